This design comes from an exercise in tuning for small area, a short achievable clock period and few clock cycles per item on the open sky130 flow, not from production work. At most, simulation tests tie the RTL to the original design; equivalence was not proved. Order is by start time. A run may have started before the one above it ended, and the first run may already hold edits. The series may have gaps, and a smaller design here may also do less where the tests do not look. No functional check of the RTL was part of run 3. Power is estimated from default activity; no workload was simulated.

`config.mk`:
```
export PLATFORM = sky130hd
export DESIGN_NAME = elliptic_roi_crop_mask
export DESIGN_NICKNAME = elliptic_roi_crop_mask
export VERILOG_FILES = /design/flow/design.v
export SDC_FILE = /design/flow/constraint.sdc
export NUM_CORES = 4
export LEC_CHECK = 0
export CAP_MARGIN = 20
export CORE_MARGIN = 2
export CORE_UTILIZATION = 40
export SLEW_MARGIN = 20
```
`constraint.sdc`:
```
create_clock -name core_clock -period 11.0 [get_ports {clk}]
set_input_delay 2.2000 -clock core_clock [delete_from_list [all_inputs] [get_ports {clk}]]
set_output_delay 2.2000 -clock core_clock [all_outputs]
set_load 0.01 [all_outputs]
```
`design.v`:
```
package ecm_pkg;
  localparam int PIXEL_BITS      = 8;
  localparam int MAX_DIM_DEFAULT = 4096;
  localparam int DIM_BITS        = 13;
  localparam int POS_BITS        = 12;
  localparam int CFG_IDX_BITS    = 3;
  localparam int CFG_DATA_BITS   = 13;
  localparam logic [DIM_BITS-1:0] RST_FRAME_WIDTH  = 13'd640;
  localparam logic [DIM_BITS-1:0] RST_FRAME_HEIGHT = 13'd480;
  localparam logic [POS_BITS-1:0] RST_CENTRE_X     = 12'd320;
  localparam logic [POS_BITS-1:0] RST_CENTRE_Y     = 12'd240;
  localparam logic [POS_BITS-1:0] RST_RADIUS_X     = 12'd100;
  localparam logic [POS_BITS-1:0] RST_RADIUS_Y     = 12'd100;
  typedef enum logic [CFG_IDX_BITS-1:0] {
    CFG_FRAME_WIDTH  = 3'd0,
    CFG_FRAME_HEIGHT = 3'd1,
    CFG_CENTRE_X     = 3'd2,
    CFG_CENTRE_Y     = 3'd3,
    CFG_RADIUS_X     = 3'd4,
    CFG_RADIUS_Y     = 3'd5
  } cfg_index_t;
  typedef struct packed {
    logic [DIM_BITS-1:0] frame_width;
    logic [DIM_BITS-1:0] frame_height;
    logic [POS_BITS-1:0] centre_x;
    logic [POS_BITS-1:0] centre_y;
    logic [POS_BITS-1:0] radius_x;
    logic [POS_BITS-1:0] radius_y;
  } cfg_t;
  typedef enum logic [3:0] {
    S_IDLE,
    S_LAT_RX,
    S_LAT_RY,
    S_LAT_LIM,
    S_POS,
    S_DIFF,
    S_MUL_XX,
    S_MUL_XR,
    S_MUL_YY,
    S_MUL_YR,
    S_FIN
  } state_t;
  typedef enum logic [2:0] {
    MUL_NONE,
    MUL_RX,
    MUL_RY,
    MUL_LIM,
    MUL_AX,
    MUL_TX,
    MUL_AY,
    MUL_TY
  } mul_sel_t;
  typedef struct packed {
    logic     accept;
    logic     latch_win;
    logic     latch_size;
    logic     pos;
    logic     diff;
    logic     out_load;
    mul_sel_t mul_sel;
  } cmd_t;
  typedef struct packed {
    logic in_win;
    logic out_free;
  } status_t;
endpackage
import ecm_pkg::*;
module ecm_cfg (
  input  logic                     clk,
  input  logic                     rst,
  input  logic                     cfg_write,
  input  logic [CFG_IDX_BITS-1:0]  cfg_index,
  input  logic [CFG_DATA_BITS-1:0] cfg_data,
  output ecm_pkg::cfg_t                     cfg
);
  always_ff @(posedge clk) begin
    if (rst) begin
      cfg.frame_width  <= RST_FRAME_WIDTH;
      cfg.frame_height <= RST_FRAME_HEIGHT;
      cfg.centre_x     <= RST_CENTRE_X;
      cfg.centre_y     <= RST_CENTRE_Y;
      cfg.radius_x     <= RST_RADIUS_X;
      cfg.radius_y     <= RST_RADIUS_Y;
    end else if (cfg_write) begin
      case (cfg_index)
        CFG_FRAME_WIDTH:  cfg.frame_width  <= cfg_data;
        CFG_FRAME_HEIGHT: cfg.frame_height <= cfg_data;
        CFG_CENTRE_X:     cfg.centre_x     <= cfg_data[POS_BITS-1:0];
        CFG_CENTRE_Y:     cfg.centre_y     <= cfg_data[POS_BITS-1:0];
        CFG_RADIUS_X:     cfg.radius_x     <= cfg_data[POS_BITS-1:0];
        CFG_RADIUS_Y:     cfg.radius_y     <= cfg_data[POS_BITS-1:0];
        default: ;
      endcase
    end
  end
endmodule
import ecm_pkg::*;
module ecm_ctrl (
  input  logic    clk,
  input  logic    rst,
  input  logic    in_valid,
  input  logic    in_sof,
  input  ecm_pkg::status_t status,
  output logic    in_ready,
  output ecm_pkg::cmd_t    cmd
);
  ecm_pkg::state_t state, state_next;
  always_ff @(posedge clk) begin
    if (rst) begin
      state <= S_IDLE;
    end else begin
      state <= state_next;
    end
  end
  always_comb begin
    state_next = state;
    in_ready   = 1'b0;
    cmd        = '0;
    cmd.mul_sel = MUL_NONE;
    case (state)
      S_IDLE: begin
        in_ready = 1'b1;
        if (in_valid) begin
          cmd.accept = 1'b1;
          state_next = in_sof ? S_LAT_RX : S_POS;
        end
      end
      S_LAT_RX: begin
        cmd.latch_win = 1'b1;
        cmd.mul_sel   = MUL_RX;
        state_next    = S_LAT_RY;
      end
      S_LAT_RY: begin
        cmd.latch_size = 1'b1;
        cmd.mul_sel    = MUL_RY;
        state_next     = S_LAT_LIM;
      end
      S_LAT_LIM: begin
        cmd.mul_sel = MUL_LIM;
        state_next  = S_POS;
      end
      S_POS: begin
        cmd.pos    = 1'b1;
        state_next = S_DIFF;
      end
      S_DIFF: begin
        cmd.diff   = 1'b1;
        state_next = status.in_win ? S_MUL_XX : S_IDLE;
      end
      S_MUL_XX: begin
        cmd.mul_sel = MUL_AX;
        state_next  = S_MUL_XR;
      end
      S_MUL_XR: begin
        cmd.mul_sel = MUL_TX;
        state_next  = S_MUL_YY;
      end
      S_MUL_YY: begin
        cmd.mul_sel = MUL_AY;
        state_next  = S_MUL_YR;
      end
      S_MUL_YR: begin
        cmd.mul_sel = MUL_TY;
        state_next  = S_FIN;
      end
      S_FIN: begin
        if (status.out_free) begin
          cmd.out_load = 1'b1;
          state_next   = S_IDLE;
        end
      end
      default: begin
        state_next = S_IDLE;
      end
    endcase
  end
endmodule
import ecm_pkg::*;
module ecm_dp #(
  parameter int MAX_DIM = MAX_DIM_DEFAULT
) (
  input  logic                  clk,
  input  logic                  rst,
  input  ecm_pkg::cfg_t                  cfg,
  input  ecm_pkg::cmd_t                  cmd,
  output ecm_pkg::status_t               status,
  input  logic [PIXEL_BITS-1:0] in_pixel,
  input  logic                  in_sof,
  output logic                  out_valid,
  input  logic                  out_ready,
  output logic [PIXEL_BITS-1:0] out_masked_pixel,
  output logic                  out_inside_ellipse,
  output logic [POS_BITS-1:0]   out_crop_col,
  output logic [POS_BITS-1:0]   out_crop_row,
  output logic                  out_last_of_crop
);
  localparam logic [DIM_BITS-1:0] MAX_DIM_V = DIM_BITS'(MAX_DIM);
  logic [PIXEL_BITS-1:0] px;
  logic                  sof;
  logic [POS_BITS-1:0] frame_col, frame_row;
  logic [POS_BITS-1:0] x_start, x_stop, y_start, y_stop;
  logic [DIM_BITS-1:0] num_x, num_y;
  logic                win_ok;
  logic [POS_BITS-1:0] crop_i, crop_j;
  logic                in_win, last_r;
  logic [12:0]         ax, ay;
  logic [23:0]         rx2, ry2;
  logic [49:0]         limit;
  logic [24:0]         sq;
  logic [48:0]         term_x, term_y;
  logic [DIM_BITS-1:0] w_eff, h_eff;
  logic [POS_BITS-1:0] rx_eff, ry_eff;
  always_comb begin
    if (cfg.frame_width == '0)          w_eff = DIM_BITS'(1);
    else if (cfg.frame_width > MAX_DIM_V) w_eff = MAX_DIM_V;
    else                                w_eff = cfg.frame_width;
    if (cfg.frame_height == '0)          h_eff = DIM_BITS'(1);
    else if (cfg.frame_height > MAX_DIM_V) h_eff = MAX_DIM_V;
    else                                 h_eff = cfg.frame_height;
    rx_eff = (cfg.radius_x == '0) ? POS_BITS'(1) : cfg.radius_x;
    ry_eff = (cfg.radius_y == '0) ? POS_BITS'(1) : cfg.radius_y;
  end
  logic [POS_BITS-1:0] xs, ys;
  logic [DIM_BITS-1:0] xe_raw, ye_raw, xe, ye;
  always_comb begin
    xs     = (cfg.centre_x > rx_eff) ? cfg.centre_x - rx_eff : '0;
    ys     = (cfg.centre_y > ry_eff) ? cfg.centre_y - ry_eff : '0;
    xe_raw = {1'b0, cfg.centre_x} + {1'b0, rx_eff};
    ye_raw = {1'b0, cfg.centre_y} + {1'b0, ry_eff};
    xe     = (xe_raw > w_eff - DIM_BITS'(1)) ? w_eff - DIM_BITS'(1) : xe_raw;
    ye     = (ye_raw > h_eff - DIM_BITS'(1)) ? h_eff - DIM_BITS'(1) : ye_raw;
  end
  logic [POS_BITS-1:0] col0, row0, col_eff, row_eff;
  logic [DIM_BITS-1:0] col_inc, row_inc;
  always_comb begin
    col0    = sof ? '0 : frame_col;
    row0    = sof ? '0 : frame_row;
    col_eff = ({1'b0, col0} >= w_eff) ? '0 : col0;
    row_eff = ({1'b0, row0} >= h_eff) ? '0 : row0;
    col_inc = {1'b0, col_eff} + DIM_BITS'(1);
    row_inc = {1'b0, row_eff} + DIM_BITS'(1);
  end
  logic signed [13:0] dx, dy;
  logic [13:0]        dx_abs, dy_abs;
  always_comb begin
    dx     = $signed({1'b0, crop_i, 1'b0}) - $signed({1'b0, num_x});
    dy     = $signed({1'b0, crop_j, 1'b0}) - $signed({1'b0, num_y});
    dx_abs = dx[13] ? 14'(-dx) : dx;
    dy_abs = dy[13] ? 14'(-dy) : dy;
  end
  logic [24:0] mul_a;
  logic [23:0] mul_b;
  logic [48:0] prod;
  always_comb begin
    case (cmd.mul_sel)
      MUL_RX:  begin mul_a = 25'(rx_eff); mul_b = 24'(rx_eff); end
      MUL_RY:  begin mul_a = 25'(ry_eff); mul_b = 24'(ry_eff); end
      MUL_LIM: begin mul_a = {1'b0, rx2}; mul_b = ry2;         end
      MUL_AX:  begin mul_a = 25'(ax);     mul_b = 24'(ax);     end
      MUL_TX:  begin mul_a = sq;          mul_b = ry2;         end
      MUL_AY:  begin mul_a = 25'(ay);     mul_b = 24'(ay);     end
      MUL_TY:  begin mul_a = sq;          mul_b = rx2;         end
      default: begin mul_a = '0;          mul_b = '0;          end
    endcase
  end
  assign prod = mul_a * mul_b;
  logic [49:0] lhs;
  logic        in_ellipse;
  assign lhs        = {1'b0, term_x} + {1'b0, term_y};
  assign in_ellipse = lhs <= limit;
  always_ff @(posedge clk) begin
    if (rst) begin
      frame_col <= '0;
      frame_row <= '0;
      win_ok    <= 1'b0;
      out_valid <= 1'b0;
    end else begin
      if (cmd.latch_win) begin
        win_ok <= ({1'b0, xs} <= xe) && ({1'b0, ys} <= ye);
      end
      if (cmd.pos) begin
        if (col_inc >= w_eff) begin
          frame_col <= '0;
          frame_row <= (row_inc >= h_eff) ? '0 : row_inc[POS_BITS-1:0];
        end else begin
          frame_col <= col_inc[POS_BITS-1:0];
          frame_row <= row_eff;
        end
      end
      if (cmd.out_load) begin
        out_valid <= 1'b1;
      end else if (out_ready) begin
        out_valid <= 1'b0;
      end
    end
  end
  always_ff @(posedge clk) begin
    if (cmd.accept) begin
      px  <= in_pixel;
      sof <= in_sof;
    end
    if (cmd.latch_win) begin
      x_start <= xs;
      x_stop  <= xe[POS_BITS-1:0];
      y_start <= ys;
      y_stop  <= ye[POS_BITS-1:0];
    end
    if (cmd.latch_size) begin
      num_x <= {1'b0, x_stop} - {1'b0, x_start} + DIM_BITS'(1);
      num_y <= {1'b0, y_stop} - {1'b0, y_start} + DIM_BITS'(1);
    end
    if (cmd.pos) begin
      in_win <= win_ok && (col_eff >= x_start) && (col_eff <= x_stop) &&
                (row_eff >= y_start) && (row_eff <= y_stop);
      crop_i <= col_eff - x_start;
      crop_j <= row_eff - y_start;
      last_r <= (col_eff == x_stop) && (row_eff == y_stop);
    end
    if (cmd.diff) begin
      ax <= dx_abs[12:0];
      ay <= dy_abs[12:0];
    end
    case (cmd.mul_sel)
      MUL_RX:  rx2    <= prod[23:0];
      MUL_RY:  ry2    <= prod[23:0];
      MUL_LIM: limit  <= {prod[47:0], 2'b00};
      MUL_AX:  sq     <= prod[24:0];
      MUL_TX:  term_x <= prod;
      MUL_AY:  sq     <= prod[24:0];
      MUL_TY:  term_y <= prod;
      default: ;
    endcase
    if (cmd.out_load) begin
      out_masked_pixel   <= in_ellipse ? px : '0;
      out_inside_ellipse <= in_ellipse;
      out_crop_col       <= crop_i;
      out_crop_row       <= crop_j;
      out_last_of_crop   <= last_r;
    end
  end
  assign status.in_win   = in_win;
  assign status.out_free = !out_valid || out_ready;
endmodule
import ecm_pkg::*;
module elliptic_roi_crop_mask #(
  parameter int MAX_DIM = MAX_DIM_DEFAULT
) (
  input  logic                     clk,
  input  logic                     rst,
  input  logic                     cfg_write,
  input  logic [CFG_IDX_BITS-1:0]  cfg_index,
  input  logic [CFG_DATA_BITS-1:0] cfg_data,
  input  logic                     in_valid,
  output logic                     in_ready,
  input  logic [PIXEL_BITS-1:0]    in_pixel,
  input  logic                     in_sof,
  output logic                     out_valid,
  input  logic                     out_ready,
  output logic [PIXEL_BITS-1:0]    out_masked_pixel,
  output logic                     out_inside_ellipse,
  output logic [POS_BITS-1:0]      out_crop_col,
  output logic [POS_BITS-1:0]      out_crop_row,
  output logic                     out_last_of_crop
);
  ecm_pkg::cfg_t    cfg;
  ecm_pkg::cmd_t    cmd;
  ecm_pkg::status_t status;
  ecm_cfg u_cfg (
    .clk       (clk),
    .rst       (rst),
    .cfg_write (cfg_write),
    .cfg_index (cfg_index),
    .cfg_data  (cfg_data),
    .cfg       (cfg)
  );
  ecm_ctrl u_ctrl (
    .clk      (clk),
    .rst      (rst),
    .in_valid (in_valid),
    .in_sof   (in_sof),
    .status   (status),
    .in_ready (in_ready),
    .cmd      (cmd)
  );
  ecm_dp #(
    .MAX_DIM (MAX_DIM)
  ) u_dp (
    .clk                (clk),
    .rst                (rst),
    .cfg                (cfg),
    .cmd                (cmd),
    .status             (status),
    .in_pixel           (in_pixel),
    .in_sof             (in_sof),
    .out_valid          (out_valid),
    .out_ready          (out_ready),
    .out_masked_pixel   (out_masked_pixel),
    .out_inside_ellipse (out_inside_ellipse),
    .out_crop_col       (out_crop_col),
    .out_crop_row       (out_crop_row),
    .out_last_of_crop   (out_last_of_crop)
  );
endmodule
```
`run.sh`:
```
#!/bin/bash
# synth_recipe.tcl (not shown) runs the flow's synth.tcl, then flattens the netlist and writes it again
# the make line also repeats each setting of config.mk as NAME=value (left out here)
make -C /OpenROAD-flow-scripts/flow DESIGN_CONFIG=/design/flow/config.mk WORK_HOME=/design/flow/orfs CLKGATE_MAP_FILE= SYNTH_SCRIPT=/design/flow/synth_recipe.tcl finish
```
==> results of run 1 <==
per-layer routing:
metal | global-route usage [%] | up-vias
met5 | 0 | -
met4 | 8.630 | 0
met3 | 4.220 | 253
met2 | 37.62 | 1153
met1 | 28.65 | 18310
li1 | - | 17620
metrics by stage:
step / std cells / utilization [%] / instance area [µm²] / power [mW]
detailed placement: 6913 / 42.60 / 52660 / 3.555
global route: 7014 / 44.10 / 54530 / 5.676
finish: 7017 / 44.11 / 54540 / 5.423
CTS: 7013 / 44.09 / 54510 / 5.462
global placement: 6913 / 42.60 / 52660 / 3.542
floorplan: 5298 / - / 49780 / 3.096
worst max path at each step:
stage                                  to  cells after the start  slack [ns]       startpoint
after floorplan            u_dp.limit[48]                     25        1.78  u_ctrl.state[3]
after global placement     u_dp.limit[49]                     31        1.08  u_ctrl.state[1]
after detailed placement  u_dp.term_y[47]                     31        0.91  u_ctrl.state[1]
after CTS                 u_dp.term_x[47]                     31        0.87  u_ctrl.state[1]
after global routing      u_dp.term_y[47]                     31        0.32  u_ctrl.state[1]
final                     u_dp.term_x[47]                     31        0.88  u_ctrl.state[1]
worst max-delay path: cells and delay by family (launching register included):
family | cells | cell delay (ns)
AOI/OAI and AO/OA | 10 | 3.00
adders and majority gates | 8 | 3.94
buffers and inverters | 7 | 0.97
and+or+nand+nor | 5 | 1.21
DFF | 1 | 0.55
xor gates and xnor gates | 1 | 0.16
cells by family after synthesis:
logic type	after synthesis	synth area share [%]
AND/OR/NAND/NOR	1549	13.67
XOR/XNOR	219	3.853
buffers and inverters	1078	8.140
adder cells (fa/ha/maj)	1060	34.41
AO/OA/AOI/OAI	880	11.93
flip-flops	492	27.59
multiplexers	20	0.4172
where the power goes:
part / internal, mW / leakage, nW / switching (mW)
Combinational: 0.456 / 19.4 / 0.846
Clock: 1.11 / 0.889 / 0.784
Sequential: 2.17 / 4.42 / 0.0613
cell usage in the layout (no fill, tap or decap), drive strengths merged, types with 14 or more instances in the layout:
master,Yosys,layout
o21a,51,51
clkdlybuf4s50,0,64
fa,515,515
a31oi,15,15
o211ai,21,21
a22oi,36,36
o21ai,134,134
o21bai,28,28
a22o,34,34
xor2,81,81
buf,15,107
a21o,100,100
a221o,41,41
clkbuf,177,66
or2,15,15
and2,48,48
a211oi,25,25
a21oi,266,266
nor4,19,19
nand2,695,695
nor2,401,401
nand2b,37,37
inv,884,890
and3,24,24
nor2b,85,85
edfxtp,388,388
nor3,88,88
nand3,59,59
dfxtp,104,104
nand4,43,43
xnor2,138,138
mux2i,14,14
a21boi,17,17
a221oi,25,25
ha,545,545
clkinv,2,19
cell usage after synthesis (15+ instances only):
| library cell | instances |
|---|---|
| inv_1 | 884 |
| nand2_1 | 695 |
| ha_1 | 545 |
| fa_1 | 515 |
| nor2_1 | 401 |
| edfxtp_1 | 388 |
| a21oi_1 | 266 |
| clkbuf_1 | 177 |
| xnor2_1 | 138 |
| o21ai_0 | 113 |
| dfxtp_1 | 104 |
| a21o_1 | 100 |
| nor3_1 | 88 |
| nor2b_1 | 85 |
| xor2_1 | 81 |
| nand3_1 | 59 |
| o21a_1 | 51 |
| and2_1 | 48 |
| nand4_1 | 43 |
| a221o_1 | 41 |
| nand2b_1 | 37 |
| a22oi_1 | 36 |
| a22o_1 | 34 |
| o21bai_1 | 28 |
| and3_1 | 24 |
| a211oi_1 | 23 |
| a221oi_1 | 23 |
| o211ai_1 | 21 |
| o21ai_1 | 20 |
| nor4_1 | 19 |
| a21boi_0 | 15 |
layout make-up:
type / instances / area, µm² / area share (%)
clock buffer: 66 / 1449 / 2.657
multi-input combinational: 3728 / 32100 / 58.87
inverter: 886 / 3326 / 6.098
sequential: 492 / 13730 / 25.18
antenna: 3 / 7.507 / 0.01377
tap: 1637 / 2048 / 3.756
clock inverter: 34 / 395.4 / 0.7250
timing repair buffer: 171 / 1474 / 2.703
flip-flops by register name (all words and copies together) (netlist names), 13 cells and up:
name         cells
u_dp.sq         25
u_dp.term_y     49
u_dp.limit      48
u_dp.ay         13
u_dp.num_x      13
u_dp.num_y      13
u_dp.ax         13
u_dp.term_x     49
u_dp.rx2        24
u_dp.ry2        24
u_cfg.cfg       74
==> impl_results.md, run 1 <==
* Max-cap violations at 0
* HP Class: reg2reg
* Crit Path Category: reg2reg
* # Post-CTS Setup Buffers at 0
* Initial antenna violation count at 3
* GPL Wtd Cong at 0.9711
* Global-route wire length before repair at 219700 µm
* Max stage delay cell, worst path: nor3_2
* Root Buffer: clkbuf_16
* Gr ovfl total at 0
* Max IR drop VDD at 0.1293 mV
* Fin Clk Skew at 0.02469 ns
* Pre-CTS WS at 0.9138 ns
* Worst Hold End: u_dp.out_last_of_crop
* Syn Nets at 6388
* Die H at 356.8 µm
* Via count of the first global-routing pass at 37950
* Synthesized area per cell at 9.397 µm²
* Synth top area cells: edfxtp_1 23%, fa_1 21%, ha_1 14%
* Routed wire length at 142500 µm
* Layout cell share with drive strength beyond 1 at 4.575%
* Clk sink count at 492
* Final setup vio count at 0
* Final hold vios at 0
* Clock slew seen by the registers of the worst setup and hold paths at 0.06 ns
* Buffers on Ports at 65
* Lkg Pwr at 24.67 nW
* Min-delay src: u_dp.last_r
* H-tree level count at 2
* Pin count of the biggest net entering global routing at 96
* Startpoint types: flip-flop
* Post-Syn Area at 49780 µm²
* Final worst path period need at 10.12 ns
* Met1 wire length at 59560 µm
* Core area at 123600 µm²
* Die Width at 356.8 µm
* CTS tree: built
* Max Clk Rate at 0.09882 GHz
* I/O pin cnt at 66
* Setup crit end kind: flip-flop
* Vias at 37340
* Reg2reg setup slack at 0.88 ns
* # fillers at 12070
* Sequential fraction of the synthesis area at 27.59%
* CTS-repair resized insts at 0
* CP max stage delay at 0.67 ns
* R2R cell count at 31
* DR WL/cell at 20.30 µm
* Die ar. at 127300 µm²
* Final ANT Viol Nets at 0
* Worst R2R Start: u_ctrl.state[1]
* Final period util at 91.99%
* Cell repeated most along the worst path: fa_1
* Crit path DAT at 10.48 ns
* Critical Path RT at 11.36 ns
* Power Density at 99.43 nW/µm²
* Final setup TNS at 0 ns
* Synth warn at 3
* Fin. max-slew vios at 0
* Rows at 129
* Highest routed layer: met4
* TritonCTS buffer count at 55
* Netlist cell types at 82
* Drt first-iter violations at 2761
* Relative slew slack at 27.97%
* CTS Hold Bufs at 0
* Initial Util at 40.27%
* Synth Register Bits at 492
* Worst Tran Pin Value at 1.074 ns
* Top FF cell, synth: edfxtp_1
* Synth area leader: edfxtp_1
* Met3 routed WL at 9514 µm
* Maximum clock insertion buffer count at 3
* Hold Crit Depth at 0
* DP HPWL at 114200 µm
* RSZ-0062 raised after global routing: false
* Routed wl met2 at 67480 µm
* DRC violations left at 0
* Post-synth ARST share at 0%
* Outcome: finished clean
* Syn Inst Count at 5298
* Total GRT Usage at 22.43%
* Synth top area share at 23.40%
* Final net count at 6424
* R2r endpoint: u_dp.term_x[47]
* Via-per-instance ratio at 5.321
* Drt pass-1 iters at 6
* Worst-path maximum fanout at 16
* PnR worst setup slack at 0.8807 ns
* Post-synth EDFFs at 388
* Worst skew pair latency at 0.64 ns
* Syn-to-layout area delta at 9.545%
* Hold WS at 0.4239 ns
Testbench counts, summed over its fixed seeds: cycles 116,182, items 21,528.
==> run 2, diff against run 1 <==
==> design.v (replaced) <==
package ecm_pkg;
  localparam int PIXEL_BITS      = 8;
  localparam int MAX_DIM_DEFAULT = 4096;
  localparam int DIM_BITS        = 13;
  localparam int POS_BITS        = 12;
  localparam int CFG_IDX_BITS    = 3;
  localparam int CFG_DATA_BITS   = 13;
  localparam logic [DIM_BITS-1:0] RST_FRAME_WIDTH  = 13'd640;
  localparam logic [DIM_BITS-1:0] RST_FRAME_HEIGHT = 13'd480;
  localparam logic [POS_BITS-1:0] RST_CENTRE_X     = 12'd320;
  localparam logic [POS_BITS-1:0] RST_CENTRE_Y     = 12'd240;
  localparam logic [POS_BITS-1:0] RST_RADIUS_X     = 12'd100;
  localparam logic [POS_BITS-1:0] RST_RADIUS_Y     = 12'd100;
  typedef enum logic [CFG_IDX_BITS-1:0] {
    CFG_FRAME_WIDTH  = 3'd0,
    CFG_FRAME_HEIGHT = 3'd1,
    CFG_CENTRE_X     = 3'd2,
    CFG_CENTRE_Y     = 3'd3,
    CFG_RADIUS_X     = 3'd4,
    CFG_RADIUS_Y     = 3'd5
  } cfg_index_t;
  typedef struct packed {
    logic [DIM_BITS-1:0] frame_width;
    logic [DIM_BITS-1:0] frame_height;
    logic [POS_BITS-1:0] centre_x;
    logic [POS_BITS-1:0] centre_y;
    logic [POS_BITS-1:0] radius_x;
    logic [POS_BITS-1:0] radius_y;
  } cfg_t;
  typedef enum logic [3:0] {
    S_IDLE,
    S_LAT_RX,
    S_LAT_RY,
    S_LAT_LIM,
    S_POS,
    S_DIFF,
    S_MUL_XX,
    S_MUL_XR,
    S_MUL_YY,
    S_MUL_YR,
    S_FIN
  } state_t;
  typedef enum logic [2:0] {
    MUL_NONE,
    MUL_RX,
    MUL_RY,
    MUL_LIM,
    MUL_AX,
    MUL_TX,
    MUL_AY,
    MUL_TY
  } mul_sel_t;
  typedef struct packed {
    logic     accept;
    logic     latch_win;
    logic     latch_size;
    logic     pos;
    logic     diff;
    logic     out_load;
    mul_sel_t mul_sel;
  } cmd_t;
  typedef struct packed {
    logic in_win;
    logic out_free;
  } status_t;
endpackage
import ecm_pkg::*;
module elliptic_roi_crop_mask #(
  parameter int MAX_DIM = MAX_DIM_DEFAULT
) (
  input  logic                     clk,
  input  logic                     rst,
  input  logic                     cfg_write,
  input  logic [CFG_IDX_BITS-1:0]  cfg_index,
  input  logic [CFG_DATA_BITS-1:0] cfg_data,
  input  logic                     in_valid,
  output logic                     in_ready,
  input  logic [PIXEL_BITS-1:0]    in_pixel,
  input  logic                     in_sof,
  output logic                     out_valid,
  input  logic                     out_ready,
  output logic [PIXEL_BITS-1:0]    out_masked_pixel,
  output logic                     out_inside_ellipse,
  output logic [POS_BITS-1:0]      out_crop_col,
  output logic [POS_BITS-1:0]      out_crop_row,
  output logic                     out_last_of_crop
);
  localparam logic [12:0] MAX_DIM_V = 13'(MAX_DIM);
  logic [12:0] fw, fh;
  logic [11:0] cx, cy, rxr, ryr;
  always_ff @(posedge clk) begin
    if (rst) begin
      fw  <= RST_FRAME_WIDTH;
      fh  <= RST_FRAME_HEIGHT;
      cx  <= RST_CENTRE_X;
      cy  <= RST_CENTRE_Y;
      rxr <= RST_RADIUS_X;
      ryr <= RST_RADIUS_Y;
    end else if (cfg_write) begin
      case (cfg_index)
        3'd0: fw  <= cfg_data;
        3'd1: fh  <= cfg_data;
        3'd2: cx  <= cfg_data[11:0];
        3'd3: cy  <= cfg_data[11:0];
        3'd4: rxr <= cfg_data[11:0];
        3'd5: ryr <= cfg_data[11:0];
        default: ;
      endcase
    end
  end
  logic [12:0] W, H;
  logic [11:0] rx, ry;
  always_comb begin
    W  = (fw == 13'd0) ? 13'd1 : (fw > MAX_DIM_V) ? MAX_DIM_V : fw;
    H  = (fh == 13'd0) ? 13'd1 : (fh > MAX_DIM_V) ? MAX_DIM_V : fh;
    rx = (rxr == 12'd0) ? 12'd1 : rxr;
    ry = (ryr == 12'd0) ? 12'd1 : ryr;
  end
  logic       in_ready_q;
  logic       k_v, k_sof;
  logic [7:0] k_px;
  logic       s1_v, s1_sof;
  logic [7:0] s1_px;
  logic [1:0] s1_ph;
  assign in_ready = in_ready_q;
  wire accept = in_valid && in_ready_q;
  logic        wv;
  logic [11:0] xs, ys;
  logic [12:0] xe, ye;
  logic [12:0] ny;
  logic [11:0] col, row;
  logic        s2_v, s2_in, s2_last;
  logic [7:0]  s2_px;
  logic [11:0] s2_ci, s2_cj;
  logic               cur_v;
  logic [11:0]        ccur;
  logic signed [14:0] acur, bcur;
  typedef enum logic [3:0] {
    T_IDLE, T_PRE, T_START, T_SQ, T_T, T_MUL, T_END, T_ROW, T_CONV1, T_CONV2, T_SRCH
  } tst_t;
  tst_t               ts;
  logic signed [50:0] F;
  logic signed [37:0] G, Hh;
  logic [23:0]        RX2, RY2;
  logic signed [14:0] at, bt;
  logic [11:0]        trow;
  logic [4:0]         ti;
  logic               rep, sofinit;
  wire inc_c   = !rep && F[50] && !at[14];
  wire dec_c   = rep && !F[50] && (bt > at);
  wire t_ready = (ts == T_SRCH) && !inc_c && !dec_c;
  wire hit_cur = cur_v && (s2_cj == ccur);
  wire hit_t   = t_ready && (s2_cj == trow);
  wire kok     = hit_cur || hit_t;
  wire signed [14:0] a_sel = hit_cur ? acur : at;
  wire signed [14:0] b_sel = hit_cur ? bcur : bt;
  wire signed [14:0] ci2   = $signed({2'b00, s2_ci, 1'b0});
  wire in_ell = (ci2 > a_sel) && (ci2 < b_sel);
  wire out_free = !out_valid || out_ready;
  wire s2_go    = s2_v && (!s2_in || (kok && out_free));
  wire s2_free  = !s2_v || s2_go;
  wire copy     = s2_v && s2_in && !hit_cur && hit_t;
  wire need     = s2_v && s2_in && !kok;
  wire l1     = s1_v && s1_sof && (s1_ph == 2'd0) && s2_free;
  wire l2     = s1_v && s1_sof && (s1_ph == 2'd1);
  wire p_ok   = s1_v && (!s1_sof || (s1_ph == 2'd2));
  wire p_go   = p_ok && s2_free;
  wire s1_free = !s1_v || p_go;
  logic [11:0] col0, row0, ce, re;
  logic [12:0] ce1, re1;
  logic [11:0] col_n, row_n;
  logic        p_in, p_last;
  logic [11:0] p_ci, p_cj;
  always_comb begin
    col0  = s1_sof ? 12'd0 : col;
    row0  = s1_sof ? 12'd0 : row;
    ce    = ({1'b0, col0} >= W) ? 12'd0 : col0;
    re    = ({1'b0, row0} >= H) ? 12'd0 : row0;
    ce1   = {1'b0, ce} + 13'd1;
    re1   = {1'b0, re} + 13'd1;
    if (ce1 >= W) begin
      col_n = 12'd0;
      row_n = (re1 >= H) ? 12'd0 : re1[11:0];
    end else begin
      col_n = ce1[11:0];
      row_n = re;
    end
    p_in   = wv && (ce >= xs) && ({1'b0, ce} <= xe) && (re >= ys) && ({1'b0, re} <= ye);
    p_ci   = ce - xs;
    p_cj   = re - ys;
    p_last = ({1'b0, ce} == xe) && ({1'b0, re} == ye);
  end
  always_ff @(posedge clk) begin
    if (rst) begin
      in_ready_q <= 1'b1;
      k_v        <= 1'b0;
      s1_v       <= 1'b0;
      s1_ph      <= 2'd0;
      s2_v       <= 1'b0;
      out_valid  <= 1'b0;
      col        <= 12'd0;
      row        <= 12'd0;
      wv         <= 1'b0;
      cur_v      <= 1'b0;
    end else begin
      if (s1_free) begin
        if (k_v) begin
          s1_v   <= 1'b1;
          s1_px  <= k_px;
          s1_sof <= k_sof;
        end else begin
          s1_v   <= accept;
          s1_px  <= in_pixel;
          s1_sof <= in_sof;
        end
        s1_ph <= 2'd0;
        k_v   <= 1'b0;
        in_ready_q <= 1'b1;
      end else begin
        if (accept) begin
          k_v  <= 1'b1;
          k_px <= in_pixel;
          k_sof <= in_sof;
        end
        in_ready_q <= !(k_v || accept);
        if (l1) s1_ph <= 2'd1;
        else if (l2) s1_ph <= 2'd2;
      end
      if (l1) begin
        wv    <= 1'b1;
        cur_v <= 1'b0;
      end else if (copy) begin
        cur_v <= 1'b1;
      end
      if (p_go) begin
        col <= col_n;
        row <= row_n;
      end
      if (p_go) s2_v <= 1'b1;
      else if (s2_go) s2_v <= 1'b0;
      if (s2_go && s2_in) out_valid <= 1'b1;
      else if (out_ready) out_valid <= 1'b0;
    end
  end
  always_ff @(posedge clk) begin
    if (l1) begin
      xs <= (cx > rx) ? cx - rx : 12'd0;
      ys <= (cy > ry) ? cy - ry : 12'd0;
      xe <= {1'b0, cx} + {1'b0, rx};
      ye <= {1'b0, cy} + {1'b0, ry};
    end
    if (l2) begin
      if (xe > W - 13'd1) xe <= W - 13'd1;
      if (ye > H - 13'd1) ye <= H - 13'd1;
    end
    if (s1_ph == 2'd2) ny <= ye - {1'b0, ys} + 13'd1;
    if (p_go) begin
      s2_px   <= s1_px;
      s2_in   <= p_in;
      s2_ci   <= p_ci;
      s2_cj   <= p_cj;
      s2_last <= p_last;
    end
    if (copy) begin
      ccur <= trow;
      acur <= at;
      bcur <= bt;
    end
    if (s2_go && s2_in) begin
      out_masked_pixel   <= in_ell ? s2_px : 8'd0;
      out_inside_ellipse <= in_ell;
      out_crop_col       <= s2_ci;
      out_crop_row       <= s2_cj;
      out_last_of_crop   <= s2_last;
    end
  end
  function automatic [4:0] msb_idx(input [23:0] v);
    integer b;
    begin
      msb_idx = 5'd0;
      for (b = 0; b < 24; b = b + 1)
        if (v[b]) msb_idx = b[4:0];
    end
  endfunction
  wire cj_lt    = s2_cj < trow;
  wire cj_gt    = s2_cj > trow;
  wire tracking = (ts == T_ROW) || (ts == T_CONV1) || (ts == T_CONV2) || (ts == T_SRCH);
  wire restart  = need && cj_lt && tracking;
  wire adv_row  = copy || (need && cj_gt && t_ready);
  wire [23:0] rx2_n = sofinit ? F[23:0] : RX2;
  wire [23:0] ry2_n = sofinit ? G[23:0] : RY2;
  wire [12:0] nx    = xe - {1'b0, xs} + 13'd1;
  wire [12:0] rx13  = {1'b0, rx};
  wire [12:0] ry13  = {1'b0, ry};
  always_ff @(posedge clk) begin
    if (rst) begin
      ts <= T_IDLE;
    end else if (l1) begin
      ts <= T_IDLE;
    end else if (l2) begin
      ts      <= T_PRE;
      sofinit <= 1'b1;
    end else if (restart) begin
      ts      <= T_START;
      sofinit <= 1'b0;
      trow    <= 12'd0;
    end else begin
      case (ts)
        T_PRE: ts <= T_START;
        T_START: begin
          F    <= '0;
          G    <= '0;
          Hh   <= '0;
          trow <= 12'd0;
          ti   <= msb_idx({11'd0, {1'b0, rx} | {1'b0, ry} | ny});
          ts   <= T_SQ;
        end
        T_SQ: begin
          F  <= (F <<< 1) + (rx13[ti[3:0]] ? 51'(rx) : 51'd0);
          G  <= (G <<< 1) + (ry13[ti[3:0]] ? 38'(ry) : 38'd0);
          Hh <= (Hh <<< 1) + (ny[ti[3:0]] ? 38'(ny) : 38'd0);
          ti <= ti - 5'd1;
          if (ti == 5'd0) ts <= T_T;
        end
        T_T: begin
          RX2 <= rx2_n;
          RY2 <= ry2_n;
          G   <= Hh - $signed({12'd0, ry2_n, 2'b00});
          F   <= '0;
          Hh  <= '0;
          ti  <= msb_idx(rx2_n | {11'd0, ny});
          ts  <= T_MUL;
        end
        T_MUL: begin
          F  <= (F <<< 1) + (RX2[ti] ? {{13{G[37]}}, G} : 51'd0);
          Hh <= (Hh <<< 1) - ((ti < 5'd13 && ny[ti[3:0]]) ? $signed({14'd0, RX2}) : 38'sd0);
          ti <= ti - 5'd1;
          if (ti == 5'd0) ts <= T_END;
        end
        T_END: begin
          F    <= F - 51'sd1;
          Hh   <= Hh + $signed({14'd0, RX2});
          G    <= $signed({14'd0, RY2});
          at   <= $signed({2'b00, nx});
          bt   <= $signed({2'b00, nx});
          trow <= 12'd0;
          rep  <= 1'b0;
          ts   <= T_SRCH;
        end
        T_ROW: begin
          F    <= F + ({{13{Hh[37]}}, Hh} <<< 2);
          Hh   <= Hh + $signed({13'd0, RX2, 1'b0});
          trow <= trow + 12'd1;
          if (!Hh[37] && !rep) begin
            if (bt > at) ts <= T_CONV1;
            else begin
              rep <= 1'b1;
              ts  <= T_SRCH;
            end
          end else begin
            ts <= T_SRCH;
          end
        end
        T_CONV1: begin
          G  <= G - $signed({13'd0, RY2, 1'b0});
          ts <= T_CONV2;
        end
        T_CONV2: begin
          F   <= F - {{13{G[37]}}, G};
          G   <= G - $signed({13'd0, RY2, 1'b0});
          rep <= 1'b1;
          ts  <= T_SRCH;
        end
        T_SRCH: begin
          if (inc_c) begin
            F  <= F + {{13{G[37]}}, G};
            G  <= G + $signed({13'd0, RY2, 1'b0});
            at <= at - 15'sd1;
            bt <= bt + 15'sd1;
          end else if (dec_c) begin
            F  <= F - {{13{G[37]}}, G};
            G  <= G - $signed({13'd0, RY2, 1'b0});
            at <= at + 15'sd1;
            bt <= bt - 15'sd1;
          end else if (adv_row) begin
            ts <= T_ROW;
          end
        end
        default: ;
      endcase
    end
  end
endmodule
==> run 2 against run 1 <==
Still clean. Fmax rose by 33%. Sequential power rose by 3%. Utilization fell by 0.11 points. Critical endpoint is now F[49]. Largest cell class unchanged.
==> impl_results.md, run 2 <==
* Max-cap violations at 0
* Netlist cell types at 94
* Register with the most flip-flops: F
* RSZ-0062 raised after global routing: false
* Final Util at 44.00%
* Final setup TNS at 0 ns
* Final worst path period need at 7.634 ns
* Drt first-iter violations at 5701
* Gr ovfl total at 0
* Initial Util at 40.32%
* GPL Wtd Cong at 0.9777
* Clock slew seen by the registers of the worst setup and hold paths at 0.06 ns
* Layout cell share with drive strength beyond 1 at 5.154%
* Synth top area cells: edfxtp_1 21%, ha_1 15%, a21oi_1 5.6%
* CTS Hold Bufs at 0
* Worst skew pair latency at 0.71 ns
* Most common library cells after synthesis: 662 x ha_1, 635 x nand2_1, 619 x a21oi_1, 528 x nor2_1, 411 x inv_1
* Syn Nets at 7478
* Buffers on Ports at 65
* Worst-path maximum fanout at 26
* HP Class: reg2reg
* Sequential fraction of the synthesis area at 25.99%
* Startpoint types: flip-flop
* Final Cell Area at 60570 µm²
* Final period util at 69.40%
* Post-synth ARST share at 0%
* Root Buffer: clkbuf_16
* Initial antenna violation count at 4
* DR WL/cell at 24.47 µm
* Global-route wire length before repair at 311700 µm
* H-tree level count at 3
* Final setup vio count at 0
* Synth top area share at 21.05%
* # Post-CTS Setup Buffers at 0
* Placed Area at 58100 µm²
* Routed wire length at 209100 µm
* Syn Inst Count at 6764
* # fillers at 13660
* Leading cell type in the layout, fill and taps excluded: ha_1
* Fin Clk Skew at 0.03482 ns
* Synth Register Bits at 526
* Crit Path Category: reg2reg
* DRC violations left at 0
* Total GRT Usage at 28.51%
* DP HPWL at 159200 µm
* Post-Syn Area at 55500 µm²
* Synth area leader: edfxtp_1
* TritonCTS buffer count at 71
* Vias at 52880
* Final hold vios at 0
* Fin. max-slew vios at 0
* Register area at 14420 µm²
* Core area at 137700 µm²
* Synth warn at 1
* Highest routed layer: met5
* Setup crit end kind: flip-flop
* Outcome: finished clean
* Max Clk Rate at 0.1310 GHz
* Met3 routed WL at 15130 µm
* Final ANT Viol Nets at 0
* Count leader, synth: ha_1
* Drt pass-1 iters at 9
* Crit path DAT at 8.02 ns
* I/O pin cnt at 66
* Final net count at 7407
* Post-synth EDFFs at 389
* Die Width at 376.5 µm
* Multi-input logic area at 38570 µm²
* Hold WS at 0.4101 ns
* Met1 wire length at 90790 µm
* Routed wl met2 at 92950 µm
* Rows at 136
* Syn-to-layout area delta at 9.121%
* Top flop regs: F x51, G x38, Hh x38
* Most frequent cells in the layout: 662 x ha_1, 631 x nand2_1, 616 x a21oi_1
* Via-per-instance ratio at 6.187
* Max IR drop VDD at 0.09859 mV
* Critical Path RT at 11.39 ns
* Pin count of the biggest net entering global routing at 91
* CTS-repair resized insts at 0
* Maximum clock insertion buffer count at 3
* Clk sink count at 526
* Top FF cell, synth: edfxtp_1
* Worst Tran Pin Value at 1.215 ns
* Power Density at 94.13 nW/µm²
* Die H at 376.5 µm
* Total power at 5.701 mW
* Die ar. at 141800 µm²
* Max reg flops at 51
* Via count of the first global-routing pass at 50160
* Lkg Pwr at 24.34 nW
* Synthesized area per cell at 8.206 µm²
* CTS tree: built
* Relative slew slack at 18.98%
[run 2: cell count changes after synthesis, sizes merged, moves of 100 or more]
cell and change:
xnor2 +202, nor3 +100, inv -471, fa -493, o21ai +254, nor2 +127, ha +117, a21oi +358
[run 2: final timing paths]
path / startpoint / end / slack [ns] / cells past startpoint
max: ti[0] / F[49] / 3.37 / 20
min: s1_px[3] / s2_px[3] / 0.41 / 0
max reg2reg: ti[0] / F[49] / 3.37 / 20
min reg2reg: s1_px[3] / s2_px[3] / 0.41 / 0
[run 2: final cells by class]
cell class	count	area share (%)
multi-input cells	5521	63.68
clock inverters	49	0.9648
well taps	1794	3.706
inverters	422	2.615
flip-flops and latches	526	23.82
diodes	1	0.004132
clock buffers	83	3.076
repair buffers	151	2.136
[run 2: cell families (layout without fill, tap and decap cells)]
kind of cell,after synthesis,count (layout),synth area share (%)
adder cells (fa/ha/maj),689,689,15.81
buffers and inverters,717,705,4.876
AO/OA/AOI/OAI,2079,2079,24.42
multiplexers,115,115,2.568
flip-flops,526,526,25.99
AND/OR/NAND/NOR,2123,2123,18.21
other,0,1,0
XOR/XNOR,515,515,8.127
[run 2: critical path, cell delays in order, from the launching register on]
cell and delay (ns):
edfxtp_1 0.97, mux4_1 0.69, mux4_2 0.48, a21oi_2 0.16
buf_4 0.32, nor2_1 0.31, a22o_1 0.29, ha_1 0.20
inv_1 0.09, fa_1 0.20, nand2b_1 0.14, a21oi_1 0.10
o41a_1 0.50, a221oi_1 0.79, o21ai_1 0.43, o21ai_1 0.35
o21ai_1 0.23, a211oi_2 0.38, mux2i_1 0.12, a2111oi_0 0.37
o221ai_1 0.20
[run 2: through the flow]
| stage | cells | setup slack (ns) |
|---|---|---|
| 6_report | 8547 | 3.366 |
| 5_1_grt | 8546 | 3.058 |
| 4_1_cts | 8546 | 3.578 |
| 3_5_place_dp | 8414 | 3.648 |
| 3_3_place_gp | 8413 | 3.745 |
| 2_1_floorplan | 6764 | 3.861 |
[run 2: report_power, final]
part / total, mW / internal (mW) / switching [mW]
clock: 2.49 / 1.44 / 1.05
sequential: 2.30 / 2.21 / 0.0886
combinational: 0.906 / 0.353 / 0.553
[run 2: per-layer routing]
| layer | GRT usage (%) | vias up |
|---|---|---|
| met3 | 4.349 | 456 |
| li1 | - | 24820 |
| met1 | 38.14 | 25410 |
| met5 | 0 | - |
| met4 | 13.37 | 2 |
| met2 | 45.06 | 2202 |
Testbench counts for the RTL of run 2, summed over its fixed seeds: cycles 21,987, items 21,528.
==> run 3, diff against run 2 <==
--- a/design.v
+++ b/design.v
@@ -66,2 +66,41 @@
 endpackage
+module ecm_add #(
+  parameter int N = 8
+) (
+  input  logic [N-1:0] a,
+  input  logic [N-1:0] b,
+  input  logic         ci,
+  output logic [N-1:0] y
+);
+  localparam int L = $clog2(N);
+  logic [N-1:0] p0, g0;
+  logic [N-1:0] p [0:2*L];
+  logic [N-1:0] g [0:2*L];
+  logic [N-1:0] c;
+  assign p0 = a ^ b;
+  assign g0 = a & b;
+  always_comb begin
+    p[0] = p0;
+    g[0] = g0;
+    g[0][0] = g0[0] | (p0[0] & ci);
+    for (int i = 1; i <= L; i++) begin
+      p[i] = p[i-1];
+      g[i] = g[i-1];
+      for (int j = 2**i - 1; j < N; j += 2**i) begin
+        g[i][j] = g[i-1][j] | (p[i-1][j] & g[i-1][j - 2**(i-1)]);
+        p[i][j] = p[i-1][j] & p[i-1][j - 2**(i-1)];
+      end
+    end
+    for (int i = L; i > 0; i--) begin
+      p[2*L-i+1] = p[2*L-i];
+      g[2*L-i+1] = g[2*L-i];
+      for (int j = 2**i + 2**(i-1) - 1; j < N; j += 2**i) begin
+        g[2*L-i+1][j] = g[2*L-i][j] | (p[2*L-i][j] & g[2*L-i][j - 2**(i-1)]);
+        p[2*L-i+1][j] = p[2*L-i][j] & p[2*L-i][j - 2**(i-1)];
+      end
+    end
+    c = {g[2*L][N-2:0], ci};
+  end
+  assign y = p0 ^ c;
+endmodule
 import ecm_pkg::*;
@@ -149,3 +188,3 @@
   wire inc_c   = !rep && F[50] && !at[14];
-  wire dec_c   = rep && !F[50] && (bt > at);
+  wire dec_c   = rep && !F[50] && (bt != at);
   wire t_ready = (ts == T_SRCH) && !inc_c && !dec_c;
@@ -173,2 +212,4 @@
   logic [11:0] p_ci, p_cj;
+  logic        cz, rz;
+  logic [12:0] dcs, drs, dce, dre;
   always_comb begin
@@ -176,9 +217,11 @@
     row0  = s1_sof ? 12'd0 : row;
-    ce    = ({1'b0, col0} >= W) ? 12'd0 : col0;
-    re    = ({1'b0, row0} >= H) ? 12'd0 : row0;
+    cz    = ({1'b0, col0} >= W);
+    rz    = ({1'b0, row0} >= H);
+    ce    = cz ? 12'd0 : col0;
+    re    = rz ? 12'd0 : row0;
     ce1   = {1'b0, ce} + 13'd1;
     re1   = {1'b0, re} + 13'd1;
-    if (ce1 >= W) begin
+    if (ce1 == W) begin
       col_n = 12'd0;
-      row_n = (re1 >= H) ? 12'd0 : re1[11:0];
+      row_n = (re1 == H) ? 12'd0 : re1[11:0];
     end else begin
@@ -187,6 +230,10 @@
     end
-    p_in   = wv && (ce >= xs) && ({1'b0, ce} <= xe) && (re >= ys) && ({1'b0, re} <= ye);
-    p_ci   = ce - xs;
-    p_cj   = re - ys;
-    p_last = ({1'b0, ce} == xe) && ({1'b0, re} == ye);
+    dcs    = {1'b0, ce} - {1'b0, xs};
+    drs    = {1'b0, re} - {1'b0, ys};
+    dce    = {1'b0, ce} - xe;
+    dre    = {1'b0, re} - ye;
+    p_in   = wv && !dcs[12] && dce[12] && !drs[12] && dre[12];
+    p_ci   = dcs[11:0];
+    p_cj   = drs[11:0];
+    p_last = (ce1 == xe) && (re1 == ye);
   end
@@ -244,14 +291,16 @@
   end
+  wire [12:0] dxs = {1'b0, cx} - {1'b0, rx};
+  wire [12:0] dys = {1'b0, cy} - {1'b0, ry};
   always_ff @(posedge clk) begin
     if (l1) begin
-      xs <= (cx > rx) ? cx - rx : 12'd0;
-      ys <= (cy > ry) ? cy - ry : 12'd0;
-      xe <= {1'b0, cx} + {1'b0, rx};
-      ye <= {1'b0, cy} + {1'b0, ry};
+      xs <= dxs[12] ? 12'd0 : dxs[11:0];
+      ys <= dys[12] ? 12'd0 : dys[11:0];
+      xe <= {1'b0, cx} + {1'b0, rx} + 13'd1;
+      ye <= {1'b0, cy} + {1'b0, ry} + 13'd1;
     end
     if (l2) begin
-      if (xe > W - 13'd1) xe <= W - 13'd1;
-      if (ye > H - 13'd1) ye <= H - 13'd1;
+      if (xe > W) xe <= W;
+      if (ye > H) ye <= H;
     end
-    if (s1_ph == 2'd2) ny <= ye - {1'b0, ys} + 13'd1;
+    if (s1_ph == 2'd2) ny <= ye - {1'b0, ys};
     if (p_go) begin
@@ -284,12 +333,80 @@
   endfunction
+  wire cj_eq    = (s2_cj == trow);
   wire cj_lt    = s2_cj < trow;
-  wire cj_gt    = s2_cj > trow;
   wire tracking = (ts == T_ROW) || (ts == T_CONV1) || (ts == T_CONV2) || (ts == T_SRCH);
   wire restart  = need && cj_lt && tracking;
-  wire adv_row  = copy || (need && cj_gt && t_ready);
+  wire adv_row  = copy || (need && !cj_lt && !cj_eq && t_ready);
   wire [23:0] rx2_n = sofinit ? F[23:0] : RX2;
   wire [23:0] ry2_n = sofinit ? G[23:0] : RY2;
-  wire [12:0] nx    = xe - {1'b0, xs} + 13'd1;
+  wire [12:0] nx    = xe - {1'b0, xs};
   wire [12:0] rx13  = {1'b0, rx};
   wire [12:0] ry13  = {1'b0, ry};
+  wire        ld_ti = (ts == T_START) || (ts == T_T);
+  wire [4:0]  tn    = ld_ti ? msb : ti - 5'd1;
+  wire [23:0] msrc  = (ts == T_T) ? rx2_n : RX2;
+  logic       b_f, b_g, b_h;
+  always_ff @(posedge clk) begin
+    if ((ts == T_START) || (ts == T_SQ)) begin
+      b_f <= (tn < 5'd13) && rx13[tn[3:0]];
+      b_g <= (tn < 5'd13) && ry13[tn[3:0]];
+    end else begin
+      b_f <= msrc[tn];
+    end
+    b_h <= (tn < 5'd13) && ny[tn[3:0]];
+  end
+  wire [4:0]  msb   = msb_idx((ts == T_START) ? {11'd0, rx13 | ry13 | ny} : (rx2_n | {11'd0, ny}));
+  logic [50:0] fa, fb;
+  logic        fs;
+  logic [37:0] ga, gb, ha, hb;
+  logic        gs, hs;
+  wire  [51:0] fsum;
+  wire  [38:0] gsum, hsum;
+  ecm_add #(.N(51)) u_fadd (.a(fa), .b(fb ^ {51{fs}}), .ci(fs), .y(fsum[51:1]));
+  ecm_add #(.N(38)) u_gadd (.a(ga), .b(gb ^ {38{gs}}), .ci(gs), .y(gsum[38:1]));
+  ecm_add #(.N(38)) u_hadd (.a(ha), .b(hb ^ {38{hs}}), .ci(hs), .y(hsum[38:1]));
+  assign fsum[0] = 1'b0;
+  assign gsum[0] = 1'b0;
+  assign hsum[0] = 1'b0;
+  wire [50:0] g_x = {{13{G[37]}}, G};
+  wire [50:0] h_x = {{11{Hh[37]}}, Hh, 2'b00};
+  wire [37:0] ry2_2 = {13'd0, RY2, 1'b0};
+  wire [37:0] rx2_1 = {14'd0, RX2};
+  wire [37:0] rx2_2 = {13'd0, RX2, 1'b0};
+  always_comb begin
+    fa = F;  fb = '0; fs = 1'b0;
+    ga = G;  gb = ry2_2; gs = 1'b0;
+    ha = Hh; hb = rx2_2; hs = 1'b0;
+    case (ts)
+      T_SQ: begin
+        fa = {F[49:0], 1'b0};  fb = b_f ? 51'(rx) : '0;
+        ga = {G[36:0], 1'b0};  gb = b_g ? 38'(ry) : '0;
+        ha = {Hh[36:0], 1'b0}; hb = b_h ? 38'(ny) : '0;
+      end
+      T_T: begin
+        ga = Hh; gb = {12'd0, ry2_n, 2'b00}; gs = 1'b1;
+      end
+      T_MUL: begin
+        fa = {F[49:0], 1'b0};  fb = b_f ? g_x : '0;
+        ha = {Hh[36:0], 1'b0}; hb = b_h ? rx2_1 : '0; hs = 1'b1;
+      end
+      T_END: begin
+        fb = '1;
+        hb = rx2_1;
+      end
+      T_ROW: begin
+        fb = h_x;
+      end
+      T_CONV1: begin
+        gs = 1'b1;
+      end
+      T_CONV2: begin
+        fb = g_x; fs = 1'b1; gs = 1'b1;
+      end
+      T_SRCH: begin
+        fb = g_x; fs = !inc_c; gs = !inc_c;
+      end
+      default: ;
+    endcase
+  end
+  wire step = inc_c || dec_c;
   always_ff @(posedge clk) begin
@@ -314,3 +431,3 @@
           trow <= 12'd0;
-          ti   <= msb_idx({11'd0, {1'b0, rx} | {1'b0, ry} | ny});
+          ti   <= msb;
           ts   <= T_SQ;
@@ -318,5 +435,5 @@
         T_SQ: begin
-          F  <= (F <<< 1) + (rx13[ti[3:0]] ? 51'(rx) : 51'd0);
-          G  <= (G <<< 1) + (ry13[ti[3:0]] ? 38'(ry) : 38'd0);
-          Hh <= (Hh <<< 1) + (ny[ti[3:0]] ? 38'(ny) : 38'd0);
+          F  <= fsum[51:1];
+          G  <= gsum[38:1];
+          Hh <= hsum[38:1];
           ti <= ti - 5'd1;
@@ -327,6 +444,6 @@
           RY2 <= ry2_n;
-          G   <= Hh - $signed({12'd0, ry2_n, 2'b00});
+          G   <= gsum[38:1];
           F   <= '0;
           Hh  <= '0;
-          ti  <= msb_idx(rx2_n | {11'd0, ny});
+          ti  <= msb;
           ts  <= T_MUL;
@@ -334,4 +451,4 @@
         T_MUL: begin
-          F  <= (F <<< 1) + (RX2[ti] ? {{13{G[37]}}, G} : 51'd0);
-          Hh <= (Hh <<< 1) - ((ti < 5'd13 && ny[ti[3:0]]) ? $signed({14'd0, RX2}) : 38'sd0);
+          F  <= fsum[51:1];
+          Hh <= hsum[38:1];
           ti <= ti - 5'd1;
@@ -340,4 +457,4 @@
         T_END: begin
-          F    <= F - 51'sd1;
-          Hh   <= Hh + $signed({14'd0, RX2});
+          F    <= fsum[51:1];
+          Hh   <= hsum[38:1];
           G    <= $signed({14'd0, RY2});
@@ -345,3 +462,2 @@
           bt   <= $signed({2'b00, nx});
-          trow <= 12'd0;
           rep  <= 1'b0;
@@ -350,7 +466,7 @@
         T_ROW: begin
-          F    <= F + ({{13{Hh[37]}}, Hh} <<< 2);
-          Hh   <= Hh + $signed({13'd0, RX2, 1'b0});
+          F    <= fsum[51:1];
+          Hh   <= hsum[38:1];
           trow <= trow + 12'd1;
           if (!Hh[37] && !rep) begin
-            if (bt > at) ts <= T_CONV1;
+            if (bt != at) ts <= T_CONV1;
             else begin
@@ -364,3 +480,3 @@
         T_CONV1: begin
-          G  <= G - $signed({13'd0, RY2, 1'b0});
+          G  <= gsum[38:1];
           ts <= T_CONV2;
@@ -368,4 +484,4 @@
         T_CONV2: begin
-          F   <= F - {{13{G[37]}}, G};
-          G   <= G - $signed({13'd0, RY2, 1'b0});
+          F   <= fsum[51:1];
+          G   <= gsum[38:1];
           rep <= 1'b1;
@@ -374,12 +490,7 @@
         T_SRCH: begin
-          if (inc_c) begin
-            F  <= F + {{13{G[37]}}, G};
-            G  <= G + $signed({13'd0, RY2, 1'b0});
-            at <= at - 15'sd1;
-            bt <= bt + 15'sd1;
-          end else if (dec_c) begin
-            F  <= F - {{13{G[37]}}, G};
-            G  <= G - $signed({13'd0, RY2, 1'b0});
-            at <= at + 15'sd1;
-            bt <= bt - 15'sd1;
+          if (step) begin
+            F  <= fsum[51:1];
+            G  <= gsum[38:1];
+            at <= inc_c ? at - 15'sd1 : at + 15'sd1;
+            bt <= inc_c ? bt + 15'sd1 : bt - 15'sd1;
           end else if (adv_row) begin
--- a/config.mk
+++ b/config.mk
@@ -7,2 +7,3 @@
 export LEC_CHECK = 0
+export ABC_CLOCK_PERIOD_IN_PS = 4000
 export CAP_MARGIN = 20
@@ -10,2 +11,3 @@
 export CORE_UTILIZATION = 40
+export SETUP_SLACK_MARGIN = 5
 export SLEW_MARGIN = 20
==> run 3 against run 2 <==
Sequential cell count rose by 3. Clock skew shrank 0.0079 ns. Non-clock buffer count shrank 10. Sequential share of layout area increased by 8.7 points. Routed wire length decreased by 45%. Critical endpoint is now row[5]. Largest cell class unchanged.
==> impl_results.md, run 3 <==
* Outcome: finished clean
* CP bufs+invs at 3
* Synth top area cells: edfxtp_1 29%, ha_1 11%, dfxtp_1 7.0%
* # fillers at 9503
* Netlist cell types at 94
* Initial antenna violation count at 1
* Fin. max-slew vios at 0
* Setup crit end kind: flip-flop
* Hold WS at 0.4183 ns
* Die H at 319.3 µm
* Initial Util at 40.40%
* Critical Path RT at 11.53 ns
* Leading cell type in the layout, fill and taps excluded: nand2_1
* Max reg flops at 51
* HP Class: reg2reg
* Total power at 5.110 mW
* Min-delay src: s1_px[3]
* Final setup TNS at 0 ns
* Max IR drop VDD at 0.09083 mV
* Buffers on Ports at 65
* Synth area leader: edfxtp_1
* GPL Wtd Cong at 0.9161
* Layout cell share with drive strength beyond 1 at 7.921%
* Register area at 14510 µm²
* Gr ovfl total at 0
* Synth warn at 7
* Crit path DAT at 6.29 ns
* DR WL/cell at 20.38 µm
* Sequential fraction of the synthesis area at 36.45%
* Drt pass-1 iters at 5
* Maximum clock insertion buffer count at 3
* Worst R2R Start: fh[6]
* Synthesized area per cell at 9.240 µm²
* Max stage delay cell, worst path: dfxtp_1
* Max Clk Rate at 0.1738 GHz
* Reg2reg setup slack at 5.25 ns
* Power Density at 114.6 nW/µm²
* Clk sink count at 529
* Most frequent cells in the layout: 656 x nand2_1, 390 x edfxtp_1, 353 x ha_1
* Clock slew seen by the registers of the worst setup and hold paths at 0.06 ns
* CTS tree: built
* Count leader, synth: nand2_1
* Post-Syn Area at 39760 µm²
* Routed wire length at 115300 µm
* CP max stage delay at 0.49 ns
* Synth top area share at 29.46%
* Worst Tran Pin Value at 1.076 ns
* Relative slew slack at 28.21%
* Synth Register Bits at 529
* Placed Area at 41730 µm²
* Fin Clk Skew at 0.02694 ns
* Total GRT Usage at 22.24%
* Worst skew pair latency at 0.65 ns
* I/O pin cnt at 66
* Max-cap violations at 0
* Final period util at 52.31%
* Via count of the first global-routing pass at 30660
* Final worst path period need at 5.754 ns
* Multi-input logic area at 24100 µm²
* Global-route wire length before repair at 179800 µm
* Final ANT Viol Nets at 0
* Lkg Pwr at 18.07 nW
* DRC violations left at 0
* Worst Hold End: s2_px[3]
* Top flop regs: F x51, G x38, Hh x38
* Top FF cell, synth: edfxtp_1
* Syn-to-layout area delta at 12.11%
* RSZ-0062 raised after global routing: false
* Syn Inst Count at 4303
* Final hold vios at 0
* Post-synth EDFFs at 390
* DP HPWL at 82960 µm
* Die Width at 319.3 µm
* Via-per-instance ratio at 5.620
* CP top delay family: simple AND/OR/NAND/NOR gates
* Crit Path Category: reg2reg
* Final net count at 4776
* Hold Crit Depth at 0
* Core area at 98420 µm²
* Worst-path maximum fanout at 11
* CTS Hold Bufs at 0
* Post-synth ARST share at 0%
* Syn Nets at 4761
* R2r endpoint: row[5]
* Die ar. at 101900 µm²
* R2R cell count at 26
* Register with the most flip-flops: F
* TritonCTS buffer count at 66
* Vias at 31790
* Final Cell Area at 44570 µm²
* Drt first-iter violations at 2875
* H-tree level count at 3
* Startpoint types: flip-flop
* Rows at 115
* Most common library cells after synthesis: 660 x nand2_1, 390 x edfxtp_1, 355 x ha_1, 283 x nor2_1, 269 x a21oi_1
* Pin count of the biggest net entering global routing at 71
* Final setup vio count at 0
* Root Buffer: clkbuf_16
==> run 3: kinds of logic (layout without fill, tap and decap cells) <==
family / count (synthesis) / count (layout) / share of synthesized area [%]
and+or+nand+nor: 1454 / 1456 / 16.79
adders and majority gates: 428 / 428 / 14.85
DFF: 529 / 529 / 36.45
other: 0 / 1 / 0
xor gates and xnor gates: 307 / 307 / 6.763
buffers and inverters: 430 / 492 / 4.195
muxes: 182 / 182 / 4.799
AOI/OAI and AO/OA: 973 / 974 / 16.15
==> run 3: final cells by class <==
cell class                      count  area share (%)
Tap cell                         1287           3.613
Multi-Input combinational cell   3347           54.07
Inverter                          233           2.046
Clock buffer                       87           3.975
Clock inverter                     31          0.7186
Antenna cell                        1        0.005614
Sequential cell                   529           32.56
Timing Repair Buffer              141           3.012
==> run 3: what timing repair did <==
item                                    in CTS  in global routing
cloned                                       2                  2
resized for setup                           67                 40
setup buffers                               11                 16
endpoints found under the setup margin     112                 40
pin swaps                                    5                  9
hold endpoints to repair                     0                  0
==> run 3: worst max-delay path by stage <==
stage | startpoint | to | slack [ns] | depth (start not counted)
after floorplan | s1_sof | row[0] | 5.04 | 29
after global placement | ts[2] | Hh[37] | 3.21 | 21
after detailed placement | ts[2] | Hh[37] | 3.08 | 21
after CTS | at[14] | G[37] | 5.01 | 24
after global routing | ts[0] | Hh[37] | 4.99 | 22
final | fh[6] | row[5] | 5.25 | 26
==> run 3: where the power goes <==
part           total [mW]  internal, mW  switching [mW]  leakage, nW
clock network        2.16          1.22           0.936         1.01
logic               0.638         0.275           0.363         12.6
registers            2.31          2.21           0.102         4.50
==> run 3: through the flow <==
stage	std cells	setup slack (ns)	util (%)
after floorplan	4303	5.041	-
final	5656	5.246	45.29
after global routing	5655	4.986	45.29
after detailed placement	5504	3.081	42.40
after global placement	5504	3.207	42.40
after CTS	5635	5.006	44.89
==> run 3: per-layer routing <==
layer | share of wire [%] | up-vias | GRT usage [%] | routed length, µm
li1 | - | 15380 | - | -
met1 | 48 | 15330 | 32.44 | 55310
met2 | 44 | 932 | 34.27 | 50270
met3 | 6.2 | 149 | 3.188 | 7091
met4 | 2.3 | 0 | 5.964 | 2618
met5 | 0 | - | 0 | 0
==> run 4, diff against run 3 <==
--- a/design.v
+++ b/design.v
@@ -67,3 +67,4 @@
 module ecm_add #(
-  parameter int N = 8
+  parameter int N = 8,
+  parameter int L = 3
 ) (
@@ -74,3 +75,2 @@
 );
-  localparam int L = $clog2(N);
   logic [N-1:0] p0, g0;
@@ -363,5 +363,5 @@
   wire  [38:0] gsum, hsum;
-  ecm_add #(.N(51)) u_fadd (.a(fa), .b(fb ^ {51{fs}}), .ci(fs), .y(fsum[51:1]));
-  ecm_add #(.N(38)) u_gadd (.a(ga), .b(gb ^ {38{gs}}), .ci(gs), .y(gsum[38:1]));
-  ecm_add #(.N(38)) u_hadd (.a(ha), .b(hb ^ {38{hs}}), .ci(hs), .y(hsum[38:1]));
+  ecm_add #(.N(51), .L(6)) u_fadd (.a(fa), .b(fb ^ {51{fs}}), .ci(fs), .y(fsum[51:1]));
+  ecm_add #(.N(38), .L(6)) u_gadd (.a(ga), .b(gb ^ {38{gs}}), .ci(gs), .y(gsum[38:1]));
+  ecm_add #(.N(38), .L(6)) u_hadd (.a(ha), .b(hb ^ {38{hs}}), .ci(hs), .y(hsum[38:1]));
   assign fsum[0] = 1'b0;
--- a/config.mk
+++ b/config.mk
@@ -7,3 +7,2 @@
 export LEC_CHECK = 0
-export ABC_CLOCK_PERIOD_IN_PS = 4000
 export CAP_MARGIN = 20
@@ -11,3 +10,2 @@
 export CORE_UTILIZATION = 40
-export SETUP_SLACK_MARGIN = 5
 export SLEW_MARGIN = 20
==> run 4 against run 3 <==
Sequential cell count did not move. Total power is 2.0% lower. Die area did not move. Cell count fell by 0.60%. Synthesized cell count did not move. Sequential share of layout area increased by 0.54 points. Area after synthesis did not move. Non-clock buffer count is 25 lower. Hold slack lost 0.00073 ns. Design area decreased by 1.7%. Global-route usage shrank 0.26 points. Clock skew grew 0.034 ns. Critical endpoint is now Hh[36].
==> impl_results.md, run 4 <==
* Syn-to-layout area delta at 10.16%
* Clock slew seen by the registers of the worst setup and hold paths at 0.07 ns
* DR WL/cell at 20.19 µm
* GPL Wtd Cong at 0.9041
* Final worst path period need at 8.057 ns
* Synth top area share at 29.46%
* Die ar. at 101900 µm²
* Vias at 31540
* Setup crit end kind: flip-flop
* Netlist cell types at 94
* Drt pass-1 iters at 5
* Final hold vios at 0
* Post-synth EDFFs at 390
* Critical Path RT at 11.49 ns
* Via-per-instance ratio at 5.610
* Maximum clock insertion buffer count at 3
* CTS Hold Bufs at 0
* Via count of the first global-routing pass at 30360
* Syn Inst Count at 4303
* Min-delay src: s1_px[2]
* Most frequent cells in the layout: 659 x nand2_1, 390 x edfxtp_1, 355 x ha_1
* Fin Clk Skew at 0.06059 ns
* Worst skew pair latency at 0.69 ns
* DP Cell Count at 5506
* Final cell count without fillers at 5622
* Final setup TNS at 0 ns
* I/O pin cnt at 66
* Initial antenna violation count at 1
* TritonCTS buffer count at 61
* CTS-repair resized insts at 0
* Synth top area cells: edfxtp_1 29%, ha_1 11%, dfxtp_1 7.0%
* Reg2reg setup slack at 2.94 ns
* Hold Crit Depth at 0
* HP Class: reg2reg
* Die H at 319.3 µm
* DP HPWL at 84010 µm
* Final setup vio count at 0
* Cell repeated most along the worst path: o21a_1
* Power Density at 114.4 nW/µm²
* Synth warn at 7
* Root Buffer: clkbuf_16
* Max reg flops at 51
* Crit Path Category: reg2reg
* Total GRT Usage at 21.98%
* Synth area leader: edfxtp_1
* H-tree level count at 2
* # fillers at 9487
* Top FF cell, synth: edfxtp_1
* Final net count at 4743
* Pin count of the biggest net entering global routing at 72
* Die Width at 319.3 µm
* CP max stage delay at 0.82 ns
* PnR worst setup slack at 2.943 ns
* Global-route wire length before repair at 178900 µm
* Lkg Pwr at 17.75 nW
* Gr ovfl total at 0
* Layout cell share with drive strength beyond 1 at 5.928%
* RSZ-0062 raised after global routing: false
* Most common library cells after synthesis: 660 x nand2_1, 390 x edfxtp_1, 355 x ha_1, 283 x nor2_1, 269 x a21oi_1
* Worst Hold End: s2_px[2]
* Hold WS at 0.4176 ns
* Register with the most flip-flops: F
* Drt first-iter violations at 2762
* Synthesized area per cell at 9.240 µm²
* Outcome: finished clean
* Pre-CTS WS at 3.033 ns
* Number of diodes at 0
* Multi-input logic area at 23760 µm²
* Max-cap violations at 0
* Worst-path maximum fanout at 35
* Post-Syn Area at 39760 µm²
* CP bufs+invs at 1
* Buffers on Ports at 65
* Final Util at 44.50%
* R2r endpoint: Hh[36]
* Rows at 115
* Routed wire length at 113500 µm
* Synth Register Bits at 529
* Final ANT Viol Nets at 0
* Post-synth ARST share at 0%
* Max IR drop VDD at 0.1278 mV
* Register area at 14490 µm²
* Crit path DAT at 8.55 ns
* DRC violations left at 0
* Max Clk Rate at 0.1241 GHz
* Cells along the critical path: nor2b_1 -> nand2_1 -> inv_2 -> a21o_1 -> a22o_1 -> o21ai_0 -> fa_1 -> a21o_1 -> a21oi_1 -> o21a_1 -> o211ai_1 -> a211oi_1 -> o211ai_1 -> a31oi_1 -> nor2b_1 -> o21a_1 -> o41ai_1 -> o21a_1 -> fa_1 -> nor2_1
* Placed Area at 41730 µm²
* Max stage delay cell, worst path: inv_2
* Count leader, synth: nand2_1
* Initial Util at 40.40%
* Setup crit start: ts[2]
* # Post-CTS Setup Buffers at 0
* Fin. max-slew vios at 0
* Clk sink count at 529
* CP top delay family: compound AO/OA/AOI/OAI gates
* R2R cell count at 20
* Total power at 5.010 mW
* Final Cell Area at 43800 µm²
* Final period util at 73.24%
* Syn Nets at 4761
* Worst Tran Pin Value at 1.053 ns
* Leading cell type in the layout, fill and taps excluded: nand2_1
* Top flop regs: F x51, G x38, Hh x38
* Worst R2R Start: ts[2]
* Relative slew slack at 29.65%
* Startpoint types: flip-flop
* CTS tree: built
* Core area at 98420 µm²
* Sequential fraction of the synthesis area at 36.45%
==> run 4: report_power, final <==
group | switching (mW) | leakage [nW] | internal [mW]
Sequential | 0.104 | 4.50 | 2.21
Combinational | 0.362 | 12.3 | 0.274
Clock | 0.914 | 0.944 | 1.14
Total | 1.38 | 17.7 | 3.63
==> run 4: cell families (layout without fill, tap and decap cells) <==
group | Yosys count | in the layout | share of synthesized area, %
simple gates | 1454 | 1454 | 16.79
buf+inv | 430 | 462 | 4.195
flops | 529 | 529 | 36.45
mux | 182 | 182 | 4.799
xor+xnor | 307 | 307 | 6.763
fa+ha+maj | 428 | 428 | 14.85
compound gates | 973 | 973 | 16.15
==> run 4: worst max path at each step <==
stage | depth (start not counted) | endpoint | slack [ns]
finish | 20 | Hh[36] | 2.94
detailed placement | 21 | Hh[37] | 3.03
floorplan | 9 | F[0] | 4.67
global route | 21 | Hh[37] | 2.27
global placement | 20 | Hh[36] | 3.18
CTS | 20 | Hh[36] | 2.93
==> run 4: routing by layer <==
layer | share of wire [%] | vias up | track usage [%]
met2 | 44 | 893 | 34.50
li1 | - | 15330 | -
met4 | 2.0 | 0 | 5.063
met5 | 0 | - | 0
met1 | 48 | 15170 | 31.95
met3 | 5.9 | 144 | 3.029
==> run 4: area by class of cell <==
| type | instances | share of cell area (%) |
|---|---|---|
| Multi-Input combinational cell | 3344 | 54.24 |
| Tap cell | 1287 | 3.677 |
| Inverter | 233 | 1.997 |
| Timing Repair Buffer | 116 | 2.457 |
| Clock buffer | 79 | 3.711 |
| Sequential cell | 529 | 33.09 |
| Clock inverter | 34 | 0.8228 |
Testbench counts for the RTL of run 4, summed over its fixed seeds: cycles 21,987, items 21,528.
==> run 5, diff against run 4 <==
--- a/design.v
+++ b/design.v
@@ -127,20 +127,22 @@
   localparam logic [12:0] MAX_DIM_V = 13'(MAX_DIM);
-  logic [12:0] fw, fh;
-  logic [11:0] cx, cy, rxr, ryr;
+  logic [12:0] W, H;
+  logic [11:0] cx, cy, rx, ry;
+  wire  [12:0] dim_eff = (cfg_data == 13'd0) ? 13'd1 : (cfg_data > MAX_DIM_V) ? MAX_DIM_V : cfg_data;
+  wire  [11:0] rad_eff = (cfg_data[11:0] == 12'd0) ? 12'd1 : cfg_data[11:0];
   always_ff @(posedge clk) begin
     if (rst) begin
-      fw  <= RST_FRAME_WIDTH;
-      fh  <= RST_FRAME_HEIGHT;
-      cx  <= RST_CENTRE_X;
-      cy  <= RST_CENTRE_Y;
-      rxr <= RST_RADIUS_X;
-      ryr <= RST_RADIUS_Y;
+      W  <= RST_FRAME_WIDTH;
+      H  <= RST_FRAME_HEIGHT;
+      cx <= RST_CENTRE_X;
+      cy <= RST_CENTRE_Y;
+      rx <= RST_RADIUS_X;
+      ry <= RST_RADIUS_Y;
     end else if (cfg_write) begin
       case (cfg_index)
-        3'd0: fw  <= cfg_data;
-        3'd1: fh  <= cfg_data;
-        3'd2: cx  <= cfg_data[11:0];
-        3'd3: cy  <= cfg_data[11:0];
-        3'd4: rxr <= cfg_data[11:0];
-        3'd5: ryr <= cfg_data[11:0];
+        3'd0: W  <= dim_eff;
+        3'd1: H  <= dim_eff;
+        3'd2: cx <= cfg_data[11:0];
+        3'd3: cy <= cfg_data[11:0];
+        3'd4: rx <= rad_eff;
+        3'd5: ry <= rad_eff;
         default: ;
@@ -149,10 +151,2 @@
   end
-  logic [12:0] W, H;
-  logic [11:0] rx, ry;
-  always_comb begin
-    W  = (fw == 13'd0) ? 13'd1 : (fw > MAX_DIM_V) ? MAX_DIM_V : fw;
-    H  = (fh == 13'd0) ? 13'd1 : (fh > MAX_DIM_V) ? MAX_DIM_V : fh;
-    rx = (rxr == 12'd0) ? 12'd1 : rxr;
-    ry = (ryr == 12'd0) ? 12'd1 : ryr;
-  end
   logic       in_ready_q;
@@ -207,33 +201,30 @@
   wire s1_free = !s1_v || p_go;
-  logic [11:0] col0, row0, ce, re;
-  logic [12:0] ce1, re1;
+  logic        cz, rz, c_wrap, r_wrap;
+  logic [12:0] c1, r1, dcs, drs, dce, dre;
   logic [11:0] col_n, row_n;
-  logic        p_in, p_last;
-  logic [11:0] p_ci, p_cj;
-  logic        cz, rz;
-  logic [12:0] dcs, drs, dce, dre;
+  logic        p_in, p_last, in_x, in_y, last_x, last_y;
+  logic [11:0] p_ci, p_cj, cinc, rinc;
   always_comb begin
-    col0  = s1_sof ? 12'd0 : col;
-    row0  = s1_sof ? 12'd0 : row;
-    cz    = ({1'b0, col0} >= W);
-    rz    = ({1'b0, row0} >= H);
-    ce    = cz ? 12'd0 : col0;
-    re    = rz ? 12'd0 : row0;
-    ce1   = {1'b0, ce} + 13'd1;
-    re1   = {1'b0, re} + 13'd1;
-    if (ce1 == W) begin
-      col_n = 12'd0;
-      row_n = (re1 == H) ? 12'd0 : re1[11:0];
-    end else begin
-      col_n = ce1[11:0];
-      row_n = re;
-    end
-    dcs    = {1'b0, ce} - {1'b0, xs};
-    drs    = {1'b0, re} - {1'b0, ys};
-    dce    = {1'b0, ce} - xe;
-    dre    = {1'b0, re} - ye;
-    p_in   = wv && !dcs[12] && dce[12] && !drs[12] && dre[12];
-    p_ci   = dcs[11:0];
-    p_cj   = drs[11:0];
-    p_last = (ce1 == xe) && (re1 == ye);
+    cz     = s1_sof || ({1'b0, col} >= W);
+    rz     = s1_sof || ({1'b0, row} >= H);
+    c1     = {1'b0, col} + 13'd1;
+    r1     = {1'b0, row} + 13'd1;
+    dcs    = {1'b0, col} - {1'b0, xs};
+    drs    = {1'b0, row} - {1'b0, ys};
+    dce    = {1'b0, col} - xe;
+    dre    = {1'b0, row} - ye;
+    c_wrap = cz ? (W == 13'd1) : (c1 == W);
+    cinc   = cz ? 12'd1 : c1[11:0];
+    in_x   = cz ? (xs == 12'd0) : (!dcs[12] && dce[12]);
+    p_ci   = cz ? (12'd0 - xs) : dcs[11:0];
+    last_x = cz ? (xe == 13'd1) : (c1 == xe);
+    r_wrap = rz ? (H == 13'd1) : (r1 == H);
+    rinc   = rz ? 12'd1 : r1[11:0];
+    in_y   = rz ? (ys == 12'd0) : (!drs[12] && dre[12]);
+    p_cj   = rz ? (12'd0 - ys) : drs[11:0];
+    last_y = rz ? (ye == 13'd1) : (r1 == ye);
+    col_n  = c_wrap ? 12'd0 : cinc;
+    row_n  = !c_wrap ? (rz ? 12'd0 : row) : (r_wrap ? 12'd0 : rinc);
+    p_in   = wv && in_x && in_y;
+    p_last = last_x && last_y;
   end
@@ -405,3 +396,3 @@
       T_SRCH: begin
-        fb = g_x; fs = !inc_c; gs = !inc_c;
+        fb = g_x; fs = rep; gs = rep;
       end
--- a/config.mk
+++ b/config.mk
@@ -7,2 +7,3 @@
 export LEC_CHECK = 0
+export ABC_CLOCK_PERIOD_IN_PS = 4000
 export CAP_MARGIN = 20
@@ -10,2 +11,3 @@
 export CORE_UTILIZATION = 40
+export SETUP_SLACK_MARGIN = 5
 export SLEW_MARGIN = 20
==> run 5 against run 4 <==
Clock skew down 0.024 ns. Critical endpoint is now G[37]. Synthesized cell count down 0.70%. Register-to-register slack better by 2.3 ns. Fmax up 41%. Still clean. Largest power group unchanged.
==> impl_results.md, run 5 <==
* Most frequent cells in the layout: 634 x nand2_1, 390 x edfxtp_1, 353 x ha_1
* Leading cell type in the layout, fill and taps excluded: nand2_1
* Final worst path period need at 5.728 ns
* Rows at 115
* Internal power at 3.769 mW
* Max IR drop VDD at 0.1031 mV
* Synth area leader: edfxtp_1
* Hold Crit Depth at 0
* Worst-path maximum fanout at 49
* Crit Path Category: reg2reg
* Register with the most flip-flops: F
* Clock slew seen by the registers of the worst setup and hold paths at 0.06 ns
* Relative slew slack at 27.33%
* Final cell count without fillers at 5623
* Pin count of the biggest net entering global routing at 84
* Final hold vios at 0
* DRC violations left at 0
* Met3 routed WL at 7885 µm
* DP HPWL at 85530 µm
* Count leader, synth: nand2_1
* Synth warn at 7
* Max reg flops at 51
* Compound-cell area share of the yosys netlist at 16.29%
* Global-route wire length before repair at 181300 µm
* Mux contribution to synthesized area at 3.862%
* Routed wl met2 at 49320 µm
* Crit path DAT at 6.09 ns
* Root Buffer: clkbuf_16
* Post-synth EDFFs at 390
* Max Clk Rate at 0.1746 GHz
* Met1 wire length at 55720 µm
* R2R cell count at 24
* Lkg Pwr at 17.71 nW
* Worst Hold End: s2_px[7]
* Initial antenna violation count at 0
* Gr ovfl total at 0
* Post-Syn Area at 39430 µm²
* Max-cap violations at 0
* Critical Path RT at 11.36 ns
* Reg power frac at 44.8%
* Final ANT Viol Nets at 0
* Via-per-instance ratio at 5.678
* Final setup TNS at 0 ns
* Clock share of power at 41.9%
* H-tree level count at 3
* Final period util at 52.08%
* DP Cell Count at 5495
* Net Sw Frac at 28.00%
* Outcome: finished clean
* Clk sink count at 529
* Fin. max-slew vios at 0
* Synthesized area per cell at 9.228 µm²
* TritonCTS buffer count at 66
* Sequential fraction of the synthesis area at 36.76%
* Initial Util at 40.24%
* Fin Clk Skew at 0.03623 ns
* Die ar. at 101100 µm²
* I/O pin cnt at 66
* HP Class: reg2reg
* Die H at 318.0 µm
* Synth top area share at 29.70%
* Syn Inst Count at 4273
* Power Density at 119.1 nW/µm²
* Via count of the first global-routing pass at 30470
* Layout cell share with drive strength beyond 1 at 6.757%
* Die Width at 318.0 µm
* Most common library cells after synthesis: 637 x nand2_1, 390 x edfxtp_1, 353 x ha_1, 331 x nor2_1, 275 x xnor2_1
* Maximum clock insertion buffer count at 3
* R2r endpoint: G[37]
* Netlist cell types at 84
* Combinational family with the most area after synthesis: simple AND/OR/NAND/NOR gates
* Buffers on Ports at 65
* Routed wire length at 116000 µm
* Setup crit end kind: flip-flop
* Logic gate share of total power at 13.4%
* RSZ-0062 raised after global routing: true
* CTS Hold Bufs at 0
* GPL Wtd Cong at 0.9363
* Core area at 97990 µm²
* Reg2reg setup slack at 5.27 ns
* DR WL/cell at 20.62 µm
* Synth top area cells: edfxtp_1 30%, ha_1 11%, dfxtp_1 7.1%
* Highest routed layer: met4
* Top FF cell, synth: edfxtp_1
* Syn Nets at 4729
* Post-synthesis xor/xnor area fraction at 7.441%
* CTS tree: built
* Synth Register Bits at 529
* Final setup vio count at 0
* Vias at 31930
* Top flop regs: F x51, G x38, Hh x38
* Worst Tran Pin Value at 1.087 ns
* Number of diodes at 0
* Post-synth ARST share at 0%
* Final net count at 4740
* Total GRT Usage at 22.70%
* Post-synthesis adder-cell area fraction at 14.91%
* Simple logic cell fraction of the synthesized area at 16.70%
* Min-delay src: s1_px[7]
* Switching power total at 1.466 mW
* Drt pass-1 iters at 6
* Startpoint types: flip-flop
* # fillers at 9360
* Worst R2R Start: ts[3]
* Worst skew pair latency at 0.65 ns
* Drt first-iter violations at 2953
* Syn-to-layout area delta at 11.46%
run 5: changes by cell type in the layout (fill, tap and decap cells not counted), sizes merged, moves of 26 or more:
cell,previous run,this run
o21ai,188,216
nor2,283,332
nor2b,82,56
and2,59,26
xor2,89,60
mux2i,122,82
xnor2,218,275
run 5: power by group through the flow:
| stage | sequential, mW | combinational (mW) | clock (mW) |
|---|---|---|---|
| 2_1_floorplan | 2.32 | 0.522 | 0 |
| 3_3_place_gp | 2.38 | 0.674 | 0 |
| 3_5_place_dp | 2.38 | 0.686 | 0 |
| 4_1_cts | 2.34 | 0.694 | 2.24 |
| 5_1_grt | 2.35 | 0.790 | 2.31 |
| 6_report | 2.34 | 0.700 | 2.19 |
run 5: critical path, cell delays in order (launching register included):
cell	delay [ns]
dfxtp_4	0.49
nand2b_4	0.30
nor3_2	0.09
buf_12	0.18
nor2_4	0.13
buf_6	0.35
a22oi_1	0.17
xnor2_1	0.17
fa_1	0.46
nor2b_1	0.13
o21a_1	0.13
o21ai_0	0.10
a21oi_1	0.33
a31oi_2	0.19
o311ai_2	0.35
a311o_1	0.25
a21o_1	0.25
a31oi_2	0.15
nand2_1	0.09
a31o_2	0.15
a21oi_1	0.09
fa_1	0.44
xnor2_1	0.19
xnor2_1	0.13
nor2_1	0.05
run 5: per-stage QoR:
step                      area, µm²  power [mW]  hold slack [ns]  utilization (%)  worst slack, ns
final                         43950       5.235           0.4185            44.86            5.272
after global routing          43950       5.450           0.4255            44.86            4.954
after CTS                     43810       5.270           0.4150            44.71            4.873
after detailed placement      41480       3.066           0.4045            42.34            3.033
after global placement        41480       3.054           0.4022            42.34            3.152
after floorplan               39440       2.837           0.4003                -            5.176
run 5: timing repair:
action,in CTS,in global routing
gates cloned,1,2
setup buffers,2,3
setup endpoints to repair,189,75
gates resized for setup,40,24
pin swaps,1,2
run 5: cell families after synthesis:
logic type | count (synthesis)
compound gates | 979
xor+xnor | 335
fa+ha+maj | 426
buf+inv | 413
flops | 529
mux | 143
simple gates | 1448
run 5: metal layers:
layer  up-vias  track usage [%]
met5         -                0
met4         0            6.444
met3       168            3.363
met2      1016            33.88
met1     15390            33.87
li1      15360                -
run 5: area by class of cell:
type | instances | area (µm²) | area share [%]
clock buffer | 88 | 1795 | 4.085
timing repair inverter | 1 | 5.005 | 0.01139
clock inverter | 32 | 367.9 | 0.8369
sequential | 529 | 14510 | 33.01
inverter | 236 | 912.1 | 2.075
multi-input combinational | 3333 | 23650 | 53.81
tap | 1287 | 1610 | 3.664
timing repair buffer | 117 | 1102 | 2.508
run 5: how the worst max path moves through the flow:
stage	startpoint	end	slack, ns	cells past startpoint
finish	ts[3]	G[37]	5.27	24
global route	ts[3]	G[37]	4.95	24
CTS	ts[0]	Hh[36]	4.87	22
detailed placement	ts[2]	Hh[37]	3.03	22
global placement	ts[2]	Hh[37]	3.15	22
floorplan	out_ready	F[0]	5.18	10
Testbench counts for the RTL of run 5, summed over its fixed seeds: cycles 21,987, items 21,528.
==> run 6, diff against run 5 <==
--- a/config.mk
+++ b/config.mk
@@ -7,3 +7,2 @@
 export LEC_CHECK = 0
-export ABC_CLOCK_PERIOD_IN_PS = 4000
 export CAP_MARGIN = 20
==> run 6 against run 5 <==
Highest routed layer unchanged. Still clean on timing, DRC and antenna. Sequential power about the same. Die area unchanged. Total power unchanged. Area after synthesis unchanged. Cell count unchanged.
==> impl_results.md, run 6 <==
* # fillers at 9360
* Post-synth EDFFs at 390
* Global-route wire length before repair at 181300 µm
* Fin. max-slew vios at 0
* Final setup TNS at 0 ns
* Met3 routed WL at 7885 µm
* Final period util at 52.08%
* Max-cap violations at 0
* Cells along the critical path: nand2b_4 -> nor3_2 -> buf_12 -> nor2_4 -> buf_6 -> a22oi_1 -> xnor2_1 -> fa_1 -> nor2b_1 -> o21a_1 -> o21ai_0 -> a21oi_1 -> a31oi_2 -> o311ai_2 -> a311o_1 -> a21o_1 -> a31oi_2 -> nand2_1 -> a31o_2 -> a21oi_1 -> fa_1 -> xnor2_1 -> xnor2_1 -> nor2_1
* Clock slew seen by the registers of the worst setup and hold paths at 0.06 ns
* Rows at 115
* Startpoint types: flip-flop
* Combinational family with the most area after synthesis: simple AND/OR/NAND/NOR gates
* Max Clk Rate at 0.1746 GHz
* Cell repeated most along the worst path: xnor2_1
* Maximum clock insertion buffer count at 3
* Number of diodes at 0
* Crit Path Category: reg2reg
* RSZ-0062 raised after global routing: true
* Setup crit start: ts[3]
* Count leader, synth: nand2_1
* Final cell count without fillers at 5623
* Total power at 5.235 mW
* Synth warn at 7
* DRC violations left at 0
* Compound-cell area share of the yosys netlist at 16.29%
* Syn-to-layout area delta at 11.46%
* Via count of the first global-routing pass at 30470
* Drt pass-1 iters at 6
* Highest routed layer: met4
* HP Class: reg2reg
* Final Cell Area at 43950 µm²
* Top flop regs: F x51, G x38, Hh x38
* Crit path DAT at 6.09 ns
* Hold WS at 0.4185 ns
* Final hold vios at 0
* Total GRT Usage at 22.70%
* R2r endpoint: G[37]
* Final worst path period need at 5.728 ns
* Simple logic cell fraction of the synthesized area at 16.70%
* Die Width at 318.0 µm
* Leading cell type in the layout, fill and taps excluded: nand2_1
* I/O pin cnt at 66
* Layout cell share with drive strength beyond 1 at 6.757%
* Fin Clk Skew at 0.03623 ns
* Critical Path RT at 11.36 ns
* Synthesized area per cell at 9.228 µm²
* Worst-path maximum fanout at 49
* Post-Syn Area at 39430 µm²
* Max reg flops at 51
* Post-synthesis adder-cell area fraction at 14.91%
* Post-synth ARST share at 0%
* CP max stage delay at 0.49 ns
* Worst Hold End: s2_px[7]
* Post-synthesis xor/xnor area fraction at 7.441%
* GPL Wtd Cong at 0.9363
* Root Buffer: clkbuf_16
* Vias at 31930
* Synth Register Bits at 529
* Setup crit end kind: flip-flop
* DP Cell Count at 5495
* Final ANT Viol Nets at 0
* Outcome: finished clean
* H-tree level count at 3
* Relative slew slack at 27.33%
* Min-delay src: s1_px[7]
* Top FF cell, synth: edfxtp_1
* Most common library cells after synthesis: 637 x nand2_1, 390 x edfxtp_1, 353 x ha_1, 331 x nor2_1, 275 x xnor2_1
* Final setup vio count at 0
* Die ar. at 101100 µm²
* Pre-CTS WS at 3.033 ns
* Worst R2R Start: ts[3]
* Syn Inst Count at 4273
* Met1 wire length at 55720 µm
* Syn Nets at 4729
* DP HPWL at 85530 µm
* Drt first-iter violations at 2953
* Mux contribution to synthesized area at 3.862%
* Routed wl met2 at 49320 µm
* TritonCTS buffer count at 66
* Max IR drop VDD at 0.1031 mV
* Die H at 318.0 µm
* Sequential fraction of the synthesis area at 36.76%
* PnR worst setup slack at 5.272 ns
* Initial Util at 40.24%
* Power Density at 119.1 nW/µm²
* Via-per-instance ratio at 5.678
* Final Util at 44.86%
* Synth top area share at 29.70%
* Max stage delay cell, worst path: dfxtp_4
* Hold Crit Depth at 0
* Multi-input logic area at 23650 µm²
* Placed Area at 41480 µm²
* Register with the most flip-flops: F
* Clk sink count at 529
* Most frequent cells in the layout: 634 x nand2_1, 390 x edfxtp_1, 353 x ha_1
* Lkg Pwr at 17.71 nW
* Synth area leader: edfxtp_1
* Reg2reg setup slack at 5.27 ns
* Final net count at 4740
* Gr ovfl total at 0
* Initial antenna violation count at 0
* R2R cell count at 24
* CTS tree: built
* Synth top area cells: edfxtp_1 30%, ha_1 11%, dfxtp_1 7.1%
* Routed wire length at 116000 µm
* Netlist cell types at 84
* Pin count of the biggest net entering global routing at 84
* Worst skew pair latency at 0.65 ns
* Buffers on Ports at 65
* Register area at 14510 µm²
* CTS Hold Bufs at 0
* Core area at 97990 µm²
* Worst Tran Pin Value at 1.087 ns
* DR WL/cell at 20.62 µm
run 6: cell counts in the layout (fill, tap and decap cells not counted):
No cell type changed its count.
run 6: worst max path at each step:
stage | to | slack, ns | cells past startpoint
after floorplan | F[0] | 5.18 | 10
after global placement | Hh[37] | 3.15 | 22
after detailed placement | Hh[37] | 3.03 | 22
after CTS | Hh[36] | 4.87 | 22
after global routing | G[37] | 4.95 | 24
final | G[37] | 5.27 | 24
run 6: report_power, final:
part	total (mW)	internal, mW	switching [mW]	leakage (nW)
Sequential	2.34	2.22	0.121	4.57
Combinational	0.700	0.304	0.397	12.1
Clock	2.19	1.24	0.949	1.04
run 6: routing by layer:
layer  track usage, %  vias to the layer above
met5                0                        -
met4            6.444                        0
met3            3.363                      168
met2            33.88                     1016
met1            33.87                    15390
li1                 -                    15360
run 6: cell type report:
class / instances / area share [%]
Sequential cell: 529 / 33.01
Tap cell: 1287 / 3.664
Timing Repair inverter: 1 / 0.01139
Multi-Input combinational cell: 3333 / 53.81
Inverter: 236 / 2.075
Clock buffer: 88 / 4.085
Clock inverter: 32 / 0.8369
Timing Repair Buffer: 117 / 2.508
run 6: timing repair:
| item | 4_1_cts | 5_1_grt |
|---|---|---|
| setup buffers | 2 | 3 |
| cloned | 1 | 2 |
| gates resized for setup | 40 | 24 |
| setup endpoints to repair | 189 | 75 |
| pin swaps | 1 | 2 |
run 6: worst max-delay path: cells and delay by family, from the launching register on:
family,cells,cell delay (ns)
adder cells (fa/ha/maj),2,0.90
AND/OR/NAND/NOR,6,0.79
buffers and inverters,2,0.53
AO/OA/AOI/OAI,11,2.16
flip-flops,1,0.49
XOR/XNOR,3,0.49
run 6: cells by family after synthesis:
logic type	count (synthesis)
AO/OA/AOI/OAI	979
XOR/XNOR	335
adder cells (fa/ha/maj)	426
buffers and inverters	413
flip-flops	529
multiplexers	143
AND/OR/NAND/NOR	1448
==> run 7, diff against run 6 <==
==> flow/run.sh (new file) <==
#!/bin/bash
set -uo pipefail
export SETUP_SLACK_MARGIN=7.5
bash standard.sh synth > synth.log 2>&1 || exit 1
bash standard.sh > layout.log 2>&1 || exit 1
==> standard.sh (new file) <==
#!/bin/bash
# synth_recipe.tcl (not shown) runs the flow's synth.tcl, then flattens the netlist and writes it again
# the make line also repeats each setting of config.mk as NAME=value (left out here)
make -C /OpenROAD-flow-scripts/flow DESIGN_CONFIG=/design/flow/config.mk WORK_HOME=/design/flow/orfs CLKGATE_MAP_FILE= SYNTH_SCRIPT=/design/flow/synth_recipe.tcl "${@:-finish}"
--- a/config.mk
+++ b/config.mk
@@ -10,3 +10,2 @@
 export CORE_UTILIZATION = 40
-export SETUP_SLACK_MARGIN = 5
 export SLEW_MARGIN = 20
removed: run.sh
==> run 7 against run 6 <==
The layout now fails its checks (capacitance limit, slew limit). Non-clock buffer count up 360. Hold slack better by 0.0067 ns. Die area unchanged. Setup slack better by 0.74 ns. Area after synthesis unchanged. Via count up 9.6%. Sequential share of layout area down 4.5 points. Fmax up 15%. Sequential cell count unchanged. Clock power about the same.
==> impl_results.md, run 7 <==
* Fin. max-slew vios at 7
* Crit path DAT at 5.36 ns
* M1 GR Usage at 36.30%
* CTS Hold Bufs at 0
* Outcome: complete, but fails checks
* M2 GR Usage at 38.25%
* Top FF cell, synth: edfxtp_1
* GPL Wtd Cong at 0.9259
* Synth top area cells: edfxtp_1 30%, ha_1 11%, dfxtp_1 7.1%
* H-tree level count at 3
* Gr ovfl total at 0
* Multi-input logic area at 26210 µm²
* RSZ-0062 raised after global routing: true
* Worst Tran Pin Value at 2.214 ns
* Core area at 97990 µm²
* Final setup TNS at 0 ns
* Syn Inst Count at 4273
* Most frequent cells in the layout: 616 x nand2_1, 390 x edfxtp_1, 343 x ha_1
* Leading cell type in the layout, fill and taps excluded: nand2_1
* DRC violations left at 0
* Register with the most flip-flops: F
* Pin count of the biggest net entering global routing at 60
* Total power at 5.373 mW
* Clk sink count at 529
* Synth top area share at 29.70%
* Fin Clk Skew at 0.02906 ns
* I/O pin cnt at 66
* Power Density at 105.3 nW/µm²
* Final worst path period need at 4.988 ns
* Max-cap violations at 1
* Post-synth EDFFs at 390
* Die ar. at 101100 µm²
* Synthesized area per cell at 9.228 µm²
* Initial Util at 40.24%
* Final net count at 5120
* Met3 Resource Use GR at 4.936%
* Clock slew seen by the registers of the worst setup and hold paths at 0.06 ns
* Worst-path maximum fanout at 6
* Blocking Checks: capacitance limit, slew limit
* HP Class: reg2reg
* Final cell count without fillers at 6001
* Via count of the first global-routing pass at 33150
* Initial antenna violation count at 4
* Syn Nets at 4729
* GRT busiest layer: met2
* CP max stage delay at 0.39 ns
* Register area at 14550 µm²
* DR WL/cell at 22.85 µm
* Count leader, synth: nand2_1
* Vias at 35000
* Final ANT Viol Nets at 0
* Root Buffer: clkbuf_16
* R2R cell count at 23
* Layout cell share with drive strength beyond 1 at 22.68%
* Global-route wire length before repair at 201100 µm
* Drt pass-1 iters at 5
* Setup crit end kind: flip-flop
* Relative slew slack at -49.15%
* CTS tree: built
* Final setup vio count at 0
* Rows at 115
* Cells along the critical path: buf_12 -> xnor2_4 -> nor2_4 -> nor2_4 -> bufbuf_16 -> a22oi_2 -> xnor2_1 -> ha_1 -> a21o_1 -> a21o_1 -> a21oi_1 -> nor3_1 -> a211o_1 -> a21oi_2 -> o211ai_1 -> a31oi_2 -> nor2b_1 -> o21a_1 -> o41ai_4 -> buf_4 -> fa_2 -> xor2_1 -> nor2_1
* Synth area leader: edfxtp_1
* Syn-to-layout area delta at 29.43%
* Critical Path RT at 11.37 ns
* Synth Register Bits at 529
* Buffers on Ports at 65
* Lkg Pwr at 20.86 nW
* Max Clk Rate at 0.2005 GHz
* PnR worst setup slack at 6.012 ns
* Via-per-instance ratio at 5.832
* Final period util at 45.35%
* Post-synth ARST share at 0%
* Pre-CTS WS at 4.477 ns
* Reg2reg setup slack at 6.01 ns
* # fillers at 8620
* Total GRT Usage at 25.55%
* DP HPWL at 85490 µm
* Startpoint types: flip-flop
* Die H at 318.0 µm
* DP Cell Count at 5490
* Final hold vios at 0
* Most common library cells after synthesis: 637 x nand2_1, 390 x edfxtp_1, 353 x ha_1, 331 x nor2_1, 275 x xnor2_1
* Post-Syn Area at 39430 µm²
* Hold Crit Depth at 0
* Maximum clock insertion buffer count at 3
* TritonCTS buffer count at 66
* Top flop regs: F x51, G x38, Hh x38
* Die Width at 318.0 µm
* Synth warn at 7
* Max reg flops at 51
* Routed wire length at 137100 µm
* Crit Path Category: reg2reg
* Hold WS at 0.4252 ns
* Netlist cell types at 84
* Worst skew pair latency at 0.65 ns
* Max stage delay cell, worst path: dfxtp_4
* Sequential fraction of the synthesis area at 36.76%
* Drt first-iter violations at 3460
* Max IR drop VDD at 0.09587 mV
## run 7: cell counts after synthesis
Identical to the previous run, type by type.
## run 7: through the flow
| stage | utilization, % | cell area [µm²] |
|---|---|---|
| 2_1_floorplan | - | 40360 |
| 4_1_cts | 49.80 | 48790 |
| 3_3_place_gp | 42.90 | 42040 |
| 3_5_place_dp | 42.90 | 42040 |
| 6_report | 52.08 | 51040 |
| 5_1_grt | 52.08 | 51040 |
## run 7: routing by layer
| metal | share of wire (%) | wire length, µm |
|---|---|---|
| met4 | 4.3 | 5844 |
| met2 | 43 | 58870 |
| met3 | 8.9 | 12250 |
| met5 | 0.012 | 16 |
| met1 | 44 | 60110 |
## run 7: where the power goes
group          internal, mW  switching [mW]  total [mW]  leakage [nW]
clock network          1.23           0.928        2.16          1.02
logic                 0.402           0.466       0.868          15.3
registers              2.22           0.124        2.35          4.58
## run 7: cell type report
class,instances,share of cell area [%]
diodes,1,0.004903
inverters,236,1.863
clock inverters,32,0.5688
repair inverters,7,0.1716
well taps,1287,3.155
multi-input cells,3347,51.35
flip-flops and latches,529,28.50
clock buffers,85,3.513
repair buffers,477,10.88
## run 7: final timing paths
check,start,to
min,s1_px[6],s2_px[6]
min reg2reg,s1_px[6],s2_px[6]
max reg2reg,ts[1],Hh[35]
max,ts[1],Hh[35]
## run 7: cell families (layout without fill, tap and decap cells)
family | after synthesis | count (layout) | share of synthesized area (%)
other cells | 0 | 1 | 0
xor+xnor | 335 | 335 | 7.441
fa+ha+maj | 426 | 426 | 14.91
flops | 529 | 529 | 36.76
simple gates | 1448 | 1463 | 16.70
mux | 143 | 143 | 3.862
buf+inv | 413 | 837 | 4.049
compound gates | 979 | 980 | 16.29
## run 7: critical path, delay by kind of cell (launching register included)
| family | cells | cell delay (ns) |
|---|---|---|
| AND/OR/NAND/NOR | 5 | 0.59 |
| AO/OA/AOI/OAI | 10 | 2.14 |
| buffers and inverters | 3 | 0.60 |
| adder cells (fa/ha/maj) | 2 | 0.50 |
| flip-flops | 1 | 0.39 |
| XOR/XNOR | 3 | 0.47 |
## run 7: timing repair
action | CTS | global route
endpoints found under the hold margin | 0 | 0
cloned | 39 | 22
gates resized for setup | 489 | 273
pin swaps | 136 | 175
setup endpoints to repair | 584 | 559
setup buffers | 234 | 97
==> run 8, diff against run 7 <==
==> flow/run.sh (replaced) <==
#!/bin/bash
set -uo pipefail
export SETUP_SLACK_MARGIN=6.5
bash standard.sh synth > synth.log 2>&1 || exit 1
bash standard.sh > layout.log 2>&1 || exit 1
==> run 8 against run 7 <==
The run now finishes clean. Sequential cell count stayed put. Setup slack worse by 0.059 ns. Non-clock buffer count is 170 lower. Hold slack worse by 0.0064 ns. Combinational power is 13% lower. Sequential power hardly changed. Total power is 0.78% higher. Synthesized cell count stayed put. Clock-buffer cell count is 7 higher. Sequential share of layout area is 2.0 points higher. Design area is 6.7% lower. Critical endpoint is now G[37]. Highest routed layer unchanged.
==> impl_results.md, run 8 <==
* Outcome: finished clean
* Max Clk Rate at 0.1981 GHz
* Core area at 97990 µm²
* Global-route wire length before repair at 191900 µm
* Rows at 115
* Initial antenna violation count at 4
* DP HPWL at 85590 µm
* Via count of the first global-routing pass at 31670
* Critical Path RT at 11.36 ns
* Netlist cell types at 84
* Reg2reg setup slack at 5.95 ns
* Most frequent cells in the layout: 627 x nand2_1, 390 x edfxtp_1, 349 x ha_1
* Final cell count without fillers at 5822
* Setup crit end kind: flip-flop
* Die ar. at 101100 µm²
* Power Density at 113.7 nW/µm²
* Synth Register Bits at 529
* Root Buffer: clkbuf_16
* Final setup TNS at 0 ns
* Crit Path Category: reg2reg
* Synth warn at 7
* Final setup vio count at 0
* Maximum clock insertion buffer count at 3
* GPL Wtd Cong at 0.9233
* Post-Syn Area at 39430 µm²
* PnR worst setup slack at 5.953 ns
* Final hold vios at 0
* Total power at 5.415 mW
* Relative slew slack at 26.39%
* Setup crit start: ts[0]
* Post-synth ARST share at 0%
* Crit path DAT at 5.41 ns
* Clock slew seen by the registers of the worst setup and hold paths at 0.06 ns
* Pre-CTS WS at 4.500 ns
* Gr ovfl total at 0
* Final ANT Viol Nets at 0
* HP Class: reg2reg
* Most common library cells after synthesis: 637 x nand2_1, 390 x edfxtp_1, 353 x ha_1, 331 x nor2_1, 275 x xnor2_1
* Via-per-instance ratio at 5.744
* Die H at 318.0 µm
* I/O pin cnt at 66
* Leading cell type in the layout, fill and taps excluded: nand2_1
* R2R cell count at 24
* Worst-path maximum fanout at 11
* RSZ-0062 raised after global routing: true
* Final worst path period need at 5.047 ns
* CP endpoint: G[37]
* Final period util at 45.89%
* Synth top area cells: edfxtp_1 30%, ha_1 11%, dfxtp_1 7.1%
* DRC violations left at 0
* CTS tree: built
* H-tree level count at 3
* Fin Clk Skew at 0.03285 ns
* Startpoint types: flip-flop
* Top flop regs: F x51, G x38, Hh x38
* CTS Hold Bufs at 0
* Top FF cell, synth: edfxtp_1
* Synthesized area per cell at 9.228 µm²
* Layout cell share with drive strength beyond 1 at 14.67%
* Drt first-iter violations at 3227
* Initial Util at 40.24%
* Total GRT Usage at 24.40%
* Syn Nets at 4729
* Sequential fraction of the synthesis area at 36.76%
* Synth top area share at 29.70%
* Max-cap violations at 0
* Count leader, synth: nand2_1
* Clk sink count at 529
* Vias at 33440
* Synth area leader: edfxtp_1
* Worst Tran Pin Value at 1.093 ns
* TritonCTS buffer count at 66
* Pin count of the biggest net entering global routing at 80
* Lkg Pwr at 19.33 nW
* R2r endpoint: G[37]
* Drt pass-1 iters at 5
* Die Width at 318.0 µm
* Worst R2R Start: ts[0]
* Worst skew pair latency at 0.65 ns
* Max reg flops at 51
* Syn-to-layout area delta at 20.74%
* DR WL/cell at 21.82 µm
* Post-synth EDFFs at 390
* Routed wire length at 127000 µm
* Syn Inst Count at 4273
* Buffers on Ports at 65
* Fin. max-slew vios at 0
* Max IR drop VDD at 0.1081 mV
* Register with the most flip-flops: F
* Final net count at 4939
* DP Cell Count at 5492
run 8: changes by cell type in the layout (fill, tap and decap cells not counted), moves of 25 or more:
cell	previous run	this run
clkdlybuf4s50_1	21	64
fa_2	59	32
o21ai_1	41	11
o21ai_0	165	200
buf_6	92	44
clkdlybuf4s15_1	27	0
dfxtp_1	110	135
buf_4	218	153
fa_1	14	41
run 8: through the flow:
stage,cell area [µm²],utilization [%],hold slack (ns)
after floorplan,39980,-,0.4003
after global placement,41780,42.64,0.4006
after detailed placement,41790,42.65,0.4066
after CTS,46610,47.57,0.4191
after global routing,47610,48.58,0.4148
final,47610,48.59,0.4187
run 8: power breakdown:
group          total, mW  internal, mW  leakage, nW  switching (mW)
logic              0.754         0.336         13.7           0.419
registers           2.35          2.22         4.57           0.123
clock network       2.31          1.38         1.10           0.938
run 8: routing by layer:
metal / track usage, % / part of all wire, % / vias up
li1: - / - / 15800
met1: 35.32 / 45 / 16060
met2: 36.46 / 43 / 1314
met3: 4.573 / 8.8 / 263
met4: 8.106 / 3.4 / 6
met5: 0 / 0.034 / -
run 8: cell families (layout without fill, tap and decap cells):
kind of cell	Yosys count	in the layout	synth area share, %
AND/OR/NAND/NOR	1448	1456	16.70
AO/OA/AOI/OAI	979	980	16.29
flip-flops	529	529	36.76
adder cells (fa/ha/maj)	426	426	14.91
buffers and inverters	413	665	4.049
XOR/XNOR	335	335	7.441
multiplexers	143	143	3.862
other	0	1	0
run 8: final cells by class:
type	instances	area (µm²)
Clock inverter	27	442.9
Sequential cell	529	14510
Clock buffer	92	1842
Tap cell	1287	1610
Antenna cell	1	2.502
Timing Repair Buffer	307	3276
Fill cell	8950	50380
Timing Repair inverter	3	21.27
Multi-Input combinational cell	3340	24980
Inverter	236	924.6
run 8: worst max-delay path, cell delays in order, from the launching register on:
cell	delay [ns]
dfxtp_4	0.43
buf_4	0.19
nor3_4	0.06
buf_12	0.14
buf_4	0.16
buf_4	0.18
buf_4	0.15
a222oi_1	0.37
xnor2_1	0.16
ha_1	0.39
a21o_1	0.22
a21oi_1	0.11
inv_1	0.08
a31oi_4	0.20
o311ai_4	0.12
a311o_1	0.41
a21o_4	0.24
a31oi_4	0.18
nand2_2	0.09
a31o_4	0.23
a21oi_4	0.12
fa_2	0.22
xnor2_2	0.11
xnor2_1	0.13
nor2_1	0.06
run 8: worst min-delay path by stage:
stage,from,endpoint,depth (start not counted)
2_1_floorplan,s2_last,out_last_of_crop,0
3_3_place_gp,s1_px[2],s2_px[2],0
3_5_place_dp,s1_px[4],s2_px[4],0
4_1_cts,s1_px[5],s2_px[5],0
5_1_grt,s1_px[5],s2_px[5],0
6_report,s1_px[4],s2_px[4],0
run 8: repair_timing:
| item | in CTS | in global routing |
|---|---|---|
| setup buffers | 130 | 53 |
| cloned | 24 | 3 |
| setup endpoints to repair | 340 | 283 |
| pin swaps | 118 | 98 |
| gates resized for setup | 201 | 110 |
==> run 9, diff against run 8 <==
--- a/design.v
+++ b/design.v
@@ -164,12 +164,8 @@
   logic [11:0] col, row;
-  logic        s2_v, s2_in, s2_last;
+  logic        s2_v, s2_in, s2_last, s2_lastx;
   logic [7:0]  s2_px;
   logic [11:0] s2_ci, s2_cj;
-  logic               cur_v;
-  logic [11:0]        ccur;
-  logic signed [14:0] acur, bcur;
-  typedef enum logic [3:0] {
-    T_IDLE, T_PRE, T_START, T_SQ, T_T, T_MUL, T_END, T_ROW, T_CONV1, T_CONV2, T_SRCH
-  } tst_t;
-  tst_t               ts;
+  localparam int I_IDLE = 0, I_PRE = 1, I_START = 2, I_SQ = 3, I_T = 4, I_MUL = 5,
+                 I_END = 6, I_ROW = 7, I_CONV1 = 8, I_CONV2 = 9, I_SRCH = 10;
+  logic [10:0]        ts;
   logic signed [50:0] F;
@@ -183,8 +179,6 @@
   wire dec_c   = rep && !F[50] && (bt != at);
-  wire t_ready = (ts == T_SRCH) && !inc_c && !dec_c;
-  wire hit_cur = cur_v && (s2_cj == ccur);
-  wire hit_t   = t_ready && (s2_cj == trow);
-  wire kok     = hit_cur || hit_t;
-  wire signed [14:0] a_sel = hit_cur ? acur : at;
-  wire signed [14:0] b_sel = hit_cur ? bcur : bt;
+  wire t_ready = ts[I_SRCH] && !inc_c && !dec_c;
+  wire kok     = t_ready && (s2_cj == trow);
+  wire signed [14:0] a_sel = at;
+  wire signed [14:0] b_sel = bt;
   wire signed [14:0] ci2   = $signed({2'b00, s2_ci, 1'b0});
@@ -194,3 +188,3 @@
   wire s2_free  = !s2_v || s2_go;
-  wire copy     = s2_v && s2_in && !hit_cur && hit_t;
+  wire copy     = s2_v && s2_in && s2_lastx && kok && out_free;
   wire need     = s2_v && s2_in && !kok;
@@ -241,3 +235,2 @@
       wv         <= 1'b0;
-      cur_v      <= 1'b0;
     end else begin
@@ -266,8 +259,3 @@
       end
-      if (l1) begin
-        wv    <= 1'b1;
-        cur_v <= 1'b0;
-      end else if (copy) begin
-        cur_v <= 1'b1;
-      end
+      if (l1) wv <= 1'b1;
       if (p_go) begin
@@ -302,7 +290,3 @@
       s2_last <= p_last;
-    end
-    if (copy) begin
-      ccur <= trow;
-      acur <= at;
-      bcur <= bt;
+      s2_lastx <= last_x;
     end
@@ -326,3 +310,3 @@
   wire cj_lt    = s2_cj < trow;
-  wire tracking = (ts == T_ROW) || (ts == T_CONV1) || (ts == T_CONV2) || (ts == T_SRCH);
+  wire tracking = ts[I_ROW] || ts[I_CONV1] || ts[I_CONV2] || ts[I_SRCH];
   wire restart  = need && cj_lt && tracking;
@@ -334,8 +318,9 @@
   wire [12:0] ry13  = {1'b0, ry};
-  wire        ld_ti = (ts == T_START) || (ts == T_T);
+  wire [4:0]  msb   = msb_idx(ts[I_START] ? {11'd0, rx13 | ry13 | ny} : (rx2_n | {11'd0, ny}));
+  wire        ld_ti = ts[I_START] || ts[I_T];
   wire [4:0]  tn    = ld_ti ? msb : ti - 5'd1;
-  wire [23:0] msrc  = (ts == T_T) ? rx2_n : RX2;
+  wire [23:0] msrc  = ts[I_T] ? rx2_n : RX2;
   logic       b_f, b_g, b_h;
   always_ff @(posedge clk) begin
-    if ((ts == T_START) || (ts == T_SQ)) begin
+    if (ts[I_START] || ts[I_SQ]) begin
       b_f <= (tn < 5'd13) && rx13[tn[3:0]];
@@ -347,3 +332,2 @@
   end
-  wire [4:0]  msb   = msb_idx((ts == T_START) ? {11'd0, rx13 | ry13 | ny} : (rx2_n | {11'd0, ny}));
   logic [50:0] fa, fb;
@@ -352,62 +336,58 @@
   logic        gs, hs;
-  wire  [51:0] fsum;
-  wire  [38:0] gsum, hsum;
-  ecm_add #(.N(51), .L(6)) u_fadd (.a(fa), .b(fb ^ {51{fs}}), .ci(fs), .y(fsum[51:1]));
-  ecm_add #(.N(38), .L(6)) u_gadd (.a(ga), .b(gb ^ {38{gs}}), .ci(gs), .y(gsum[38:1]));
-  ecm_add #(.N(38), .L(6)) u_hadd (.a(ha), .b(hb ^ {38{hs}}), .ci(hs), .y(hsum[38:1]));
-  assign fsum[0] = 1'b0;
-  assign gsum[0] = 1'b0;
-  assign hsum[0] = 1'b0;
+  wire  [50:0] fsum;
+  wire  [37:0] gsum, hsum;
+  ecm_add #(.N(51), .L(6)) u_fadd (.a(fa), .b(fb ^ {51{fs}}), .ci(fs), .y(fsum));
+  ecm_add #(.N(38), .L(6)) u_gadd (.a(ga), .b(gb ^ {38{gs}}), .ci(gs), .y(gsum));
+  ecm_add #(.N(38), .L(6)) u_hadd (.a(ha), .b(hb ^ {38{hs}}), .ci(hs), .y(hsum));
   wire [50:0] g_x = {{13{G[37]}}, G};
   wire [50:0] h_x = {{11{Hh[37]}}, Hh, 2'b00};
-  wire [37:0] ry2_2 = {13'd0, RY2, 1'b0};
-  wire [37:0] rx2_1 = {14'd0, RX2};
-  wire [37:0] rx2_2 = {13'd0, RX2, 1'b0};
+  wire sq = ts[I_SQ], tt = ts[I_T], mul = ts[I_MUL], en_ = ts[I_END], rw = ts[I_ROW];
+  wire cv1 = ts[I_CONV1], cv2 = ts[I_CONV2], sr = ts[I_SRCH];
   always_comb begin
-    fa = F;  fb = '0; fs = 1'b0;
-    ga = G;  gb = ry2_2; gs = 1'b0;
-    ha = Hh; hb = rx2_2; hs = 1'b0;
-    case (ts)
-      T_SQ: begin
-        fa = {F[49:0], 1'b0};  fb = b_f ? 51'(rx) : '0;
-        ga = {G[36:0], 1'b0};  gb = b_g ? 38'(ry) : '0;
-        ha = {Hh[36:0], 1'b0}; hb = b_h ? 38'(ny) : '0;
-      end
-      T_T: begin
-        ga = Hh; gb = {12'd0, ry2_n, 2'b00}; gs = 1'b1;
-      end
-      T_MUL: begin
-        fa = {F[49:0], 1'b0};  fb = b_f ? g_x : '0;
-        ha = {Hh[36:0], 1'b0}; hb = b_h ? rx2_1 : '0; hs = 1'b1;
-      end
-      T_END: begin
-        fb = '1;
-        hb = rx2_1;
-      end
-      T_ROW: begin
-        fb = h_x;
-      end
-      T_CONV1: begin
-        gs = 1'b1;
-      end
-      T_CONV2: begin
-        fb = g_x; fs = 1'b1; gs = 1'b1;
-      end
-      T_SRCH: begin
-        fb = g_x; fs = rep; gs = rep;
-      end
-      default: ;
-    endcase
+    fa = ({51{sq | mul}} & {F[49:0], 1'b0})
+       | ({51{en_ | rw | cv2 | sr}} & F);
+    fb = ({51{sq & b_f}} & 51'(rx))
+       | ({51{(mul & b_f) | cv2 | sr}} & g_x)
+       | ({51{en_}})
+       | ({51{rw}} & h_x);
+    fs = cv2 | (sr & rep);
+    ga = ({38{sq}} & {G[36:0], 1'b0})
+       | ({38{tt}} & Hh)
+       | ({38{cv1 | cv2 | sr}} & G);
+    gb = ({38{sq & b_g}} & 38'(ry))
+       | ({38{tt}} & {12'd0, ry2_n, 2'b00})
+       | ({38{cv1 | cv2 | sr}} & {13'd0, RY2, 1'b0})
+       | ({38{en_}} & {14'd0, RY2});
+    gs = tt | cv1 | cv2 | (sr & rep);
+    ha = ({38{sq | mul}} & {Hh[36:0], 1'b0})
+       | ({38{en_ | rw}} & Hh);
+    hb = ({38{sq & b_h}} & 38'(ny))
+       | ({38{(mul & b_h) | en_}} & {14'd0, RX2})
+       | ({38{rw}} & {13'd0, RX2, 1'b0});
+    hs = mul;
   end
   wire step = inc_c || dec_c;
+  wire f_en = ts[I_START] | sq | tt | mul | en_ | rw | cv2 | (sr & step);
+  wire g_en = ts[I_START] | sq | tt | en_ | cv1 | cv2 | (sr & step);
+  wire h_en = ts[I_START] | sq | tt | mul | en_ | rw;
+  always_ff @(posedge clk) begin
+    if (f_en) F  <= fsum;
+    if (g_en) G  <= gsum;
+    if (h_en) Hh <= hsum;
+  end
+  localparam logic [10:0] O_IDLE = 11'd1 << I_IDLE, O_PRE = 11'd1 << I_PRE,
+                          O_START = 11'd1 << I_START, O_SQ = 11'd1 << I_SQ, O_T = 11'd1 << I_T,
+                          O_MUL = 11'd1 << I_MUL, O_END = 11'd1 << I_END, O_ROW = 11'd1 << I_ROW,
+                          O_CONV1 = 11'd1 << I_CONV1, O_CONV2 = 11'd1 << I_CONV2,
+                          O_SRCH = 11'd1 << I_SRCH;
   always_ff @(posedge clk) begin
     if (rst) begin
-      ts <= T_IDLE;
+      ts <= O_IDLE;
     end else if (l1) begin
-      ts <= T_IDLE;
+      ts <= O_IDLE;
     end else if (l2) begin
-      ts      <= T_PRE;
+      ts      <= O_PRE;
       sofinit <= 1'b1;
     end else if (restart) begin
-      ts      <= T_START;
+      ts      <= O_START;
       sofinit <= 1'b0;
@@ -415,79 +395,53 @@
     end else begin
-      case (ts)
-        T_PRE: ts <= T_START;
-        T_START: begin
-          F    <= '0;
-          G    <= '0;
-          Hh   <= '0;
-          trow <= 12'd0;
-          ti   <= msb;
-          ts   <= T_SQ;
-        end
-        T_SQ: begin
-          F  <= fsum[51:1];
-          G  <= gsum[38:1];
-          Hh <= hsum[38:1];
-          ti <= ti - 5'd1;
-          if (ti == 5'd0) ts <= T_T;
-        end
-        T_T: begin
-          RX2 <= rx2_n;
-          RY2 <= ry2_n;
-          G   <= gsum[38:1];
-          F   <= '0;
-          Hh  <= '0;
-          ti  <= msb;
-          ts  <= T_MUL;
-        end
-        T_MUL: begin
-          F  <= fsum[51:1];
-          Hh <= hsum[38:1];
-          ti <= ti - 5'd1;
-          if (ti == 5'd0) ts <= T_END;
-        end
-        T_END: begin
-          F    <= fsum[51:1];
-          Hh   <= hsum[38:1];
-          G    <= $signed({14'd0, RY2});
-          at   <= $signed({2'b00, nx});
-          bt   <= $signed({2'b00, nx});
-          rep  <= 1'b0;
-          ts   <= T_SRCH;
-        end
-        T_ROW: begin
-          F    <= fsum[51:1];
-          Hh   <= hsum[38:1];
-          trow <= trow + 12'd1;
-          if (!Hh[37] && !rep) begin
-            if (bt != at) ts <= T_CONV1;
-            else begin
-              rep <= 1'b1;
-              ts  <= T_SRCH;
-            end
-          end else begin
-            ts <= T_SRCH;
+      if (ts[I_PRE]) ts <= O_START;
+      if (ts[I_START]) begin
+        trow <= 12'd0;
+        ti   <= msb;
+        ts   <= O_SQ;
+      end
+      if (sq) begin
+        ti <= ti - 5'd1;
+        if (ti == 5'd0) ts <= O_T;
+      end
+      if (tt) begin
+        RX2 <= rx2_n;
+        RY2 <= ry2_n;
+        ti  <= msb;
+        ts  <= O_MUL;
+      end
+      if (mul) begin
+        ti <= ti - 5'd1;
+        if (ti == 5'd0) ts <= O_END;
+      end
+      if (en_) begin
+        at   <= $signed({2'b00, nx});
+        bt   <= $signed({2'b00, nx});
+        rep  <= 1'b0;
+        ts   <= O_SRCH;
+      end
+      if (rw) begin
+        trow <= trow + 12'd1;
+        if (!Hh[37] && !rep) begin
+          if (bt != at) ts <= O_CONV1;
+          else begin
+            rep <= 1'b1;
+            ts  <= O_SRCH;
           end
+        end else begin
+          ts <= O_SRCH;
         end
-        T_CONV1: begin
-          G  <= gsum[38:1];
-          ts <= T_CONV2;
-        end
-        T_CONV2: begin
-          F   <= fsum[51:1];
-          G   <= gsum[38:1];
-          rep <= 1'b1;
-          ts  <= T_SRCH;
-        end
-        T_SRCH: begin
-          if (step) begin
-            F  <= fsum[51:1];
-            G  <= gsum[38:1];
-            at <= inc_c ? at - 15'sd1 : at + 15'sd1;
-            bt <= inc_c ? bt + 15'sd1 : bt - 15'sd1;
-          end else if (adv_row) begin
-            ts <= T_ROW;
-          end
+      end
+      if (cv1) ts <= O_CONV2;
+      if (cv2) begin
+        rep <= 1'b1;
+        ts  <= O_SRCH;
+      end
+      if (sr) begin
+        if (step) begin
+          at <= inc_c ? at - 15'sd1 : at + 15'sd1;
+          bt <= inc_c ? bt + 15'sd1 : bt - 15'sd1;
+        end else if (adv_row) begin
+          ts <= O_ROW;
         end
-        default: ;
-      endcase
+      end
     end
--- a/config.mk
+++ b/config.mk
@@ -7,5 +7,5 @@
 export LEC_CHECK = 0
-export CAP_MARGIN = 20
+export CAP_MARGIN = 30
 export CORE_MARGIN = 2
 export CORE_UTILIZATION = 40
-export SLEW_MARGIN = 20
+export SLEW_MARGIN = 30
==> run 9 against run 8 <==
Still clean on timing, DRC and antenna. Clock power fell by 9.5%. Clock-buffer cell count fell by 23. Combinational power fell by 12%. Utilization fell by 1.4 points.
==> impl_results.md, run 9 <==
* Outcome: finished clean
* Synth warn at 7
* Max-cap violations at 0
* Vias at 30300
* Final ANT Viol Nets at 0
* Worst Tran Pin Value at 1.050 ns
* Drt pass-1 iters at 8
* Final hold vios at 0
* Startpoint types: flip-flop
* Fin Clk Skew at 0.03828 ns
* Post-Syn Area at 37220 µm²
* Layout cell share with drive strength beyond 1 at 12.62%
* RSZ-0062 raised after global routing: true
* PnR worst setup slack at 5.887 ns
* Setup crit end kind: flip-flop
* Total power at 4.939 mW
* DP HPWL at 77260 µm
* GPL Wtd Cong at 0.8997
* Leading cell type in the layout, fill and taps excluded: edfxtp_1
* H-tree level count at 2
* Initial antenna violation count at 2
* Reg power frac at 44.3%
* Post-synth EDFFs at 349
* Most frequent cells in the layout: 349 x edfxtp_1, 342 x ha_1, 294 x inv_1
* Final Util at 47.17%
* Global-route wire length before repair at 172700 µm
* Gr ovfl total at 0
* Top FF cell, synth: edfxtp_1
* Net Sw Frac at 27.58%
* Most common library cells after synthesis: 352 x ha_1, 349 x edfxtp_1, 297 x inv_1, 289 x nand2_1, 254 x a21oi_1
* Synth top area cells: edfxtp_1 28%, ha_1 12%, dfxtp_1 7.7%
* Worst-path maximum fanout at 6
* Crit path DAT at 5.50 ns
* Die ar. at 95510 µm²
* Internal power at 3.577 mW
* Crit Path Category: reg2reg
* Buffers on Ports at 65
* Pre-CTS WS at 4.934 ns
* Synth top area share at 28.16%
* Logic gate share of total power at 13.5%
* CTS Hold Bufs at 0
* TritonCTS buffer count at 59
* Final setup TNS at 0 ns
* Critical Path RT at 11.38 ns
* Via count of the first global-routing pass at 29080
* CTS tree: built
* Via-per-instance ratio at 5.767
* Routed wire length at 112400 µm
* Clock slew seen by the registers of the worst setup and hold paths at 0.06 ns
* Final net count at 4415
* Final period util at 46.48%
* Root Buffer: clkbuf_16
* Sequential fraction of the synthesis area at 35.90%
* HP Class: reg2reg
* Power Density at 113.9 nW/µm²
* Final setup vio count at 0
* Final worst path period need at 5.113 ns
* Clk sink count at 493
* Core area at 91940 µm²
* Top flop regs: F x51, G x38, Hh x38
* Max IR drop VDD at 0.1185 mV
* Pin count of the biggest net entering global routing at 81
* Relative slew slack at 30.01%
* Worst skew pair latency at 0.66 ns
* Total GRT Usage at 23.13%
* Drt first-iter violations at 2896
* Clock share of power at 42.3%
* Switching power total at 1.362 mW
* Netlist cell types at 94
* Max reg flops at 51
* DRC violations left at 0
* Synth area leader: edfxtp_1
* Rows at 111
* Max Clk Rate at 0.1956 GHz
* I/O pin cnt at 66
* Synthesized area per cell at 9.653 µm²
* Die H at 309.1 µm
* Syn-to-layout area delta at 16.50%
* Initial Util at 40.48%
* Fin. max-slew vios at 0
* Count leader, synth: ha_1
* Register with the most flip-flops: F
* Syn Inst Count at 3856
* DR WL/cell at 21.39 µm
* Die Width at 309.1 µm
* Synth Register Bits at 493
* Maximum clock insertion buffer count at 3
* Lkg Pwr at 18.70 nW
* Post-synth ARST share at 0%
* Syn Nets at 4311
## run 9: area by class of cell
class                           count  area, µm²
Multi-Input combinational cell   2895      22870
Antenna cell                        3      7.507
Fill cell                        8688      48580
Timing Repair Buffer              212       2382
Tap cell                         1243       1555
Clock buffer                       69       1554
Sequential cell                   493      13390
Inverter                          298       1130
Timing Repair inverter              1      5.005
Clock inverter                     40      471.7
## run 9: path summary, 6_finish.rpt
path | startpoint | to | slack [ns] | depth (start not counted)
max | sofinit | G[35] | 5.89 | 20
min reg2reg | s1_px[5] | s2_px[5] | 0.42 | 0
max reg2reg | sofinit | G[35] | 5.89 | 20
min | s1_px[5] | s2_px[5] | 0.42 | 0
## run 9: worst max-delay path, stage by stage, from the launching register on
cell and delay, ns:
edfxtp_1 0.41, buf_6 0.15, buf_12 0.14, buf_8 0.13
mux2_2 0.29, a222oi_1 0.29, xor2_1 0.18, ha_1 0.28
a21o_1 0.17, a21o_1 0.18, a21o_1 0.17, a21o_1 0.17
a221o_1 0.31, o41a_1 0.42, a21o_1 0.17, a21o_1 0.17
and2_4 0.14, o211a_1 0.22, or3_4 0.33, fa_2 0.37
xor2_1 0.14
## run 9: per-stage QoR
stage / cells / hold WS, ns / area (µm²)
floorplan: 3856 / 0.4003 / 37490
CTS: 5218 / 0.4194 / 42850
global route: 5253 / 0.4316 / 43360
global placement: 5030 / 0.4022 / 39270
detailed placement: 5031 / 0.4045 / 39280
finish: 5254 / 0.4190 / 43370
## run 9: timing repair
item                                    CTS  global route
pin swaps                                66            39
endpoints found under the setup margin  150            73
cloned                                   20             2
setup buffers                            58            30
gates resized for setup                 116            55
## run 9: power by group through the flow
stage	Combinational, mW	Sequential, mW	Clock (mW)
after global placement	0.643	2.22	0
after global routing	0.752	2.19	2.19
final	0.667	2.19	2.09
after CTS	0.659	2.18	2.12
after detailed placement	0.651	2.22	0
after floorplan	0.499	2.16	0
## run 9: logic make-up after synthesis
family | share of synthesized area, %
multiplexers | 3.435
buffers and inverters | 4.925
AND/OR/NAND/NOR | 12.93
adder cells (fa/ha/maj) | 15.76
XOR/XNOR | 7.338
flip-flops | 35.90
AO/OA/AOI/OAI | 19.71
## run 9: per-layer routing
layer | up-vias | GRT usage (%) | wire (µm)
met1 | 14700 | 32.30 | 50580
li1 | 14420 | - | -
met4 | 0 | 7.744 | 3844
met2 | 974 | 36.17 | 50180
met3 | 208 | 4.008 | 7788
met5 | - | 0 | 0
Testbench counts for the RTL of run 9, summed over its fixed seeds: cycles 22,233, items 21,528.
==> run 10, diff against run 9 <==
==> flow/run.sh (replaced) <==
#!/bin/bash
set -uo pipefail
export SETUP_SLACK_MARGIN=7.0
bash standard.sh synth > synth.log 2>&1 || exit 1
bash standard.sh > layout.log 2>&1 || exit 1
==> run 10 against run 9 <==
Clock power up 2%. Total power up 1.5%. First-iteration DRC count is 4.0% higher. Critical path type unchanged. Still clean. Via count grew 3.2%. Critical path depth is 1 lower.
==> impl_results.md, run 10 <==
* Synth top area cells: edfxtp_1 28%, ha_1 12%, dfxtp_1 7.7%
* Worst Tran Pin Value at 0.8097 ns
* Fin Clk Skew at 0.04983 ns
* Leading cell type in the layout, fill and taps excluded: edfxtp_1
* Rows at 111
* Sequential fraction of the synthesis area at 35.90%
* CTS tree: built
* Final setup TNS at 0 ns
* Gr ovfl total at 0
* Max-cap violations at 0
* Final setup vio count at 0
* Lkg Pwr at 19.48 nW
* Simple logic cell fraction of the synthesized area at 12.93%
* Synth Register Bits at 493
* DP HPWL at 77640 µm
* Final period util at 46.76%
* HP Class: reg2reg
* Critical Path RT at 11.39 ns
* Most frequent cells in the layout: 349 x edfxtp_1, 344 x ha_1, 293 x inv_1
* CP bufs+invs at 3
* Hold WS at 0.4195 ns
* Register with the most flip-flops: F
* PnR worst setup slack at 5.857 ns
* Final hold vios at 0
* I/O pin cnt at 66
* Setup crit end kind: flip-flop
* Crit Path Category: reg2reg
* Die Width at 309.1 µm
* Post-Syn Area at 37220 µm²
* Cell repeated most along the worst path: a21o_1
* Final net count at 4520
* H-tree level count at 2
* Initial antenna violation count at 0
* Startpoint types: flip-flop
* TritonCTS buffer count at 61
* Layout cell share with drive strength beyond 1 at 17.56%
* Die H at 309.1 µm
* Post-synthesis xor/xnor area fraction at 7.338%
* Clock slew seen by the registers of the worst setup and hold paths at 0.07 ns
* CP max stage delay at 0.42 ns
* Maximum clock insertion buffer count at 3
* Pin count of the biggest net entering global routing at 78
* Compound-cell area share of the yosys netlist at 19.71%
* Cells along the critical path: buf_12 -> buf_6 -> buf_16 -> mux2_2 -> a222oi_1 -> xor2_1 -> ha_1 -> a21o_1 -> a21o_1 -> a21o_1 -> a221o_1 -> o41a_1 -> a21o_1 -> a21o_1 -> and2_4 -> o211a_1 -> or3_4 -> fa_2 -> xor2_1
* Synth warn at 7
* Vias at 31280
* Via-per-instance ratio at 5.833
* Combinational family with the most area after synthesis: compound AO/OA/AOI/OAI gates
* Synth top area share at 28.16%
* Relative slew slack at 45.89%
* # fillers at 8442
* Post-synth ARST share at 0%
* Root Buffer: clkbuf_16
* Max stage delay cell, worst path: o41a_1
* DRC violations left at 0
* Crit path DAT at 5.54 ns
* Top FF cell, synth: edfxtp_1
* Count leader, synth: ha_1
* CP top delay family: compound AO/OA/AOI/OAI gates
* Buffers on Ports at 65
* Netlist cell types at 94
* Synthesized area per cell at 9.653 µm²
* Global-route wire length before repair at 179700 µm
* Synth area leader: edfxtp_1
* Syn Inst Count at 3856
* Final ANT Viol Nets at 0
* Register area at 13400 µm²
* RSZ-0062 raised after global routing: true
* Outcome: finished clean
* Core area at 91940 µm²
* Drt pass-1 iters at 7
* Fin. max-slew vios at 0
* Initial Util at 40.48%
* Drt first-iter violations at 3012
* Via count of the first global-routing pass at 29710
* Max Clk Rate at 0.1944 GHz
* Syn Nets at 4311
* Top flop regs: F x51, G x38, Hh x38
* Worst-path maximum fanout at 15
* Post-synth EDFFs at 349
* Routed wire length at 119100 µm
* Post-synthesis adder-cell area fraction at 15.76%
* Max reg flops at 51
* Syn-to-layout area delta at 21.80%
* Clk sink count at 493
* Die ar. at 95510 µm²
* Most common library cells after synthesis: 352 x ha_1, 349 x edfxtp_1, 297 x inv_1, 289 x nand2_1, 254 x a21oi_1
* Final worst path period need at 5.143 ns
* GPL Wtd Cong at 0.9050
* Multi-input logic area at 23710 µm²
* Power Density at 110.6 nW/µm²
* Mux contribution to synthesized area at 3.435%
* Worst skew pair latency at 0.68 ns
* Pre-CTS WS at 4.601 ns
* DR WL/cell at 22.21 µm
* Max IR drop VDD at 0.1236 mV
* Total GRT Usage at 24.04%
[run 10: power by group]
| part | internal, mW | switching (mW) | leakage (nW) |
|---|---|---|---|
| combinational | 0.304 | 0.389 | 14.0 |
| clock | 1.24 | 0.898 | 1.04 |
| sequential | 2.06 | 0.121 | 4.40 |
| total | 3.61 | 1.41 | 19.5 |
[run 10: cell families (layout without fill, tap and decap cells)]
logic type / after synthesis / after routing
XOR/XNOR: 311 / 311
multiplexers: 113 / 114
AO/OA/AOI/OAI: 1055 / 1058
buffers and inverters: 472 / 721
AND/OR/NAND/NOR: 987 / 996
other: 0 / 1
adder cells (fa/ha/maj): 425 / 425
flip-flops: 493 / 493
[run 10: routing by layer]
| layer | up-vias | GRT usage [%] | part of all wire (%) |
|---|---|---|---|
| li1 | 14660 | - | - |
| met1 | 15140 | 33.76 | 44 |
| met2 | 1218 | 37.87 | 44 |
| met3 | 259 | 3.871 | 7.9 |
| met4 | 0 | 7.451 | 3.6 |
| met5 | - | 0 | 0 |
[run 10: worst paths after layout]
check	start	end	slack (ns)	cells after the start
setup / recovery	sofinit	G[35]	5.86	19
hold / removal	s1_px[0]	s2_px[0]	0.42	0
setup reg to reg	sofinit	G[35]	5.86	19
hold reg to reg	s1_px[0]	s2_px[0]	0.42	0
[run 10: layout make-up]
cell class / instances / share of cell area (%)
Clock inverter: 30 / 0.6679
Antenna cell: 1 / 0.005520
Tap cell: 1243 / 3.430
Clock buffer: 86 / 4.029
Timing Repair inverter: 1 / 0.01932
Sequential cell: 493 / 29.55
Multi-Input combinational cell: 2904 / 52.30
Inverter: 298 / 2.550
Timing Repair Buffer: 306 / 7.449
[run 10: repair_timing]
action,4_1_cts,5_1_grt
setup buffers,108,76
hold buffers,0,0
setup endpoints to repair,238,154
cloned,30,5
pin swaps,103,97
gates resized for setup,198,160
[run 10: metrics by stage]
stage | util [%] | area [µm²] | total power [mW] | cells
finish | 49.31 | 45340 | 5.014 | 5362
global placement | 42.73 | 39290 | 2.862 | 5024
global route | 49.31 | 45330 | 5.199 | 5361
floorplan | - | 37580 | 2.660 | 3856
detailed placement | 42.75 | 39300 | 2.872 | 5024
CTS | 47.72 | 43880 | 5.016 | 5278
==> run 11, diff against run 10 <==
--- a/design.v
+++ b/design.v
@@ -73,3 +73,4 @@
   input  logic         ci,
-  output logic [N-1:0] y
+  output logic [N-1:0] y,
+  output logic         co
 );
@@ -103,3 +104,4 @@
   end
-  assign y = p0 ^ c;
+  assign y  = p0 ^ c;
+  assign co = g[2*L][N-1];
 endmodule
@@ -179,3 +181,3 @@
   wire dec_c   = rep && !F[50] && (bt != at);
-  wire t_ready = ts[I_SRCH] && !inc_c && !dec_c;
+  wire t_ready = ts[I_SRCH] && !tp && !inc_c && !dec_c;
   wire kok     = t_ready && (s2_cj == trow);
@@ -191,3 +193,2 @@
   wire l1     = s1_v && s1_sof && (s1_ph == 2'd0) && s2_free;
-  wire l2     = s1_v && s1_sof && (s1_ph == 2'd1);
   wire p_ok   = s1_v && (!s1_sof || (s1_ph == 2'd2));
@@ -256,4 +257,3 @@
         in_ready_q <= !(k_v || accept);
-        if (l1) s1_ph <= 2'd1;
-        else if (l2) s1_ph <= 2'd2;
+        if (l1) s1_ph <= 2'd2;
       end
@@ -272,2 +272,4 @@
   wire [12:0] dys = {1'b0, cy} - {1'b0, ry};
+  wire [12:0] xe_raw = {1'b0, cx} + {1'b0, rx} + 13'd1;
+  wire [12:0] ye_raw = {1'b0, cy} + {1'b0, ry} + 13'd1;
   always_ff @(posedge clk) begin
@@ -276,8 +278,4 @@
       ys <= dys[12] ? 12'd0 : dys[11:0];
-      xe <= {1'b0, cx} + {1'b0, rx} + 13'd1;
-      ye <= {1'b0, cy} + {1'b0, ry} + 13'd1;
-    end
-    if (l2) begin
-      if (xe > W) xe <= W;
-      if (ye > H) ye <= H;
+      xe <= (xe_raw > W) ? W : xe_raw;
+      ye <= (ye_raw > H) ? H : ye_raw;
     end
@@ -318,60 +316,91 @@
   wire [12:0] ry13  = {1'b0, ry};
-  wire [4:0]  msb   = msb_idx(ts[I_START] ? {11'd0, rx13 | ry13 | ny} : (rx2_n | {11'd0, ny}));
-  wire        ld_ti = ts[I_START] || ts[I_T];
+  logic tp;
+  logic cF, cG, cH, sF, sG, sH;
+  logic [1:0] sH2;
+  wire sq = ts[I_SQ], tt = ts[I_T], mul = ts[I_MUL], en_ = ts[I_END], rw = ts[I_ROW];
+  wire cv1 = ts[I_CONV1], cv2 = ts[I_CONV2], sr = ts[I_SRCH], st = ts[I_START];
+  wire step   = inc_c || dec_c;
+  wire act    = st | sq | tt | mul | en_ | rw | cv1 | cv2 | (sr & (tp | step));
+  wire op_end = act & tp;
+  wire [4:0]  msb   = msb_idx(st ? {11'd0, rx13 | ry13 | ny} : (RX2 | {11'd0, ny}));
+  wire        ld_ti = st || tt;
   wire [4:0]  tn    = ld_ti ? msb : ti - 5'd1;
-  wire [23:0] msrc  = ts[I_T] ? rx2_n : RX2;
   logic       b_f, b_g, b_h;
   always_ff @(posedge clk) begin
-    if (ts[I_START] || ts[I_SQ]) begin
-      b_f <= (tn < 5'd13) && rx13[tn[3:0]];
-      b_g <= (tn < 5'd13) && ry13[tn[3:0]];
-    end else begin
-      b_f <= msrc[tn];
+    if (op_end) begin
+      if (st || sq) begin
+        b_f <= (tn < 5'd13) && rx13[tn[3:0]];
+        b_g <= (tn < 5'd13) && ry13[tn[3:0]];
+      end else begin
+        b_f <= RX2[tn];
+      end
+      b_h <= (tn < 5'd13) && ny[tn[3:0]];
     end
-    b_h <= (tn < 5'd13) && ny[tn[3:0]];
   end
-  logic [50:0] fa, fb;
-  logic        fs;
-  logic [37:0] ga, gb, ha, hb;
-  logic        gs, hs;
-  wire  [50:0] fsum;
-  wire  [37:0] gsum, hsum;
-  ecm_add #(.N(51), .L(6)) u_fadd (.a(fa), .b(fb ^ {51{fs}}), .ci(fs), .y(fsum));
-  ecm_add #(.N(38), .L(6)) u_gadd (.a(ga), .b(gb ^ {38{gs}}), .ci(gs), .y(gsum));
-  ecm_add #(.N(38), .L(6)) u_hadd (.a(ha), .b(hb ^ {38{hs}}), .ci(hs), .y(hsum));
-  wire [50:0] g_x = {{13{G[37]}}, G};
-  wire [50:0] h_x = {{11{Hh[37]}}, Hh, 2'b00};
-  wire sq = ts[I_SQ], tt = ts[I_T], mul = ts[I_MUL], en_ = ts[I_END], rw = ts[I_ROW];
-  wire cv1 = ts[I_CONV1], cv2 = ts[I_CONV2], sr = ts[I_SRCH];
+  wire fs = cv2 | (sr & rep);
+  wire gs = tt | cv1 | cv2 | (sr & rep);
+  wire hs = mul;
+  logic [25:0] faL, fbL, gaL, gbL, haL, hbL;
+  logic [24:0] faH, fbH;
+  logic [11:0] gaH, haH;
   always_comb begin
-    fa = ({51{sq | mul}} & {F[49:0], 1'b0})
-       | ({51{en_ | rw | cv2 | sr}} & F);
-    fb = ({51{sq & b_f}} & 51'(rx))
-       | ({51{(mul & b_f) | cv2 | sr}} & g_x)
-       | ({51{en_}})
-       | ({51{rw}} & h_x);
-    fs = cv2 | (sr & rep);
-    ga = ({38{sq}} & {G[36:0], 1'b0})
-       | ({38{tt}} & Hh)
-       | ({38{cv1 | cv2 | sr}} & G);
-    gb = ({38{sq & b_g}} & 38'(ry))
-       | ({38{tt}} & {12'd0, ry2_n, 2'b00})
-       | ({38{cv1 | cv2 | sr}} & {13'd0, RY2, 1'b0})
-       | ({38{en_}} & {14'd0, RY2});
-    gs = tt | cv1 | cv2 | (sr & rep);
-    ha = ({38{sq | mul}} & {Hh[36:0], 1'b0})
-       | ({38{en_ | rw}} & Hh);
-    hb = ({38{sq & b_h}} & 38'(ny))
-       | ({38{(mul & b_h) | en_}} & {14'd0, RX2})
-       | ({38{rw}} & {13'd0, RX2, 1'b0});
-    hs = mul;
+    faL = ({26{sq | mul}} & {F[24:0], 1'b0})
+        | ({26{en_ | rw | cv2 | sr}} & F[25:0]);
+    fbL = ({26{sq & b_f}} & 26'(rx))
+        | ({26{(mul & b_f) | cv2 | sr}} & G[25:0])
+        | ({26{en_}})
+        | ({26{rw}} & {Hh[23:0], 2'b00});
+    faH = ({25{sq | mul}} & {F[49:26], sF})
+        | ({25{en_ | rw | cv2 | sr}} & F[50:26]);
+    fbH = ({25{(mul & b_f) | cv2 | sr}} & {{13{G[37]}}, G[37:26]})
+        | ({25{en_}})
+        | ({25{rw}} & {{11{Hh[37]}}, Hh[37:26], sH2});
+    gaL = ({26{sq}} & {G[24:0], 1'b0})
+        | ({26{tt}} & Hh[25:0])
+        | ({26{cv1 | cv2 | sr}} & G[25:0]);
+    gbL = ({26{sq & b_g}} & 26'(ry))
+        | ({26{tt}} & {ry2_n, 2'b00})
+        | ({26{cv1 | cv2 | sr}} & {1'b0, RY2, 1'b0})
+        | ({26{en_}} & {2'b00, RY2});
+    gaH = ({12{sq}} & {G[36:26], sG})
+        | ({12{tt}} & Hh[37:26])
+        | ({12{cv1 | cv2 | sr}} & G[37:26]);
+    haL = ({26{sq | mul}} & {Hh[24:0], 1'b0})
+        | ({26{en_ | rw}} & Hh[25:0]);
+    hbL = ({26{sq & b_h}} & 26'(ny))
+        | ({26{(mul & b_h) | en_}} & {2'b00, RX2})
+        | ({26{rw}} & {1'b0, RX2, 1'b0});
+    haH = ({12{sq | mul}} & {Hh[36:26], sH})
+        | ({12{en_ | rw}} & Hh[37:26]);
   end
-  wire step = inc_c || dec_c;
-  wire f_en = ts[I_START] | sq | tt | mul | en_ | rw | cv2 | (sr & step);
-  wire g_en = ts[I_START] | sq | tt | en_ | cv1 | cv2 | (sr & step);
-  wire h_en = ts[I_START] | sq | tt | mul | en_ | rw;
+  wire [25:0] fsL, gsL, hsL;
+  wire [24:0] fsH;
+  wire [11:0] gsH, hsH;
+  wire        coF, coG, coH, unF, unG, unH;
+  ecm_add #(.N(26), .L(5)) u_fl (.a(faL), .b(fbL ^ {26{fs}}), .ci(fs), .y(fsL), .co(coF));
+  ecm_add #(.N(25), .L(5)) u_fh (.a(faH), .b(fbH ^ {25{fs}}), .ci(cF), .y(fsH), .co(unF));
+  ecm_add #(.N(26), .L(5)) u_gl (.a(gaL), .b(gbL ^ {26{gs}}), .ci(gs), .y(gsL), .co(coG));
+  ecm_add #(.N(12), .L(4)) u_gh (.a(gaH), .b({12{gs}}), .ci(cG), .y(gsH), .co(unG));
+  ecm_add #(.N(26), .L(5)) u_hl (.a(haL), .b(hbL ^ {26{hs}}), .ci(hs), .y(hsL), .co(coH));
+  ecm_add #(.N(12), .L(4)) u_hh (.a(haH), .b({12{hs}}), .ci(cH), .y(hsH), .co(unH));
+  wire f_en = act & (st | sq | tt | mul | en_ | rw | cv2 | sr);
+  wire g_en = act & (st | sq | tt | en_ | cv1 | cv2 | sr);
+  wire h_en = act & (st | sq | tt | mul | en_ | rw);
   always_ff @(posedge clk) begin
-    if (f_en) F  <= fsum;
-    if (g_en) G  <= gsum;
-    if (h_en) Hh <= hsum;
+    if (!tp) begin
+      if (f_en) F[25:0]  <= fsL;
+      if (g_en) G[25:0]  <= gsL;
+      if (h_en) Hh[25:0] <= hsL;
+      cF  <= coF;
+      cG  <= coG;
+      cH  <= coH;
+      sF  <= F[25];
+      sG  <= G[25];
+      sH  <= Hh[25];
+      sH2 <= Hh[25:24];
+    end else begin
+      if (f_en) F[50:26]  <= fsH;
+      if (g_en) G[37:26]  <= gsH;
+      if (h_en) Hh[37:26] <= hsH;
+    end
   end
@@ -385,6 +414,6 @@
       ts <= O_IDLE;
+      tp <= 1'b0;
     end else if (l1) begin
-      ts <= O_IDLE;
-    end else if (l2) begin
       ts      <= O_PRE;
+      tp      <= 1'b0;
       sofinit <= 1'b1;
@@ -392,2 +421,3 @@
       ts      <= O_START;
+      tp      <= 1'b0;
       sofinit <= 1'b0;
@@ -395,51 +425,53 @@
     end else begin
+      if (act) tp <= !tp;
       if (ts[I_PRE]) ts <= O_START;
-      if (ts[I_START]) begin
-        trow <= 12'd0;
-        ti   <= msb;
-        ts   <= O_SQ;
-      end
-      if (sq) begin
-        ti <= ti - 5'd1;
-        if (ti == 5'd0) ts <= O_T;
-      end
-      if (tt) begin
+      if (tt && !tp) begin
         RX2 <= rx2_n;
         RY2 <= ry2_n;
-        ti  <= msb;
-        ts  <= O_MUL;
       end
-      if (mul) begin
-        ti <= ti - 5'd1;
-        if (ti == 5'd0) ts <= O_END;
-      end
-      if (en_) begin
-        at   <= $signed({2'b00, nx});
-        bt   <= $signed({2'b00, nx});
-        rep  <= 1'b0;
-        ts   <= O_SRCH;
-      end
-      if (rw) begin
-        trow <= trow + 12'd1;
-        if (!Hh[37] && !rep) begin
-          if (bt != at) ts <= O_CONV1;
-          else begin
-            rep <= 1'b1;
-            ts  <= O_SRCH;
+      if (sr && !tp && step) begin
+        at <= inc_c ? at - 15'sd1 : at + 15'sd1;
+        bt <= inc_c ? bt + 15'sd1 : bt - 15'sd1;
+      end
+      if (sr && !tp && !step && adv_row) ts <= O_ROW;
+      if (op_end) begin
+        if (st) begin
+          trow <= 12'd0;
+          ti   <= msb;
+          ts   <= O_SQ;
+        end
+        if (sq) begin
+          ti <= ti - 5'd1;
+          if (ti == 5'd0) ts <= O_T;
+        end
+        if (tt) begin
+          ti  <= msb;
+          ts  <= O_MUL;
+        end
+        if (mul) begin
+          ti <= ti - 5'd1;
+          if (ti == 5'd0) ts <= O_END;
+        end
+        if (en_) begin
+          at   <= $signed({2'b00, nx});
+          bt   <= $signed({2'b00, nx});
+          rep  <= 1'b0;
+          ts   <= O_SRCH;
+        end
+        if (rw) begin
+          trow <= trow + 12'd1;
+          if (!Hh[37] && !rep) begin
+            if (bt != at) ts <= O_CONV1;
+            else begin
+              rep <= 1'b1;
+              ts  <= O_SRCH;
+            end
+          end else begin
+            ts <= O_SRCH;
           end
-        end else begin
-          ts <= O_SRCH;
         end
-      end
-      if (cv1) ts <= O_CONV2;
-      if (cv2) begin
-        rep <= 1'b1;
-        ts  <= O_SRCH;
-      end
-      if (sr) begin
-        if (step) begin
-          at <= inc_c ? at - 15'sd1 : at + 15'sd1;
-          bt <= inc_c ? bt + 15'sd1 : bt - 15'sd1;
-        end else if (adv_row) begin
-          ts <= O_ROW;
+        if (cv1) ts <= O_CONV2;
+        if (cv2) begin
+          rep <= 1'b1;
+          ts  <= O_SRCH;
         end
==> flow/run.sh (replaced) <==
#!/bin/bash
set -uo pipefail
export SETUP_SLACK_MARGIN=6.7
bash standard.sh synth > synth.log 2>&1 || exit 1
bash standard.sh > layout.log 2>&1 || exit 1
==> run 11 against run 10 <==
Clock-buffer cell count decreased by 13. Highest routed layer is now met5. Area after synthesis up 0.71%. Critical path depth increased by 1. Total power decreased by 7.7%. Routed wire length shrank 2.7%. Global-route usage fell by 0.18 points. First-iteration DRC count fell by 0.86%. Clock power shrank 3%.
==> impl_results.md, run 11 <==
* Initial antenna violation count at 1
* Top flop regs: F x51, G x38, Hh x38
* Fin. max-slew vios at 0
* Post-synth EDFFs at 384
* Max stage delay cell, worst path: fa_2
* Clock slew seen by the registers of the worst setup and hold paths at 0.06 ns
* H-tree level count at 2
* Hold WS at 0.4175 ns
* Critical Path RT at 11.41 ns
* Register with the most flip-flops: F
* Crit Path Category: reg2reg
* Final period util at 41.92%
* CP top delay family: compound AO/OA/AOI/OAI gates
* Lkg Pwr at 18.29 nW
* Sequential fraction of the synthesis area at 36.96%
* Most common library cells after synthesis: 384 x edfxtp_1, 346 x ha_1, 286 x inv_1, 284 x nor2_1, 279 x a21oi_1
* Via-per-instance ratio at 5.832
* Cells along the critical path: buf_12 -> buf_16 -> a211o_4 -> buf_12 -> a221oi_4 -> xnor2_2 -> fa_2 -> inv_2 -> fa_2 -> a21o_1 -> a311o_1 -> a31o_4 -> nor4_4 -> nor3_2 -> nor2_1 -> a21oi_2 -> a41oi_2 -> nand2b_1 -> fa_2 -> xor2_1
* Top FF cell, synth: edfxtp_1
* Initial Util at 40.29%
* Final hold vios at 0
* Maximum clock insertion buffer count at 3
* Final setup TNS at 0 ns
* Clk sink count at 500
* Root Buffer: clkbuf_16
* Syn-to-layout area delta at 16.88%
* Via count of the first global-routing pass at 30050
* DRC violations left at 0
* Max IR drop VDD at 0.1278 mV
* Die Width at 310.1 µm
* Buffers on Ports at 65
* Synth Register Bits at 500
* Worst-path maximum fanout at 8
* Count leader, synth: edfxtp_1
* Die H at 310.1 µm
* Synth top area share at 30.76%
* DP HPWL at 80300 µm
* Cell repeated most along the worst path: fa_2
* Final net count at 4420
* Power Density at 105.6 nW/µm²
* Netlist cell types at 89
* Synth warn at 10
* Post-synth ARST share at 0%
* TritonCTS buffer count at 61
* Total GRT Usage at 23.86%
* Syn Inst Count at 3835
* Outcome: finished clean
* Final cell count without fillers at 5275
* Drt pass-1 iters at 8
* HP Class: reg2reg
* Final setup vio count at 0
* CTS tree: built
* Fin Clk Skew at 0.03440 ns
* Syn Nets at 4287
* GPL Wtd Cong at 0.9312
* Relative slew slack at 33.96%
* Gr ovfl total at 0
* DR WL/cell at 21.96 µm
* Most frequent cells in the layout: 384 x edfxtp_1, 341 x ha_1, 280 x nor2_1
* Final worst path period need at 4.611 ns
* Crit path DAT at 5.02 ns
* CP bufs+invs at 4
* Synth area leader: edfxtp_1
* Worst skew pair latency at 0.68 ns
* Setup crit end kind: flip-flop
* Post-Syn Area at 37490 µm²
* Drt first-iter violations at 2986
* Startpoint types: flip-flop
* Routed wire length at 115800 µm
* Final ANT Viol Nets at 0
* Pin count of the biggest net entering global routing at 70
* Number of diodes at 0
* Placed Area at 39610 µm²
* Synth top area cells: edfxtp_1 31%, ha_1 12%, dfxtp_1 6.2%
* I/O pin cnt at 66
* Max-cap violations at 0
* CP max stage delay at 0.37 ns
* CTS Hold Bufs at 0
* Final Cell Area at 43810 µm²
* Synthesized area per cell at 9.775 µm²
* Leading cell type in the layout, fill and taps excluded: edfxtp_1
* Layout cell share with drive strength beyond 1 at 13.11%
* Worst Tran Pin Value at 0.9836 ns
* Rows at 112
* RSZ-0062 raised after global routing: true
* Max Clk Rate at 0.2169 GHz
* Die ar. at 96180 µm²
* # fillers at 8824
* Vias at 30760
* Max reg flops at 51
* Global-route wire length before repair at 177700 µm
* Core area at 93050 µm²
* DP Cell Count at 5034
## run 11: changes by cell type in the layout (fill, tap and decap cells not counted), moves of 24 or more
cell / previous run / this run
fa_1: 31 / 55
a21o_1: 114 / 85
edfxtp_1: 349 / 384
or3_1: 6 / 31
nor2_1: 239 / 280
dfxtp_1: 131 / 99
o211ai_1: 39 / 6
a21oi_1: 220 / 254
buf_4: 152 / 116
## run 11: cell type report
class,instances,area [µm²],share of cell area [%]
Multi-Input combinational cell,2889,22800,52.04
Sequential cell,500,13900,31.73
Timing Repair Buffer,223,2359,5.383
Clock buffer,73,1644,3.752
Tap cell,1254,1569,3.581
Inverter,289,1116,2.547
Clock inverter,43,399.1,0.9110
Timing Repair inverter,4,25.02,0.05712
## run 11: repair_timing
action,in CTS,in global routing
gates resized for setup,131,88
pin swaps,54,82
setup endpoints to repair,179,166
setup buffers,59,49
cloned,16,1
## run 11: logic make-up after synthesis
group / Yosys count / synth area share (%)
AOI/OAI and AO/OA: 1017 / 18.97
adders and majority gates: 422 / 15.61
muxes: 97 / 3.021
buffers and inverters: 450 / 4.533
xor gates and xnor gates: 310 / 7.280
and+or+nand+nor: 1039 / 13.63
DFF: 500 / 36.96
## run 11: per-stage QoR
stage               power [mW]  worst slack, ns  util, %
floorplan                2.419            6.551        -
global placement         2.551            5.093    42.50
detailed placement       2.558            5.072    42.57
CTS                      4.644            6.447    46.27
global route             4.785            6.266    47.09
finish                   4.628            6.389    47.09
## run 11: final timing paths
check | startpoint | to | slack (ns) | cells after the start
worst max-delay path | ts[5] | F[49] | 6.39 | 20
worst min-delay path | s1_px[0] | s2_px[0] | 0.42 | 0
worst max register to register | ts[5] | F[49] | 6.39 | 20
worst min register to register | s1_px[0] | s2_px[0] | 0.42 | 0
## run 11: report_power, final
part           switching, mW  leakage, nW  internal, mW  total (mW)
logic                  0.245         12.9         0.169       0.414
registers             0.0571         4.37          2.08        2.13
clock network          0.892        0.996          1.19        2.08
total                   1.19         18.3          3.43        4.63
## run 11: layer usage
layer | part of all wire, % | routed length (µm) | track usage, % | vias up
met5 | 0.011 | 13 | 0 | -
met4 | 4.0 | 4628 | 9.201 | 2
met3 | 7.7 | 8961 | 4.713 | 210
met2 | 43 | 50290 | 36.63 | 1077
met1 | 45 | 51920 | 33.12 | 14950
li1 | - | - | - | 14530
Testbench counts for the RTL of run 11, summed over its fixed seeds: cycles 22,949, items 21,528.
==> run 12, diff against run 11 <==
--- a/design.v
+++ b/design.v
@@ -167,2 +167,5 @@
   logic        s2_v, s2_in, s2_last, s2_lastx;
+  logic               cur_v;
+  logic [11:0]        ccur;
+  logic signed [14:0] acur, bcur;
   logic [7:0]  s2_px;
@@ -182,5 +185,7 @@
   wire t_ready = ts[I_SRCH] && !tp && !inc_c && !dec_c;
-  wire kok     = t_ready && (s2_cj == trow);
-  wire signed [14:0] a_sel = at;
-  wire signed [14:0] b_sel = bt;
+  wire hit_cur = cur_v && (s2_cj == ccur);
+  wire hit_t   = t_ready && (s2_cj == trow);
+  wire kok     = hit_cur || hit_t;
+  wire signed [14:0] a_sel = hit_cur ? acur : at;
+  wire signed [14:0] b_sel = hit_cur ? bcur : bt;
   wire signed [14:0] ci2   = $signed({2'b00, s2_ci, 1'b0});
@@ -190,3 +195,3 @@
   wire s2_free  = !s2_v || s2_go;
-  wire copy     = s2_v && s2_in && s2_lastx && kok && out_free;
+  wire copy     = s2_v && s2_in && !hit_cur && hit_t;
   wire need     = s2_v && s2_in && !kok;
@@ -236,2 +241,3 @@
       wv         <= 1'b0;
+      cur_v      <= 1'b0;
     end else begin
@@ -259,3 +265,8 @@
       end
-      if (l1) wv <= 1'b1;
+      if (l1) begin
+        wv    <= 1'b1;
+        cur_v <= 1'b0;
+      end else if (copy) begin
+        cur_v <= 1'b1;
+      end
       if (p_go) begin
@@ -288,2 +299,7 @@
       s2_last <= p_last;
+    end
+    if (copy) begin
+      ccur <= trow;
+      acur <= at;
+      bcur <= bt;
       s2_lastx <= last_x;
==> run 12 against run 11 <==
Still clean on timing, DRC and antenna. Hold slack got worse by 0.0018 ns. Clock power increased by 13%. Sequential power increased by 8%. Global-route usage decreased by 1.1 points. Area after synthesis increased by 3.3%. Via count about the same. Register-to-register slack improved by 0.09 ns. Setup slack improved by 0.095 ns. Utilization increased by 0.47 points. Die area increased by 3.2%. Cell count increased by 0.95%. Critical endpoint unchanged. Largest cell class unchanged. Highest routed layer is now met4.
==> impl_results.md, run 12 <==
* Final cell count without fillers at 5325
* Pre-CTS WS at 5.255 ns
* Count leader, synth: edfxtp_1
* Final setup TNS at 0 ns
* Max stage delay cell, worst path: edfxtp_1
* Synth warn at 10
* TritonCTS buffer count at 67
* Outcome: finished clean
* Most common library cells after synthesis: 425 x edfxtp_1, 346 x ha_1, 292 x a21oi_1, 266 x inv_1, 256 x nand2_1
* Gr ovfl total at 0
* Final setup vio count at 0
* Setup crit end kind: flip-flop
* Die H at 315.1 µm
* Post-synthesis xor/xnor area fraction at 7.624%
* Synth top area share at 32.97%
* Layout cell share with drive strength beyond 1 at 13.91%
* Clock slew seen by the registers of the worst setup and hold paths at 0.06 ns
* Compound-cell area share of the yosys netlist at 18.36%
* Synthesized area per cell at 10.15 µm²
* Mux contribution to synthesized area at 3.445%
* Die Width at 315.1 µm
* Critical Path RT at 11.38 ns
* HP Class: reg2reg
* Synth top area cells: edfxtp_1 33%, ha_1 11%, dfxtp_1 6.1%
* Combinational family with the most area after synthesis: compound AO/OA/AOI/OAI gates
* DP Cell Count at 5035
* R2R cell count at 19
* Max Clk Rate at 0.2214 GHz
* CTS Hold Bufs at 0
* I/O pin cnt at 66
* Placed Area at 40900 µm²
* Final period util at 41.05%
* Max-cap violations at 0
* Top flop regs: F x51, G x38, Hh x38
* CP max stage delay at 0.44 ns
* Initial Util at 40.21%
* Crit Path Category: reg2reg
* Hold WS at 0.4158 ns
* Power Density at 110.5 nW/µm²
* Syn Nets at 4267
* Simple logic cell fraction of the synthesized area at 12.13%
* Routed wire length at 115500 µm
* Final Util at 47.56%
* Rows at 114
* Relative slew slack at 33.36%
* Synth Register Bits at 542
* RSZ-0062 raised after global routing: true
* Final Cell Area at 45790 µm²
* Die ar. at 99280 µm²
* DRC violations left at 0
* Max IR drop VDD at 0.1044 mV
* Worst-path maximum fanout at 6
* Post-synthesis adder-cell area fraction at 15.11%
* Total power at 5.061 mW
* Leading cell type in the layout, fill and taps excluded: edfxtp_1
* Sequential fraction of the synthesis area at 39.02%
* Register with the most flip-flops: F
* Lkg Pwr at 19.04 nW
* Root Buffer: clkbuf_16
* Final worst path period need at 4.516 ns
* Drt first-iter violations at 3150
* Hold Crit Depth at 0
* GPL Wtd Cong at 0.8987
* CTS tree: built
* Final net count at 4446
* H-tree level count at 3
* Via-per-instance ratio at 5.775
* Synth area leader: edfxtp_1
* Fin. max-slew vios at 0
* PnR worst setup slack at 6.484 ns
* Pin count of the biggest net entering global routing at 86
* Vias at 30750
* Drt pass-1 iters at 6
* Netlist cell types at 99
* Via count of the first global-routing pass at 29520
* Global-route wire length before repair at 175900 µm
* DR WL/cell at 21.69 µm
* Post-synth ARST share at 0%
* Core area at 96280 µm²
* Post-Syn Area at 38710 µm²
* Final hold vios at 0
* Most frequent cells in the layout: 425 x edfxtp_1, 344 x ha_1, 275 x a21oi_1
* Clk sink count at 542
* Total GRT Usage at 22.75%
* Worst Tran Pin Value at 0.9997 ns
* Final ANT Viol Nets at 0
* DP HPWL at 78300 µm
* Syn-to-layout area delta at 18.28%
* Crit path DAT at 4.90 ns
* Worst skew pair latency at 0.64 ns
* Cells along the critical path: a211o_4 -> buf_12 -> a221oi_4 -> xnor2_2 -> fa_2 -> inv_2 -> fa_2 -> a21o_1 -> a21o_1 -> a2111oi_4 -> o31ai_4 -> a21oi_2 -> o311ai_1 -> a31o_2 -> a21o_1 -> nand2_2 -> nand2b_1 -> fa_2 -> xor2_1
* Initial antenna violation count at 4
* Startpoint types: flip-flop
* Top FF cell, synth: edfxtp_1
* Post-synth EDFFs at 425
* Syn Inst Count at 3815
* Buffers on Ports at 65
* Fin Clk Skew at 0.03480 ns
* Max reg flops at 51
* Maximum clock insertion buffer count at 3
-- run 12: worst paths after layout --
| path | start | endpoint | slack (ns) |
|---|---|---|---|
| min | s1_px[2] | s2_px[2] | 0.42 |
| max reg2reg | b_f | F[49] | 6.48 |
| min reg2reg | s1_px[2] | s2_px[2] | 0.42 |
| max | b_f | F[49] | 6.48 |
-- run 12: cells by family (layout without fill, tap and decap cells) --
group | Yosys count | count (layout)
buffers and inverters | 428 | 658
flip-flops | 542 | 542
multiplexers | 121 | 121
AND/OR/NAND/NOR | 948 | 949
AO/OA/AOI/OAI | 1021 | 1022
adder cells (fa/ha/maj) | 422 | 422
other | 0 | 2
XOR/XNOR | 333 | 333
-- run 12: repair_timing --
item / CTS / global route
gates resized for setup: 115 / 104
endpoints found under the setup margin: 277 / 190
pin swaps: 60 / 86
gates cloned: 15 / 3
setup buffers: 99 / 48
-- run 12: critical path, delay by kind of cell (launching register included) --
| kind | cells | cell delay (ns) |
|---|---|---|
| XOR/XNOR | 2 | 0.30 |
| AND/OR/NAND/NOR | 2 | 0.15 |
| AO/OA/AOI/OAI | 10 | 2.23 |
| flip-flops | 1 | 0.44 |
| adder cells (fa/ha/maj) | 3 | 0.94 |
| buffers and inverters | 2 | 0.19 |
-- run 12: cell type report --
class	count	area, µm²
fillers	8811	50490
multi-input cells	2847	22770
flip-flops and latches	542	15140
repair buffers	267	2928
clock buffers	82	1793
well taps	1276	1597
inverters	267	1022
clock inverters	40	519.2
repair inverters	2	12.51
diodes	2	5.005
-- run 12: where the power goes --
part	switching [mW]	internal (mW)	total [mW]
sequential	0.0552	2.25	2.30
combinational	0.248	0.172	0.420
clock	0.952	1.39	2.34
-- run 12: layer usage --
metal,routed length [µm],GRT usage (%),part of all wire [%]
met1,52020,32.13,45
met2,52630,35.90,46
met3,7257,2.829,6.3
met4,3613,7.890,3.1
met5,0,0,0
Testbench counts for the RTL of run 12, summed over its fixed seeds: cycles 22,373, items 21,528.
==> run 13, diff against run 12 <==
--- a/design.v
+++ b/design.v
@@ -167,7 +167,5 @@
   logic        s2_v, s2_in, s2_last, s2_lastx;
-  logic               cur_v;
-  logic [11:0]        ccur;
-  logic signed [14:0] acur, bcur;
   logic [7:0]  s2_px;
   logic [11:0] s2_ci, s2_cj;
+  logic [12:0] s2_u;
   localparam int I_IDLE = 0, I_PRE = 1, I_START = 2, I_SQ = 3, I_T = 4, I_MUL = 5,
@@ -178,3 +176,3 @@
   logic [23:0]        RX2, RY2;
-  logic signed [14:0] at, bt;
+  logic signed [14:0] at;
   logic [11:0]        trow;
@@ -182,12 +180,14 @@
   logic               rep, sofinit;
+  wire [12:0] nx    = xe - {1'b0, xs};
+  wire        kpos  = (at != $signed({2'b00, nx}));
+  wire signed [14:0] at_up = at + 15'sd1;
+  wire signed [14:0] at_dn = at - 15'sd1;
   wire inc_c   = !rep && F[50] && !at[14];
-  wire dec_c   = rep && !F[50] && (bt != at);
+  wire dec_c   = rep && !F[50] && kpos;
   wire t_ready = ts[I_SRCH] && !tp && !inc_c && !dec_c;
-  wire hit_cur = cur_v && (s2_cj == ccur);
-  wire hit_t   = t_ready && (s2_cj == trow);
-  wire kok     = hit_cur || hit_t;
-  wire signed [14:0] a_sel = hit_cur ? acur : at;
-  wire signed [14:0] b_sel = hit_cur ? bcur : bt;
+  wire kok     = t_ready && (s2_cj == trow);
+  wire signed [14:0] a_sel = at;
   wire signed [14:0] ci2   = $signed({2'b00, s2_ci, 1'b0});
-  wire in_ell = (ci2 > a_sel) && (ci2 < b_sel);
+  wire signed [14:0] u2    = $signed({1'b0, s2_u, 1'b0});
+  wire in_ell = (ci2 > a_sel) && (u2 > a_sel);
   wire out_free = !out_valid || out_ready;
@@ -195,3 +195,3 @@
   wire s2_free  = !s2_v || s2_go;
-  wire copy     = s2_v && s2_in && !hit_cur && hit_t;
+  wire copy     = s2_v && s2_in && s2_lastx && kok && out_free;
   wire need     = s2_v && s2_in && !kok;
@@ -206,2 +206,3 @@
   logic [11:0] p_ci, p_cj, cinc, rinc;
+  logic [12:0] p_u;
   always_comb begin
@@ -219,2 +220,3 @@
     p_ci   = cz ? (12'd0 - xs) : dcs[11:0];
+    p_u    = cz ? xe : (13'd0 - dce);
     last_x = cz ? (xe == 13'd1) : (c1 == xe);
@@ -241,3 +243,2 @@
       wv         <= 1'b0;
-      cur_v      <= 1'b0;
     end else begin
@@ -265,8 +266,3 @@
       end
-      if (l1) begin
-        wv    <= 1'b1;
-        cur_v <= 1'b0;
-      end else if (copy) begin
-        cur_v <= 1'b1;
-      end
+      if (l1) wv <= 1'b1;
       if (p_go) begin
@@ -297,9 +293,5 @@
       s2_ci   <= p_ci;
+      s2_u    <= p_u;
       s2_cj   <= p_cj;
       s2_last <= p_last;
-    end
-    if (copy) begin
-      ccur <= trow;
-      acur <= at;
-      bcur <= bt;
       s2_lastx <= last_x;
@@ -329,3 +321,2 @@
   wire [23:0] ry2_n = sofinit ? G[23:0] : RY2;
-  wire [12:0] nx    = xe - {1'b0, xs};
   wire [12:0] rx13  = {1'b0, rx};
@@ -447,6 +438,3 @@
       end
-      if (sr && !tp && step) begin
-        at <= inc_c ? at - 15'sd1 : at + 15'sd1;
-        bt <= inc_c ? bt + 15'sd1 : bt - 15'sd1;
-      end
+      if (sr && tp) at <= rep ? at_up : at_dn;
       if (sr && !tp && !step && adv_row) ts <= O_ROW;
@@ -472,3 +460,2 @@
           at   <= $signed({2'b00, nx});
-          bt   <= $signed({2'b00, nx});
           rep  <= 1'b0;
@@ -479,3 +466,3 @@
           if (!Hh[37] && !rep) begin
-            if (bt != at) ts <= O_CONV1;
+            if (kpos) ts <= O_CONV1;
             else begin
--- a/flow/run.sh
+++ b/flow/run.sh
@@ -3,2 +3,3 @@
 export SETUP_SLACK_MARGIN=6.7
+export BUFFER_PORTS_ARGS="-buffer_cell sky130_fd_sc_hd__buf_2"
 bash standard.sh synth > synth.log 2>&1 || exit 1
==> run 13 against run 12 <==
Combinational power is 21% higher. Total power is 7.5% lower. Synthesized cell count is 1.7% lower. Global-route usage is 0.59 points higher. Fmax is 4.1% lower. First-iteration DRC count is 6.9% lower. Sequential cell count is 44 lower. Area after synthesis is 4.0% lower. Clock-buffer cell count is 4 lower. Sequential share of layout area is 1.2 points lower. Highest routed layer unchanged. Still clean on timing, DRC and antenna.
==> impl_results.md, run 13 <==
* CP top delay family: compound AO/OA/AOI/OAI gates
* Lkg Pwr at 18.45 nW
* Sequential fraction of the synthesis area at 37.10%
* Setup crit end kind: flip-flop
* Pin count of the biggest net entering global routing at 83
* Worst-path maximum fanout at 4
* Post-synth EDFFs at 382
* Post-synth ARST share at 0%
* CTS tree: built
* Max reg flops at 51
* Root Buffer: clkbuf_16
* Synth area leader: edfxtp_1
* Max stage delay cell, worst path: or3_4
* Final period util at 42.82%
* Cell repeated most along the worst path: a21o_1
* Leading cell type in the layout, fill and taps excluded: edfxtp_1
* Top FF cell, synth: edfxtp_1
* Drt first-iter violations at 2934
* RSZ-0062 raised after global routing: true
* Final setup vio count at 0
* Layout cell share with drive strength beyond 1 at 16.72%
* Clk sink count at 498
* Syn Inst Count at 3750
* Via count of the first global-routing pass at 28590
* Worst Tran Pin Value at 1.040 ns
* Crit Path Category: reg2reg
* Cells along the critical path: or2_4 -> buf_12 -> or3_4 -> buf_12 -> buf_6 -> a22o_1 -> ha_1 -> a21o_1 -> a21o_1 -> a21o_1 -> nor3_4 -> o21ai_2 -> a31o_4 -> a311o_1 -> a41oi_2 -> a21oi_2 -> a41oi_2 -> nand2b_1 -> fa_2 -> xor2_1
* Mux contribution to synthesized area at 3.177%
* Drt pass-1 iters at 8
* Final worst path period need at 4.710 ns
* Core area at 91940 µm²
* # fillers at 8626
* Clock slew seen by the registers of the worst setup and hold paths at 0.06 ns
* Final Util at 47.21%
* I/O pin cnt at 66
* Synth top area share at 30.86%
* Crit path DAT at 5.09 ns
* Combinational family with the most area after synthesis: compound AO/OA/AOI/OAI gates
* CP max stage delay at 0.40 ns
* Initial Util at 40.43%
* Syn Nets at 4192
* Final setup TNS at 0 ns
* Most common library cells after synthesis: 382 x edfxtp_1, 336 x ha_1, 280 x inv_1, 268 x a21oi_1, 266 x nand2_1
* Buffers on Ports at 65
* Initial antenna violation count at 3
* Critical Path RT at 11.38 ns
* Synth Register Bits at 498
* Post-synthesis xor/xnor area fraction at 7.637%
* Startpoint types: flip-flop
* DP HPWL at 78770 µm
* Post-Syn Area at 37180 µm²
* Final net count at 4361
* Max Clk Rate at 0.2123 GHz
* Synthesized area per cell at 9.914 µm²
* Final ANT Viol Nets at 0
* Simple logic cell fraction of the synthesized area at 12.49%
* Netlist cell types at 97
* Synth warn at 10
* Die ar. at 95390 µm²
* Count leader, synth: edfxtp_1
* Maximum clock insertion buffer count at 3
* Total GRT Usage at 23.34%
* Vias at 30110
* Most frequent cells in the layout: 382 x edfxtp_1, 329 x ha_1, 272 x inv_1
* CP bufs+invs at 3
* Worst skew pair latency at 0.65 ns
* Final hold vios at 0
* Rows at 111
* DRC violations left at 0
* GPL Wtd Cong at 0.9076
* Gr ovfl total at 0
* Power Density at 107.8 nW/µm²
* Via-per-instance ratio at 5.772
* TritonCTS buffer count at 60
* H-tree level count at 2
* DR WL/cell at 21.80 µm
* Relative slew slack at 30.24%
* Fin Clk Skew at 0.03073 ns
* Post-synthesis adder-cell area fraction at 15.40%
* Max-cap violations at 0
* Routed wire length at 113700 µm
* Outcome: finished clean
* Max IR drop VDD at 0.1177 mV
* Die H at 308.9 µm
* Compound-cell area share of the yosys netlist at 19.55%
* Global-route wire length before repair at 172800 µm
* Die Width at 308.9 µm
* Fin. max-slew vios at 0
* Syn-to-layout area delta at 16.75%
* Synth top area cells: edfxtp_1 31%, ha_1 11%, dfxtp_1 6.2%
* HP Class: reg2reg
* Register with the most flip-flops: F
* Top flop regs: F x51, G x38, Hh x38
run 13: changes by cell type after synthesis, moves of 12 or more:
cell | before | now
a211o_1 | 25 | 9
a21boi_0 | 20 | 6
a21oi_1 | 292 | 268
edfxtp_1 | 425 | 382
inv_1 | 266 | 280
mux2i_1 | 61 | 46
nand3_1 | 62 | 88
nand4_1 | 41 | 29
nor2_1 | 219 | 191
o211ai_1 | 4 | 27
o21a_1 | 23 | 41
o21ai_0 | 139 | 153
o22ai_1 | 6 | 19
xnor2_1 | 176 | 159
run 13: final timing paths:
| check | slack (ns) | to | start | cells after the start |
|---|---|---|---|---|
| setup / recovery | 6.29 | F[25] | ts[7] | 20 |
| hold / removal | 0.41 | s2_px[5] | s1_px[5] | 0 |
| setup reg to reg | 6.29 | F[25] | ts[7] | 20 |
| hold reg to reg | 0.41 | s2_px[5] | s1_px[5] | 0 |
run 13: logic make-up after synthesis:
kind of cell | after synthesis
AO/OA/AOI/OAI | 1032
XOR/XNOR | 317
adder cells (fa/ha/maj) | 412
buffers and inverters | 447
flip-flops | 498
multiplexers | 109
AND/OR/NAND/NOR | 935
run 13: metrics by stage:
step	instance area, µm²	instances	hold slack (ns)	power, mW	worst slack [ns]
2_1_floorplan	37470	3750	0.4003	2.465	6.367
3_3_place_gp	38860	4928	0.4003	2.617	5.282
3_5_place_dp	38880	4928	0.4052	2.621	5.240
4_1_cts	42740	5174	0.4018	4.688	6.363
5_1_grt	43400	5215	0.4205	4.831	6.133
6_report	43400	5216	0.4133	4.681	6.290
run 13: where the power goes:
| part | internal, mW | total [mW] | switching [mW] |
|---|---|---|---|
| sequential | 2.07 | 2.12 | 0.0526 |
| clock | 1.19 | 2.05 | 0.863 |
| combinational | 0.201 | 0.507 | 0.307 |
| total | 3.46 | 4.68 | 1.22 |
run 13: final cells by class:
type | count | area [µm²] | share of cell area, %
inverter | 282 | 1082 | 2.494
clock buffer | 78 | 1623 | 3.739
multi-input combinational | 2815 | 22500 | 51.85
sequential | 498 | 13840 | 31.89
clock inverter | 36 | 390.4 | 0.8994
antenna | 2 | 5.005 | 0.01153
tap | 1243 | 1555 | 3.583
timing repair buffer | 262 | 2402 | 5.535
run 13: worst register-to-register path, delay by kind of cell, from the launching register on:
family / cells / cell delay, ns
adders and majority gates: 2 / 0.63
AOI/OAI and AO/OA: 10 / 1.96
DFF: 1 / 0.37
buffers and inverters: 3 / 0.42
and+or+nand+nor: 4 / 0.96
xor gates and xnor gates: 1 / 0.15
run 13: timing repair:
action	CTS	global route
endpoints found under the setup margin	388	313
hold buffers	0	0
setup buffers	115	38
cloned	17	2
pin swaps	88	65
resized for setup	138	87
run 13: layer usage:
| metal | global-route usage (%) | up-vias | share of wire [%] |
|---|---|---|---|
| li1 | - | 14280 | - |
| met1 | 33.84 | 14590 | 46 |
| met2 | 36.15 | 1067 | 43 |
| met3 | 3.549 | 168 | 7.6 |
| met4 | 6.345 | 0 | 3.0 |
| met5 | 0 | - | 0 |
Testbench counts for the RTL of run 13, summed over its fixed seeds: cycles 22,949, items 21,528.
==> run 14, diff against run 13 <==
==> flow/run.sh (replaced) <==
#!/bin/bash
set -uo pipefail
ADDER_MAP_FILE= bash standard.sh synth > synth.log 2>&1 || exit 1
export SETUP_SLACK_MARGIN=6.7
export BUFFER_PORTS_ARGS="-buffer_cell sky130_fd_sc_hd__buf_2"
bash standard.sh > layout.log 2>&1 || exit 1
==> run 14 against run 13 <==
Still clean. First-iteration DRC count increased by 20%. Hold slack improved by 0.0056 ns. Utilization increased by 2.1 points. Sequential power about the same. Clock power increased by 2%. Critical path type unchanged.
==> impl_results.md, run 14 <==
* Initial antenna violation count at 1
* Worst-path maximum fanout at 5
* Root Buffer: clkbuf_16
* Leading cell type in the layout, fill and taps excluded: xnor2_1
* Drt first-iter violations at 3522
* Syn Nets at 4080
* Count leader, synth: xnor2_1
* Post-Syn Area at 36530 µm²
* Most frequent cells in the layout: 429 x xnor2_1, 382 x edfxtp_1, 344 x nand2_1
* Core area at 90290 µm²
* Placed Area at 37620 µm²
* Critical Path RT at 11.39 ns
* Gr ovfl total at 0
* Top FF cell, synth: edfxtp_1
* Startpoint types: flip-flop
* Max IR drop VDD at 0.1140 mV
* Final hold vios at 0
* Most common library cells after synthesis: 450 x xnor2_1, 382 x edfxtp_1, 364 x nor2_1, 350 x nand2_1, 270 x a21oi_1
* Sequential fraction of the synthesis area at 37.76%
* Relative slew slack at 45.03%
* Fin Clk Skew at 0.04318 ns
* Syn Inst Count at 4050
* Worst Tran Pin Value at 0.8214 ns
* I/O pin cnt at 66
* Final setup vio count at 0
* Die Width at 306.2 µm
* Rows at 110
* Buffers on Ports at 65
* GRT busiest layer: met2
* Final ANT Viol Nets at 0
* Final period util at 41.08%
* Vias at 32290
* DR WL/cell at 21.81 µm
* Pre-CTS WS at 5.133 ns
* Layout cell share with drive strength beyond 1 at 22.62%
* DP HPWL at 76090 µm
* Met3 Resource Use GR at 4.037%
* Final setup TNS at 0 ns
* GPL Wtd Cong at 0.9095
* Synth top area share at 31.40%
* Initial Util at 40.46%
* Die H at 306.2 µm
* Outcome: finished clean
* Synthesized area per cell at 9.019 µm²
* Synth top area cells: edfxtp_1 31%, xnor2_1 11%, dfxtp_1 6.4%
* Worst skew pair latency at 0.67 ns
* Global-route wire length before repair at 175800 µm
* Final worst path period need at 4.518 ns
* Final Cell Area at 44560 µm²
* Die ar. at 93750 µm²
* Syn-to-layout area delta at 21.99%
* Drt pass-1 iters at 6
* Max reg flops at 51
* Routed wire length at 118800 µm
* Final Util at 49.36%
* Crit Path Category: reg2reg
* Synth Register Bits at 498
* Post-synth ARST share at 0%
* Synth area leader: edfxtp_1
* Lkg Pwr at 15.62 nW
* Synth warn at 10
* Clock slew seen by the registers of the worst setup and hold paths at 0.06 ns
* Max-cap violations at 0
* CTS Hold Bufs at 0
* PnR worst setup slack at 6.482 ns
* Number of diodes at 0
* Final net count at 4252
* Register with the most flip-flops: F
* Maximum clock insertion buffer count at 3
* RSZ-0062 raised after global routing: true
* Via count of the first global-routing pass at 29670
* Clk sink count at 498
* M1 GR Usage at 33.55%
* Power Density at 104.9 nW/µm²
* DRC violations left at 0
* Via-per-instance ratio at 5.928
* Total GRT Usage at 23.63%
* CTS tree: built
* Top flop regs: F x51, G x38, Hh x38
* Post-synth EDFFs at 382
* Crit path DAT at 4.91 ns
* HP Class: reg2reg
* Netlist cell types at 107
* Reg2reg setup slack at 6.48 ns
* TritonCTS buffer count at 58
* Pin count of the biggest net entering global routing at 77
* Fin. max-slew vios at 0
* H-tree level count at 2
* M2 GR Usage at 36.74%
* Max Clk Rate at 0.2213 GHz
* Setup crit end kind: flip-flop
## run 14: cell count changes in the layout (fill, tap and decap cells not counted), sizes merged, moves of 40 or more
cell   before  now
xnor2     162  450
a22o       86   46
fa         76    0
nor2      192  365
maj3        0  133
ha        336    0
a22oi      22   92
a21o      105   29
inv       281  155
buf       252  369
nand2     270  350
## run 14: power breakdown
part | total, mW | switching [mW] | internal [mW]
Combinational | 0.449 | 0.249 | 0.199
Clock | 2.10 | 0.857 | 1.24
Sequential | 2.13 | 0.0652 | 2.06
## run 14: worst max-delay path, cell delays in order (launching register included)
cell,delay [ns]
edfxtp_1,0.45
a211o_4,0.42
buf_4,0.16
a221oi_4,0.33
xnor3_1,0.41
and2_4,0.16
a22o_1,0.22
o211a_1,0.22
o211ai_2,0.18
o311ai_4,0.15
a31oi_4,0.23
o21ai_2,0.10
maj3_2,0.33
o31ai_2,0.17
nor2_1,0.09
maj3_2,0.34
maj3_2,0.32
## run 14: final cells by class
cell class	count	area, µm²
Clock buffer	71	1554
Sequential cell	498	13900
Multi-Input combinational cell	3109	22840
Clock inverter	38	495.5
Tap cell	1176	1471
Fill cell	8298	45730
Timing Repair inverter	1	7.507
Timing Repair Buffer	385	3628
Inverter	169	664.4
## run 14: routing by layer
| metal | share of wire, % | up-vias |
|---|---|---|
| li1 | - | 15150 |
| met1 | 44 | 15600 |
| met2 | 44 | 1313 |
| met3 | 8.8 | 220 |
| met4 | 3.3 | 0 |
| met5 | 0 | - |
## run 14: cells by family after synthesis
group                    after synthesis  synth area share [%]
AO/OA/AOI/OAI                       1058                 20.14
multiplexers                         113                 3.340
buffers and inverters                455                 5.008
flip-flops                           498                 37.76
adder cells (fa/ha/maj)              132                 3.675
XOR/XNOR                             593                 14.44
AND/OR/NAND/NOR                     1201                 15.63
## run 14: through the flow
step | cells | hold WS, ns | total power, mW
6_report | 5447 | 0.4188 | 4.675
2_1_floorplan | 4050 | 0.4003 | 2.400
3_5_place_dp | 5050 | 0.4117 | 2.510
4_1_cts | 5309 | 0.4232 | 4.629
5_1_grt | 5447 | 0.4375 | 4.816
3_3_place_gp | 5050 | 0.4044 | 2.507
## run 14: worst paths after layout
check / from / to / depth (start not counted)
max: b_f / cF / 16
min: s1_px[7] / s2_px[7] / 0
max reg2reg: b_f / cF / 16
min reg2reg: s1_px[7] / s2_px[7] / 0
## run 14: what timing repair did
action | 4_1_cts | 5_1_grt
gates cloned | 18 | 14
setup endpoints to repair | 441 | 374
resized for setup | 238 | 312
setup buffers | 132 | 124
pin swaps | 90 | 167
==> run 15, diff against run 14 <==
==> flow/run.sh (replaced) <==
#!/bin/bash
set -uo pipefail
ADDER_MAP_FILE= bash standard.sh synth > synth.log 2>&1 || exit 1
export SETUP_SLACK_MARGIN=6.2
export BUFFER_PORTS_ARGS="-buffer_cell sky130_fd_sc_hd__buf_2"
bash standard.sh > layout.log 2>&1 || exit 1
==> run 15 against run 14 <==
Still clean. Non-clock buffer count is 189 lower. Global-route usage fell by 1.1 points. Fmax shrank 5.0%. Design area fell by 7.7%. Critical path depth unchanged. Sequential cell count did not move. First-iteration DRC count fell by 16%. Synthesized cell count did not move. Setup slack got worse by 0.24 ns.
==> impl_results.md, run 15 <==
* Gr ovfl total at 0
* Simple logic cell fraction of the synthesized area at 15.63%
* Core area at 90290 µm²
* R2R cell count at 16
* Outcome: finished clean
* Register with the most flip-flops: F
* Max reg flops at 51
* DRC violations left at 0
* Compound-cell area share of the yosys netlist at 20.14%
* Die ar. at 93750 µm²
* Max IR drop VDD at 0.1318 mV
* Crit Path Category: reg2reg
* R2r endpoint: cF
* DP HPWL at 77080 µm
* Post-synth ARST share at 0%
* Worst-path maximum fanout at 26
* Pin count of the biggest net entering global routing at 76
* Final cell count without fillers at 5254
* Layout cell share with drive strength beyond 1 at 13.51%
* Reg2reg setup slack at 6.24 ns
* Synthesized area per cell at 9.019 µm²
* Post-synthesis xor/xnor area fraction at 14.44%
* Sequential fraction of the synthesis area at 37.76%
* H-tree level count at 2
* DP Cell Count at 5055
* Top FF cell, synth: edfxtp_1
* Startpoint types: flip-flop
* Worst R2R Start: b_f
* Syn-to-layout area delta at 12.61%
* Synth top area share at 31.40%
* Final hold vios at 0
* Worst Tran Pin Value at 0.8985 ns
* GPL Wtd Cong at 0.8945
* HP Class: reg2reg
* Buffers on Ports at 65
* Min-delay src: s1_px[7]
* Crit path DAT at 5.14 ns
* Critical Path RT at 11.38 ns
* Die H at 306.2 µm
* Maximum clock insertion buffer count at 3
* Max-cap violations at 0
* Mux contribution to synthesized area at 3.340%
* DR WL/cell at 21.04 µm
* Drt first-iter violations at 2969
* Synth warn at 10
* Setup crit start: b_f
* Initial antenna violation count at 2
* Worst skew pair latency at 0.66 ns
* Synth Register Bits at 498
* Synth top area cells: edfxtp_1 31%, xnor2_1 11%, dfxtp_1 6.4%
* Final worst path period need at 4.757 ns
* Combinational family with the most area after synthesis: compound AO/OA/AOI/OAI gates
* Clock slew seen by the registers of the worst setup and hold paths at 0.06 ns
* CTS Hold Bufs at 0
* Total GRT Usage at 22.57%
* Post-Syn Area at 36530 µm²
* Final net count at 4058
* TritonCTS buffer count at 58
* Final Util at 45.56%
* Final setup TNS at 0 ns
* Post-synth EDFFs at 382
* Syn Inst Count at 4050
* Syn Nets at 4080
* Via count of the first global-routing pass at 28700
* Count leader, synth: xnor2_1
* Vias at 31010
* Relative slew slack at 39.55%
* Setup crit end kind: flip-flop
* Max Clk Rate at 0.2102 GHz
* Hold Crit Depth at 0
* Routed wire length at 110500 µm
* Clk sink count at 498
* Initial Util at 40.46%
* Synth area leader: edfxtp_1
* CTS tree: built
* PnR worst setup slack at 6.243 ns
* Leading cell type in the layout, fill and taps excluded: xnor2_1
* Root Buffer: clkbuf_16
* Die Width at 306.2 µm
* Worst Hold End: s2_px[7]
* Most frequent cells in the layout: 447 x xnor2_1, 382 x edfxtp_1, 357 x nor2_1
* Fin Clk Skew at 0.03796 ns
* Top flop regs: F x51, G x38, Hh x38
* Pre-CTS WS at 4.952 ns
* Final period util at 43.24%
* I/O pin cnt at 66
* # fillers at 8608
* RSZ-0062 raised after global routing: true
* Most common library cells after synthesis: 450 x xnor2_1, 382 x edfxtp_1, 364 x nor2_1, 350 x nand2_1, 270 x a21oi_1
* Netlist cell types at 107
* Power Density at 114.5 nW/µm²
* Via-per-instance ratio at 5.903
* Rows at 110
* Hold WS at 0.4167 ns
* Final ANT Viol Nets at 0
* Global-route wire length before repair at 168300 µm
* Final setup vio count at 0
* Drt pass-1 iters at 7
* Fin. max-slew vios at 0
* Lkg Pwr at 14.08 nW
* Post-synthesis adder-cell area fraction at 3.675%
[run 15: cell counts after synthesis]
Identical to the previous run, type by type.
[run 15: cell type report]
cell class,instances,area [µm²],share of cell area [%]
Tap cell,1176,1471,3.577
Antenna cell,1,2.502,0.006084
Clock inverter,39,605.6,1.472
Sequential cell,498,13840,33.64
Inverter,169,650.6,1.582
Multi-Input combinational cell,3105,21450,52.16
Timing Repair Buffer,196,1550,3.769
Clock buffer,70,1560,3.793
[run 15: kinds of logic after synthesis]
| group | count (synthesis) |
|---|---|
| flops | 498 |
| buf+inv | 455 |
| xor+xnor | 593 |
| mux | 113 |
| simple gates | 1201 |
| compound gates | 1058 |
| fa+ha+maj | 132 |
[run 15: how the worst max path moves through the flow]
stage | slack [ns] | end | cells after the start
detailed placement | 4.95 | ti[0] | 16
CTS | 6.20 | F[50] | 17
finish | 6.24 | cF | 16
global placement | 5.00 | ti[1] | 16
global route | 6.17 | F[50] | 17
floorplan | 6.27 | RX2[0] | 17
[run 15: power by group]
part	leakage [nW]	switching (mW)	internal [mW]	total [mW]
sequential	4.40	0.0662	2.07	2.13
clock	1.06	0.854	1.36	2.22
combinational	8.62	0.215	0.144	0.359
[run 15: per-layer routing]
metal	part of all wire, %	GRT usage [%]
met5	0.078	0
met3	7.4	3.760
met1	45	32.34
met2	44	34.60
met4	3.0	7.262
[run 15: metrics by stage]
stage / total power [mW] / area, µm²
finish: 4.708 / 41130
global route: 4.842 / 41130
CTS: 4.723 / 40270
detailed placement: 2.510 / 37600
global placement: 2.505 / 37590
floorplan: 2.399 / 36550
[run 15: worst max-delay path, stage by stage (launching register included)]
cell and delay (ns):
edfxtp_1 0.51, a211o_4 0.40, buf_12 0.17, a221o_1 0.41, mux2i_2 0.19, maj3_2 0.34
a22o_1 0.21, o211a_1 0.24, o211ai_2 0.21, o311ai_4 0.17, a31oi_4 0.28, o21ai_4 0.10
maj3_2 0.34, o31ai_4 0.19, nor2_2 0.07, maj3_2 0.33, maj3_2 0.30
[run 15: what timing repair did]
item | 4_1_cts | 5_1_grt
endpoints found under the setup margin | 375 | 316
resized for setup | 76 | 72
cloned | 6 | 6
setup buffers | 19 | 58
pin swaps | 19 | 39
==> run 16, diff against run 15 <==
==> flow/run.sh (replaced) <==
#!/bin/bash
set -uo pipefail
ADDER_MAP_FILE= bash standard.sh synth > synth.log 2>&1 || exit 1
export SETUP_SLACK_MARGIN=5.7
export BUFFER_PORTS_ARGS="-buffer_cell sky130_fd_sc_hd__buf_2"
bash standard.sh > layout.log 2>&1 || exit 1
==> run 16 against run 15 <==
Utilization is 1.4 points lower. Hold slack improved by 0.0024 ns. Setup slack got worse by 0.32 ns. Largest power group is now sequential cells. Highest routed layer is now met4.
==> impl_results.md, run 16 <==
* HP Class: reg2reg
* Fin Clk Skew at 0.02735 ns
* Final setup vio count at 0
* Total GRT Usage at 22.00%
* Post-synth EDFFs at 382
* Sequential fraction of the synthesis area at 37.76%
* Pin count of the biggest net entering global routing at 77
* Clk sink count at 498
* RSZ-0062 raised after global routing: false
* Syn-to-layout area delta at 9.084%
* Max-cap violations at 0
* Final net count at 3982
* Layout cell share with drive strength beyond 1 at 10.20%
* Switching power total at 1.107 mW
* CTS tree: built
* Post-Syn Area at 36530 µm²
* Critical Path RT at 11.38 ns
* Clock share of power at 44.5%
* Cells along the critical path: a211oi_1 -> o2111ai_1 -> o2111ai_1 -> maj3_1 -> xor2_1 -> a2111oi_0 -> nor3_1 -> o21ai_0 -> maj3_1 -> maj3_1 -> o21bai_1 -> a221o_1 -> nand2b_1 -> mux2_2
* DRC violations left at 0
* Logic gate share of total power at 7.8%
* Syn Nets at 4080
* Clock slew seen by the registers of the worst setup and hold paths at 0.06 ns
* Drt first-iter violations at 3001
* Via count of the first global-routing pass at 28150
* Top FF cell, synth: edfxtp_1
* Outcome: finished clean
* Startpoint types: flip-flop
* Global-route wire length before repair at 165100 µm
* Register with the most flip-flops: F
* Rows at 110
* Cell repeated most along the worst path: maj3_1
* Post-synth ARST share at 0%
* Synth top area share at 31.40%
* Internal power at 3.363 mW
* Reg2reg setup slack at 5.92 ns
* PnR worst setup slack at 5.923 ns
* Drt pass-1 iters at 7
* Worst Tran Pin Value at 0.8643 ns
* Final hold vios at 0
* Final period util at 46.15%
* Most common library cells after synthesis: 450 x xnor2_1, 382 x edfxtp_1, 364 x nor2_1, 350 x nand2_1, 270 x a21oi_1
* Leading cell type in the layout, fill and taps excluded: xnor2_1
* Pre-CTS WS at 4.901 ns
* CTS Hold Bufs at 0
* Vias at 30400
* Top flop regs: F x51, G x38, Hh x38
* Most frequent cells in the layout: 447 x xnor2_1, 382 x edfxtp_1, 360 x nor2_1
* Max IR drop VDD at 0.1071 mV
* Setup crit end kind: flip-flop
* Crit Path Category: reg2reg
* Count leader, synth: xnor2_1
* Root Buffer: clkbuf_16
* Synth top area cells: edfxtp_1 31%, xnor2_1 11%, dfxtp_1 6.4%
* Max Clk Rate at 0.1970 GHz
* DR WL/cell at 20.56 µm
* Maximum clock insertion buffer count at 3
* # fillers at 8742
* Synthesized area per cell at 9.019 µm²
* Synth warn at 10
* Max stage delay cell, worst path: dfxtp_1
* CP max stage delay at 0.77 ns
* Reg power frac at 47.7%
* Syn Inst Count at 4050
* Final worst path period need at 5.077 ns
* Initial Util at 40.46%
* Synth area leader: edfxtp_1
* Lkg Pwr at 13.47 nW
* Via-per-instance ratio at 5.874
* CP bufs+invs at 0
* Crit path DAT at 5.46 ns
* TritonCTS buffer count at 58
* DP HPWL at 76340 µm
* Number of diodes at 0
* Die H at 306.2 µm
* Netlist cell types at 107
* Net Sw Frac at 24.76%
* Fin. max-slew vios at 0
* Worst skew pair latency at 0.65 ns
* GPL Wtd Cong at 0.8994
* Gr ovfl total at 0
* Synth Register Bits at 498
* Core area at 90290 µm²
* Final setup TNS at 0 ns
* Max reg flops at 51
* H-tree level count at 2
* I/O pin cnt at 66
* Initial antenna violation count at 0
* Worst-path maximum fanout at 10
* Relative slew slack at 41.94%
* Power Density at 112.2 nW/µm²
* CP top delay family: compound AO/OA/AOI/OAI gates
* Die Width at 306.2 µm
* Total power at 4.470 mW
* Buffers on Ports at 65
* Die ar. at 93750 µm²
* Routed wire length at 106400 µm
* Final ANT Viol Nets at 0
[run 16: changes by cell type in the layout (fill, tap and decap cells not counted), moves of 9 or more]
cell	delta
dfxtp_1	+17
bufinv_16	-11
dfxtp_2	-16
clkbuf_1	+9
buf_4	-60
[run 16: worst reg2reg max path: stages (launching register included)]
cell and delay [ns]:
dfxtp_1 0.77, a211oi_1 0.23, o2111ai_1 0.35, o2111ai_1 0.22, maj3_1 0.41, xor2_1 0.35
a2111oi_0 0.21, nor3_1 0.22, o21ai_0 0.11, maj3_1 0.38, maj3_1 0.38, o21bai_1 0.14
a221o_1 0.23, nand2b_1 0.41, mux2_2 0.43
[run 16: cell families after synthesis]
logic type                 count (synthesis)  synth area share (%)
and+or+nand+nor                         1201                 15.63
AOI/OAI and AO/OA                       1058                 20.14
xor gates and xnor gates                 593                 14.44
DFF                                      498                 37.76
buffers and inverters                    455                 5.008
adders and majority gates                132                 3.675
muxes                                    113                 3.340
[run 16: worst paths after layout]
kind,cells after the start,to,startpoint
max,14,xe[7],rx[1]
min,0,s2_px[0],s1_px[0]
max reg2reg,14,xe[7],rx[1]
min reg2reg,0,s2_px[0],s1_px[0]
[run 16: final cells by class]
type | count | area, µm² | share of cell area (%)
Clock buffer | 82 | 1687 | 4.233
Timing Repair Buffer | 126 | 852.1 | 2.138
Inverter | 169 | 643.1 | 1.614
Clock inverter | 26 | 246.5 | 0.6186
Multi-Input combinational cell | 3099 | 21130 | 53.04
Sequential cell | 498 | 13810 | 34.67
Tap cell | 1176 | 1471 | 3.693
[run 16: metal layers]
layer	vias up	track usage (%)	wire [µm]
li1	14570	-	-
met1	14620	32.01	48850
met2	1053	33.71	46380
met3	162	3.401	8150
met4	0	6.327	3057
met5	-	0	0
[run 16: through the flow]
stage                     area, µm²  utilization (%)  hold slack [ns]  cells
after global placement        37580            41.62           0.4030   5055
after CTS                     39590            43.85           0.4202   5167
final                         39850            44.13           0.4191   5176
after global routing          39850            44.13           0.4248   5176
after floorplan               36530                -           0.4003   4050
after detailed placement      37580            41.62           0.4045   5055
[run 16: power groups by stage]
stage / Sequential, mW / Combinational, mW / Clock [mW]
floorplan: 2.13 / 0.271 / 0
global placement: 2.17 / 0.336 / 0
detailed placement: 2.17 / 0.339 / 0
CTS: 2.13 / 0.342 / 2.02
global route: 2.14 / 0.378 / 2.09
finish: 2.13 / 0.347 / 1.99
[run 16: repair_timing]
action                     in CTS  in global routing
setup endpoints to repair     174                188
gates cloned                    1                  1
pin swaps                       2                  7
gates resized for setup        16                 44
setup buffers                   3                  8
==> run 17, diff against run 16 <==
==> flow/run.sh (replaced) <==
#!/bin/bash
set -uo pipefail
ADDER_MAP_FILE= bash standard.sh synth > synth.log 2>&1 || exit 1
export SETUP_SLACK_MARGIN=5.2
export BUFFER_PORTS_ARGS="-buffer_cell sky130_fd_sc_hd__buf_2"
bash standard.sh > layout.log 2>&1 || exit 1
==> run 17 against run 16 <==
Register-to-register slack got worse by 0.47 ns. Setup slack got worse by 0.47 ns. Cell count decreased by 0.27%. Critical path type unchanged. Routed wire length decreased by 1.3%. Total power decreased by 0.47%. Clock-buffer cell count decreased by 4. Still clean on timing, DRC and antenna. Utilization decreased by 0.36 points. Fmax decreased by 8.4%. Non-clock buffer count decreased by 11. Sequential share of layout area increased by 0.26 points.
==> impl_results.md, run 17 <==
* Final hold vios at 0
* Global-route wire length before repair at 163300 µm
* Netlist cell types at 107
* Final period util at 50.40%
* Root Buffer: clkbuf_16
* Die Width at 306.2 µm
* Drt first-iter violations at 2871
* Via count of the first global-routing pass at 27990
* Drt pass-1 iters at 6
* Outcome: finished clean
* Cells along the critical path: buf_4 -> inv_1 -> o2111a_1 -> o21ai_0 -> o311a_1 -> o22a_1 -> o211a_1 -> o211ai_2 -> a31oi_4 -> a21oi_2 -> a41o_1 -> maj3_2 -> maj3_2 -> maj3_2 -> xor2_1
* DR WL/cell at 20.35 µm
* Cell repeated most along the worst path: maj3_2
* Power Density at 112.6 nW/µm²
* Relative slew slack at 30.56%
* Compound-cell area share of the yosys netlist at 20.14%
* Mux contribution to synthesized area at 3.340%
* Gr ovfl total at 0
* Vias at 30120
* Buffers on Ports at 65
* Crit path DAT at 5.91 ns
* Placed Area at 37560 µm²
* Setup crit end kind: flip-flop
* Die ar. at 93750 µm²
* TritonCTS buffer count at 57
* Post-synth ARST share at 0%
* Final ANT Viol Nets at 0
* Synthesized area per cell at 9.019 µm²
* Simple logic cell fraction of the synthesized area at 15.63%
* Register with the most flip-flops: F
* I/O pin cnt at 66
* Max reg flops at 51
* CTS Hold Bufs at 0
* Syn Nets at 4080
* Top flop regs: F x51, G x38, Hh x38
* Synth warn at 10
* Top FF cell, synth: edfxtp_1
* Post-Syn Area at 36530 µm²
* Lkg Pwr at 13.30 nW
* Worst skew pair latency at 0.64 ns
* Initial antenna violation count at 0
* Fin Clk Skew at 0.02881 ns
* CP bufs+invs at 2
* Max stage delay cell, worst path: dfxtp_2
* Synth area leader: edfxtp_1
* Post-synth EDFFs at 382
* Die H at 306.2 µm
* GPL Wtd Cong at 0.8988
* Final cell count without fillers at 5162
* Crit Path Category: reg2reg
* Worst Tran Pin Value at 1.042 ns
* Critical Path RT at 11.37 ns
* Max Clk Rate at 0.1804 GHz
* RSZ-0062 raised after global routing: false
* Clock slew seen by the registers of the worst setup and hold paths at 0.06 ns
* Most frequent cells in the layout: 450 x xnor2_1, 382 x edfxtp_1, 361 x nor2_1
* Max IR drop VDD at 0.1122 mV
* CP top delay family: compound AO/OA/AOI/OAI gates
* Initial Util at 40.46%
* Final Cell Area at 39520 µm²
* DP Cell Count at 5053
* Rows at 110
* DP HPWL at 76270 µm
* Leading cell type in the layout, fill and taps excluded: xnor2_1
* Synth top area cells: edfxtp_1 31%, xnor2_1 11%, dfxtp_1 6.4%
* Final setup vio count at 0
* H-tree level count at 2
* Pin count of the biggest net entering global routing at 77
* Via-per-instance ratio at 5.835
* Syn-to-layout area delta at 8.204%
* Total GRT Usage at 21.78%
* CP max stage delay at 1.00 ns
* Most common library cells after synthesis: 450 x xnor2_1, 382 x edfxtp_1, 364 x nor2_1, 350 x nand2_1, 270 x a21oi_1
* Synth Register Bits at 498
* Syn Inst Count at 4050
* DRC violations left at 0
* Final setup TNS at 0 ns
* Post-synthesis adder-cell area fraction at 3.675%
* Routed wire length at 105000 µm
* Final net count at 3968
* Post-synthesis xor/xnor area fraction at 14.44%
* HP Class: reg2reg
* Maximum clock insertion buffer count at 3
* Startpoint types: flip-flop
* Clk sink count at 498
* Sequential fraction of the synthesis area at 37.76%
* Worst-path maximum fanout at 42
* Number of diodes at 0
* Combinational family with the most area after synthesis: compound AO/OA/AOI/OAI gates
* Final worst path period need at 5.544 ns
* Max-cap violations at 0
* Core area at 90290 µm²
* Fin. max-slew vios at 0
* Synth top area share at 31.40%
* CTS tree: built
* Layout cell share with drive strength beyond 1 at 9.308%
* Count leader, synth: xnor2_1
==> run 17: repair_timing <==
item                       CTS  global route
setup buffers                1             1
setup endpoints to repair   20            56
gates resized for setup      2             8
==> run 17: logic make-up after synthesis <==
| kind of cell | Yosys count |
|---|---|
| adder cells (fa/ha/maj) | 132 |
| buffers and inverters | 455 |
| AND/OR/NAND/NOR | 1201 |
| multiplexers | 113 |
| flip-flops | 498 |
| XOR/XNOR | 593 |
| AO/OA/AOI/OAI | 1058 |
==> run 17: report_power, final <==
group / switching [mW] / internal, mW
sequential: 0.0668 / 2.07
clock: 0.827 / 1.15
combinational: 0.207 / 0.136
==> run 17: final timing paths <==
check / start / end / slack [ns] / cells past startpoint
max: ts[4] / G[25] / 5.46 / 15
min: s1_px[2] / s2_px[2] / 0.42 / 0
max reg2reg: ts[4] / G[25] / 5.46 / 15
min reg2reg: s1_px[2] / s2_px[2] / 0.42 / 0
==> run 17: per-stage QoR <==
stage	util [%]	power [mW]	hold WS [ns]	worst slack (ns)
floorplan	-	2.399	0.4003	5.629
global placement	41.60	2.505	0.4024	4.976
detailed placement	41.60	2.510	0.4045	4.915
CTS	43.73	4.479	0.4168	5.290
global route	43.78	4.585	0.4208	5.243
finish	43.78	4.449	0.4159	5.456
==> run 17: cell type report <==
type / instances / area [µm²]
Fill cell: 8797 / 50760
Multi-Input combinational cell: 3097 / 20980
Sequential cell: 498 / 13810
Clock buffer: 78 / 1619
Tap cell: 1176 / 1471
Timing Repair Buffer: 115 / 719.4
Inverter: 169 / 638.1
Clock inverter: 29 / 295.3
==> run 17: per-layer routing <==
metal | track usage (%) | part of all wire, % | routed length [µm] | up-vias
li1 | - | - | - | 14570
met1 | 31.23 | 47 | 48910 | 14430
met2 | 33.78 | 44 | 45820 | 970
met3 | 3.650 | 7.1 | 7438 | 159
met4 | 6.053 | 2.7 | 2877 | 0
met5 | 0 | 0 | 0 | -
==> run 18, diff against run 17 <==
--- a/design.v
+++ b/design.v
@@ -73,4 +73,3 @@
   input  logic         ci,
-  output logic [N-1:0] y,
-  output logic         co
+  output logic [N-1:0] y
 );
@@ -104,4 +103,3 @@
   end
-  assign y  = p0 ^ c;
-  assign co = g[2*L][N-1];
+  assign y = p0 ^ c;
 endmodule
@@ -169,3 +167,2 @@
   logic [11:0] s2_ci, s2_cj;
-  logic [12:0] s2_u;
   localparam int I_IDLE = 0, I_PRE = 1, I_START = 2, I_SQ = 3, I_T = 4, I_MUL = 5,
@@ -176,3 +173,3 @@
   logic [23:0]        RX2, RY2;
-  logic signed [14:0] at;
+  logic signed [14:0] at, bt;
   logic [11:0]        trow;
@@ -180,14 +177,10 @@
   logic               rep, sofinit;
-  wire [12:0] nx    = xe - {1'b0, xs};
-  wire        kpos  = (at != $signed({2'b00, nx}));
-  wire signed [14:0] at_up = at + 15'sd1;
-  wire signed [14:0] at_dn = at - 15'sd1;
   wire inc_c   = !rep && F[50] && !at[14];
-  wire dec_c   = rep && !F[50] && kpos;
-  wire t_ready = ts[I_SRCH] && !tp && !inc_c && !dec_c;
+  wire dec_c   = rep && !F[50] && (bt != at);
+  wire t_ready = ts[I_SRCH] && !inc_c && !dec_c;
   wire kok     = t_ready && (s2_cj == trow);
   wire signed [14:0] a_sel = at;
+  wire signed [14:0] b_sel = bt;
   wire signed [14:0] ci2   = $signed({2'b00, s2_ci, 1'b0});
-  wire signed [14:0] u2    = $signed({1'b0, s2_u, 1'b0});
-  wire in_ell = (ci2 > a_sel) && (u2 > a_sel);
+  wire in_ell = (ci2 > a_sel) && (ci2 < b_sel);
   wire out_free = !out_valid || out_ready;
@@ -206,3 +199,2 @@
   logic [11:0] p_ci, p_cj, cinc, rinc;
-  logic [12:0] p_u;
   always_comb begin
@@ -220,3 +212,2 @@
     p_ci   = cz ? (12'd0 - xs) : dcs[11:0];
-    p_u    = cz ? xe : (13'd0 - dce);
     last_x = cz ? (xe == 13'd1) : (c1 == xe);
@@ -293,3 +284,2 @@
       s2_ci   <= p_ci;
-      s2_u    <= p_u;
       s2_cj   <= p_cj;
@@ -321,93 +311,63 @@
   wire [23:0] ry2_n = sofinit ? G[23:0] : RY2;
+  wire [12:0] nx    = xe - {1'b0, xs};
   wire [12:0] rx13  = {1'b0, rx};
   wire [12:0] ry13  = {1'b0, ry};
-  logic tp;
-  logic cF, cG, cH, sF, sG, sH;
-  logic [1:0] sH2;
-  wire sq = ts[I_SQ], tt = ts[I_T], mul = ts[I_MUL], en_ = ts[I_END], rw = ts[I_ROW];
-  wire cv1 = ts[I_CONV1], cv2 = ts[I_CONV2], sr = ts[I_SRCH], st = ts[I_START];
-  wire step   = inc_c || dec_c;
-  wire act    = st | sq | tt | mul | en_ | rw | cv1 | cv2 | (sr & (tp | step));
-  wire op_end = act & tp;
-  wire [4:0]  msb   = msb_idx(st ? {11'd0, rx13 | ry13 | ny} : (RX2 | {11'd0, ny}));
-  wire        ld_ti = st || tt;
+  wire [4:0]  msb   = msb_idx(ts[I_START] ? {11'd0, rx13 | ry13 | ny} : (rx2_n | {11'd0, ny}));
+  wire        ld_ti = ts[I_START] || ts[I_T];
   wire [4:0]  tn    = ld_ti ? msb : ti - 5'd1;
+  wire [23:0] msrc  = ts[I_T] ? rx2_n : RX2;
   logic       b_f, b_g, b_h;
   always_ff @(posedge clk) begin
-    if (op_end) begin
-      if (st || sq) begin
-        b_f <= (tn < 5'd13) && rx13[tn[3:0]];
-        b_g <= (tn < 5'd13) && ry13[tn[3:0]];
-      end else begin
-        b_f <= RX2[tn];
-      end
-      b_h <= (tn < 5'd13) && ny[tn[3:0]];
+    if (ts[I_START] || ts[I_SQ]) begin
+      b_f <= (tn < 5'd13) && rx13[tn[3:0]];
+      b_g <= (tn < 5'd13) && ry13[tn[3:0]];
+    end else begin
+      b_f <= msrc[tn];
     end
+    b_h <= (tn < 5'd13) && ny[tn[3:0]];
   end
-  wire fs = cv2 | (sr & rep);
-  wire gs = tt | cv1 | cv2 | (sr & rep);
-  wire hs = mul;
-  logic [25:0] faL, fbL, gaL, gbL, haL, hbL;
-  logic [24:0] faH, fbH;
-  logic [11:0] gaH, haH;
+  logic [50:0] fa, fb;
+  logic        fs;
+  logic [37:0] ga, gb, ha, hb;
+  logic        gs, hs;
+  wire  [50:0] fsum;
+  wire  [37:0] gsum, hsum;
+  ecm_add #(.N(51), .L(6)) u_fadd (.a(fa), .b(fb ^ {51{fs}}), .ci(fs), .y(fsum));
+  ecm_add #(.N(38), .L(6)) u_gadd (.a(ga), .b(gb ^ {38{gs}}), .ci(gs), .y(gsum));
+  ecm_add #(.N(38), .L(6)) u_hadd (.a(ha), .b(hb ^ {38{hs}}), .ci(hs), .y(hsum));
+  wire [50:0] g_x = {{13{G[37]}}, G};
+  wire [50:0] h_x = {{11{Hh[37]}}, Hh, 2'b00};
+  wire sq = ts[I_SQ], tt = ts[I_T], mul = ts[I_MUL], en_ = ts[I_END], rw = ts[I_ROW];
+  wire cv1 = ts[I_CONV1], cv2 = ts[I_CONV2], sr = ts[I_SRCH];
   always_comb begin
-    faL = ({26{sq | mul}} & {F[24:0], 1'b0})
-        | ({26{en_ | rw | cv2 | sr}} & F[25:0]);
-    fbL = ({26{sq & b_f}} & 26'(rx))
-        | ({26{(mul & b_f) | cv2 | sr}} & G[25:0])
-        | ({26{en_}})
-        | ({26{rw}} & {Hh[23:0], 2'b00});
-    faH = ({25{sq | mul}} & {F[49:26], sF})
-        | ({25{en_ | rw | cv2 | sr}} & F[50:26]);
-    fbH = ({25{(mul & b_f) | cv2 | sr}} & {{13{G[37]}}, G[37:26]})
-        | ({25{en_}})
-        | ({25{rw}} & {{11{Hh[37]}}, Hh[37:26], sH2});
-    gaL = ({26{sq}} & {G[24:0], 1'b0})
-        | ({26{tt}} & Hh[25:0])
-        | ({26{cv1 | cv2 | sr}} & G[25:0]);
-    gbL = ({26{sq & b_g}} & 26'(ry))
-        | ({26{tt}} & {ry2_n, 2'b00})
-        | ({26{cv1 | cv2 | sr}} & {1'b0, RY2, 1'b0})
-        | ({26{en_}} & {2'b00, RY2});
-    gaH = ({12{sq}} & {G[36:26], sG})
-        | ({12{tt}} & Hh[37:26])
-        | ({12{cv1 | cv2 | sr}} & G[37:26]);
-    haL = ({26{sq | mul}} & {Hh[24:0], 1'b0})
-        | ({26{en_ | rw}} & Hh[25:0]);
-    hbL = ({26{sq & b_h}} & 26'(ny))
-        | ({26{(mul & b_h) | en_}} & {2'b00, RX2})
-        | ({26{rw}} & {1'b0, RX2, 1'b0});
-    haH = ({12{sq | mul}} & {Hh[36:26], sH})
-        | ({12{en_ | rw}} & Hh[37:26]);
+    fa = ({51{sq | mul}} & {F[49:0], 1'b0})
+       | ({51{en_ | rw | cv2 | sr}} & F);
+    fb = ({51{sq & b_f}} & 51'(rx))
+       | ({51{(mul & b_f) | cv2 | sr}} & g_x)
+       | ({51{en_}})
+       | ({51{rw}} & h_x);
+    fs = cv2 | (sr & rep);
+    ga = ({38{sq}} & {G[36:0], 1'b0})
+       | ({38{tt}} & Hh)
+       | ({38{cv1 | cv2 | sr}} & G);
+    gb = ({38{sq & b_g}} & 38'(ry))
+       | ({38{tt}} & {12'd0, ry2_n, 2'b00})
+       | ({38{cv1 | cv2 | sr}} & {13'd0, RY2, 1'b0})
+       | ({38{en_}} & {14'd0, RY2});
+    gs = tt | cv1 | cv2 | (sr & rep);
+    ha = ({38{sq | mul}} & {Hh[36:0], 1'b0})
+       | ({38{en_ | rw}} & Hh);
+    hb = ({38{sq & b_h}} & 38'(ny))
+       | ({38{(mul & b_h) | en_}} & {14'd0, RX2})
+       | ({38{rw}} & {13'd0, RX2, 1'b0});
+    hs = mul;
   end
-  wire [25:0] fsL, gsL, hsL;
-  wire [24:0] fsH;
-  wire [11:0] gsH, hsH;
-  wire        coF, coG, coH, unF, unG, unH;
-  ecm_add #(.N(26), .L(5)) u_fl (.a(faL), .b(fbL ^ {26{fs}}), .ci(fs), .y(fsL), .co(coF));
-  ecm_add #(.N(25), .L(5)) u_fh (.a(faH), .b(fbH ^ {25{fs}}), .ci(cF), .y(fsH), .co(unF));
-  ecm_add #(.N(26), .L(5)) u_gl (.a(gaL), .b(gbL ^ {26{gs}}), .ci(gs), .y(gsL), .co(coG));
-  ecm_add #(.N(12), .L(4)) u_gh (.a(gaH), .b({12{gs}}), .ci(cG), .y(gsH), .co(unG));
-  ecm_add #(.N(26), .L(5)) u_hl (.a(haL), .b(hbL ^ {26{hs}}), .ci(hs), .y(hsL), .co(coH));
-  ecm_add #(.N(12), .L(4)) u_hh (.a(haH), .b({12{hs}}), .ci(cH), .y(hsH), .co(unH));
-  wire f_en = act & (st | sq | tt | mul | en_ | rw | cv2 | sr);
-  wire g_en = act & (st | sq | tt | en_ | cv1 | cv2 | sr);
-  wire h_en = act & (st | sq | tt | mul | en_ | rw);
+  wire step = inc_c || dec_c;
+  wire f_en = ts[I_START] | sq | tt | mul | en_ | rw | cv2 | (sr & step);
+  wire g_en = ts[I_START] | sq | tt | en_ | cv1 | cv2 | (sr & step);
+  wire h_en = ts[I_START] | sq | tt | mul | en_ | rw;
   always_ff @(posedge clk) begin
-    if (!tp) begin
-      if (f_en) F[25:0]  <= fsL;
-      if (g_en) G[25:0]  <= gsL;
-      if (h_en) Hh[25:0] <= hsL;
-      cF  <= coF;
-      cG  <= coG;
-      cH  <= coH;
-      sF  <= F[25];
-      sG  <= G[25];
-      sH  <= Hh[25];
-      sH2 <= Hh[25:24];
-    end else begin
-      if (f_en) F[50:26]  <= fsH;
-      if (g_en) G[37:26]  <= gsH;
-      if (h_en) Hh[37:26] <= hsH;
-    end
+    if (f_en) F  <= fsum;
+    if (g_en) G  <= gsum;
+    if (h_en) Hh <= hsum;
   end
@@ -421,6 +381,4 @@
       ts <= O_IDLE;
-      tp <= 1'b0;
     end else if (l1) begin
       ts      <= O_PRE;
-      tp      <= 1'b0;
       sofinit <= 1'b1;
@@ -428,3 +386,2 @@
       ts      <= O_START;
-      tp      <= 1'b0;
       sofinit <= 1'b0;
@@ -432,49 +389,51 @@
     end else begin
-      if (act) tp <= !tp;
       if (ts[I_PRE]) ts <= O_START;
-      if (tt && !tp) begin
+      if (ts[I_START]) begin
+        trow <= 12'd0;
+        ti   <= msb;
+        ts   <= O_SQ;
+      end
+      if (sq) begin
+        ti <= ti - 5'd1;
+        if (ti == 5'd0) ts <= O_T;
+      end
+      if (tt) begin
         RX2 <= rx2_n;
         RY2 <= ry2_n;
+        ti  <= msb;
+        ts  <= O_MUL;
       end
-      if (sr && tp) at <= rep ? at_up : at_dn;
-      if (sr && !tp && !step && adv_row) ts <= O_ROW;
-      if (op_end) begin
-        if (st) begin
-          trow <= 12'd0;
-          ti   <= msb;
-          ts   <= O_SQ;
-        end
-        if (sq) begin
-          ti <= ti - 5'd1;
-          if (ti == 5'd0) ts <= O_T;
-        end
-        if (tt) begin
-          ti  <= msb;
-          ts  <= O_MUL;
-        end
-        if (mul) begin
-          ti <= ti - 5'd1;
-          if (ti == 5'd0) ts <= O_END;
-        end
-        if (en_) begin
-          at   <= $signed({2'b00, nx});
-          rep  <= 1'b0;
-          ts   <= O_SRCH;
-        end
-        if (rw) begin
-          trow <= trow + 12'd1;
-          if (!Hh[37] && !rep) begin
-            if (kpos) ts <= O_CONV1;
-            else begin
-              rep <= 1'b1;
-              ts  <= O_SRCH;
-            end
-          end else begin
-            ts <= O_SRCH;
+      if (mul) begin
+        ti <= ti - 5'd1;
+        if (ti == 5'd0) ts <= O_END;
+      end
+      if (en_) begin
+        at   <= $signed({2'b00, nx});
+        bt   <= $signed({2'b00, nx});
+        rep  <= 1'b0;
+        ts   <= O_SRCH;
+      end
+      if (rw) begin
+        trow <= trow + 12'd1;
+        if (!Hh[37] && !rep) begin
+          if (bt != at) ts <= O_CONV1;
+          else begin
+            rep <= 1'b1;
+            ts  <= O_SRCH;
           end
+        end else begin
+          ts <= O_SRCH;
         end
-        if (cv1) ts <= O_CONV2;
-        if (cv2) begin
-          rep <= 1'b1;
-          ts  <= O_SRCH;
+      end
+      if (cv1) ts <= O_CONV2;
+      if (cv2) begin
+        rep <= 1'b1;
+        ts  <= O_SRCH;
+      end
+      if (sr) begin
+        if (step) begin
+          at <= inc_c ? at - 15'sd1 : at + 15'sd1;
+          bt <= inc_c ? bt + 15'sd1 : bt - 15'sd1;
+        end else if (adv_row) begin
+          ts <= O_ROW;
         end
==> flow/run.sh (replaced) <==
#!/bin/bash
set -uo pipefail
ADDER_MAP_FILE= bash standard.sh synth > synth.log 2>&1 || exit 1
export SETUP_SLACK_MARGIN=6.2
export BUFFER_PORTS_ARGS="-buffer_cell sky130_fd_sc_hd__buf_2"
bash standard.sh > layout.log 2>&1 || exit 1
==> run 18 against run 17 <==
Still clean on timing, DRC and antenna. Clock skew up 0.0051 ns. Via count is 2.7% higher. Routed wire length rose by 1.2%.
==> impl_results.md, run 18 <==
* Die Width at 307.3 µm
* Total GRT Usage at 21.75%
* Leading cell type in the layout, fill and taps excluded: xnor2_1
* Top flop regs: F x51, G x38, Hh x38
* CP bufs+invs at 1
* Crit Path Category: reg2reg
* Netlist cell types at 95
* Die H at 307.3 µm
* M2 GR Usage at 36.36%
* Synth warn at 7
* Mux contribution to synthesized area at 4.953%
* Startpoint types: flip-flop
* Via count of the first global-routing pass at 28750
* HP Class: reg2reg
* CP top delay family: compound AO/OA/AOI/OAI gates
* Final setup TNS at 0 ns
* R2R cell count at 14
* Worst R2R Start: ts[6]
* RSZ-0062 raised after global routing: true
* M1 GR Usage at 29.59%
* Crit path DAT at 5.13 ns
* Lkg Pwr at 13.88 nW
* Fin. max-slew vios at 0
* Setup crit end kind: flip-flop
* Syn Inst Count at 4080
* Logic gate share of total power at 9.0%
* Reg2reg setup slack at 6.25 ns
* Internal power at 3.423 mW
* Maximum clock insertion buffer count at 3
* Synth area leader: edfxtp_1
* Post-synthesis xor/xnor area fraction at 13.33%
* Top FF cell, synth: edfxtp_1
* Synth top area cells: edfxtp_1 31%, xnor2_1 9.3%, dfxtp_1 6.4%
* Max Clk Rate at 0.2105 GHz
* Sequential fraction of the synthesis area at 36.98%
* Worst-path maximum fanout at 59
* Min-delay src: s1_px[3]
* Combinational family with the most area after synthesis: compound AO/OA/AOI/OAI gates
* Gr ovfl total at 0
* GPL Wtd Cong at 0.9096
* Synthesized area per cell at 9.016 µm²
* Post-synth ARST share at 0%
* Final setup vio count at 0
* Switching power total at 1.204 mW
* Post-Syn Area at 36780 µm²
* TritonCTS buffer count at 59
* Clock slew seen by the registers of the worst setup and hold paths at 0.06 ns
* H-tree level count at 2
* Final worst path period need at 4.750 ns
* Post-synthesis adder-cell area fraction at 3.901%
* Final period util at 43.19%
* Simple logic cell fraction of the synthesized area at 15.76%
* Net Sw Frac at 26.03%
* Synth top area share at 30.61%
* Buffers on Ports at 65
* Final net count at 4033
* Synth Register Bits at 492
* Power Density at 113.7 nW/µm²
* Max stage delay cell, worst path: or4_2
* R2r endpoint: F[35]
* Relative slew slack at 36.35%
* CTS tree: built
* DP HPWL at 76360 µm
* Reg power frac at 47.0%
* Outcome: finished clean
* Worst skew pair latency at 0.65 ns
* CTS Hold Bufs at 0
* Critical Path RT at 11.38 ns
* Final hold vios at 0
* Root Buffer: clkbuf_16
* DR WL/cell at 20.29 µm
* Hold WS at 0.4210 ns
* Most frequent cells in the layout: 392 x xnor2_1, 376 x nand2_1, 375 x edfxtp_1
* Worst Tran Pin Value at 0.9461 ns
* Max reg flops at 51
* Hold Crit Depth at 0
* DRC violations left at 0
* Via-per-instance ratio at 5.902
* Layout cell share with drive strength beyond 1 at 11.52%
* GRT busiest layer: met2
* Fin Clk Skew at 0.03391 ns
* Syn-to-layout area delta at 10.60%
* Initial antenna violation count at 3
* Register with the most flip-flops: F
* Worst Hold End: s2_px[3]
* Clk sink count at 492
* Initial Util at 40.25%
* Global-route wire length before repair at 165700 µm
* Die ar. at 94400 µm²
* I/O pin cnt at 66
* Compound-cell area share of the yosys netlist at 20.31%
* Routed wire length at 106300 µm
* Rows at 111
* Post-synth EDFFs at 375
* Core area at 91390 µm²
* Most common library cells after synthesis: 392 x xnor2_1, 377 x nand2_1, 375 x edfxtp_1, 317 x nor2_1, 255 x a21oi_1
* Drt first-iter violations at 2570
* Max-cap violations at 0
* Count leader, synth: xnor2_1
* Syn Nets at 4110
* Max IR drop VDD at 0.1398 mV
* Drt pass-1 iters at 6
* CP max stage delay at 0.73 ns
* Clock share of power at 44.0%
* Cells along the critical path: or4_2 -> buf_12 -> a22oi_2 -> xnor3_2 -> nand4_1 -> a21oi_1 -> a221oi_2 -> o21ai_1 -> a31oi_4 -> o21ai_1 -> maj3_1 -> maj3_2 -> maj3_1 -> xor2_1
* Final ANT Viol Nets at 0
* Pin count of the biggest net entering global routing at 66
* Vias at 30920
* Met3 Resource Use GR at 2.326%
-- run 18: cell count changes after synthesis, sizes merged, moves of 13 or more --
cell   change
and4      +13
a22oi     +14
nor4      +15
buf       -16
nand2     +27
nor2      -47
a21oi     -18
mux2      +25
mux2i     +32
xnor2     -58
nor3      +20
-- run 18: worst max-delay path by stage --
stage / slack, ns / endpoint / cells past startpoint / from
after global routing: 6.08 / G[35] / 14 / ts[10]
after global placement: 5.32 / F[49] / 15 / ts[5]
final: 6.25 / F[35] / 14 / ts[6]
after CTS: 6.19 / G[35] / 16 / sofinit
after floorplan: 6.26 / F[0] / 9 / ts[7]
after detailed placement: 5.29 / F[49] / 15 / ts[5]
-- run 18: repair_timing --
item / CTS / global route
cloned: 1 / 1
hold endpoints to repair: 0 / 0
endpoints found under the setup margin: 64 / 119
resized for setup: 46 / 71
setup buffers: 10 / 20
pin swaps: 8 / 17
-- run 18: logic make-up (layout without fill, tap and decap cells) --
logic type | count (synthesis) | count (layout)
mux | 170 | 170
buf+inv | 450 | 421
xor+xnor | 544 | 544
simple gates | 1213 | 1215
fa+ha+maj | 141 | 141
compound gates | 1070 | 1070
flops | 492 | 492
other cells | 0 | 1
-- run 18: metrics by stage --
step                utilization, %  setup WS, ns  power, mW  area (µm²)  std cells
floorplan                        -         6.260      2.487       36790       4080
global placement             41.49         5.320      2.612       37910       5096
detailed placement           41.51         5.289      2.619       37930       5096
CTS                          44.01         6.185      4.652       40220       5218
global route                 44.51         6.083      4.777       40680       5239
finish                       44.52         6.250      4.627       40680       5240
-- run 18: power groups by stage --
stage | combinational [mW] | clock [mW] | sequential [mW]
final | 0.416 | 2.03 | 2.18
after global routing | 0.458 | 2.13 | 2.19
after CTS | 0.408 | 2.07 | 2.18
after detailed placement | 0.404 | 0 | 2.22
after global placement | 0.399 | 0 | 2.21
after floorplan | 0.337 | 0 | 2.15
-- run 18: metal layers --
metal | wire length (µm) | part of all wire [%] | vias up
li1 | - | - | 14920
met1 | 47730 | 45 | 14980
met2 | 50160 | 47 | 864
met3 | 5119 | 4.8 | 152
met4 | 3305 | 3.1 | 0
met5 | 0 | 0 | -
-- run 18: layout make-up --
type                       instances  area (µm²)
multi-input combinational       3140       21850
clock inverter                    30       296.5
inverter                         168       631.9
tap                             1186        1484
clock buffer                      81        1725
timing repair buffer             142        1066
antenna                            1       2.502
sequential                       492       13630
fill                            8880       50700
Testbench counts for the RTL of run 18, summed over its fixed seeds: cycles 22,200, items 21,528.
==> run 19, diff against run 18 <==
--- a/config.mk
+++ b/config.mk
@@ -10,2 +10,3 @@
 export CORE_UTILIZATION = 40
+export CTS_BUF_LIST = sky130_fd_sc_hd__clkbuf_8
 export SLEW_MARGIN = 30
==> run 19 against run 18 <==
Routed wire length up 0.89%. First-iteration DRC count up 13%. Die area unchanged. Critical endpoint is now G[35]. Largest cell class unchanged. Highest routed layer unchanged.
==> impl_results.md, run 19 <==
* Outcome: finished clean
* Final Util at 44.27%
* Crit path DAT at 5.22 ns
* Max reg flops at 51
* Root Buffer: clkbuf_8
* Relative slew slack at 35.93%
* Final worst path period need at 4.678 ns
* Worst skew pair latency at 0.74 ns
* Setup crit end kind: flip-flop
* Netlist cell types at 95
* Synth area leader: edfxtp_1
* Clk sink count at 492
* Global-route wire length before repair at 166800 µm
* Layout cell share with drive strength beyond 1 at 11.94%
* Synth Register Bits at 492
* Max IR drop VDD at 0.07036 mV
* Maximum clock insertion buffer count at 3
* Fin Clk Skew at 0.02900 ns
* # fillers at 8912
* Compound-cell area share of the yosys netlist at 20.31%
* Most common library cells after synthesis: 392 x xnor2_1, 377 x nand2_1, 375 x edfxtp_1, 317 x nor2_1, 255 x a21oi_1
* Core area at 91390 µm²
* Crit Path Category: reg2reg
* Post-Syn Area at 36780 µm²
* Post-synth ARST share at 0%
* Via-per-instance ratio at 5.869
* Worst Tran Pin Value at 0.9523 ns
* Top FF cell, synth: edfxtp_1
* Total power at 4.363 mW
* Total GRT Usage at 22.05%
* Register area at 13630 µm²
* Final setup vio count at 0
* Top flop regs: F x51, G x38, Hh x38
* DR WL/cell at 20.24 µm
* Final net count at 4065
* RSZ-0062 raised after global routing: true
* Synth top area cells: edfxtp_1 31%, xnor2_1 9.3%, dfxtp_1 6.4%
* Synth top area share at 30.61%
* Pin count of the biggest net entering global routing at 66
* Power Density at 107.9 nW/µm²
* DRC violations left at 0
* Synth warn at 7
* Post-synthesis xor/xnor area fraction at 13.33%
* Simple logic cell fraction of the synthesized area at 15.76%
* Lkg Pwr at 13.95 nW
* Drt pass-1 iters at 7
* CTS tree: built
* Startpoint types: flip-flop
* Final ANT Viol Nets at 0
* HP Class: reg2reg
* Count leader, synth: xnor2_1
* Post-synthesis adder-cell area fraction at 3.901%
* Syn-to-layout area delta at 9.973%
* DP HPWL at 76360 µm
* Die ar. at 94400 µm²
* Routed wire length at 107300 µm
* Mux contribution to synthesized area at 4.953%
* Final hold vios at 0
* TritonCTS buffer count at 93
* Drt first-iter violations at 2904
* Vias at 31100
* Combinational family with the most area after synthesis: compound AO/OA/AOI/OAI gates
* Sequential fraction of the synthesis area at 36.98%
* Fin. max-slew vios at 0
* Clock slew seen by the registers of the worst setup and hold paths at 0.06 ns
* Initial Util at 40.25%
* Initial antenna violation count at 4
* Gr ovfl total at 0
* Die Width at 307.3 µm
* Die H at 307.3 µm
* Buffers on Ports at 65
* Final setup TNS at 0 ns
* H-tree level count at 3
* Multi-input logic area at 21880 µm²
* Syn Inst Count at 4080
* Critical Path RT at 11.55 ns
* Register with the most flip-flops: F
* GPL Wtd Cong at 0.9096
* Max Clk Rate at 0.2138 GHz
* I/O pin cnt at 66
* Leading cell type in the layout, fill and taps excluded: xnor2_1
* CTS Hold Bufs at 0
* Synthesized area per cell at 9.016 µm²
* Most frequent cells in the layout: 392 x xnor2_1, 376 x nand2_1, 375 x edfxtp_1
* Max-cap violations at 0
* Final period util at 42.53%
* Via count of the first global-routing pass at 29090
* Syn Nets at 4110
* Rows at 111
* Post-synth EDFFs at 375
* Worst-path maximum fanout at 55
* Hold WS at 0.4200 ns
==> run 19: cell families (layout without fill, tap and decap cells) <==
kind of cell,Yosys count,after routing
buffers and inverters,450,480
AO/OA/AOI/OAI,1070,1070
other,0,1
flip-flops,492,492
multiplexers,170,170
adder cells (fa/ha/maj),141,141
XOR/XNOR,544,544
AND/OR/NAND/NOR,1213,1215
==> run 19: path summary, 6_finish.rpt <==
| check | from | endpoint | slack (ns) | cells past startpoint |
|---|---|---|---|---|
| max | ts[10] | G[35] | 6.32 | 14 |
| min reg2reg | s1_px[0] | s2_px[0] | 0.42 | 0 |
| min | s1_px[0] | s2_px[0] | 0.42 | 0 |
| max reg2reg | ts[10] | G[35] | 6.32 | 14 |
==> run 19: layer usage <==
layer / routed length, µm / GRT usage, % / up-vias
li1: - / - / 15000
met1: 47560 / 29.52 / 14960
met2: 50830 / 36.72 / 950
met3: 5620 / 2.705 / 186
met4: 3253 / 7.669 / 0
met5: 0 / 0 / -
==> run 19: timing repair <==
action	in CTS	in global routing
pin swaps	8	16
gates resized for setup	46	71
setup endpoints to repair	66	123
gates cloned	1	2
setup buffers	11	16
==> run 19: final cells by class <==
cell class                      count  area share, %
Tap cell                         1186          3.668
Clock buffer                      103          3.504
Sequential cell                   492          33.68
Timing Repair Buffer              140          2.604
Antenna cell                        1       0.006186
Clock inverter                     69         0.8908
Multi-Input combinational cell   3140          54.08
Inverter                          168          1.562
==> run 19: metrics by stage <==
stage	setup slack, ns	cells	cell area (µm²)
3_3_place_gp	5.320	5096	37910
3_5_place_dp	5.289	5096	37930
4_1_cts	6.175	5280	39980
5_1_grt	6.073	5299	40450
6_report	6.322	5299	40450
2_1_floorplan	6.260	4080	36790
==> run 19: worst max-delay path, cell delays in order (launching register included) <==
cell       delay [ns]
dfxtp_2          0.42
or3_4            0.52
buf_8            0.25
a222oi_1         0.45
xnor2_1          0.21
xnor2_1          0.15
or3_1            0.46
nor4b_4          0.35
a32oi_4          0.23
buf_4            0.20
o31ai_4          0.31
nor3_1           0.13
a2111oi_4        0.30
mux2i_1          0.13
a2111oi_2        0.34
==> run 19: report_power, final <==
part | internal (mW) | leakage (nW) | switching [mW]
registers | 2.08 | 4.43 | 0.101
logic | 0.173 | 8.48 | 0.243
clock network | 0.909 | 1.05 | 0.860
==> run 20, diff against run 19 <==
--- a/config.mk
+++ b/config.mk
@@ -10,3 +10,3 @@
 export CORE_UTILIZATION = 40
-export CTS_BUF_LIST = sky130_fd_sc_hd__clkbuf_8
 export SLEW_MARGIN = 30
+export TNS_END_PERCENT = 0
==> run 20 against run 19 <==
Hold slack better by 0.0010 ns. Still clean on timing, DRC and antenna. Critical path depth decreased by 1. Via count down 0.69%. Routed wire length shrank 1.2%. Area after synthesis unchanged. Utilization is essentially flat. Largest cell class unchanged.
==> impl_results.md, run 20 <==
* Outcome: finished clean
* Max Clk Rate at 0.2106 GHz
* Drt pass-1 iters at 6
* Final setup TNS at 0 ns
* Die H at 307.3 µm
* Synth warn at 7
* CTS Hold Bufs at 0
* Sequential fraction of the synthesis area at 36.98%
* Global-route wire length before repair at 165500 µm
* Fin. max-slew vios at 0
* DP Cell Count at 5096
* Synth top area share at 30.61%
* Final Cell Area at 40490 µm²
* CTS tree: built
* Syn-to-layout area delta at 10.09%
* Synth top area cells: edfxtp_1 31%, xnor2_1 9.3%, dfxtp_1 6.4%
* CP max stage delay at 0.45 ns
* Most common library cells after synthesis: 392 x xnor2_1, 377 x nand2_1, 375 x edfxtp_1, 317 x nor2_1, 255 x a21oi_1
* Power Density at 114.1 nW/µm²
* DRC violations left at 0
* Layout cell share with drive strength beyond 1 at 10.84%
* Cell repeated most along the worst path: maj3_2
* Via-per-instance ratio at 5.907
* Count leader, synth: xnor2_1
* Worst-path maximum fanout at 11
* Max-cap violations at 0
* Die Width at 307.3 µm
* Die ar. at 94400 µm²
* Routed wire length at 106000 µm
* Synth Register Bits at 492
* Syn Nets at 4110
* Via count of the first global-routing pass at 28730
* Top FF cell, synth: edfxtp_1
* Lkg Pwr at 13.81 nW
* Clock slew seen by the registers of the worst setup and hold paths at 0.06 ns
* GPL Wtd Cong at 0.9096
* Setup crit end kind: flip-flop
* Final worst path period need at 4.748 ns
* # fillers at 8899
* Total GRT Usage at 21.73%
* Relative slew slack at 36.17%
* Cells along the critical path: nor2b_4 -> maj3_2 -> maj3_2 -> maj3_2 -> maj3_2 -> maj3_2 -> o21a_1 -> maj3_2 -> maj3_2 -> maj3_2 -> maj3_2 -> maj3_2 -> nor2_1
* H-tree level count at 2
* RSZ-0062 raised after global routing: true
* Gr ovfl total at 0
* DP HPWL at 76360 µm
* Vias at 30880
* Worst Tran Pin Value at 0.9487 ns
* TritonCTS buffer count at 59
* Number of diodes at 0
* Final setup vio count at 0
* Max reg flops at 51
* Register with the most flip-flops: F
* Synth area leader: edfxtp_1
* Worst skew pair latency at 0.65 ns
* Syn Inst Count at 4080
* Rows at 111
* Final cell count without fillers at 5228
* Clk sink count at 492
* Drt first-iter violations at 2705
* PnR worst setup slack at 6.252 ns
* Root Buffer: clkbuf_16
* Post-synth ARST share at 0%
* Pin count of the biggest net entering global routing at 66
* Most frequent cells in the layout: 392 x xnor2_1, 376 x nand2_1, 375 x edfxtp_1
* Critical Path RT at 11.47 ns
* Pre-CTS WS at 5.289 ns
* Crit Path Category: reg2reg
* Startpoint types: flip-flop
* Maximum clock insertion buffer count at 3
* Top flop regs: F x51, G x38, Hh x38
* HP Class: reg2reg
* Crit path DAT at 5.22 ns
* Synthesized area per cell at 9.016 µm²
* Post-Syn Area at 36780 µm²
* Max stage delay cell, worst path: dfxtp_1
* Final hold vios at 0
* Post-synth EDFFs at 375
* DR WL/cell at 20.27 µm
* I/O pin cnt at 66
* Max IR drop VDD at 0.1347 mV
* Fin Clk Skew at 0.03451 ns
* Hold WS at 0.4210 ns
* Placed Area at 37930 µm²
* Leading cell type in the layout, fill and taps excluded: xnor2_1
* Final ANT Viol Nets at 0
* Netlist cell types at 95
* Initial Util at 40.25%
* Initial antenna violation count at 3
* Buffers on Ports at 65
* Core area at 91390 µm²
* Final period util at 43.16%
* Final net count at 4022
## run 20: cell count changes in the layout (fill, tap and decap cells not counted), sizes merged
cell      before  now
buf          138  131
bufinv         2    3
clkbuf       105   81
clkinv        32   25
clkinvlp       1    5
diode          1    0
inv          202  165
## run 20: area by class of cell
class	count	area, µm²	share of cell area [%]
multi-input combinational	3140	21790	53.81
sequential	492	13620	33.64
clock buffer	81	1725	4.261
tap	1186	1484	3.665
timing repair buffer	131	945.9	2.336
inverter	168	631.9	1.560
clock inverter	30	296.5	0.7323
## run 20: final timing paths
kind | from | end | slack, ns | cells after the start
hold / removal | s1_px[3] | s2_px[3] | 0.42 | 0
hold reg to reg | s1_px[3] | s2_px[3] | 0.42 | 0
setup / recovery | rx[0] | xs[1] | 6.25 | 13
setup reg to reg | rx[0] | xs[1] | 6.25 | 13
## run 20: critical path, delay by kind of cell, from the launching register on
kind / cells / cell delay, ns
simple gates: 2 / 0.44
flops: 1 / 0.45
compound gates: 1 / 0.21
fa+ha+maj: 10 / 3.47
## run 20: where the power goes
part / internal (mW) / switching (mW)
registers: 2.07 / 0.102
logic: 0.171 / 0.240
clock network: 1.17 / 0.859
## run 20: layer usage
layer,GRT usage [%],share of wire [%]
met2,36.27,47
met5,0,0
met1,29.63,45
met3,2.271,4.9
met4,6.591,3.0
## run 20: cells by family after synthesis
| logic type | share of synthesized area (%) |
|---|---|
| mux | 4.953 |
| xor+xnor | 13.33 |
| fa+ha+maj | 3.902 |
| simple gates | 15.76 |
| buf+inv | 4.762 |
| compound gates | 20.31 |
| flops | 36.98 |
## run 20: through the flow
step           power, mW  utilization (%)
4_1_cts            4.652            43.91
3_3_place_gp       2.612            41.49
5_1_grt            4.772            44.31
6_report           4.621            44.31
3_5_place_dp       2.619            41.51
2_1_floorplan      2.487                -
## run 20: timing repair
item / 4_1_cts / 5_1_grt
gates cloned: 1 / 1
pin swaps: 5 / 13
gates resized for setup: 27 / 61
setup buffers: 6 / 13
setup endpoints to repair: 64 / 141
==> run 21, diff against run 20 <==
==> flow/run.sh (replaced) <==
#!/bin/bash
set -uo pipefail
ADDER_MAP_FILE= bash standard.sh synth > synth.log 2>&1 || exit 1
export SETUP_SLACK_MARGIN=6.4
export BUFFER_PORTS_ARGS="-buffer_cell sky130_fd_sc_hd__buf_2"
bash standard.sh > layout.log 2>&1 || exit 1
--- a/config.mk
+++ b/config.mk
@@ -10,2 +10,3 @@
 export CORE_UTILIZATION = 40
+export CTS_BUF_LIST = sky130_fd_sc_hd__clkbuf_8
 export SLEW_MARGIN = 30
==> run 21 against run 20 <==
Still clean. Critical path depth grew 3. Sequential power is essentially flat. Clock skew shrank 0.00063 ns. Combinational power grew 3%. Total power shrank 5.4%. Design area grew 1.2%. Register-to-register slack gained 0.17 ns. Routed wire length grew 3.3%. Largest cell class unchanged. Largest power group unchanged. Highest routed layer unchanged.
==> impl_results.md, run 21 <==
* Final ANT Viol Nets at 0
* Clock share of power at 40.5%
* Core area at 91390 µm²
* Crit path DAT at 5.05 ns
* Synth warn at 7
* Power Density at 106.7 nW/µm²
* GPL Wtd Cong at 0.9096
* RSZ-0062 raised after global routing: true
* Logic gate share of total power at 9.7%
* Most common library cells after synthesis: 392 x xnor2_1, 377 x nand2_1, 375 x edfxtp_1, 317 x nor2_1, 255 x a21oi_1
* Final Util at 44.83%
* Worst Tran Pin Value at 0.9392 ns
* Max Clk Rate at 0.2183 GHz
* Startpoint types: flip-flop
* Reg power frac at 49.8%
* Final worst path period need at 4.580 ns
* Worst skew pair latency at 0.74 ns
* Drt first-iter violations at 2917
* Switching power total at 1.211 mW
* Die ar. at 94400 µm²
* Fin. max-slew vios at 0
* Post-Syn Area at 36780 µm²
* Pre-CTS WS at 5.289 ns
* H-tree level count at 3
* GRT busiest layer: met2
* Via-per-instance ratio at 5.895
* CP max stage delay at 0.40 ns
* Syn-to-layout area delta at 11.38%
* Drt pass-1 iters at 7
* Initial antenna violation count at 5
* DR WL/cell at 20.59 µm
* Root Buffer: clkbuf_8
* Lkg Pwr at 14.14 nW
* Most frequent cells in the layout: 390 x xnor2_1, 376 x nand2_1, 375 x edfxtp_1
* Net Sw Frac at 27.70%
* Final hold vios at 0
* Initial Util at 40.25%
* Top FF cell, synth: edfxtp_1
* Max IR drop VDD at 0.07044 mV
* Total GRT Usage at 22.10%
* Max reg flops at 51
* Rows at 111
* Layout cell share with drive strength beyond 1 at 13.07%
* Outcome: finished clean
* Maximum clock insertion buffer count at 3
* Top flop regs: F x51, G x38, Hh x38
* Critical Path RT at 11.47 ns
* Die Width at 307.3 µm
* Syn Inst Count at 4080
* Crit Path Category: reg2reg
* TritonCTS buffer count at 93
* Final setup TNS at 0 ns
* Synth top area share at 30.61%
* Count leader, synth: xnor2_1
* Relative slew slack at 36.81%
* PnR worst setup slack at 6.420 ns
* Synth area leader: edfxtp_1
* Clock slew seen by the registers of the worst setup and hold paths at 0.06 ns
* M1 GR Usage at 29.51%
* M2 GR Usage at 36.32%
* Cells along the critical path: buf_12 -> a211o_1 -> buf_12 -> a221oi_1 -> xnor2_1 -> a31o_2 -> a21oi_1 -> o21ai_1 -> o21ai_2 -> buf_4 -> a31oi_4 -> o21ai_2 -> maj3_1 -> maj3_2 -> maj3_1 -> xor2_1
* Setup crit end kind: flip-flop
* Worst-path maximum fanout at 44
* Register with the most flip-flops: F
* # fillers at 8867
* Buffers on Ports at 65
* Synth Register Bits at 492
* HP Class: reg2reg
* Global-route wire length before repair at 166800 µm
* Syn Nets at 4110
* Clk sink count at 492
* Netlist cell types at 95
* Max-cap violations at 0
* Routed wire length at 109500 µm
* DP HPWL at 76360 µm
* Met3 Resource Use GR at 2.911%
* Placed Area at 37930 µm²
* Final net count at 4085
* Final Cell Area at 40970 µm²
* CTS tree: built
* Vias at 31350
* Final setup vio count at 0
* Via count of the first global-routing pass at 29120
* Max stage delay cell, worst path: maj3_1
* Final period util at 41.64%
* Post-synth EDFFs at 375
* I/O pin cnt at 66
* DRC violations left at 0
* Sequential fraction of the synthesis area at 36.98%
* Fin Clk Skew at 0.03388 ns
* Synthesized area per cell at 9.016 µm²
* Leading cell type in the layout, fill and taps excluded: xnor2_1
* Pin count of the biggest net entering global routing at 66
* Post-synth ARST share at 0%
* Die H at 307.3 µm
* Synth top area cells: edfxtp_1 31%, xnor2_1 9.3%, dfxtp_1 6.4%
* Internal power at 3.161 mW
* Gr ovfl total at 0
run 21: cell counts after synthesis:
No cell type changed its count.
run 21: layout make-up:
type                    count  area, µm²  area share [%]
clock buffers             103       1418           3.460
repair buffers            159       1366           3.335
clock inverters            69      360.3          0.8795
diodes                      1      2.502        0.006108
flip-flops and latches    492      13640           33.28
well taps                1186       1484           3.622
inverters                 168      631.9           1.542
multi-input cells        3141      22070           53.88
run 21: repair_timing:
item / in CTS / in global routing
gates resized for setup: 55 / 125
setup endpoints to repair: 164 / 197
setup buffers: 14 / 28
hold buffers: 0 / 0
cloned: 1 / 7
pin swaps: 9 / 39
run 21: cell families after synthesis:
kind of cell	share of synthesized area [%]
buffers and inverters	4.762
flip-flops	36.98
XOR/XNOR	13.33
AO/OA/AOI/OAI	20.31
AND/OR/NAND/NOR	15.76
multiplexers	4.953
adder cells (fa/ha/maj)	3.902
run 21: path summary, 6_finish.rpt:
kind                  from  endpoint  slack (ns)  cells past startpoint
hold / removal    s1_px[0]  s2_px[0]        0.42                      0
setup / recovery     ts[5]     F[35]        6.42                     16
hold reg to reg   s1_px[0]  s2_px[0]        0.42                      0
setup reg to reg     ts[5]     F[35]        6.42                     16
run 21: critical path, delay by kind of cell (launching register included):
kind | cells | cell delay, ns
AOI/OAI and AO/OA | 8 | 1.78
xor gates and xnor gates | 2 | 0.48
adders and majority gates | 3 | 1.13
buffers and inverters | 3 | 0.53
DFF | 1 | 0.33
run 21: metal layers:
metal	routed length, µm	up-vias
li1	-	15050
met1	48280	15110
met2	51470	999
met3	6142	195
met4	3606	0
met5	0	-
run 21: power groups by stage:
stage,logic [mW],clock network [mW],registers (mW)
floorplan,0.337,0,2.15
finish,0.423,1.77,2.18
global route,0.464,1.90,2.19
CTS,0.410,1.82,2.18
global placement,0.399,0,2.21
detailed placement,0.404,0,2.22
run 21: per-stage QoR:
stage	total power, mW	instances	hold WS [ns]
6_report	4.372	5319	0.4199
5_1_grt	4.546	5319	0.4229
4_1_cts	4.401	5283	0.4208
3_5_place_dp	2.619	5096	0.4054
3_3_place_gp	2.612	5096	0.4013
2_1_floorplan	2.487	4080	0.4003
==> run 22, diff against run 21 <==
==> flow/run.sh (replaced) <==
#!/bin/bash
set -uo pipefail
ADDER_MAP_FILE= bash standard.sh synth > synth.log 2>&1 || exit 1
export SETUP_SLACK_MARGIN=6.2
export BUFFER_PORTS_ARGS="-buffer_cell sky130_fd_sc_hd__buf_2"
bash standard.sh > layout.log 2>&1 || exit 1
==> run 22 against run 21 <==
First-iteration DRC count down 0.34%. Clock skew down 0.0048 ns. Sequential power is essentially flat. Clock power is essentially flat. Non-clock buffer count is 28 lower. Largest power group unchanged.
==> impl_results.md, run 22 <==
* Outcome: finished clean
* Root Buffer: clkbuf_8
* Cells along the critical path: or4_2 -> buf_12 -> a22oi_1 -> xnor3_1 -> nand2_1 -> o2bb2ai_4 -> nor4_2 -> o21ai_2 -> a31oi_4 -> o21ai_1 -> maj3_1 -> maj3_2 -> maj3_1 -> xor2_1
* Worst Tran Pin Value at 0.9235 ns
* Pin count of the biggest net entering global routing at 66
* Via-per-instance ratio at 5.864
* Core area at 91390 µm²
* Clock share of power at 40.6%
* Via count of the first global-routing pass at 29050
* CP bufs+invs at 1
* Worst skew pair latency at 0.74 ns
* GPL Wtd Cong at 0.9096
* Net Sw Frac at 27.61%
* Post-synth ARST share at 0%
* Syn Inst Count at 4080
* Die ar. at 94400 µm²
* Final period util at 43.28%
* Register with the most flip-flops: F
* DRC violations left at 0
* DP HPWL at 76360 µm
* Synth warn at 7
* Fin. max-slew vios at 0
* Max-cap violations at 0
* HP Class: reg2reg
* Final Cell Area at 40270 µm²
* Clk sink count at 492
* Top flop regs: F x51, G x38, Hh x38
* CP top delay family: adder cells
* Max stage delay cell, worst path: or4_2
* Multi-input logic area at 21800 µm²
* Lkg Pwr at 13.88 nW
* CP max stage delay at 0.73 ns
* Power Density at 108.2 nW/µm²
* Global-route wire length before repair at 166500 µm
* Relative slew slack at 37.87%
* Total GRT Usage at 22.01%
* Worst-path maximum fanout at 59
* Cell repeated most along the worst path: maj3_1
* Post-synth EDFFs at 375
* Critical Path RT at 11.47 ns
* RSZ-0062 raised after global routing: true
* Clock slew seen by the registers of the worst setup and hold paths at 0.06 ns
* Final setup TNS at 0 ns
* Top FF cell, synth: edfxtp_1
* Setup crit start: ts[6]
* Crit path DAT at 5.23 ns
* Leading cell type in the layout, fill and taps excluded: xnor2_1
* Register area at 13620 µm²
* Die Width at 307.3 µm
* Synth top area share at 30.61%
* Pre-CTS WS at 5.289 ns
* Layout cell share with drive strength beyond 1 at 11.38%
* Final worst path period need at 4.760 ns
* Sequential fraction of the synthesis area at 36.98%
* DR WL/cell at 20.21 µm
* CTS tree: built
* Most common library cells after synthesis: 392 x xnor2_1, 377 x nand2_1, 375 x edfxtp_1, 317 x nor2_1, 255 x a21oi_1
* Synth top area cells: edfxtp_1 31%, xnor2_1 9.3%, dfxtp_1 6.4%
* Startpoint types: flip-flop
* Synth area leader: edfxtp_1
* Buffers on Ports at 65
* Reg power frac at 50.0%
* Final hold vios at 0
* Setup crit end kind: flip-flop
* Maximum clock insertion buffer count at 3
* Syn Nets at 4110
* Final ANT Viol Nets at 0
* Initial antenna violation count at 4
* Netlist cell types at 95
* Final setup vio count at 0
* Count leader, synth: xnor2_1
* Rows at 111
* PnR worst setup slack at 6.240 ns
* Routed wire length at 106900 µm
* Post-Syn Area at 36780 µm²
* Internal power at 3.156 mW
* Switching power total at 1.204 mW
* Fin Clk Skew at 0.02908 ns
* TritonCTS buffer count at 93
* Gr ovfl total at 0
* Synth Register Bits at 492
* Syn-to-layout area delta at 9.477%
* Die H at 307.3 µm
* Most frequent cells in the layout: 391 x xnor2_1, 376 x nand2_1, 375 x edfxtp_1
* H-tree level count at 3
* Synthesized area per cell at 9.016 µm²
* Logic gate share of total power at 9.4%
* Drt pass-1 iters at 8
* Placed Area at 37930 µm²
* Max IR drop VDD at 0.07000 mV
* Final net count at 4056
* Vias at 31020
* Crit Path Category: reg2reg
* Max reg flops at 51
* Worst R2R Start: ts[6]
* Drt first-iter violations at 2907
* Initial Util at 40.25%
* Total power at 4.359 mW
* # fillers at 8934
* Max Clk Rate at 0.2101 GHz
* I/O pin cnt at 66
* Min-delay src: s1_px[0]
run 22: cell counts after synthesis:
No cell type changed its count.
run 22: cell type report:
type | instances | area share [%]
antenna | 2 | 0.01243
clock buffer | 103 | 3.520
clock inverter | 69 | 0.8948
inverter | 168 | 1.569
multi-input combinational | 3140 | 54.15
sequential | 492 | 33.82
tap | 1186 | 3.685
timing repair buffer | 131 | 2.349
run 22: power groups by stage:
stage / Clock (mW) / Sequential (mW) / Combinational [mW]
floorplan: 0 / 2.15 / 0.337
global placement: 0 / 2.21 / 0.399
detailed placement: 0 / 2.22 / 0.404
CTS: 1.82 / 2.18 / 0.407
global route: 1.90 / 2.19 / 0.453
finish: 1.77 / 2.18 / 0.411
run 22: cell families after synthesis:
logic type	share of synthesized area (%)
simple gates	15.76
compound gates	20.31
xor+xnor	13.33
flops	36.98
buf+inv	4.762
mux	4.953
fa+ha+maj	3.902
run 22: repair_timing:
item                                   4_1_cts  5_1_grt
pin swaps                                    5       11
setup endpoints to repair                   66      139
endpoints found under the hold margin        0        0
cloned                                       1        1
setup buffers                                6       13
gates resized for setup                     27       64
hold buffers                                 0        0
run 22: per-layer routing:
layer	vias to the layer above	global-route usage, %	part of all wire, %
li1	14980	-	-
met1	14960	29.53	44
met2	895	36.64	47
met3	191	2.650	5.2
met4	0	7.635	3.1
met5	-	0	0
run 22: worst paths after layout:
path / to / slack (ns) / cells past startpoint
setup / recovery: F[35] / 6.24 / 14
hold / removal: s2_px[0] / 0.42 / 0
setup reg to reg: F[35] / 6.24 / 14
hold reg to reg: s2_px[0] / 0.42 / 0
run 22: stage by stage:
| stage | util [%] | hold slack [ns] | instances |
|---|---|---|---|
| floorplan | - | 0.4003 | 4080 |
| global placement | 41.49 | 0.4013 | 5096 |
| detailed placement | 41.51 | 0.4054 | 5096 |
| CTS | 43.65 | 0.4208 | 5275 |
| global route | 44.06 | 0.4229 | 5290 |
| finish | 44.07 | 0.4200 | 5291 |
run 22: worst reg2reg max path: stages (launching register included):
cell and delay (ns):
dfxtp_4 0.44, or4_2 0.74, buf_12 0.23, a22oi_1 0.30, xnor3_1 0.42, nand2_1 0.14
o2bb2ai_4 0.10, nor4_2 0.18, o21ai_2 0.16, a31oi_4 0.33, o21ai_1 0.16, maj3_1 0.41
maj3_2 0.34, maj3_1 0.39, xor2_1 0.16
==> run 23, diff against run 22 <==
==> flow/run.sh (replaced) <==
#!/bin/bash
set -uo pipefail
ADDER_MAP_FILE= bash standard.sh synth > synth.log 2>&1 || exit 1
export SETUP_SLACK_MARGIN=6.6
export BUFFER_PORTS_ARGS="-buffer_cell sky130_fd_sc_hd__buf_2"
bash standard.sh > layout.log 2>&1 || exit 1
==> run 23 against run 22 <==
Still clean on timing, DRC and antenna. Clock power hardly changed. Register-to-register slack better by 0.25 ns. Total power is 0.75% higher. Clock-buffer cell count stayed put. Sequential power hardly changed. Largest power group unchanged.
==> impl_results.md, run 23 <==
* Outcome: finished clean
* DR WL/cell at 20.70 µm
* Final setup vio count at 0
* RSZ-0062 raised after global routing: true
* Final worst path period need at 4.512 ns
* Min-delay src: s1_px[0]
* Die Width at 307.3 µm
* Pin count of the biggest net entering global routing at 66
* Via-per-instance ratio at 5.904
* Global-route wire length before repair at 167900 µm
* Synth Register Bits at 492
* Total power at 4.392 mW
* Syn-to-layout area delta at 13.25%
* Most common library cells after synthesis: 392 x xnor2_1, 377 x nand2_1, 375 x edfxtp_1, 317 x nor2_1, 255 x a21oi_1
* Final setup TNS at 0 ns
* Clk sink count at 492
* Final net count at 4138
* Die H at 307.3 µm
* Synth warn at 7
* CTS Hold Bufs at 0
* Final cell count without fillers at 5372
* Clock slew seen by the registers of the worst setup and hold paths at 0.06 ns
* Fin. max-slew vios at 0
* Count leader, synth: xnor2_1
* Top FF cell, synth: edfxtp_1
* Die ar. at 94400 µm²
* Initial Util at 40.25%
* Drt first-iter violations at 2964
* Maximum clock insertion buffer count at 3
* Sequential fraction of the synthesis area at 36.98%
* DP HPWL at 76360 µm
* Post-synth EDFFs at 375
* R2r endpoint: F[31]
* I/O pin cnt at 66
* # fillers at 8785
* Rows at 111
* Synthesized area per cell at 9.016 µm²
* Fin Clk Skew at 0.03774 ns
* HP Class: reg2reg
* Critical Path RT at 11.49 ns
* Synth area leader: edfxtp_1
* Crit path DAT at 5.01 ns
* Power Density at 105.4 nW/µm²
* Drt pass-1 iters at 7
* Final hold vios at 0
* Final period util at 41.02%
* Relative slew slack at 40.28%
* Hold Crit Depth at 0
* Vias at 31710
* Setup crit end kind: flip-flop
* Post-synth ARST share at 0%
* Buffers on Ports at 65
* Lkg Pwr at 14.51 nW
* Layout cell share with drive strength beyond 1 at 14.74%
* Worst-path maximum fanout at 11
* Max-cap violations at 0
* Leading cell type in the layout, fill and taps excluded: xnor2_1
* Via count of the first global-routing pass at 29230
* Worst R2R Start: ts[5]
* Core area at 91390 µm²
* Max Clk Rate at 0.2216 GHz
* Startpoint types: flip-flop
* Placed Area at 37930 µm²
* Max reg flops at 51
* Synth top area cells: edfxtp_1 31%, xnor2_1 9.3%, dfxtp_1 6.4%
* Root Buffer: clkbuf_8
* Syn Nets at 4110
* DRC violations left at 0
* Worst skew pair latency at 0.75 ns
* R2R cell count at 18
* Final Cell Area at 41660 µm²
* Reg2reg setup slack at 6.49 ns
* Initial antenna violation count at 5
* H-tree level count at 3
* Final Util at 45.58%
* Final ANT Viol Nets at 0
* TritonCTS buffer count at 93
* CTS tree: built
* Most frequent cells in the layout: 387 x xnor2_1, 376 x nand2_1, 375 x edfxtp_1
* Register with the most flip-flops: F
* Synth top area share at 30.61%
* Total GRT Usage at 22.26%
* Gr ovfl total at 0
* DP Cell Count at 5096
* Crit Path Category: reg2reg
* Syn Inst Count at 4080
* Netlist cell types at 95
* Worst Hold End: s2_px[0]
* Post-Syn Area at 36780 µm²
* Max IR drop VDD at 0.07059 mV
* Top flop regs: F x51, G x38, Hh x38
* GPL Wtd Cong at 0.9096
* Worst Tran Pin Value at 0.8927 ns
* Routed wire length at 111200 µm
-- run 23: changes by cell type in the layout (fill, tap and decap cells not counted), moves of 6 or more --
cell	change
a221oi_1	-11
a221oi_2	+6
buf_16	+6
buf_4	+61
clkbuf_16	+9
dfxtp_1	-11
dfxtp_2	+6
maj3_1	-11
maj3_2	+11
-- run 23: how the worst max path moves through the flow --
stage,endpoint,startpoint,cells past startpoint
after floorplan,F[0],ts[7],9
after global routing,G[35],sofinit,16
after detailed placement,F[49],ts[5],15
after global placement,F[49],ts[5],15
final,F[31],ts[5],18
after CTS,xs[2],rx[0],13
-- run 23: power by group --
part	total (mW)	internal [mW]	switching [mW]
combinational	0.436	0.186	0.251
sequential	2.18	2.07	0.102
clock	1.78	0.909	0.870
-- run 23: cell type report --
cell class                      instances  area [µm²]  area share (%)
Antenna cell                            1       2.502        0.006007
Clock buffer                          103        1418           3.403
Clock inverter                         69       360.3          0.8650
Inverter                              168       631.9           1.517
Multi-Input combinational cell       3142       22220           53.35
Sequential cell                       492       13650           32.76
Tap cell                             1186        1484           3.562
Timing Repair Buffer                  211        1891           4.538
-- run 23: critical path, cell delays in order, from the launching register on --
cell and delay (ns):
dfxtp_4 0.36, buf_12 0.15, a211o_4 0.39, buf_12 0.17, a221o_1 0.34, mux2_2 0.31, maj3_2 0.35, o2bb2ai_4 0.21
nor4_4 0.07, o21ai_2 0.12, buf_6 0.14, a31oi_4 0.12, buf_4 0.17, buf_4 0.14, o21ba_2 0.22, maj3_1 0.39
a21boi_1 0.28, maj3_1 0.24, xor2_1 0.06
-- run 23: cell families after synthesis --
| family | Yosys count | share of synthesized area, % |
|---|---|---|
| AND/OR/NAND/NOR | 1213 | 15.76 |
| AO/OA/AOI/OAI | 1070 | 20.31 |
| XOR/XNOR | 544 | 13.33 |
| flip-flops | 492 | 36.98 |
| buffers and inverters | 450 | 4.762 |
| multiplexers | 170 | 4.953 |
| adder cells (fa/ha/maj) | 141 | 3.902 |
-- run 23: layer usage --
layer | up-vias | wire (µm) | global-route usage, % | part of all wire [%]
met5 | - | 0 | 0 | 0
met4 | 0 | 3321 | 8.497 | 3.0
met3 | 185 | 6617 | 2.945 | 6.0
met2 | 1051 | 52440 | 36.66 | 47
met1 | 15320 | 48810 | 29.71 | 44
li1 | 15160 | - | - | -
-- run 23: timing repair --
item                                    CTS  global route
setup buffers                            24            65
endpoints found under the setup margin  242           236
pin swaps                                29            44
gates resized for setup                 110           106
hold endpoints to repair                  0             0
cloned                                    4            10
-- run 23: stage by stage --
stage	hold slack, ns	setup WS (ns)
final	0.4199	6.488
after global routing	0.4229	6.375
after CTS	0.4208	6.398
after detailed placement	0.4054	5.289
after global placement	0.4013	5.320
after floorplan	0.4003	6.260
==> run 24, diff against run 23 <==
==> flow/run.sh (replaced) <==
#!/bin/bash
set -uo pipefail
ADDER_MAP_FILE= bash standard.sh synth > synth.log 2>&1 || exit 1
export SETUP_SLACK_MARGIN=6.4
export BUFFER_PORTS_ARGS="-buffer_cell sky130_fd_sc_hd__buf_2"
bash standard.sh > layout.log 2>&1 || exit 1
--- a/config.mk
+++ b/config.mk
@@ -9,3 +9,3 @@
 export CORE_MARGIN = 2
-export CORE_UTILIZATION = 40
+export CORE_UTILIZATION = 50
 export CTS_BUF_LIST = sky130_fd_sc_hd__clkbuf_8
==> run 24 against run 23 <==
Area after synthesis did not move. Utilization rose by 9.8 points. Clock-buffer cell count up 2. Synthesized cell count unchanged. Sequential share of layout area is 1.0 points higher. Die area is 20% lower.
==> impl_results.md, run 24 <==
* Net Sw Frac at 26.85%
* Simple logic cell fraction of the synthesized area at 15.76%
* Die H at 275.2 µm
* Die ar. at 75750 µm²
* Global-route wire length before repair at 164700 µm
* Syn Nets at 4110
* Routed wire length at 106300 µm
* Post-Syn Area at 36780 µm²
* Die Width at 275.2 µm
* Drt pass-1 iters at 11
* Rows at 99
* Syn Inst Count at 4080
* Final setup vio count at 0
* DRC violations left at 0
* Total power at 4.468 mW
* Crit Path Category: reg2reg
* Cells along the critical path: nor2b_1 -> maj3_2 -> maj3_2 -> maj3_1 -> maj3_1 -> maj3_1 -> maj3_1 -> maj3_2 -> maj3_1 -> o21ai_2 -> maj3_1 -> maj3_1 -> xnor2_1
* Synthesized area per cell at 9.016 µm²
* H-tree level count at 3
* DR WL/cell at 20.94 µm
* Combinational family with the most area after synthesis: compound AO/OA/AOI/OAI gates
* Startpoint types: flip-flop
* Synth top area share at 30.61%
* Max Clk Rate at 0.2127 GHz
* Post-synthesis adder-cell area fraction at 3.901%
* DP HPWL at 75710 µm
* Post-synthesis xor/xnor area fraction at 13.33%
* Vias at 31210
* Max IR drop VDD at 0.08992 mV
* Worst skew pair latency at 0.71 ns
* Outcome: finished clean
* Initial Util at 50.50%
* Final net count at 4068
* Synth Register Bits at 492
* Relative slew slack at 36.81%
* Setup crit end kind: flip-flop
* Placed Area at 37620 µm²
* RSZ-0062 raised after global routing: true
* Synth area leader: edfxtp_1
* DP Cell Count at 4865
* Drt first-iter violations at 3092
* Clock slew seen by the registers of the worst setup and hold paths at 0.06 ns
* Clk sink count at 492
* Max-cap violations at 0
* Register with the most flip-flops: F
* Final Cell Area at 40340 µm²
* Crit path DAT at 5.11 ns
* Top flop regs: F x51, G x38, Hh x38
* Compound-cell area share of the yosys netlist at 20.31%
* Fin. max-slew vios at 0
* Buffers on Ports at 65
* Synth warn at 7
* Max stage delay cell, worst path: edfxtp_1
* Syn-to-layout area delta at 9.670%
* Top FF cell, synth: edfxtp_1
* Root Buffer: clkbuf_8
* Pre-CTS WS at 5.192 ns
* HP Class: reg2reg
* Internal power at 3.268 mW
* Fin Clk Skew at 0.03660 ns
* Final period util at 42.74%
* Power Density at 110.7 nW/µm²
* # fillers at 6707
* Mux contribution to synthesized area at 4.953%
* Most frequent cells in the layout: 390 x xnor2_1, 375 x edfxtp_1, 375 x nand2_1
* Maximum clock insertion buffer count at 3
* Worst Tran Pin Value at 0.9406 ns
* Final cell count without fillers at 5077
* Sequential fraction of the synthesis area at 36.98%
* Final setup TNS at 0 ns
* Critical Path RT at 11.40 ns
* TritonCTS buffer count at 91
* Core area at 72830 µm²
* Final ANT Viol Nets at 0
* CP max stage delay at 0.41 ns
* Layout cell share with drive strength beyond 1 at 11.89%
* Lkg Pwr at 14.04 nW
* Via count of the first global-routing pass at 28770
* Post-synth EDFFs at 375
* Clock share of power at 41.9%
* Gr ovfl total at 0
* Most common library cells after synthesis: 392 x xnor2_1, 377 x nand2_1, 375 x edfxtp_1, 317 x nor2_1, 255 x a21oi_1
* Via-per-instance ratio at 6.147
* Final worst path period need at 4.701 ns
* Cell repeated most along the worst path: maj3_1
* Leading cell type in the layout, fill and taps excluded: xnor2_1
* Worst-path maximum fanout at 2
* Max reg flops at 51
* Pin count of the biggest net entering global routing at 77
* CTS tree: built
* GPL Wtd Cong at 0.8917
* Count leader, synth: xnor2_1
* Reg power frac at 48.8%
* PnR worst setup slack at 6.299 ns
* Total GRT Usage at 27.27%
* CTS Hold Bufs at 0
* Logic gate share of total power at 9.3%
* Post-synth ARST share at 0%
* Final hold vios at 0
* Initial antenna violation count at 5
* Netlist cell types at 95
* Synth top area cells: edfxtp_1 31%, xnor2_1 9.3%, dfxtp_1 6.4%
* Switching power total at 1.200 mW
* I/O pin cnt at 66
-- run 24: cell counts after synthesis --
No cell type changed its count.
-- run 24: cell families (layout without fill, tap and decap cells) --
family | Yosys count | after routing
flops | 492 | 492
mux | 170 | 170
fa+ha+maj | 141 | 141
simple gates | 1213 | 1217
other cells | 0 | 4
xor+xnor | 544 | 544
buf+inv | 450 | 480
compound gates | 1070 | 1070
-- run 24: worst max-delay path, delay by kind of cell (launching register included) --
family          cells  cell delay [ns]
xor+xnor            1             0.12
simple gates        1             0.18
flops               1             0.41
fa+ha+maj          10             3.49
compound gates      1             0.20
-- run 24: through the flow --
step	utilization, %	hold WS (ns)
finish	55.39	0.4181
global route	55.39	0.4306
CTS	54.71	0.4196
detailed placement	51.65	0.4045
global placement	51.61	0.4043
floorplan	-	0.4003
-- run 24: final cells by class --
cell class	count	area, µm²	share of cell area, %
clock inverters	64	460.4	1.141
inverters	168	634.4	1.572
clock buffers	105	1445	3.582
multi-input cells	3142	21810	54.07
well taps	959	1200	2.974
repair buffers	143	1155	2.863
diodes	4	10.01	0.02481
flip-flops and latches	492	13630	33.78
-- run 24: worst paths after layout --
| check | from | slack, ns | depth (start not counted) | end |
|---|---|---|---|---|
| worst max-delay path | ys[0] | 6.30 | 13 | ny[12] |
| worst min-delay path | s1_px[3] | 0.42 | 0 | s2_px[3] |
| worst min register to register | s1_px[3] | 0.42 | 0 | s2_px[3] |
| worst max register to register | ys[0] | 6.30 | 13 | ny[12] |
-- run 24: per-layer routing --
metal	part of all wire (%)	track usage, %	wire, µm	vias up
met4	3.2	9.317	3420	0
met3	6.0	3.628	6420	192
met1	45	38.13	47710	14980
met5	0	0	0	-
met2	46	43.50	48740	1033
li1	-	-	-	15010
-- run 24: repair_timing --
item | CTS | global route
gates resized for setup | 50 | 46
setup endpoints to repair | 158 | 199
setup buffers | 10 | 24
gates cloned | 2 | 3
pin swaps | 7 | 12
-- run 24: power groups by stage --
stage	clock network, mW	registers, mW	logic [mW]
after floorplan	0	2.15	0.337
after global placement	0	2.22	0.398
after detailed placement	0	2.22	0.402
after CTS	1.91	2.18	0.407
after global routing	1.98	2.19	0.457
final	1.87	2.18	0.415

-- port drivers added, routing unchanged --
Ports are ideal in the flow. The routed layouts listed here were re-timed in OpenROAD.
Step 1 sets driving cells, clkbuf_16 on the clock port and buf_2 on the other inputs (assumed; they add their load-dependent delay and slew).
Step 2 moves the port delays by t, midway between the first and last clock arrival at a register: inputs arrive t later, outputs are due t later. That takes back most of the time a late clock gives input paths.
Three values: no drivers, after step 1, after step 2; two values: the first two.
| run | shift t [ns] | setup slack, ns | hold slack, ns | latest minus earliest clock arrival (ns) | slew at the worst register clock pin (ns) |
|---|---|---|---|---|---|
| run 1 | 0.697 | 0.881 / 0.881 / 0.881 | 0.424 / 0.424 / 0.424 | 0.025 / 0.025 | 0.06 / 0.06 |
| run 2 | 0.770 | 3.366 / 3.366 / 3.366 | 0.410 / 0.410 / 0.410 | 0.038 / 0.039 | 0.07 / 0.07 |
| run 3 | 0.704 | 5.246 / 5.246 / 4.877 | 0.418 / 0.418 / 0.418 | 0.028 / 0.027 | 0.06 / 0.06 |
| run 4 | 0.730 | 2.943 / 2.943 / 2.943 | 0.418 / 0.418 / 0.418 | 0.060 / 0.061 | 0.07 / 0.07 |
| run 5 | 0.702 | 5.272 / 5.272 / 4.746 | 0.418 / 0.418 / 0.418 | 0.036 / 0.037 | 0.07 / 0.07 |
| run 6 | 0.702 | 5.272 / 5.272 / 4.746 | 0.418 / 0.418 / 0.418 | 0.036 / 0.037 | 0.07 / 0.07 |
| run 7 | 0.699 | 6.012 / 6.012 / 6.012 | 0.425 / 0.425 / 0.425 | 0.035 / 0.035 | 0.07 / 0.07 |
| run 8 | 0.698 | 5.953 / 5.953 / 5.939 | 0.419 / 0.419 / 0.419 | 0.033 / 0.034 | 0.06 / 0.06 |
| run 9 | 0.701 | 5.887 / 5.887 / 5.887 | 0.419 / 0.419 / 0.419 | 0.039 / 0.038 | 0.07 / 0.07 |
| run 10 | 0.713 | 5.857 / 5.857 / 5.857 | 0.420 / 0.420 / 0.420 | 0.050 / 0.050 | 0.07 / 0.07 |
| run 11 | 0.736 | 6.389 / 6.389 / 6.098 | 0.418 / 0.418 / 0.418 | 0.040 / 0.040 | 0.07 / 0.07 |
| run 12 | 0.686 | 6.484 / 6.484 / 6.219 | 0.416 / 0.416 / 0.416 | 0.039 / 0.039 | 0.07 / 0.07 |
| run 13 | 0.704 | 6.290 / 6.290 / 6.290 | 0.413 / 0.413 / 0.413 | 0.032 / 0.031 | 0.07 / 0.07 |
| run 14 | 0.720 | 6.482 / 6.482 / 6.482 | 0.419 / 0.419 / 0.419 | 0.043 / 0.043 | 0.07 / 0.07 |
| run 15 | 0.713 | 6.243 / 6.243 / 6.243 | 0.417 / 0.417 / 0.417 | 0.038 / 0.038 | 0.07 / 0.07 |
| run 16 | 0.704 | 5.923 / 5.923 / 5.923 | 0.419 / 0.419 / 0.419 | 0.027 / 0.027 | 0.07 / 0.07 |
| run 17 | 0.699 | 5.456 / 5.456 / 5.456 | 0.416 / 0.416 / 0.416 | 0.029 / 0.029 | 0.07 / 0.07 |
| run 18 | 0.702 | 6.250 / 6.250 / 5.997 | 0.421 / 0.421 / 0.421 | 0.041 / 0.040 | 0.07 / 0.07 |
| run 19 | 0.792 | 6.322 / 6.322 / 5.961 | 0.420 / 0.420 / 0.420 | 0.031 / 0.030 | 0.07 / 0.07 |
| run 20 | 0.701 | 6.252 / 6.252 / 5.988 | 0.421 / 0.421 / 0.421 | 0.038 / 0.037 | 0.07 / 0.07 |
| run 21 | 0.793 | 6.420 / 6.420 / 5.967 | 0.420 / 0.420 / 0.420 | 0.033 / 0.034 | 0.07 / 0.07 |
| run 22 | 0.794 | 6.240 / 6.240 / 5.976 | 0.420 / 0.420 / 0.420 | 0.032 / 0.032 | 0.07 / 0.07 |
| run 23 | 0.794 | 6.488 / 6.488 / 5.946 | 0.420 / 0.420 / 0.420 | 0.037 / 0.038 | 0.07 / 0.07 |
| run 24 | 0.756 | 6.299 / 6.299 / 5.823 | 0.418 / 0.418 / 0.418 | 0.037 / 0.037 | 0.07 / 0.07 |
For run 23, which loses most, drivers alone change the setup slack by 0.000 ns; drivers and shift together by -0.542 ns.
